This is an optimization exercise on Yosys and OpenROAD, whose aim is small area, a short achievable clock period and few clock cycles per item, not a production implementation.
Where RTL was checked, it was by simulation tests only, not by an equivalence proof against the original.
The runs stand in the order in which they began. Some may have run side by side, so a run need not build on the results above it, and the first need not be the original design.
Some runs may be left out. An edit can pass the tests and still lose a function that they never use.
Function not checked in runs 2 to 5 and 13: the RTL went through the layout flow alone.
No activity file was given, so power comes from the tool's default toggle rates.

[run.sh]
#!/bin/bash
# synth_recipe.tcl (not shown) runs the flow's synth.tcl, then flattens the netlist and writes it again
# the make line also repeats each setting of config.mk as NAME=value (left out here)
make -C /OpenROAD-flow-scripts/flow DESIGN_CONFIG=/design/flow/config.mk WORK_HOME=/design/flow/orfs CLKGATE_MAP_FILE= SYNTH_SCRIPT=/design/flow/synth_recipe.tcl finish
[config.mk]
export PLATFORM = sky130hd
export DESIGN_NAME = parametric_crc64_engine
export DESIGN_NICKNAME = parametric_crc64_engine
export VERILOG_FILES = /design/flow/design.v
export SDC_FILE = /design/flow/constraint.sdc
export NUM_CORES = 4
export LEC_CHECK = 0
export CAP_MARGIN = 20
export CORE_MARGIN = 2
export CORE_UTILIZATION = 40
export SLEW_MARGIN = 20
[constraint.sdc]
create_clock -name core_clock -period 6.0 [get_ports {clk}]
set_input_delay 1.2000 -clock core_clock [delete_from_list [all_inputs] [get_ports {clk}]]
set_output_delay 1.2000 -clock core_clock [all_outputs]
set_load 0.01 [all_outputs]
[design.v]
`timescale 1ns / 1ps
package pcrc64_pkg;
  localparam int CrcWidth   = 64;
  localparam int ByteWidth  = 8;
  localparam int CountWidth = 32;
  localparam int CfgIdxWidth = 3;
  localparam logic [CrcWidth-1:0]   PolyReset   = 64'h42F0_E1EB_A9EA_3693;
  localparam logic [CrcWidth-1:0]   InitReset   = '0;
  localparam logic [CrcWidth-1:0]   XorOutReset = '0;
  localparam logic [CountWidth-1:0] CountMax    = '1;
  typedef enum logic [CfgIdxWidth-1:0] {
    REG_POLYNOMIAL    = 3'd0,
    REG_INITIAL_VALUE = 3'd1,
    REG_XOR_OUT       = 3'd2,
    REG_REFLECT_IN    = 3'd3,
    REG_REFLECT_OUT   = 3'd4
  } cfg_reg_e;
  typedef enum logic {
    OP_ABSORB  = 1'b0,
    OP_RESTART = 1'b1
  } op_kind_e;
  typedef struct packed {
    logic                 kind;   
    logic [ByteWidth-1:0] data;
  } op_t;
  typedef struct packed {
    logic [CrcWidth-1:0] polynomial;
    logic [CrcWidth-1:0] initial_value;
    logic [CrcWidth-1:0] xor_out;
    logic                reflect_out;
  } crc_cfg_t;
  function automatic logic [ByteWidth-1:0] flip8(input logic [ByteWidth-1:0] b);
    logic [ByteWidth-1:0] r;
    for (int i = 0; i < ByteWidth; i = i + 1) begin
      r[i] = b[ByteWidth-1-i];
    end
    flip8 = r;
  endfunction
  function automatic logic [CrcWidth-1:0] flip64(input logic [CrcWidth-1:0] v);
    logic [CrcWidth-1:0] r;
    for (int i = 0; i < CrcWidth; i = i + 1) begin
      r[i] = v[CrcWidth-1-i];
    end
    flip64 = r;
  endfunction
  function automatic logic [CrcWidth-1:0] crc_step8(input logic [CrcWidth-1:0]  crc,
                                                     input logic [ByteWidth-1:0] din,
                                                     input logic [CrcWidth-1:0]  poly);
    logic [CrcWidth-1:0] r;
    r = crc ^ {din, {(CrcWidth-ByteWidth){1'b0}}};
    for (int i = 0; i < ByteWidth; i = i + 1) begin
      if (r[CrcWidth-1]) begin
        r = {r[CrcWidth-2:0], 1'b0} ^ poly;
      end else begin
        r = {r[CrcWidth-2:0], 1'b0};
      end
    end
    crc_step8 = r;
  endfunction
endpackage
`timescale 1ns / 1ps
module pcrc64_front (
  input  logic                            clk,
  input  logic                            rst,
  input  logic                            s_axis_tvalid,
  output logic                            s_axis_tready,
  input  logic [pcrc64_pkg::ByteWidth-1:0] s_axis_tdata,   
  input  logic                            s_axis_tuser,   
  input  logic                            reflect_in,
  output logic                            q_valid,
  input  logic                            q_ready,
  output pcrc64_pkg::op_t                 q_op
);
  pcrc64_pkg::op_t        entry0;
  pcrc64_pkg::op_t        entry1;
  logic       wr_ptr;
  logic       rd_ptr;
  logic [1:0] count;
  logic       push;
  logic       pop;
  pcrc64_pkg::op_t        op_in;
  assign s_axis_tready = (count != 2'd2);
  assign q_valid       = (count != 2'd0);
  assign q_op          = rd_ptr ? entry1 : entry0;
  assign push          = s_axis_tvalid && s_axis_tready;
  assign pop           = q_valid && q_ready;
  always_comb begin
    op_in.kind = s_axis_tuser;
    op_in.data = reflect_in ? pcrc64_pkg::flip8(s_axis_tdata) : s_axis_tdata;
  end
  always_ff @(posedge clk) begin
    if (rst) begin
      wr_ptr <= 1'b0;
      rd_ptr <= 1'b0;
      count  <= 2'd0;
    end else begin
      if (push) begin
        wr_ptr <= ~wr_ptr;
      end
      if (pop) begin
        rd_ptr <= ~rd_ptr;
      end
      if (push && !pop) begin
        count <= count + 2'd1;
      end else if (pop && !push) begin
        count <= count - 2'd1;
      end
    end
  end
  always_ff @(posedge clk) begin
    if (push && !wr_ptr) begin
      entry0 <= op_in;
    end
    if (push && wr_ptr) begin
      entry1 <= op_in;
    end
  end
endmodule
`timescale 1ns / 1ps
module pcrc64_back (
  input  logic                                clk,
  input  logic                                rst,
  input  pcrc64_pkg::crc_cfg_t                cfg,
  input  logic                                q_valid,
  output logic                                q_ready,
  input  pcrc64_pkg::op_t                     q_op,
  output logic                                m_axis_tvalid,
  input  logic                                m_axis_tready,
  output logic [pcrc64_pkg::CrcWidth+pcrc64_pkg::CountWidth-1:0] m_axis_tdata
);
  logic [pcrc64_pkg::CrcWidth-1:0]   crc_register;
  logic [pcrc64_pkg::CrcWidth-1:0]   crc_register_next;
  logic [pcrc64_pkg::CountWidth-1:0] bytes_absorbed;
  logic [pcrc64_pkg::CountWidth-1:0] bytes_absorbed_next;
  logic [pcrc64_pkg::CrcWidth-1:0]   crc_finished;
  logic                  take;
  assign q_ready = !m_axis_tvalid || m_axis_tready;
  assign take    = q_valid && q_ready;
  always_comb begin
    case (q_op.kind)
      pcrc64_pkg::OP_RESTART: begin
        crc_register_next   = cfg.initial_value;
        bytes_absorbed_next = '0;
      end
      pcrc64_pkg::OP_ABSORB: begin
        crc_register_next   = pcrc64_pkg::crc_step8(crc_register, q_op.data, cfg.polynomial);
        bytes_absorbed_next = (bytes_absorbed == pcrc64_pkg::CountMax) ? bytes_absorbed
                                                           : bytes_absorbed + 32'd1;
      end
      default: begin
        crc_register_next   = crc_register;
        bytes_absorbed_next = bytes_absorbed;
      end
    endcase
    crc_finished = (cfg.reflect_out ? pcrc64_pkg::flip64(crc_register_next) : crc_register_next)
                   ^ cfg.xor_out;
  end
  always_ff @(posedge clk) begin
    if (rst) begin
      crc_register   <= pcrc64_pkg::InitReset;
      bytes_absorbed <= '0;
      m_axis_tvalid  <= 1'b0;
    end else begin
      if (take) begin
        crc_register   <= crc_register_next;
        bytes_absorbed <= bytes_absorbed_next;
        m_axis_tvalid  <= 1'b1;
      end else if (m_axis_tready) begin
        m_axis_tvalid  <= 1'b0;
      end
    end
  end
  always_ff @(posedge clk) begin
    if (take) begin
      m_axis_tdata <= {bytes_absorbed_next, crc_finished};
    end
  end
endmodule
`timescale 1ns / 1ps
module parametric_crc64_engine (
  input  logic                                clk,
  input  logic                                rst,
  input  logic                                s_axis_tvalid,
  output logic                                s_axis_tready,
  input  logic [pcrc64_pkg::ByteWidth-1:0]    s_axis_tdata,   
  input  logic                                s_axis_tuser,   
  output logic                                m_axis_tvalid,
  input  logic                                m_axis_tready,
  output logic [pcrc64_pkg::CrcWidth+pcrc64_pkg::CountWidth-1:0] m_axis_tdata,
  input  logic                                cfg_valid,
  output logic                                cfg_ready,
  input  logic [pcrc64_pkg::CfgIdxWidth-1:0]  cfg_index,
  input  logic [pcrc64_pkg::CrcWidth-1:0]     cfg_data
);
  pcrc64_pkg::crc_cfg_t crc_cfg;
  logic     reflect_in;
  logic     q_valid;
  logic     q_ready;
  pcrc64_pkg::op_t      q_op;
  assign cfg_ready = 1'b1;
  always_ff @(posedge clk) begin
    if (rst) begin
      crc_cfg.polynomial    <= pcrc64_pkg::PolyReset;
      crc_cfg.initial_value <= pcrc64_pkg::InitReset;
      crc_cfg.xor_out       <= pcrc64_pkg::XorOutReset;
      crc_cfg.reflect_out   <= 1'b0;
      reflect_in            <= 1'b0;
    end else if (cfg_valid && cfg_ready) begin
      case (cfg_index)
        pcrc64_pkg::REG_POLYNOMIAL:    crc_cfg.polynomial    <= cfg_data;
        pcrc64_pkg::REG_INITIAL_VALUE: crc_cfg.initial_value <= cfg_data;
        pcrc64_pkg::REG_XOR_OUT:       crc_cfg.xor_out       <= cfg_data;
        pcrc64_pkg::REG_REFLECT_IN:    reflect_in            <= cfg_data[0];
        pcrc64_pkg::REG_REFLECT_OUT:   crc_cfg.reflect_out   <= cfg_data[0];
        default: begin
        end
      endcase
    end
  end
  pcrc64_front u_front (
    .clk           (clk),
    .rst           (rst),
    .s_axis_tvalid (s_axis_tvalid),
    .s_axis_tready (s_axis_tready),
    .s_axis_tdata  (s_axis_tdata),
    .s_axis_tuser  (s_axis_tuser),
    .reflect_in    (reflect_in),
    .q_valid       (q_valid),
    .q_ready       (q_ready),
    .q_op          (q_op)
  );
  pcrc64_back u_back (
    .clk           (clk),
    .rst           (rst),
    .cfg           (crc_cfg),
    .q_valid       (q_valid),
    .q_ready       (q_ready),
    .q_op          (q_op),
    .m_axis_tvalid (m_axis_tvalid),
    .m_axis_tready (m_axis_tready),
    .m_axis_tdata  (m_axis_tdata)
  );
endmodule
==> run notes, run 1 <==
* Hold Crit Class: flop to flop
* Placer congestion estimate at between 0.8 and 0.9
* Hold buffers post-CTS at 0
* Worst relative slew slack at 0.302
* Worst-path clk slew at approximately 0.060 ns
* Placed cells at between 4,000 and 5,000
* Final worst-path cycle share at 0.955
* Remaining antenna violation count after routing at 0
* Slowest Stage Delay on Critical Path at ~0.57 ns
* Area contributors post-synth: dfxtp_1 22%, edfxtp_1 13%, nand2_1 12%, xnor2_1 10%, mux2i_1 4.3%
* Register area share after synthesis at 0.350
* Yosys cell types at 80
* CTS tree: built
* Nets at about 3,300
* Top delay family on crit path: XOR/XNOR gates
* Max clock buf depth at 3
* Final hold violation count at 0
* Final setup viols at 0
* Critical path fanouts, max at 43
* Share of layout cells above drive strength 1 at 0.0709
* Cell Chain, Critical Path: mux2i_4 -> xor2_2 -> buf_4 -> nor2_1 -> o2bb2ai_1 -> a31oi_1 -> xnor3_1 -> nor3_1 -> buf_4 -> nor3_1 -> nor4_2 -> bufbuf_16 -> mux2i_1 -> xnor3_1 -> and4_1 -> a211oi_2 -> mux2i_1 -> xor2_1
* Final core utilization at 0.465
* FMAX at approximately 170 MHz
* Die height at around 260 um
* Initial DRC count at roughly 2,500
* Primary FF master, synth: dfxtp_1
* Slowest library cell on the worst path: xnor3_1
* Final Skew at 0.0183 ns
* Initial antenna violation count at 2
* DR WL/cell at 21.5 um
* Core footprint at 65,900 um^2
* WHS Path Cells at 2
* Largest net degree at the start of global routing at ~150
* Cell area after placement at just under 30,000 um^2
* Clock sink count at about 410
* Total gr overflow at 0
* CTS H-tree lvls at 2
* Dpl ws at about 0.18 ns
* Non-Filler Instances at about 4,100
* Async SR Flop Fraction at 0
* Synth warn at 3
* First-pass GRT wire length at ~140 mm
* CP Capture Type: flop
* Initial core utilization at 0.404
* Fin crit period at 5.73 ns
* Total Die Area at 68,600 um^2
* Max-slew violations at 0
* CTS root buffer: clkbuf_16
* Status: finished clean
* Global Route Usage Sum at 0.254
* Die X at about 260 um
* Row Count at 94
* WL final at approximately 88 mm
* Final Worst Setup Slack at 0.271 ns
* Syn avg cell area at 8.31 um^2
* R2R Setup Slk at 0.27 ns
* TritonCTS buffer count at between 40 and 50
* Vias in the first global route at 22,200
* Max-Cap Viols at 0
* EDFF count, synth at 114
* Worst skew pair latency at roughly 0.6 ns
* Post-synth top area share at 0.222
* WP depth at 18
* Req. time, crit path at 6.33 ns
* Fillers at between 6,000 and 7,000
* IO Pins at 180
* Worst slew pin tran at around 1.0 ns
* Area leader, netlist: dfxtp_1
* Worst Setup Start Kind: flop
* Via count at about 23,000
* Mapped Area at 26,600 um^2
* Pre-antenna DRT Iters at 6
* Critical Path AT at 6.05 ns
* Worst path bufs/invs at 3
* Post-synth net total at between 3,000 and 4,000
* Post-synthesis sequential element count at between 400 and 500
* Finished Cell Area at between 30,000 and 40,000 um^2
* DRC at 0
* Vias per cell at 5.71
* Area delta synth->final at 15.1%
* HPWL after DPL at between 50 and 60 mm
* Synthesized instance count at roughly 3,200
* Crit Path Category: flop to flop
* FF-to-FF path depth at 18
* Port Buffers at roughly 180
[Yosys cell counts, drive strengths merged, types with 7 or more instances]
| cell | n |
|---|---|
| a211o | 74 |
| a211oi | 154 |
| a21oi | 218 |
| a221oi | 12 |
| a22oi | 7 |
| a311oi | 8 |
| and3 | 11 |
| and4 | 49 |
| buf | 56 |
| clkbuf | 238 |
| dfxtp | 295 |
| edfxtp | 114 |
| inv | 60 |
| mux2 | 10 |
| mux2i | 116 |
| nand2 | 837 |
| nand3 | 23 |
| nand4 | 10 |
| nor2 | 199 |
| nor3 | 18 |
| o211a | 7 |
| o211ai | 77 |
| o21ai | 30 |
| o221ai | 8 |
| o22ai | 14 |
| o311ai | 45 |
| or3 | 7 |
| xnor2 | 310 |
| xnor3 | 49 |
| xor2 | 86 |
[layout make-up]
type	instances	area, um^2	share of cell area
timing repair buffer	250	2460	0.0804
sequential	409	9330	0.304
antenna	1	2.50	0.0000816
multi-input combinational	2439	16000	0.523
tap	864	1080	0.0353
clock buffer	67	1290	0.0421
inverter	62	240	0.00784
clock inverter	19	201	0.00657
[sequential cells by signal, indices dropped and copies added, names as in the netlist, 2 cells and up]
signal and cells:
u_front.count 2, crc_cfg 193, u_back.bytes_absorbed 32, u_back.m_axis_tdata 96, u_back.crc_register 64, u_front.entry0 9
u_front.entry1 9
[stage by stage]
stage               hold WS, ns  TNS (ns)
finish                    0.457         0
global route              0.474  -0.00108
CTS                       0.456         0
detailed placement        0.448         0
global placement          0.442         0
floorplan                 0.436         0
[cells in the final DEF, fill, tap and decap left out, types with 6 or more instances in the layout]
cell               n
nand2_1          837
xnor2_1          306
dfxtp_1          293
a21oi_1          216
nor2_1           194
clkdlybuf4s50_1  177
a211oi_1         139
edfxtp_1         114
mux2i_1          112
xor2_1            84
o211ai_1          77
a211o_1           74
buf_4             62
inv_1             59
xnor3_1           49
and4_1            48
clkbuf_16         47
o311ai_2          29
o21ai_0           24
nand3_1           23
nor3_1            17
clkbuf_1          16
a211oi_2          15
o311ai_1          15
o22ai_1           14
a221oi_1          12
and3_1            11
nand4_1           10
buf_12             9
o221ai_1           8
mux2_2             8
clkinv_2           8
a311oi_1           7
o211a_1            7
a22oi_1            7
or3_1              6
nand3b_1           6
[cell families after synthesis]
group           after synthesis  share of synthesized area
fa+ha+maj                     2                   0.000940
xor+xnor                    446                      0.173
flops                       409                      0.350
other cells                   1                   0.000141
compound gates              678                      0.187
simple gates               1186                      0.186
mux                         126                     0.0488
buf+inv                     356                     0.0529
[layer usage]
metal / vias up / share of wire / global-route usage
li1: 11100 / - / -
met1: 11400 / 0.45 / 0.366
met2: 909 / 0.45 / 0.398
met3: 145 / 0.067 / 0.0290
met4: 0 / 0.028 / 0.0774
met5: - / 0 / 0
[worst paths after layout]
| path | start | endpoint |
|---|---|---|
| worst max-delay path | u_front.rd_ptr | u_back.m_axis_tdata[21] |
| worst min-delay path | crc_cfg[82] | crc_cfg[82] |
| worst max register to register | u_front.rd_ptr | u_back.m_axis_tdata[21] |
| worst min register to register | crc_cfg[82] | crc_cfg[82] |
[timing repair]
item / in CTS / in global routing
endpoints found under the setup margin: 0 / 48
gates resized for setup: 0 / 7
setup buffers: 0 / 2
[worst reg2reg max path: cells and delay by family, from the launching register on]
kind | cells | cell delay [ns]
DFF | 1 | 0.46
AOI/OAI and AO/OA | 3 | 0.68
buffers and inverters | 3 | 1.16
and+or+nand+nor | 5 | 0.83
xor gates and xnor gates | 4 | 1.47
muxes | 3 | 0.87
Testbench counts, summed over its fixed seeds: cycles 19,264, items 19,200.
Power of run 1 is not shown: default switching activity piles up to over one toggle a cycle in this logic, so the estimate is an artifact.
==> inputs of run 2 (changes only) <==
==> design.v (replaced) <==
`timescale 1ns / 1ps
package pcrc64_pkg;
  localparam int CrcWidth    = 64;
  localparam int ByteWidth   = 8;
  localparam int CountWidth  = 32;
  localparam int CfgIdxWidth = 3;
  localparam logic [CrcWidth-1:0]   PolyReset   = 64'h42F0_E1EB_A9EA_3693;
  localparam logic [CrcWidth-1:0]   InitReset   = '0;
  localparam logic [CrcWidth-1:0]   XorOutReset = '0;
  function automatic logic [ByteWidth-1:0] flip8(input logic [ByteWidth-1:0] b);
    logic [ByteWidth-1:0] r;
    for (int i = 0; i < ByteWidth; i = i + 1) begin
      r[i] = b[ByteWidth-1-i];
    end
    flip8 = r;
  endfunction
  function automatic logic [CrcWidth-1:0] flip64(input logic [CrcWidth-1:0] v);
    logic [CrcWidth-1:0] r;
    for (int i = 0; i < CrcWidth; i = i + 1) begin
      r[i] = v[CrcWidth-1-i];
    end
    flip64 = r;
  endfunction
  function automatic logic [CrcWidth-1:0] crc_step8(input logic [CrcWidth-1:0]  crc,
                                                     input logic [ByteWidth-1:0] din,
                                                     input logic [CrcWidth-1:0]  poly);
    logic [ByteWidth-1:0] t;
    logic [ByteWidth-1:0] f;
    logic [CrcWidth-1:0]  r;
    logic                 b;
    t = crc[CrcWidth-1 -: ByteWidth] ^ din;
    for (int i = 0; i < ByteWidth; i = i + 1) begin
      b = t[ByteWidth-1-i];
      for (int k = 0; k < i; k = k + 1) begin
        b = b ^ (f[k] & poly[CrcWidth-i+k]);
      end
      f[i] = b;
    end
    r = {crc[CrcWidth-ByteWidth-1:0], {ByteWidth{1'b0}}};
    for (int k = 0; k < ByteWidth; k = k + 1) begin
      r = r ^ ({CrcWidth{f[k]}} & (poly << (ByteWidth-1-k)));
    end
    crc_step8 = r;
  endfunction
endpackage
`timescale 1ns / 1ps
module pcrc64_front (
  input  logic                             clk,
  input  logic                             rst,
  input  logic                             s_axis_tvalid,
  output logic                             s_axis_tready,
  input  logic [pcrc64_pkg::ByteWidth-1:0] s_axis_tdata,
  input  logic                             s_axis_tuser,
  input  logic                             reflect_in,
  output logic                             q_valid,
  input  logic                             q_ready,
  output logic                             q_kind,
  output logic [pcrc64_pkg::ByteWidth-1:0] q_data
);
  logic push;
  assign s_axis_tready = !q_valid || q_ready;
  assign push          = s_axis_tvalid && s_axis_tready;
  always_ff @(posedge clk) begin
    if (rst) begin
      q_valid <= 1'b0;
    end else if (push) begin
      q_valid <= 1'b1;
    end else if (q_ready) begin
      q_valid <= 1'b0;
    end
  end
  always_ff @(posedge clk) begin
    if (push) begin
      q_kind <= s_axis_tuser;
      q_data <= reflect_in ? pcrc64_pkg::flip8(s_axis_tdata) : s_axis_tdata;
    end
  end
endmodule
`timescale 1ns / 1ps
module pcrc64_back (
  input  logic                                clk,
  input  logic                                rst,
  input  logic [pcrc64_pkg::CrcWidth-1:0]     polynomial,
  input  logic [pcrc64_pkg::CrcWidth-1:0]     initial_value,
  input  logic [pcrc64_pkg::CrcWidth-1:0]     xor_out,
  input  logic                                reflect_out,
  input  logic                                q_valid,
  output logic                                q_ready,
  input  logic                                q_kind,
  input  logic [pcrc64_pkg::ByteWidth-1:0]    q_data,
  output logic                                m_axis_tvalid,
  input  logic                                m_axis_tready,
  output logic [pcrc64_pkg::CrcWidth+pcrc64_pkg::CountWidth-1:0] m_axis_tdata
);
  logic [pcrc64_pkg::CrcWidth-1:0]   crc_register;
  logic [pcrc64_pkg::CountWidth-1:0] bytes_absorbed;
  logic                              take;
  assign q_ready = !m_axis_tvalid || m_axis_tready;
  assign take    = q_valid && q_ready;
  always_ff @(posedge clk) begin
    if (rst) begin
      crc_register   <= pcrc64_pkg::InitReset;
      bytes_absorbed <= '0;
      m_axis_tvalid  <= 1'b0;
    end else begin
      if (take) begin
        m_axis_tvalid <= 1'b1;
        if (q_kind) begin
          crc_register   <= initial_value;
          bytes_absorbed <= '0;
        end else begin
          crc_register   <= pcrc64_pkg::crc_step8(crc_register, q_data, polynomial);
          if (!(&bytes_absorbed)) begin
            bytes_absorbed <= bytes_absorbed + 32'd1;
          end
        end
      end else if (m_axis_tready) begin
        m_axis_tvalid <= 1'b0;
      end
    end
  end
  assign m_axis_tdata = {bytes_absorbed,
                         (reflect_out ? pcrc64_pkg::flip64(crc_register) : crc_register) ^ xor_out};
endmodule
`timescale 1ns / 1ps
module parametric_crc64_engine (
  input  logic                                clk,
  input  logic                                rst,
  input  logic                                s_axis_tvalid,
  output logic                                s_axis_tready,
  input  logic [pcrc64_pkg::ByteWidth-1:0]    s_axis_tdata,   
  input  logic                                s_axis_tuser,   
  output logic                                m_axis_tvalid,
  input  logic                                m_axis_tready,
  output logic [pcrc64_pkg::CrcWidth+pcrc64_pkg::CountWidth-1:0] m_axis_tdata,
  input  logic                                cfg_valid,
  output logic                                cfg_ready,
  input  logic [pcrc64_pkg::CfgIdxWidth-1:0]  cfg_index,
  input  logic [pcrc64_pkg::CrcWidth-1:0]     cfg_data
);
  logic [pcrc64_pkg::CrcWidth-1:0]  polynomial;
  logic [pcrc64_pkg::CrcWidth-1:0]  initial_value;
  logic [pcrc64_pkg::CrcWidth-1:0]  xor_out;
  logic                             reflect_in;
  logic                             reflect_out;
  logic                             q_valid;
  logic                             q_ready;
  logic                             q_kind;
  logic [pcrc64_pkg::ByteWidth-1:0] q_data;
  assign cfg_ready = 1'b1;
  always_ff @(posedge clk) begin
    if (rst) begin
      polynomial    <= pcrc64_pkg::PolyReset;
      initial_value <= pcrc64_pkg::InitReset;
      xor_out       <= pcrc64_pkg::XorOutReset;
      reflect_in    <= 1'b0;
      reflect_out   <= 1'b0;
    end else if (cfg_valid) begin
      case (cfg_index)
        3'd0: polynomial    <= cfg_data;
        3'd1: initial_value <= cfg_data;
        3'd2: xor_out       <= cfg_data;
        3'd3: reflect_in    <= cfg_data[0];
        3'd4: reflect_out   <= cfg_data[0];
        default: begin
        end
      endcase
    end
  end
  pcrc64_front u_front (
    .clk           (clk),
    .rst           (rst),
    .s_axis_tvalid (s_axis_tvalid),
    .s_axis_tready (s_axis_tready),
    .s_axis_tdata  (s_axis_tdata),
    .s_axis_tuser  (s_axis_tuser),
    .reflect_in    (reflect_in),
    .q_valid       (q_valid),
    .q_ready       (q_ready),
    .q_kind        (q_kind),
    .q_data        (q_data)
  );
  pcrc64_back u_back (
    .clk           (clk),
    .rst           (rst),
    .polynomial    (polynomial),
    .initial_value (initial_value),
    .xor_out       (xor_out),
    .reflect_out   (reflect_out),
    .q_valid       (q_valid),
    .q_ready       (q_ready),
    .q_kind        (q_kind),
    .q_data        (q_data),
    .m_axis_tvalid (m_axis_tvalid),
    .m_axis_tready (m_axis_tready),
    .m_axis_tdata  (m_axis_tdata)
  );
endmodule
==> run 2 against run 1 <==
Compared with the run above:
- first-iteration DRC count down 47%
- clock skew up 0.012 ns
- register-to-register slack better by 0.88 ns
- flip-flop and latch count fell by 108
- setup slack better by 0.88 ns
- critical path type unchanged
==> run notes, run 2 <==
* CTS resizes at 0 (unchanged)
* IO Pins at 180 (unchanged)
* Core footprint at 50,300 um^2 (-24%)
* Register area share after synthesis at 0.299 (-0.0512)
* Worst Setup Start Kind: flop
* Vias in the first global route at 17,700 (-20%)
* Via count at 18,200 (-23%)
* CP Capture Type: flop
* First-pass GRT wire length at 102 mm (-25%)
* Post-synth net total at 2,801 (-15%)
* Gate power share at 0.621
* WL final at 64.8 mm (-27%)
* CTS H-tree lvls at 2 (unchanged)
* Largest family of logic cells by synthesized area: XOR/XNOR gates
* Most frequent cells in the layout: 894 x nand2_1, 386 x xnor2_1, 291 x dfxtp_1
* DRC at 0 (unchanged)
* Worst slew pin tran at 1.11 ns (+0.0577 ns)
* Final Skew at 0.0300 ns (+0.0118 ns)
* Pre-antenna DRT Iters at 5 (-1)
* TritonCTS buffer count at 36 (-22%)
* Port Buffers at 178 (unchanged)
* Req. time, crit path at 6.40 ns (+0.07 ns)
* DR WL/cell at 19.0 um (-12%)
* Hold Crit Class: flop to flop
* Sequential cell area at 6120 um^2 (-34%)
* Die X at 230 um (-12%)
* Top-count cell post-synth: nand2_1
* N_diodes at 0 (-1)
* Hold buffers post-CTS at 0 (unchanged)
* Post-synthesis sequential element count at 301 (-26%)
* Final core utilization at 0.471 (+0.00599)
* Nets at 2,801 (-15%)
* Row Count at 82 (-13%)
* Fin crit period at 4.85 ns (-0.882 ns)
* Mux cell area share after synthesis at 0.0402 (-0.00863)
* Yosys cell types at 59 (-26%)
* Commonest cells post-synth: 896 x nand2_1, 389 x xnor2_1, 292 x dfxtp_1, 219 x clkbuf_1, 180 x a21oi_1
* Multi-input gate area at 13,500 um^2 (-16%)
* Crit Path Category: flop to flop
* Max clock buf depth at 3 (unchanged)
* Vias per cell at 5.31 (-7.0%)
* CTS tree: built
* Area delta synth->final at 15.9%
* Compound-Gate Fraction of Synth Area at 0.0952 (-0.0917)
* EDFF count, synth at 9 (-92%)
* Final worst-path cycle share at 0.808 (-0.147)
* Final hold violation count at 0 (unchanged)
* Initial DRC count at 1,329 (-47%)
* Total Die Area at 52,900 um^2 (-23%)
* Worst relative slew slack at 0.263 (-0.0385)
* Hold_ws at 0.455 ns (-0.00215 ns)
* Worst skew pair latency at 0.57 ns (-0.03 ns)
* Worst vdd ir at between 200 and 250 uV
* Area leader, netlist: dfxtp_1
* Non-Filler Instances at 3,416 (-17%)
* Pwr Density at between 500 and 600 nW/um^2
* Largest net degree at the start of global routing at 106 (-27%)
* Area share of xor/xnor cells in the synthesized design at 0.274 (+0.100)
* Fillers at 4,931 (-22%)
* RSZ-0062 raised after global routing: false
* Placer congestion estimate at 0.853 (-2.2%)
* Placed cells at 3,353 (-17%)
* Commonest non-fill, non-tap cell in the layout: nand2_1
* Mapped Area at 20,400 um^2 (-23%)
* Setup TNS after final layout at 0 ns (unchanged)
* Postcts setup bufs at 0 (unchanged)
* Post-synthesis simple-gate area fraction at 0.243 (+0.0571)
* P_sw at between 0.005 and 0.006 W
* Area contributors post-synth: dfxtp_1 29%, xnor2_1 17%, nand2_1 16%, xnor3_1 7.1%, a21oi_1 4.4%
* Async SR Flop Fraction at 0 (unchanged)
* Remaining antenna violation count after routing at 0 (unchanged)
* Internal power at between 0.007 and 0.008 W
* Die height at 230 um (-12%)
* Status: finished clean
* Initial antenna violation count at 0 (-2)
* Primary FF master, synth: dfxtp_1
* HPWL after DPL at 42.6 mm (-22%)
* Syn avg cell area at 7.52 um^2 (-9.5%)
* Synth warn at 3 (unchanged)
* Clock sink count at 301 (-26%)
* Share of layout cells above drive strength 1 at 0.0430 (-0.0279)
* Final setup viols at 0 (unchanged)
* Total gr overflow at 0 (unchanged)
* Post-synth top area share at 0.286 (+0.0642)
* Worst-path clk slew at 0.07 ns (about the same)
* Adder-cell share of the synthesized area at 0.000612 (-0.000328)
* Clock power share at 0.182
* CTS root buffer: clkbuf_16
* Initial core utilization at 0.407 (+0.00236)
* Critical Path AT at 5.25 ns (-0.80 ns)
* Seq pwr share at 0.197
* Static Leakage at between 8 and 9 nW
* Max-Cap Viols at 0 (unchanged)
* Global Route Usage Sum at 0.242 (-0.0120)
* Synthesized instance count at 2,719 (-15%)
* Critical path fanouts, max at 32 (-26%)
* FMAX at 206 MHz (+18%)
* Sw Share at 0.395
* Max-slew violations at 0 (unchanged)
run 2: final timing paths:
path	end	slack, ns	startpoint	cells after the start
max	u_back.crc_register[32]	1.15	polynomial[62]	13
max reg2reg	u_back.crc_register[32]	1.15	polynomial[62]	13
min reg2reg	initial_value[11]	0.45	initial_value[11]	2
min	initial_value[11]	0.45	initial_value[11]	2
run 2: cell families (layout without fill, tap and decap cells):
logic type / after synthesis / in the layout
AOI/OAI and AO/OA: 353 / 353
xor gates and xnor gates: 535 / 535
adders and majority gates: 1 / 1
buffers and inverters: 253 / 278
DFF: 301 / 301
muxes: 81 / 81
other: 1 / 1
and+or+nand+nor: 1194 / 1194
run 2: power groups by stage:
| stage | clock network (W) | logic (W) | registers, W |
|---|---|---|---|
| 6_report | 0.00231 | 0.00788 | 0.00250 |
| 5_1_grt | 0.00243 | 0.00850 | 0.00251 |
| 4_1_cts | 0.00236 | 0.00791 | 0.00248 |
| 3_5_place_dp | 0 | 0.00785 | 0.00253 |
| 3_3_place_gp | 0 | 0.00781 | 0.00252 |
| 2_1_floorplan | 0 | 0.00634 | 0.00235 |
run 2: routing by layer:
metal | share of wire | global-route usage | wire (um)
met5 | 0 | 0 | 0
met1 | 0.46 | 0.331 | 29900
met3 | 0.055 | 0.0351 | 3590
met4 | 0.027 | 0.0786 | 1760
met2 | 0.46 | 0.392 | 29600
run 2: through the flow:
| step | power [W] | cell area, um^2 | setup WS (ns) |
|---|---|---|---|
| after CTS | 0.0127 | 23700 | 1.24 |
| after global placement | 0.0103 | 22500 | 1.35 |
| final | 0.0127 | 23700 | 1.15 |
| after floorplan | 0.00869 | 20400 | 2.26 |
| after global routing | 0.0134 | 23700 | 0.880 |
| after detailed placement | 0.0104 | 22500 | 1.25 |
run 2: worst max-delay path: stages, from the launching register on:
cell       delay [ns]
dfxtp_1          0.80
inv_1            0.31
nor3_1           0.46
o21ai_0          0.19
a211oi_1         0.39
nor3_1           0.12
xnor3_1          0.37
a2bb2oi_1        0.14
o31ai_1          0.13
o21ai_4          0.79
buf_4            0.48
and3_1           0.23
xor2_1           0.16
o21ai_1          0.07
run 2: cell type report:
class                   instances  area share
multi-input cells            2165       0.568
well taps                     672      0.0355
clock inverters                15     0.00898
flip-flops and latches        301       0.258
repair buffers                206      0.0857
clock buffers                  48      0.0425
inverters                       9     0.00148
==> inputs of run 3 (changes only) <==
--- a/design.v
+++ b/design.v
@@ -21,21 +21,47 @@
     end
     flip64 = r;
   endfunction
+  localparam int QBits = 28;
+  function automatic logic [QBits-1:0] qmat(input logic [CrcWidth-1:0] poly);
+    logic [63:0]      l;
+    logic [7:0]       row;
+    logic [QBits-1:0] q;
+    l = '0;
+    for (int i = 0; i < 8; i = i + 1) begin
+      row = '0;
+      row[i] = 1'b1;
+      for (int k = 0; k < i; k = k + 1) begin
+        row = row ^ ({8{poly[CrcWidth-i+k]}} & l[k*8 +: 8]);
+      end
+      l[i*8 +: 8] = row;
+    end
+    for (int i = 1; i < 8; i = i + 1) begin
+      for (int k = 0; k < i; k = k + 1) begin
+        q[i*(i-1)/2 + k] = l[i*8 + k];
+      end
+    end
+    qmat = q;
+  endfunction
+  function automatic logic [ByteWidth-1:0] qapply(input logic [QBits-1:0]     q,
+                                                  input logic [ByteWidth-1:0] u);
+    logic [ByteWidth-1:0] f;
+    for (int i = 0; i < 8; i = i + 1) begin
+      f[i] = u[i];
+      for (int k = 0; k < i; k = k + 1) begin
+        f[i] = f[i] ^ (q[i*(i-1)/2 + k] & u[k]);
+      end
+    end
+    qapply = f;
+  endfunction
   function automatic logic [CrcWidth-1:0] crc_step8(input logic [CrcWidth-1:0]  crc,
                                                      input logic [ByteWidth-1:0] din,
-                                                     input logic [CrcWidth-1:0]  poly);
+                                                     input logic [CrcWidth-1:0]  poly,
+                                                     input logic [QBits-1:0]     q);
     logic [ByteWidth-1:0] t;
     logic [ByteWidth-1:0] f;
     logic [CrcWidth-1:0]  r;
-    logic                 b;
     t = crc[CrcWidth-1 -: ByteWidth] ^ din;
-    for (int i = 0; i < ByteWidth; i = i + 1) begin
-      b = t[ByteWidth-1-i];
-      for (int k = 0; k < i; k = k + 1) begin
-        b = b ^ (f[k] & poly[CrcWidth-i+k]);
-      end
-      f[i] = b;
-    end
+    f = qapply(q, flip8(t));
     r = {crc[CrcWidth-ByteWidth-1:0], {ByteWidth{1'b0}}};
     for (int k = 0; k < ByteWidth; k = k + 1) begin
       r = r ^ ({CrcWidth{f[k]}} & (poly << (ByteWidth-1-k)));
@@ -81,6 +107,7 @@
   input  logic                                clk,
   input  logic                                rst,
   input  logic [pcrc64_pkg::CrcWidth-1:0]     polynomial,
+  input  logic [pcrc64_pkg::QBits-1:0]        poly_q,
   input  logic [pcrc64_pkg::CrcWidth-1:0]     initial_value,
   input  logic [pcrc64_pkg::CrcWidth-1:0]     xor_out,
   input  logic                                reflect_out,
@@ -109,7 +136,7 @@
           crc_register   <= initial_value;
           bytes_absorbed <= '0;
         end else begin
-          crc_register   <= pcrc64_pkg::crc_step8(crc_register, q_data, polynomial);
+          crc_register   <= pcrc64_pkg::crc_step8(crc_register, q_data, polynomial, poly_q);
           if (!(&bytes_absorbed)) begin
             bytes_absorbed <= bytes_absorbed + 32'd1;
           end
@@ -141,6 +168,7 @@
   logic [pcrc64_pkg::CrcWidth-1:0]  polynomial;
   logic [pcrc64_pkg::CrcWidth-1:0]  initial_value;
   logic [pcrc64_pkg::CrcWidth-1:0]  xor_out;
+  logic [pcrc64_pkg::QBits-1:0]     poly_q;
   logic                             reflect_in;
   logic                             reflect_out;
   logic                             q_valid;
@@ -165,6 +193,13 @@
         default: begin
         end
       endcase
+    end
+  end
+  always_ff @(posedge clk) begin
+    if (rst) begin
+      poly_q <= pcrc64_pkg::qmat(pcrc64_pkg::PolyReset);
+    end else begin
+      poly_q <= pcrc64_pkg::qmat(polynomial);
     end
   end
   pcrc64_front u_front (
@@ -184,6 +219,7 @@
     .clk           (clk),
     .rst           (rst),
     .polynomial    (polynomial),
+    .poly_q        (poly_q),
     .initial_value (initial_value),
     .xor_out       (xor_out),
     .reflect_out   (reflect_out),
--- a/config.mk
+++ b/config.mk
@@ -5,7 +5,9 @@
 export SDC_FILE = /design/flow/constraint.sdc
 export NUM_CORES = 4
 export LEC_CHECK = 0
+export ABC_CLOCK_PERIOD_IN_PS = 3000
 export CAP_MARGIN = 20
 export CORE_MARGIN = 2
-export CORE_UTILIZATION = 40
+export CORE_UTILIZATION = 60
+export SETUP_SLACK_MARGIN = 2.5
 export SLEW_MARGIN = 20
==> run 3 against run 2 <==
Compared with the run above:
- maximum frequency grew 37%
- clock skew shrank 0.013 ns
- power grew 3.8%
- cell count shrank 6.4%
- global-route usage grew 14 points
- sequential share of layout area shrank 0.54 points
- flip-flop and latch count grew 7
- largest cell class unchanged
- synthesized cell count is the same
- clock power grew 4%
- setup slack gained 1.3 ns
- critical endpoint unchanged
- register-to-register slack gained 1.3 ns
==> run notes, run 3 <==
* Vias per cell at 6.42 (+21%)
* Worst slew pin tran at 1.16 ns (+0.0550 ns)
* Worst-path clk slew at 0.06 ns (about the same)
* Commonest cells post-synth: 724 x nand2_1, 299 x dfxtp_1, 294 x a21oi_1, 266 x xnor2_1, 232 x clkbuf_1
* P_sw at 0.00509 W (+1.7%)
* Synth warn at 3 (unchanged)
* Commonest non-fill, non-tap cell in the layout: nand2_1
* Pwr Density at 531 nW/um^2 (-0.71%)
* Reg2Reg Launch Point: u_back.crc_register[58]
* IO Pins at 180 (unchanged)
* Crit Path Category: flop to flop
* RR Endpoint: u_back.crc_register[32]
* Internal power at 0.00807 W (+5.2%)
* DRC at 0 (unchanged)
* Final worst-path cycle share at 0.589 (-0.218)
* Initial antenna violation count at 0 (unchanged)
* Status: finished clean
* Global Route Usage Sum at 0.385 (+0.143)
* WHS Path Cells at 2 (unchanged)
* Initial DRC count at 2,654 (+100%)
* Worst skew pair latency at 0.54 ns (-0.03 ns)
* Vias in the first global route at 19,300 (+9.1%)
* Mapped Area at 21,100 um^2 (+3.1%)
* Share of layout cells above drive strength 1 at 0.0711 (+0.0281)
* Post-synthesis sequential element count at 308 (+2.3%)
* Syn avg cell area at 7.75 um^2 (+3.1%)
* Yosys cell types at 51 (-14%)
* Critical Path AT at 3.99 ns (-1.26 ns)
* Worst Min Path Start: initial_value[49]
* Static Leakage at 9.60 nW (+9.5%)
* Primary FF master, synth: dfxtp_1
* Hold_ws at 0.451 ns (-0.00445 ns)
* HPWL after DPL at 43.9 mm (+3.0%)
* Setup TNS after final layout at 0 ns (unchanged)
* Cell area after placement at 22,700 um^2 (+1.0%)
* Most frequent cells in the layout: 723 x nand2_1, 295 x dfxtp_1, 293 x a21oi_1
* Worst relative slew slack at 0.226 (-0.0367)
* Hold buffers post-CTS at 0 (unchanged)
* Gate power share at 0.614 (-0.007)
* Post-synth top area share at 0.284 (-0.00196)
* Clock power share at 0.183 (about the same)
* First-pass GRT wire length at 111 mm (+8.4%)
* Slowest Stage Delay on Critical Path at 0.75 ns (-0.05 ns)
* Core footprint at 34,500 um^2 (-31%)
* R2R Setup Slk at 2.46 ns (+1.31 ns)
* FF-to-FF path depth at 9 (-4)
* Die X at 191 um (-17%)
* DR WL/cell at 22.9 um (+21%)
* Area delta synth->final at 17.6%
* Req. time, crit path at 6.45 ns (+0.05 ns)
* WL final at 73.1 mm (+13%)
* Row Count at 68 (-17%)
* Placer congestion estimate at 0.887 (+3.9%)
* Nets at 2,805 (+0.14%)
* EDFF count, synth at 9 (unchanged)
* Worst Setup Start Kind: flop
* FMAX at 283 MHz (+37%)
* Area contributors post-synth: dfxtp_1 28%, nand2_1 13%, xnor2_1 11%, xnor3_1 7.2%, a21oi_1 7.0%
* Finished Cell Area at 24,800 um^2 (+4.5%)
* Pre-antenna DRT Iters at 6 (+1)
* Cell Chain, Critical Path: xor2_1 -> nand2_1 -> xnor2_1 -> xnor3_4 -> buf_4 -> nand2_1 -> xnor2_1 -> xnor3_1 -> o22ai_1
* Via count at 20,500 (+13%)
* Fin crit period at 3.54 ns (-1.31 ns)
* Max clock buf depth at 3 (unchanged)
* Total gr overflow at 0 (unchanged)
* Clock sink count at 308 (+2.3%)
* CTS root buffer: clkbuf_16
* CTS H-tree lvls at 2 (unchanged)
* Final Skew at 0.0167 ns (-0.0134 ns)
* RSZ-0062 raised after global routing: true
* TritonCTS buffer count at 36 (unchanged)
* Slowest library cell on the worst path: xnor3_4
* Synthesized instance count at 2,719 (unchanged)
* Area leader, netlist: dfxtp_1
* Total Die Area at 36,600 um^2 (-31%)
* Async SR Flop Fraction at 0 (unchanged)
* Final hold violation count at 0 (unchanged)
* Register area share after synthesis at 0.297 (-0.00236)
* Port Buffers at 178 (unchanged)
* Final setup viols at 0 (unchanged)
* Worst vdd ir at 329 uV (+51%)
* Die height at 191 um (-17%)
* Remaining antenna violation count after routing at 0 (unchanged)
* Largest net degree at the start of global routing at 110 (+3.8%)
* N_diodes at 0 (unchanged)
* Critical path fanouts, max at 24 (-25%)
* Post-synth net total at 2,804 (+0.11%)
* Initial core utilization at 0.610 (+0.203)
* Max-Cap Viols at 0 (unchanged)
* Sw Share at 0.387 (-0.00805)
* Top-count cell post-synth: nand2_1
* Seq pwr share at 0.203 (+0.006)
* Hold EP: initial_value[49]
* CP Capture Type: flop
* CTS tree: built
* Max-slew violations at 0 (unchanged)
* Hold Crit Class: flop to flop
## run 3: how the worst max path moves through the flow
stage                               to               startpoint  slack (ns)  cells past startpoint
3_5_place_dp    u_back.crc_register[6]            m_axis_tready        1.90                      6
5_1_grt        u_back.crc_register[36]        u_front.q_data[7]        2.44                     10
3_3_place_gp    u_back.crc_register[6]            m_axis_tready        1.97                      6
6_report       u_back.crc_register[32]  u_back.crc_register[58]        2.46                      9
4_1_cts         u_back.crc_register[5]  u_back.crc_register[62]        2.46                     10
2_1_floorplan         m_axis_tdata[23]              reflect_out        3.21                      4
## run 3: stage by stage
step	utilization	power, W	std cells	setup slack, ns
final	0.717	0.0132	3197	2.46
after global routing	0.717	0.0137	3197	2.44
after CTS	0.706	0.0128	3191	2.46
after detailed placement	0.657	0.0101	3114	1.90
after global placement	0.657	0.00999	3114	1.97
after floorplan	-	0.00861	2719	3.21
## run 3: layer usage
metal	wire length, um	vias up	track usage	share of wire
met2	32500	1298	0.601	0.44
met5	0	-	0	0
li1	-	9252	-	-
met3	7940	245	0.0782	0.11
met4	3690	0	0.172	0.050
met1	29000	9745	0.513	0.40
## run 3: power groups by stage
stage               clock, W  combinational, W  sequential (W)
finish               0.00241           0.00808         0.00267
global route         0.00249           0.00853         0.00267
CTS                  0.00242           0.00777         0.00261
detailed placement         0           0.00748         0.00264
global placement           0           0.00736         0.00263
floorplan                  0           0.00618         0.00243
## run 3: logic make-up after synthesis
family | Yosys count | share of synthesized area
simple gates | 1056 | 0.216
compound gates | 518 | 0.153
xor+xnor | 479 | 0.245
flops | 308 | 0.297
buf+inv | 277 | 0.0511
mux | 76 | 0.0366
fa+ha+maj | 4 | 0.00238
other cells | 1 | 0.000178
## run 3: critical path: cells and delay by family (launching register included)
| family | cells | cell delay, ns |
|---|---|---|
| xor gates and xnor gates | 5 | 2.22 |
| DFF | 1 | 0.51 |
| buffers and inverters | 1 | 0.32 |
| and+or+nand+nor | 2 | 0.21 |
| AOI/OAI and AO/OA | 1 | 0.17 |
## run 3: layout make-up
cell class / instances / area, um^2
Inverter: 9 / 33.8
Sequential cell: 308 / 6260
Clock inverter: 13 / 216
Clock buffer: 47 / 1050
Timing Repair Buffer: 225 / 2320
Multi-Input combinational cell: 2140 / 14300
Tap cell: 455 / 569
Fill cell: 2778 / 9770
## run 3: timing repair
action	in CTS	in global routing
gates cloned	4	3
resized for setup	51	58
pin swaps	3	5
setup buffers	13	3
endpoints found under the setup margin	129	99
==> inputs of run 4 (changes only) <==
--- a/config.mk
+++ b/config.mk
@@ -5,9 +5,9 @@
 export SDC_FILE = /design/flow/constraint.sdc
 export NUM_CORES = 4
 export LEC_CHECK = 0
-export ABC_CLOCK_PERIOD_IN_PS = 3000
+export ABC_CLOCK_PERIOD_IN_PS = 2500
 export CAP_MARGIN = 20
 export CORE_MARGIN = 2
-export CORE_UTILIZATION = 60
-export SETUP_SLACK_MARGIN = 2.5
+export CORE_UTILIZATION = 40
+export SETUP_SLACK_MARGIN = 3.5
 export SLEW_MARGIN = 20
==> run 4 against run 3 <==
Compared with the run above:
- clock-buffer cell count up 12
- non-clock buffer count up 226
- critical path depth up 5
- core utilization down 13 points
- die area up 49%
- power up 40%
- cell count up 15%
- wire length up 36%
- largest power group unchanged
- highest routed layer is now met5
==> run notes, run 4 <==
* Max clock buf depth at 3 (unchanged)
* Final core utilization at 0.589 (-0.128)
* Worst Setup Start Kind: flop
* Pwr Density at 600 nW/um^2 (+13%)
* First-pass GRT wire length at 136 mm (+23%)
* Final setup viols at 0 (unchanged)
* Top-count cell post-synth: nand2_1
* Final worst-path cycle share at 0.555 (-0.0349)
* Worst vdd ir at 317 uV (-3.7%)
* Hold buffers post-CTS at 0 (unchanged)
* Fillers at 4,232 (+52%)
* Synth warn at 3 (unchanged)
* R2R Setup Slk at 2.67 ns (+0.21 ns)
* Slowest library cell on the worst path: xnor3_1
* Clock power share at 0.139 (-0.044)
* Critical path fanouts, max at 14 (-42%)
* N_diodes at 0 (unchanged)
* Via count at 23,300 (+13%)
* Row Count at 84 (+24%)
* Area delta synth->final at 46.4%
* Commonest cells post-synth: 724 x nand2_1, 299 x dfxtp_1, 294 x a21oi_1, 266 x xnor2_1, 232 x clkbuf_1
* RSZ-0062 raised after global routing: true
* DRC at 0 (unchanged)
* IO Pins at 180 (unchanged)
* Share of layout cells above drive strength 1 at 0.261 (+0.190)
* Placer congestion estimate at 0.840 (-5.3%)
* Worst Min Path Start: initial_value[49]
* FF-to-FF path depth at 14 (+5)
* Hold Crit Class: flop to flop
* HPWL after DPL at 45.2 mm (+3.0%)
* TritonCTS buffer count at 38 (+5.6%)
* P_sw at 0.00743 W (+46%)
* Finished Cell Area at 30,800 um^2 (+24%)
* Crit Path Category: flop to flop
* Worst-path clk slew at 0.06 ns (about the same)
* Primary FF master, synth: dfxtp_1
* Remaining antenna violation count after routing at 0 (unchanged)
* Die X at 234 um (+22%)
* Most frequent cells in the layout: 671 x nand2_1, 292 x a21oi_1, 275 x dfxtp_1
* Synthesized instance count at 2,719 (unchanged)
* Largest net degree at the start of global routing at 160 (+45%)
* Pre-antenna DRT Iters at 7 (+1)
* WHS Path Cells at 2 (unchanged)
* Worst slew pin tran at 1.04 ns (-0.122 ns)
* CTS H-tree lvls at 2 (unchanged)
* Final hold violation count at 0 (unchanged)
* WL final at 99.5 mm (+36%)
* Mapped Area at 21,100 um^2 (unchanged)
* Reg2Reg Launch Point: u_front.q_data[7]
* Worst path bufs/invs at 6 (+5)
* Fin crit period at 3.33 ns (-0.209 ns)
* Req. time, crit path at 6.52 ns (+0.07 ns)
* Port Buffers at 178 (unchanged)
* Register area share after synthesis at 0.297 (unchanged)
* Initial core utilization at 0.403 (-0.207)
* Worst skew pair latency at 0.60 ns (+0.06 ns)
* Top delay family on crit path: XOR/XNOR gates
* Commonest non-fill, non-tap cell in the layout: nand2_1
* FMAX at 301 MHz (+6.3%)
* Sw Share at 0.402 (+0.0149)
* Hold EP: initial_value[49]
* Initial DRC count at 3,735 (+41%)
* Die height at 234 um (+22%)
* EDFF count, synth at 9 (unchanged)
* Slowest Stage Delay on Critical Path at 0.45 ns (-0.30 ns)
* DR WL/cell at 27.1 um (+19%)
* Max-slew violations at 0 (unchanged)
* Cell Chain, Critical Path: buf_6 -> xor2_4 -> buf_12 -> buf_12 -> a21oi_4 -> buf_12 -> buf_4 -> buf_16 -> o32ai_1 -> a32oi_1 -> xor2_2 -> xnor2_1 -> xnor3_1 -> o22ai_1
* Area leader, netlist: dfxtp_1
* Static Leakage at 12.7 nW (+32%)
* Total gr overflow at 0 (unchanged)
* Max-Cap Viols at 0 (unchanged)
* Internal power at 0.0111 W (+37%)
* Initial antenna violation count at 2 (+2)
* Vias per cell at 6.34 (-1.3%)
* Critical Path AT at 3.84 ns (-0.15 ns)
* Yosys cell types at 51 (unchanged)
* Area contributors post-synth: dfxtp_1 28%, nand2_1 13%, xnor2_1 11%, xnor3_1 7.2%, a21oi_1 7.0%
* Hold_ws at 0.450 ns (-0.0000610 ns)
* Seq pwr share at 0.153 (-0.050)
* Vias in the first global route at 21,400 (+11%)
* Syn avg cell area at 7.75 um^2 (unchanged)
* Final Skew at 0.0361 ns (+0.0194 ns)
* Status: finished clean
* Post-synthesis sequential element count at 308 (unchanged)
* Post-synth net total at 2,804 (unchanged)
* Post-synth top area share at 0.284 (unchanged)
* Gate power share at 0.708 (+0.094)
* CTS root buffer: clkbuf_16
* Worst relative slew slack at 0.308 (+0.0812)
* Total Die Area at 54,500 um^2 (+49%)
* Async SR Flop Fraction at 0 (unchanged)
* Clock sink count at 308 (unchanged)
* Cell area after placement at 23,000 um^2 (+1.5%)
* Nets at 3,036 (+8.2%)
* Global Route Usage Sum at 0.331 (-0.0537)
* Core footprint at 52,300 um^2 (+52%)
* CP Capture Type: flop
* Setup TNS after final layout at 0 ns (unchanged)
* RR Endpoint: u_back.crc_register[9]
* Most used cell along the critical path: buf_12
* CTS tree: built
-- run 4: cell counts after synthesis --
No cell type changed its count.
-- run 4: stage by stage --
stage	setup slack, ns	std cells	total power (W)
final	2.67	3668	0.0185
after global placement	2.20	3346	0.0102
after floorplan	3.39	2719	0.00868
after detailed placement	2.07	3346	0.0103
after CTS	2.78	3605	0.0164
after global routing	2.65	3668	0.0189
-- run 4: cell type report --
type,count,area [um^2],area share
multi-input cells,2143,16700,0.542
inverters,9,33.8,0.00110
clock buffers,59,1180,0.0384
clock inverters,10,178,0.00576
repair buffers,451,5560,0.180
well taps,688,861,0.0279
flip-flops and latches,308,6300,0.204
-- run 4: timing repair --
action / in CTS / in global routing
pin swaps: 189 / 153
gates resized for setup: 699 / 269
hold endpoints to repair: 0 / 0
cloned: 44 / 3
setup buffers: 146 / 60
endpoints found under the setup margin: 362 / 258
-- run 4: cells by family (layout without fill, tap and decap cells) --
logic type	count (synthesis)	after routing	synth area share
AOI/OAI and AO/OA	518	519	0.153
DFF	308	308	0.297
muxes	76	76	0.0366
adders and majority gates	4	4	0.00238
other	1	1	0.000178
and+or+nand+nor	1056	1056	0.216
xor gates and xnor gates	479	487	0.245
buffers and inverters	277	529	0.0511
-- run 4: how the worst max path moves through the flow --
stage	start	endpoint	slack [ns]	cells after the start
floorplan	m_axis_tready	s_axis_tready	3.39	2
global placement	u_back.crc_register[63]	u_back.crc_register[38]	2.20	10
detailed placement	u_back.crc_register[63]	u_back.crc_register[31]	2.07	10
CTS	reflect_out	m_axis_tdata[18]	2.78	6
global route	reflect_out	m_axis_tdata[18]	2.65	6
finish	u_front.q_data[7]	u_back.crc_register[9]	2.67	14
-- run 4: power groups by stage --
stage	Combinational, W	Sequential [W]	Clock (W)
after floorplan	0.00625	0.00243	0
after global placement	0.00752	0.00268	0
after detailed placement	0.00763	0.00268	0
after CTS	0.0111	0.00274	0.00255
after global routing	0.0134	0.00281	0.00265
final	0.0131	0.00283	0.00256
-- run 4: tightest hold or removal path, delay by kind of cell, from the launching register on --
kind             cells  cell delay [ns]
flip-flops           1             0.30
AND/OR/NAND/NOR      1             0.05
AO/OA/AOI/OAI        1             0.05
-- run 4: routing by layer --
layer / vias to the layer above / GRT usage / share of wire
met5: - / 0 / 0.00045
met2: 1892 / 0.481 / 0.42
li1: 9738 / - / -
met3: 581 / 0.120 / 0.15
met1: 11100 / 0.424 / 0.36
met4: 4 / 0.181 / 0.069
==> inputs of run 5 (changes only) <==
--- a/design.v
+++ b/design.v
@@ -83,22 +83,37 @@
   output logic                             q_kind,
   output logic [pcrc64_pkg::ByteWidth-1:0] q_data
 );
-  logic push;
-  assign s_axis_tready = !q_valid || q_ready;
-  assign push          = s_axis_tvalid && s_axis_tready;
-  always_ff @(posedge clk) begin
-    if (rst) begin
-      q_valid <= 1'b0;
+  logic                             skid_valid;
+  logic                             skid_kind;
+  logic [pcrc64_pkg::ByteWidth-1:0] skid_data;
+  logic                             push;
+  logic                             advance;
+  logic                             in_kind;
+  logic [pcrc64_pkg::ByteWidth-1:0] in_data;
+  assign s_axis_tready = !skid_valid;
+  assign push          = s_axis_tvalid && !skid_valid;
+  assign advance       = !q_valid || q_ready;
+  assign in_kind       = s_axis_tuser;
+  assign in_data       = reflect_in ? pcrc64_pkg::flip8(s_axis_tdata) : s_axis_tdata;
+  always_ff @(posedge clk) begin
+    if (rst) begin
+      q_valid    <= 1'b0;
+      skid_valid <= 1'b0;
+    end else if (advance) begin
+      q_valid    <= skid_valid || push;
+      skid_valid <= 1'b0;
     end else if (push) begin
-      q_valid <= 1'b1;
-    end else if (q_ready) begin
-      q_valid <= 1'b0;
-    end
-  end
-  always_ff @(posedge clk) begin
+      skid_valid <= 1'b1;
+    end
+  end
+  always_ff @(posedge clk) begin
+    if (advance) begin
+      q_kind <= skid_valid ? skid_kind : in_kind;
+      q_data <= skid_valid ? skid_data : in_data;
+    end
     if (push) begin
-      q_kind <= s_axis_tuser;
-      q_data <= reflect_in ? pcrc64_pkg::flip8(s_axis_tdata) : s_axis_tdata;
+      skid_kind <= in_kind;
+      skid_data <= in_data;
     end
   end
 endmodule
--- a/config.mk
+++ b/config.mk
@@ -5,9 +5,9 @@
 export SDC_FILE = /design/flow/constraint.sdc
 export NUM_CORES = 4
 export LEC_CHECK = 0
-export ABC_CLOCK_PERIOD_IN_PS = 2500
+export ABC_CLOCK_PERIOD_IN_PS = 2000
 export CAP_MARGIN = 20
 export CORE_MARGIN = 2
-export CORE_UTILIZATION = 40
-export SETUP_SLACK_MARGIN = 3.5
+export CORE_UTILIZATION = 60
+export SETUP_SLACK_MARGIN = 2.6
 export SLEW_MARGIN = 20
==> run 5 against run 4 <==
Compared with the run above:
- register-to-register slack got worse by 0.10 ns
- clock-buffer cell count decreased by 10
- combinational power decreased by 31%
- clock power fell by 14%
- non-clock buffer count is 214 lower
- global-route usage is 4.2 points higher
- clock skew fell by 0.016 ns
- flip-flop and latch count increased by 10
- highest routed layer unchanged
==> run notes, run 5 <==
* Compound-Gate Fraction of Synth Area at 0.149 (-0.00379)
* Placer congestion estimate at 0.881 (+4.9%)
* Largest family of logic cells by synthesized area: XOR/XNOR gates
* Critical Path AT at 3.90 ns (+0.06 ns)
* Finished Cell Area at 25,400 um^2 (-18%)
* Synthesized instance count at 2,751 (+1.2%)
* Clock sink count at 318 (+3.2%)
* Slowest Stage Delay on Critical Path at 0.58 ns (+0.13 ns)
* Area contributors post-synth: dfxtp_1 28%, nand2_1 13%, xnor2_1 11%, xnor3_1 7.0%, a21oi_1 6.7%
* Worst Min Path Start: initial_value[62]
* Post-synthesis sequential element count at 318 (+3.2%)
* Yosys cell types at 55 (+7.8%)
* N_diodes at 0 (unchanged)
* Max-Cap Viols at 0 (unchanged)
* Fillers at 2,906 (-31%)
* FMAX at 292 MHz (-3.0%)
* Share of layout cells above drive strength 1 at 0.0786 (-0.183)
* Nets at 2,847 (-6.2%)
* Total gr overflow at 0 (unchanged)
* Pwr Density at 553 nW/um^2 (-7.8%)
* Seq pwr share at 0.201 (+0.048)
* TritonCTS buffer count at 36 (-5.3%)
* Worst vdd ir at 394 uV (+24%)
* Multi-input gate area at 14,700 um^2 (-12%)
* Worst relative slew slack at 0.319 (+0.0111)
* Max-slew violations at 0 (unchanged)
* Internal power at 0.00855 W (-23%)
* Mux cell area share after synthesis at 0.0414 (+0.00480)
* Non-Filler Instances at 3,248 (-11%)
* DR WL/cell at 22.5 um (-17%)
* Core footprint at 35,500 um^2 (-32%)
* Sequential cell area at 6550 um^2 (+4.0%)
* Placed cells at 3,152 (-5.8%)
* Post-synth top area share at 0.279 (-0.00548)
* CTS H-tree lvls at 2 (unchanged)
* Max clock buf depth at 3 (unchanged)
* Fin crit period at 3.43 ns (+0.103 ns)
* Status: finished clean
* Most frequent cells in the layout: 722 x nand2_1, 296 x dfxtp_1, 289 x a21oi_1
* Final setup viols at 0 (unchanged)
* Mapped Area at 21,600 um^2 (+2.3%)
* Worst Setup Start Kind: flop
* Port Buffers at 178 (unchanged)
* WL final at 73.1 mm (-27%)
* Static Leakage at 10.2 nW (-20%)
* Area share of xor/xnor cells in the synthesized design at 0.240 (-0.00419)
* Critical path fanouts, max at 32 (+18)
* Post-synth net total at 2,836 (+1.1%)
* Initial DRC count at 2,518 (-33%)
* Req. time, crit path at 6.47 ns (-0.05 ns)
* Worst skew pair latency at 0.55 ns (-0.05 ns)
* Async SR Flop Fraction at 0 (unchanged)
* Final core utilization at 0.717 (+0.128)
* Row Count at 69 (-18%)
* M1 wire length at 29.1 mm (-18%)
* HPWL after DPL at 44.0 mm (-2.5%)
* Hold buffers post-CTS at 0 (unchanged)
* Vias per cell at 6.34 (about the same)
* Total Die Area at 37,500 um^2 (-31%)
* Commonest cells post-synth: 725 x nand2_1, 300 x dfxtp_1, 290 x a21oi_1, 266 x xnor2_1, 224 x clkbuf_1
* Crit path launch: u_front.q_data[5]
* First-pass GRT wire length at 112 mm (-18%)
* IO Pins at 180 (unchanged)
* Die height at 194 um (-17%)
* Area leader, netlist: dfxtp_1
* Sw Share at 0.392 (-0.00956)
* Clock power share at 0.157 (+0.018)
* Pre-antenna DRT Iters at 7 (unchanged)
* Cell Chain, Critical Path: xor2_4 -> nand2_1 -> xnor2_1 -> xnor3_4 -> buf_6 -> nand2_1 -> xnor2_1 -> xnor3_1 -> o22ai_1
* Cell area after placement at 23,200 um^2 (+0.72%)
* Global Route Usage Sum at 0.373 (+0.0419)
* Vias in the first global route at 19,600 (-8.6%)
* Post-synthesis simple-gate area fraction at 0.212 (-0.00342)
* Hold Crit Class: flop to flop
* Primary FF master, synth: dfxtp_1
* Initial antenna violation count at 0 (-2)
* Hold_ws at 0.450 ns (-0.0000870 ns)
* Final hold violation count at 0 (unchanged)
* CTS tree: built
* Worst-path clk slew at 0.06 ns (about the same)
* Remaining antenna violation count after routing at 0 (unchanged)
* Die X at 194 um (-17%)
* CP Capture Type: flop
* Max layer used: met5
* Final Skew at 0.0204 ns (-0.0157 ns)
* DRC at 0 (unchanged)
* Register area share after synthesis at 0.304 (+0.00676)
* Metal3 WL at 8.53 mm (-43%)
* RSZ-0062 raised after global routing: true
* Syn avg cell area at 7.84 um^2 (+1.1%)
* Via count at 20,600 (-11%)
* Met2 Wirelength at 32.4 mm (-23%)
* P_sw at 0.00551 W (-26%)
* Crit Path Category: flop to flop
* Setup TNS after final layout at 0 ns (unchanged)
* CTS root buffer: clkbuf_16
* Initial core utilization at 0.608 (+0.205)
* Slowest library cell on the worst path: xnor3_4
* Top-count cell post-synth: nand2_1
* Worst slew pin tran at 1.02 ns (-0.0167 ns)
* Gate power share at 0.643 (-0.065)
* Adder-cell share of the synthesized area at 0.00232 (-0.0000536)
* Final worst-path cycle share at 0.572 (+0.0171)
* Area delta synth->final at 18.0%
* Commonest non-fill, non-tap cell in the layout: nand2_1
* Largest net degree at the start of global routing at 89 (-44%)
* EDFF count, synth at 18 (+9)
* Reg2Reg Launch Point: u_front.q_data[5]
* Synth warn at 3 (unchanged)
run 5: changes by cell type after synthesis, sizes merged, moves of 3 or more:
cell,delta
inv,+4
xor2,+5
nand3,-3
or3,-4
nor2,+8
buf,+10
o21ai,-5
a21oi,-4
clkbuf,-8
edfxtp,+9
mux2,+9
o211ai,+3
run 5: layer usage:
layer / up-vias / track usage
li1: 9393 / -
met1: 9797 / 0.511
met2: 1193 / 0.576
met3: 215 / 0.0774
met4: 2 / 0.150
met5: - / 0
run 5: area by class of cell:
type / instances / area share
multi-input cells: 2156 / 0.578
flip-flops and latches: 318 / 0.258
repair buffers: 237 / 0.0953
clock buffers: 49 / 0.0389
well taps: 461 / 0.0227
clock inverters: 14 / 0.00590
inverters: 13 / 0.00192
run 5: cell families (layout without fill, tap and decap cells):
logic type | after synthesis | after routing
buffers and inverters | 283 | 313
AOI/OAI and AO/OA | 513 | 514
and+or+nand+nor | 1062 | 1063
DFF | 318 | 318
xor gates and xnor gates | 483 | 487
adders and majority gates | 4 | 4
other | 1 | 1
muxes | 87 | 87
run 5: final timing paths:
path / endpoint / cells after the start / slack [ns]
worst min-delay path: initial_value[62] / 2 / 0.45
worst min register to register: initial_value[62] / 2 / 0.45
worst max-delay path: u_back.crc_register[28] / 9 / 2.57
worst max register to register: u_back.crc_register[28] / 9 / 2.57
run 5: what timing repair did:
item / CTS / global route
cloned: 5 / 4
pin swaps: 3 / 7
setup endpoints to repair: 126 / 81
resized for setup: 138 / 48
setup buffers: 8 / 16
run 5: worst max-delay path, delay by kind of cell, from the launching register on:
| kind | cells | cell delay [ns] |
|---|---|---|
| buf+inv | 1 | 0.34 |
| flops | 1 | 0.52 |
| compound gates | 1 | 0.13 |
| simple gates | 2 | 0.27 |
| xor+xnor | 5 | 2.09 |
run 5: power groups by stage:
stage	Sequential (W)	Clock, W	Combinational, W
global route	0.00282	0.00231	0.00949
finish	0.00282	0.00221	0.00904
global placement	0.00275	0	0.00829
floorplan	0.00252	0	0.00697
CTS	0.00277	0.00222	0.00861
detailed placement	0.00275	0	0.00845
run 5: through the flow:
| step | setup slack [ns] | total power [W] |
|---|---|---|
| after floorplan | 3.21 | 0.00950 |
| after global placement | 2.13 | 0.0110 |
| after detailed placement | 2.02 | 0.0112 |
| after CTS | 2.42 | 0.0136 |
| after global routing | 2.45 | 0.0146 |
| final | 2.57 | 0.0141 |
==> inputs of run 6 (changes only) <==
--- a/design.v
+++ b/design.v
@@ -21,47 +21,39 @@
     end
     flip64 = r;
   endfunction
-  localparam int QBits = 28;
-  function automatic logic [QBits-1:0] qmat(input logic [CrcWidth-1:0] poly);
-    logic [63:0]      l;
-    logic [7:0]       row;
-    logic [QBits-1:0] q;
-    l = '0;
-    for (int i = 0; i < 8; i = i + 1) begin
-      row = '0;
-      row[i] = 1'b1;
-      for (int k = 0; k < i; k = k + 1) begin
-        row = row ^ ({8{poly[CrcWidth-i+k]}} & l[k*8 +: 8]);
+  function automatic logic [ByteWidth-1:1] qvec(input logic [CrcWidth-1:0] poly);
+    logic [ByteWidth-1:0] q;
+    q    = '0;
+    q[0] = 1'b1;
+    for (int j = 1; j < ByteWidth; j = j + 1) begin
+      for (int i = 1; i <= j; i = i + 1) begin
+        q[j] = q[j] ^ (poly[CrcWidth-i] & q[j-i]);
       end
-      l[i*8 +: 8] = row;
-    end
-    for (int i = 1; i < 8; i = i + 1) begin
-      for (int k = 0; k < i; k = k + 1) begin
-        q[i*(i-1)/2 + k] = l[i*8 + k];
-      end
-    end
-    qmat = q;
-  endfunction
-  function automatic logic [ByteWidth-1:0] qapply(input logic [QBits-1:0]     q,
+    end
+    qvec = q[ByteWidth-1:1];
+  endfunction
+  function automatic logic [ByteWidth-1:0] qapply(input logic [ByteWidth-1:1] q,
                                                   input logic [ByteWidth-1:0] u);
     logic [ByteWidth-1:0] f;
-    for (int i = 0; i < 8; i = i + 1) begin
+    for (int i = 0; i < ByteWidth; i = i + 1) begin
       f[i] = u[i];
       for (int k = 0; k < i; k = k + 1) begin
-        f[i] = f[i] ^ (q[i*(i-1)/2 + k] & u[k]);
+        f[i] = f[i] ^ (q[i-k] & u[k]);
       end
     end
     qapply = f;
   endfunction
+  function automatic logic [ByteWidth-1:0] byte_share(input logic [ByteWidth-1:1] q,
+                                                      input logic [ByteWidth-1:0] b);
+    byte_share = qapply(q, flip8(b));
+  endfunction
   function automatic logic [CrcWidth-1:0] crc_step8(input logic [CrcWidth-1:0]  crc,
-                                                     input logic [ByteWidth-1:0] din,
+                                                     input logic [ByteWidth-1:0] v,
                                                      input logic [CrcWidth-1:0]  poly,
-                                                     input logic [QBits-1:0]     q);
-    logic [ByteWidth-1:0] t;
+                                                     input logic [ByteWidth-1:1] q);
     logic [ByteWidth-1:0] f;
     logic [CrcWidth-1:0]  r;
-    t = crc[CrcWidth-1 -: ByteWidth] ^ din;
-    f = qapply(q, flip8(t));
+    f = qapply(q, flip8(crc[CrcWidth-1 -: ByteWidth])) ^ v;
     r = {crc[CrcWidth-ByteWidth-1:0], {ByteWidth{1'b0}}};
     for (int k = 0; k < ByteWidth; k = k + 1) begin
       r = r ^ ({CrcWidth{f[k]}} & (poly << (ByteWidth-1-k)));
@@ -78,6 +70,7 @@
   input  logic [pcrc64_pkg::ByteWidth-1:0] s_axis_tdata,
   input  logic                             s_axis_tuser,
   input  logic                             reflect_in,
+  input  logic [pcrc64_pkg::ByteWidth-1:1] poly_q,
   output logic                             q_valid,
   input  logic                             q_ready,
   output logic                             q_kind,
@@ -94,7 +87,8 @@
   assign push          = s_axis_tvalid && !skid_valid;
   assign advance       = !q_valid || q_ready;
   assign in_kind       = s_axis_tuser;
-  assign in_data       = reflect_in ? pcrc64_pkg::flip8(s_axis_tdata) : s_axis_tdata;
+  assign in_data       = pcrc64_pkg::byte_share(poly_q, reflect_in ? pcrc64_pkg::flip8(s_axis_tdata)
+                                                                   : s_axis_tdata);
   always_ff @(posedge clk) begin
     if (rst) begin
       q_valid    <= 1'b0;
@@ -122,7 +116,7 @@
   input  logic                                clk,
   input  logic                                rst,
   input  logic [pcrc64_pkg::CrcWidth-1:0]     polynomial,
-  input  logic [pcrc64_pkg::QBits-1:0]        poly_q,
+  input  logic [pcrc64_pkg::ByteWidth-1:1]    poly_q,
   input  logic [pcrc64_pkg::CrcWidth-1:0]     initial_value,
   input  logic [pcrc64_pkg::CrcWidth-1:0]     xor_out,
   input  logic                                reflect_out,
@@ -183,7 +177,7 @@
   logic [pcrc64_pkg::CrcWidth-1:0]  polynomial;
   logic [pcrc64_pkg::CrcWidth-1:0]  initial_value;
   logic [pcrc64_pkg::CrcWidth-1:0]  xor_out;
-  logic [pcrc64_pkg::QBits-1:0]     poly_q;
+  logic [pcrc64_pkg::ByteWidth-1:1] poly_q;
   logic                             reflect_in;
   logic                             reflect_out;
   logic                             q_valid;
@@ -212,9 +206,9 @@
   end
   always_ff @(posedge clk) begin
     if (rst) begin
-      poly_q <= pcrc64_pkg::qmat(pcrc64_pkg::PolyReset);
-    end else begin
-      poly_q <= pcrc64_pkg::qmat(polynomial);
+      poly_q <= pcrc64_pkg::qvec(pcrc64_pkg::PolyReset);
+    end else if (cfg_valid && cfg_index == 3'd0) begin
+      poly_q <= pcrc64_pkg::qvec(cfg_data);
     end
   end
   pcrc64_front u_front (
@@ -225,6 +219,7 @@
     .s_axis_tdata  (s_axis_tdata),
     .s_axis_tuser  (s_axis_tuser),
     .reflect_in    (reflect_in),
+    .poly_q        (poly_q),
     .q_valid       (q_valid),
     .q_ready       (q_ready),
     .q_kind        (q_kind),
--- a/config.mk
+++ b/config.mk
@@ -5,9 +5,9 @@
 export SDC_FILE = /design/flow/constraint.sdc
 export NUM_CORES = 4
 export LEC_CHECK = 0
-export ABC_CLOCK_PERIOD_IN_PS = 2000
+export ABC_CLOCK_PERIOD_IN_PS = 3000
 export CAP_MARGIN = 20
 export CORE_MARGIN = 2
 export CORE_UTILIZATION = 60
-export SETUP_SLACK_MARGIN = 2.6
+export SETUP_SLACK_MARGIN = 2.5
 export SLEW_MARGIN = 20
==> run 6 against run 5 <==
Compared with the run above:
- highest routed layer is now met4
- sequential share of layout area rose by 1.9 points
- synthesized cell count rose by 1.3%
- final area down 7.2%
- clock power shrank 4%
==> run notes, run 6 <==
* Status: finished clean
* Pre-antenna DRT Iters at 5 (-2)
* Max clock buf depth at 3 (unchanged)
* Vias per cell at 5.76 (-9.1%)
* Reg2Reg Launch Point: u_back.crc_register[63]
* Placer congestion estimate at 0.922 (+4.7%)
* Post-synth top area share at 0.288 (+0.00945)
* WL final at 62.9 mm (-14%)
* Area contributors post-synth: dfxtp_1 29%, xnor2_1 22%, nand2_1 17%, a21oi_1 5.7%, xor2_1 4.0%
* Register area share after synthesis at 0.314 (+0.0104)
* Mux cell area share after synthesis at 0.0392 (-0.00219)
* Remaining antenna violation count after routing at 0 (unchanged)
* Hold buffers post-CTS at 0 (unchanged)
* Initial antenna violation count at 0 (unchanged)
* Sequential cell area at 6530 um^2 (-0.32%)
* Synthesized instance count at 2,788 (+1.3%)
* CP Capture Type: primary output
* Die X at 190 um (-1.8%)
* HPWL after DPL at 40.5 mm (-8.0%)
* RR Endpoint: u_back.crc_register[54]
* Fin crit period at 3.52 ns (+0.0891 ns)
* IO Pins at 180 (unchanged)
* TritonCTS buffer count at 37 (+2.8%)
* Die height at 190 um (-1.8%)
* Commonest non-fill, non-tap cell in the layout: nand2_1
* Non-Filler Instances at 3,265 (+0.52%)
* Final Skew at 0.0250 ns (+0.00468 ns)
* Total Die Area at 36,100 um^2 (-3.5%)
* Core footprint at 34,300 um^2 (-3.4%)
* Final Worst Setup Slack at 2.48 ns (-0.0891 ns)
* DRC at 0 (unchanged)
* Slowest Stage Delay on Critical Path at 0.56 ns (-0.02 ns)
* Post-synth net total at 2,873 (+1.3%)
* Critical Path AT at 2.32 ns (-1.58 ns)
* Initial DRC count at 1,814 (-28%)
* Compound-Gate Fraction of Synth Area at 0.0912 (-0.0576)
* Slowest library cell on the worst path: clkdlybuf4s50_1
* Global Route Usage Sum at 0.342 (-0.0309)
* Hold Crit Class: flop to flop
* Row Count at 68 (-1.4%)
* Critical path fanouts, max at 16 (-50%)
* RSZ-0062 raised after global routing: true
* Share of layout cells above drive strength 1 at 0.0470 (-0.0316)
* Worst slew pin tran at 1.06 ns (+0.0347 ns)
* CTS tree: built
* Port Buffers at 178 (unchanged)
* Setup TNS after final layout at 0 ns (unchanged)
* Mapped Area at 20,800 um^2 (-3.6%)
* Most frequent cells in the layout: 940 x nand2_1, 523 x xnor2_1, 296 x dfxtp_1
* Area leader, netlist: dfxtp_1
* Fillers at 2,896 (-0.34%)
* Area delta synth->final at 13.6%
* Post-synthesis sequential element count at 317 (-0.31%)
* EDFF count, synth at 18 (unchanged)
* Final hold violation count at 0 (unchanged)
* Crit Path Category: flop to primary output
* Cell Chain, Critical Path: buf_12 -> mux2i_1 -> xnor2_1 -> clkdlybuf4s50_1
* Finished Cell Area at 23,600 um^2 (-7.2%)
* Pwr Density at 627 nW/um^2 (+14%)
* N_diodes at 0 (unchanged)
* Clock sink count at 317 (-0.31%)
* FMAX at 284 MHz (-2.5%)
* CTS H-tree lvls at 2 (unchanged)
* Worst relative slew slack at 0.296 (-0.0232)
* Max-slew violations at 0 (unchanged)
* WP depth at 4 (-5)
* Worst Setup Start Kind: flop
* Primary FF master, synth: dfxtp_1
* Nets at 2,872 (+0.88%)
* Worst-path clk slew at 0.06 ns (about the same)
* Via count at 18,800 (-8.6%)
* Hold_ws at 0.448 ns (-0.00201 ns)
* Dpl ws at 1.96 ns (-0.0535 ns)
* Top delay family on crit path: buffers and inverters
* Worst setup path endpoint: m_axis_tdata[50]
* Synth warn at 3 (unchanged)
* Vias in the first global route at 17,500 (-11%)
* R2R Setup Slk at 2.65 ns (+0.08 ns)
* Largest net degree at the start of global routing at 100 (+12%)
* Async SR Flop Fraction at 0 (unchanged)
* Max-Cap Viols at 0 (unchanged)
* Placed cells at 3,200 (+1.5%)
* First-pass GRT wire length at 98.2 mm (-13%)
* FF-to-FF path depth at 9 (unchanged)
* Final setup viols at 0 (unchanged)
* Final worst-path cycle share at 0.587 (+0.0148)
* Total gr overflow at 0 (unchanged)
* DR WL/cell at 19.3 um (-14%)
* Worst path bufs/invs at 2 (+1)
* Adder-cell share of the synthesized area at 0.00241 (+0.0000868)
* Syn avg cell area at 7.45 um^2 (-4.9%)
* Req. time, crit path at 4.80 ns (-1.67 ns)
* Post-synthesis simple-gate area fraction at 0.233 (+0.0206)
* CTS root buffer: clkbuf_16
* Worst skew pair latency at 0.55 ns (about the same)
* Worst vdd ir at 538 uV (+36%)
* Multi-input gate area at 13,300 um^2 (-9.2%)
* Yosys cell types at 47 (-15%)
* Initial core utilization at 0.606 (-0.00149)
* Commonest cells post-synth: 942 x nand2_1, 525 x xnor2_1, 299 x dfxtp_1, 237 x a21oi_1, 151 x clkbuf_1
* Leading registers by flop count: initial_value (64), u_back.crc_register (64), xor_out (64)
* Cell area after placement at 22,300 um^2 (-3.8%)
* Top-count cell post-synth: nand2_1
* Static Leakage at 8.36 nW (-18%)
* Largest family of logic cells by synthesized area: XOR/XNOR gates
* Area share of xor/xnor cells in the synthesized design at 0.269 (+0.0284)
* Crit path launch: reflect_out
## run 6: worst min-delay path by stage
stage,from,to,slack (ns),cells after the start
2_1_floorplan,initial_value[10],initial_value[10],0.43,2
3_3_place_gp,initial_value[38],initial_value[38],0.44,2
3_5_place_dp,initial_value[39],initial_value[39],0.44,2
4_1_cts,initial_value[39],initial_value[39],0.45,2
5_1_grt,initial_value[31],initial_value[31],0.47,2
6_report,initial_value[4],initial_value[4],0.45,2
## run 6: layout make-up
| type | instances | share of cell area |
|---|---|---|
| repair buffers | 199 | 0.0856 |
| multi-input cells | 2225 | 0.565 |
| well taps | 455 | 0.0241 |
| flip-flops and latches | 317 | 0.277 |
| clock inverters | 12 | 0.00313 |
| clock buffers | 50 | 0.0438 |
| inverters | 7 | 0.00111 |
## run 6: where the power goes
group	leakage, nW	switching [W]	internal, W
Sequential	2.61	0.000418	0.00234
Clock	0.548	0.000914	0.00121
Combinational	5.20	0.00515	0.00478
## run 6: tightest hold or removal path, cell delays in order (launching register included)
cell and delay, ns:
dfxtp_1 0.30, nand2_1 0.05, a21oi_1 0.05
## run 6: per-layer routing
layer,vias up,global-route usage,routed length [um]
met3,127,0.0498,5170
met2,830,0.532,28300
met5,-,0,0
met4,0,0.150,2350
met1,8946,0.472,27100
li1,8918,-,-
## run 6: repair_timing
| item | in CTS | in global routing |
|---|---|---|
| resized for setup | 1 | 24 |
| hold endpoints to repair | 0 | 0 |
| endpoints found under the setup margin | 95 | 55 |
| setup buffers | 3 | 0 |
## run 6: logic make-up after synthesis
logic type / Yosys count
adder cells (fa/ha/maj): 4
buffers and inverters: 246
AND/OR/NAND/NOR: 1166
AO/OA/AOI/OAI: 346
flip-flops: 317
multiplexers: 80
other: 1
XOR/XNOR: 628
## run 6: per-stage QoR
step / power [W] / util
2_1_floorplan: 0.0107 / -
3_3_place_gp: 0.0124 / 0.651
3_5_place_dp: 0.0125 / 0.651
4_1_cts: 0.0147 / 0.686
5_1_grt: 0.0157 / 0.688
6_report: 0.0148 / 0.688
Testbench counts for the RTL of run 6, summed over its fixed seeds: cycles 19,264, items 19,200.
==> inputs of run 7 (changes only) <==
--- a/config.mk
+++ b/config.mk
@@ -5,9 +5,8 @@
 export SDC_FILE = /design/flow/constraint.sdc
 export NUM_CORES = 4
 export LEC_CHECK = 0
-export ABC_CLOCK_PERIOD_IN_PS = 3000
 export CAP_MARGIN = 20
 export CORE_MARGIN = 2
 export CORE_UTILIZATION = 60
-export SETUP_SLACK_MARGIN = 2.5
+export SETUP_SLACK_MARGIN = 2.9
 export SLEW_MARGIN = 20
==> run 7 against run 6 <==
Compared with the run above:
- still clean
- sequential power increased by 5%
- power grew 2.9%
- global-route usage increased by 1.2 points
- final area increased by 5.2%
- worst hold slack gained 0.0025 ns
- non-clock buffer count is 39 higher
==> run notes, run 7 <==
* Status: finished clean
* Hold buffers post-CTS at 0 (unchanged)
* CTS tree: built
* WL final at 66.8 mm (+6.2%)
* Initial antenna violation count at 0 (unchanged)
* First-pass GRT wire length at 101 mm (+3.2%)
* Final worst-path cycle share at 0.539 (-0.0480)
* Mapped Area at 20,800 um^2 (unchanged)
* Crit path launch: reflect_out
* Top-count cell post-synth: nand2_1
* Finished Cell Area at 24,800 um^2 (+5.2%)
* Yosys cell types at 47 (unchanged)
* Share of layout cells above drive strength 1 at 0.109 (+0.0625)
* RSZ-0062 raised after global routing: true
* Pre-antenna DRT Iters at 6 (+1)
* Max-Cap Viols at 0 (unchanged)
* Async SR Flop Fraction at 0 (unchanged)
* Nets at 2,914 (+1.5%)
* Post-synth net total at 2,873 (unchanged)
* Reg2Reg Launch Point: u_back.crc_register[57]
* Post-synthesis sequential element count at 317 (unchanged)
* Hold_ws at 0.451 ns (+0.00252 ns)
* Static Leakage at 9.12 nW (+9.2%)
* Core footprint at 34,300 um^2 (unchanged)
* Register area share after synthesis at 0.314 (unchanged)
* Die height at 190 um (unchanged)
* CP Capture Type: primary output
* Remaining antenna violation count after routing at 0 (unchanged)
* Worst relative slew slack at 0.285 (-0.0111)
* Total gr overflow at 0 (unchanged)
* FMAX at 309 MHz (+8.9%)
* Area leader, netlist: dfxtp_1
* Syn avg cell area at 7.45 um^2 (unchanged)
* N_diodes at 0 (unchanged)
* Fillers at 2,660 (-8.1%)
* Leading registers by flop count: initial_value (64), u_back.crc_register (64), xor_out (64)
* Most frequent cells in the layout: 940 x nand2_1, 495 x xnor2_1, 294 x dfxtp_1
* Worst-path clk slew at 0.06 ns (about the same)
* CTS H-tree lvls at 2 (unchanged)
* Vias per cell at 5.85 (+1.5%)
* Row Count at 68 (unchanged)
* Critical Path AT at 2.03 ns (-0.29 ns)
* Initial DRC count at 2,245 (+24%)
* TritonCTS buffer count at 36 (-2.7%)
* Setup TNS after final layout at 0 ns (unchanged)
* Primary FF master, synth: dfxtp_1
* Placer congestion estimate at 0.910 (-1.3%)
* Hold Crit Class: flop to flop
* Critical path fanouts, max at 6 (-10)
* Pwr Density at 613 nW/um^2 (-2.2%)
* HPWL after DPL at 40.4 mm (-0.42%)
* EDFF count, synth at 18 (unchanged)
* Worst slew pin tran at 1.07 ns (+0.0167 ns)
* DRC at 0 (unchanged)
* Worst vdd ir at 704 uV (+31%)
* Commonest cells post-synth: 942 x nand2_1, 525 x xnor2_1, 299 x dfxtp_1, 237 x a21oi_1, 151 x clkbuf_1
* Global Route Usage Sum at 0.354 (+0.0124)
* CTS root buffer: clkbuf_16
* Final hold violation count at 0 (unchanged)
* Final Skew at 0.0232 ns (-0.00179 ns)
* Worst skew pair latency at 0.56 ns (about the same)
* Area contributors post-synth: dfxtp_1 29%, xnor2_1 22%, nand2_1 17%, a21oi_1 5.7%, xor2_1 4.0%
* Via count at 19,300 (+2.7%)
* Clock sink count at 317 (unchanged)
* Worst Setup Start Kind: flop
* Port Buffers at 178 (unchanged)
* Post-synth top area share at 0.288 (unchanged)
* Commonest non-fill, non-tap cell in the layout: nand2_1
* Die X at 190 um (unchanged)
* Max clock buf depth at 3 (unchanged)
* Area delta synth->final at 19.5%
* Final setup viols at 0 (unchanged)
* Synth warn at 3 (unchanged)
* Crit Path Category: flop to primary output
* Non-Filler Instances at 3,306 (+1.3%)
* Max-slew violations at 0 (unchanged)
* Total Die Area at 36,100 um^2 (unchanged)
* IO Pins at 180 (unchanged)
* Synthesized instance count at 2,788 (unchanged)
* Fin crit period at 3.23 ns (-0.288 ns)
* Initial core utilization at 0.606 (unchanged)
* Req. time, crit path at 4.80 ns (about the same)
* Placed cells at 3,200 (unchanged)
* DR WL/cell at 20.2 um (+4.9%)
* Largest net degree at the start of global routing at 203 (+100%)
* Worst Min Path Start: initial_value[35]
* Cell area after placement at 22,300 um^2 (about the same)
* Vias in the first global route at 18,100 (+3.2%)
-- run 7: cell counts after synthesis --
Identical to the previous run, type by type.
-- run 7: layout make-up --
cell class                      instances  area [um^2]  share of cell area
Clock buffer                           49         1020              0.0411
Clock inverter                         11          165             0.00665
Inverter                                7         26.3             0.00106
Multi-Input combinational cell       2229        14200               0.573
Sequential cell                       317         6540               0.263
Tap cell                              455          569              0.0229
Timing Repair Buffer                  238         2280              0.0917
-- run 7: path summary, 6_finish.rpt --
path / depth (start not counted) / slack [ns] / end
min: 2 / 0.45 / initial_value[35]
min reg2reg: 2 / 0.45 / initial_value[35]
max: 7 / 2.77 / m_axis_tdata[47]
max reg2reg: 8 / 2.85 / u_back.crc_register[38]
-- run 7: logic make-up after synthesis --
group / Yosys count / share of synthesized area
AO/OA/AOI/OAI: 346 / 0.0912
XOR/XNOR: 628 / 0.269
adder cells (fa/ha/maj): 4 / 0.00241
buffers and inverters: 246 / 0.0512
flip-flops: 317 / 0.314
multiplexers: 80 / 0.0392
other: 1 / 0.000180
AND/OR/NAND/NOR: 1166 / 0.233
-- run 7: layer usage --
layer | up-vias | GRT usage | part of all wire
met5 | - | 0 | 0
met4 | 0 | 0.136 | 0.039
met3 | 163 | 0.0625 | 0.088
met2 | 957 | 0.569 | 0.46
met1 | 9208 | 0.475 | 0.42
li1 | 9007 | - | -
-- run 7: metrics by stage --
step                      setup WS (ns)   util  power, W
final                              2.77  0.724    0.0152
after global routing               2.71  0.724    0.0161
after CTS                          2.69  0.709    0.0150
after detailed placement           1.98  0.652    0.0125
after global placement             1.95  0.651    0.0124
after floorplan                    2.93      -    0.0107
-- run 7: critical path, cell delays in order (launching register included) --
cell and delay, ns:
dfxtp_4 0.45, buf_12 0.13, buf_16 0.13, buf_8 0.11, buf_6 0.10, mux2i_4 0.26, xnor2_2 0.14, buf_2 0.16
-- run 7: report_power, final --
part / leakage (nW) / switching, W / internal [W] / total [W]
logic: 5.93 / 0.00524 / 0.00481 / 0.0101
clock network: 0.583 / 0.000925 / 0.00136 / 0.00229
registers: 2.61 / 0.000550 / 0.00234 / 0.00289
-- run 7: timing repair --
item	in CTS	in global routing
setup buffers	22	16
pin swaps	13	28
setup endpoints to repair	184	175
cloned	4	4
gates resized for setup	306	131
==> inputs of run 8 (changes only) <==
==> flow/run.sh (new file) <==
#!/bin/bash
# Layout flow: the standard flow (standard.sh), with one change: the
# buffers that global placement puts on every input and output port are
# sky130_fd_sc_hd__buf_2 cells instead of the cell OpenROAD picks by default
# (clkdlybuf4s50_1, a slow delay buffer twice the area). Synthesis is the
# standard one, run first and unchanged. Each run's full output goes to a log
# file of its own in this folder; ORFS keeps its per-step logs under orfs/logs.
set -euo pipefail
bash standard.sh synth > synth.log 2>&1
BUFFER_PORTS_ARGS="-buffer_cell sky130_fd_sc_hd__buf_2" bash standard.sh > layout.log 2>&1
==> standard.sh (new file) <==
#!/bin/bash
# synth_recipe.tcl (not shown) runs the flow's synth.tcl, then flattens the netlist and writes it again
# the make line also repeats each setting of config.mk as NAME=value (left out here)
make -C /OpenROAD-flow-scripts/flow DESIGN_CONFIG=/design/flow/config.mk WORK_HOME=/design/flow/orfs CLKGATE_MAP_FILE= SYNTH_SCRIPT=/design/flow/synth_recipe.tcl "${@:-finish}"
removed: run.sh
==> run 8 against run 7 <==
Compared with the run above:
- still clean on timing, DRC and antenna
- core utilization fell by 4.8 points
- setup slack improved by 0.087 ns
- synthesized area did not move
- maximum frequency is 2.8% higher
- sequential power decreased by 4%
- highest routed layer unchanged
==> run notes, run 8 <==
* Worst vdd ir at 506 uV (-28%)
* Pwr Density at 665 nW/um^2 (+8.4%)
* Register area share after synthesis at 0.314 (unchanged)
* Area leader, netlist: dfxtp_1
* Post-synthesis sequential element count at 317 (unchanged)
* Syn avg cell area at 7.45 um^2 (unchanged)
* Critical path fanouts, max at 16 (+10)
* FF-to-FF path depth at 9 (+1)
* Core footprint at 34,300 um^2 (unchanged)
* Critical Path AT at 1.94 ns (-0.09 ns)
* Port Buffers at 178 (unchanged)
* DRC at 0 (unchanged)
* Post-synth top area share at 0.288 (unchanged)
* Total Die Area at 36,100 um^2 (unchanged)
* Most frequent cells in the layout: 940 x nand2_1, 518 x xnor2_1, 294 x dfxtp_1
* Total gr overflow at 0 (unchanged)
* Row Count at 68 (unchanged)
* Worst Setup Start Kind: flop
* Design Power at 0.0154 W (+1.2%)
* Area delta synth->final at 11.5%
* Die height at 190 um (unchanged)
* Non-Filler Instances at 3,281 (-0.76%)
* DR WL/cell at 19.7 um (-2.3%)
* Hold buffers post-CTS at 0 (unchanged)
* Fin crit period at 3.14 ns (-0.0871 ns)
* Final worst-path cycle share at 0.524 (-0.0145)
* Leading registers by flop count: initial_value (64), u_back.crc_register (64), xor_out (64)
* Clock sink count at 317 (unchanged)
* Setup TNS after final layout at 0 ns (unchanged)
* Synthesized instance count at 2,788 (unchanged)
* IO Pins at 180 (unchanged)
* Cell area after placement at 21,400 um^2 (-4.0%)
* Placer congestion estimate at 0.915 (+0.55%)
* Share of layout cells above drive strength 1 at 0.116 (+0.00628)
* Top-count cell post-synth: nand2_1
* Hold Crit Class: flop to flop
* N_diodes at 0 (unchanged)
* Post-synth net total at 2,873 (unchanged)
* FMAX at 318 MHz (+2.8%)
* First-pass GRT wire length at 100 mm (-1.2%)
* Max-slew violations at 0 (unchanged)
* CP Capture Type: primary output
* EDFF count, synth at 18 (unchanged)
* Primary FF master, synth: dfxtp_1
* Remaining antenna violation count after routing at 0 (unchanged)
* Final setup viols at 0 (unchanged)
* Yosys cell types at 47 (unchanged)
* Placed cells at 3,201 (+0.031%)
* Final core utilization at 0.676 (-0.0485)
* Final hold violation count at 0 (unchanged)
* Worst slew pin tran at 1.02 ns (-0.0543 ns)
* Die X at 190 um (unchanged)
* WL final at 64.7 mm (-3.1%)
* Initial core utilization at 0.606 (unchanged)
* Pre-antenna DRT Iters at 5 (-1)
* WHS Path Cells at 2 (unchanged)
* Vias in the first global route at 17,800 (-1.4%)
* Crit Path Category: flop to primary output
* CTS tree: built
* Finished Cell Area at 23,200 um^2 (-6.7%)
* Initial antenna violation count at 0 (unchanged)
* TritonCTS buffer count at 38 (+5.6%)
* RSZ-0062 raised after global routing: true
* Worst relative slew slack at 0.319 (+0.0348)
* Static Leakage at 8.78 nW (-3.8%)
* Commonest cells post-synth: 942 x nand2_1, 525 x xnor2_1, 299 x dfxtp_1, 237 x a21oi_1, 151 x clkbuf_1
* Nets at 2,882 (-1.1%)
* Fillers at 2,988 (+12%)
* Async SR Flop Fraction at 0 (unchanged)
* Status: finished clean
* Max-Cap Viols at 0 (unchanged)
* HPWL after DPL at 40.5 mm (+0.35%)
* Req. time, crit path at 4.80 ns (about the same)
* Mapped Area at 20,800 um^2 (unchanged)
* CTS H-tree lvls at 2 (unchanged)
* Global Route Usage Sum at 0.350 (-0.00434)
* Initial DRC count at 1,749 (-22%)
* Area contributors post-synth: dfxtp_1 29%, xnor2_1 22%, nand2_1 17%, a21oi_1 5.7%, xor2_1 4.0%
* Synth warn at 3 (unchanged)
* Worst-path clk slew at 0.06 ns (about the same)
* Vias per cell at 5.79 (-0.96%)
* Via count at 19,000 (-1.7%)
* Largest net degree at the start of global routing at 97 (-52%)
* Commonest non-fill, non-tap cell in the layout: nand2_1
* Final Skew at 0.0234 ns (+0.000122 ns)
* Max clock buf depth at 3 (unchanged)
* CTS root buffer: clkbuf_16
* Worst skew pair latency at 0.57 ns (about the same)
==> run 8: cell counts after synthesis <==
Identical to the previous run, type by type.
==> run 8: path summary, 6_finish.rpt <==
check,slack (ns),to,start
hold / removal,0.45,initial_value[59],initial_value[59]
setup / recovery,2.86,m_axis_tdata[11],reflect_out
hold reg to reg,0.45,initial_value[59],initial_value[59]
setup reg to reg,2.95,u_back.crc_register[42],u_front.q_data[0]
==> run 8: cells by family after synthesis <==
| group | after synthesis | share of synthesized area |
|---|---|---|
| other | 1 | 0.000180 |
| muxes | 80 | 0.0392 |
| xor gates and xnor gates | 628 | 0.269 |
| AOI/OAI and AO/OA | 346 | 0.0912 |
| DFF | 317 | 0.314 |
| buffers and inverters | 246 | 0.0512 |
| and+or+nand+nor | 1166 | 0.233 |
| adders and majority gates | 4 | 0.00241 |
==> run 8: stage by stage <==
step                      hold WS (ns)  setup WS, ns
after floorplan                  0.432          2.93
after global placement           0.437          2.52
after detailed placement         0.442          2.47
after CTS                        0.449          2.86
after global routing             0.459          2.85
final                            0.448          2.86
==> run 8: worst max-delay path, stage by stage, from the launching register on <==
cell and delay, ns:
dfxtp_4 0.40, buf_12 0.19, mux2i_1 0.43, xnor2_1 0.19
buf_2 0.16
==> run 8: layout make-up <==
cell class / count / area [um^2] / share of cell area
inverter: 7 / 26.3 / 0.00113
sequential: 317 / 6540 / 0.282
multi-input combinational: 2229 / 13500 / 0.581
clock inverter: 17 / 277 / 0.0119
clock buffer: 52 / 1100 / 0.0477
tap: 455 / 569 / 0.0246
timing repair buffer: 204 / 1210 / 0.0521
==> run 8: layer usage <==
metal,track usage,up-vias,routed length (um)
met1,0.484,9132,28300
li1,-,8962,-
met2,0.552,780,29200
met3,0.0481,130,5020
met4,0.139,0,2190
met5,0,-,0
==> run 8: where the power goes <==
group | internal (W) | switching, W | total, W
registers | 0.00234 | 0.000421 | 0.00276
logic | 0.00479 | 0.00531 | 0.0101
clock network | 0.00159 | 0.000962 | 0.00256
==> run 8: repair_timing <==
| item | CTS | global route |
|---|---|---|
| cloned | 1 | 3 |
| pin swaps | 1 | 4 |
| hold endpoints to repair | 0 | 0 |
| resized for setup | 8 | 20 |
| endpoints found under the setup margin | 126 | 80 |
| setup buffers | 3 | 3 |
==> inputs of run 9 (changes only) <==
--- a/design.v
+++ b/design.v
@@ -185,24 +185,21 @@
   logic                             q_kind;
   logic [pcrc64_pkg::ByteWidth-1:0] q_data;
   assign cfg_ready = 1'b1;
-  always_ff @(posedge clk) begin
-    if (rst) begin
-      polynomial    <= pcrc64_pkg::PolyReset;
-      initial_value <= pcrc64_pkg::InitReset;
-      xor_out       <= pcrc64_pkg::XorOutReset;
-      reflect_in    <= 1'b0;
-      reflect_out   <= 1'b0;
-    end else if (cfg_valid) begin
-      case (cfg_index)
-        3'd0: polynomial    <= cfg_data;
-        3'd1: initial_value <= cfg_data;
-        3'd2: xor_out       <= cfg_data;
-        3'd3: reflect_in    <= cfg_data[0];
-        3'd4: reflect_out   <= cfg_data[0];
-        default: begin
-        end
-      endcase
-    end
+  logic [4:0] wr_load;
+  logic [4:0] wr_keep;
+  always_comb begin
+    for (int k = 0; k < 5; k = k + 1) begin
+      wr_load[k] = !rst && cfg_valid && (cfg_index == 3'(k));
+      wr_keep[k] = !rst && !(cfg_valid && (cfg_index == 3'(k)));
+    end
+  end
+  always_ff @(posedge clk) begin
+    polynomial    <= ({64{wr_load[0]}} & cfg_data) | ({64{wr_keep[0]}} & polynomial)
+                   | ({64{rst}} & pcrc64_pkg::PolyReset);
+    initial_value <= ({64{wr_load[1]}} & cfg_data) | ({64{wr_keep[1]}} & initial_value);
+    xor_out       <= ({64{wr_load[2]}} & cfg_data) | ({64{wr_keep[2]}} & xor_out);
+    reflect_in    <= (wr_load[3] & cfg_data[0]) | (wr_keep[3] & reflect_in);
+    reflect_out   <= (wr_load[4] & cfg_data[0]) | (wr_keep[4] & reflect_out);
   end
   always_ff @(posedge clk) begin
     if (rst) begin
--- a/config.mk
+++ b/config.mk
@@ -8,5 +8,5 @@
 export CAP_MARGIN = 20
 export CORE_MARGIN = 2
 export CORE_UTILIZATION = 60
-export SETUP_SLACK_MARGIN = 2.9
+export SETUP_SLACK_MARGIN = 3.2
 export SLEW_MARGIN = 20
==> run 9 against run 8 <==
Compared with the run above:
- clock skew is 0.0071 ns lower
- critical path depth stayed put
- core utilization is 2.9 points higher
- via count is 2.9% higher
- register-to-register slack better by 0.30 ns
- clock power is 7% lower
- die area is 0.80% lower
- largest cell class unchanged
==> run notes, run 9 <==
* Status: finished clean
* Post-synth net total at 2,875 (+0.070%)
* CP Capture Type: primary output
* Worst skew pair latency at 0.54 ns (-0.03 ns)
* Static Leakage at 9.30 nW (+5.9%)
* Register area share after synthesis at 0.318 (+0.00356)
* FF-to-FF path depth at 9 (unchanged)
* DRC at 0 (unchanged)
* Commonest non-fill, non-tap cell in the layout: nand2_1
* Area delta synth->final at 15.3%
* Final setup viols at 0 (unchanged)
* Worst setup path endpoint: m_axis_tdata[48]
* WL final at 68.9 mm (+6.5%)
* M2 GR Usage at 0.575 (+0.0230)
* Via count at 19,600 (+2.9%)
* CTS tree: built
* Worst-path clk slew at 0.06 ns (about the same)
* Commonest cells post-synth: 954 x nand2_1, 425 x xnor2_1, 300 x dfxtp_1, 237 x a21oi_1, 193 x xor2_1
* Primary FF master, synth: dfxtp_1
* RR Endpoint: u_back.crc_register[34]
* Worst Setup Start Kind: flop
* Placer congestion estimate at 0.853 (-6.8%)
* Crit path launch: reflect_out
* Initial antenna violation count at 1 (+1)
* Vias per cell at 5.94 (+2.6%)
* Pre-antenna DRT Iters at 7 (+2)
* DR WL/cell at 21.0 um (+6.2%)
* Final worst-path cycle share at 0.523 (-0.00111)
* Die height at 189 um (-0.40%)
* TritonCTS buffer count at 37 (-2.6%)
* Port Buffers at 178 (unchanged)
* Most used routing layer: met2
* WHS Path Cells at 2 (unchanged)
* Synth warn at 3 (unchanged)
* IO Pins at 180 (unchanged)
* Worst vdd ir at 566 uV (+12%)
* Yosys cell types at 45 (-4.3%)
* CTS H-tree lvls at 2 (unchanged)
* Core footprint at 33,700 um^2 (-1.7%)
* CTS root buffer: clkbuf_16
* Post-synthesis sequential element count at 318 (+0.32%)
* Largest net degree at the start of global routing at 90 (-7.2%)
* Hold Crit Class: flop to flop
* Nets at 2,897 (+0.52%)
* Post-synth top area share at 0.291 (+0.00335)
* First-pass GRT wire length at 105 mm (+4.8%)
* Async SR Flop Fraction at 0 (unchanged)
* Vias in the first global route at 18,600 (+4.5%)
* Die X at 189 um (-0.40%)
* Fillers at 2,798 (-6.4%)
* Syn avg cell area at 7.39 um^2 (-0.89%)
* Max-slew violations at 0 (unchanged)
* Synthesized instance count at 2,790 (+0.072%)
* HPWL after DPL at 40.9 mm (+1.1%)
* Final core utilization at 0.705 (+0.0293)
* Setup TNS after final layout at 0 ns (unchanged)
* Top-count cell post-synth: nand2_1
* Pwr Density at 639 nW/um^2 (-3.9%)
* Total gr overflow at 0 (unchanged)
* Row Count at 67 (-1.5%)
* RSZ-0062 raised after global routing: true
* Area contributors post-synth: dfxtp_1 29%, xnor2_1 18%, nand2_1 17%, xor2_1 8.2%, a21oi_1 5.8%
* Share of layout cells above drive strength 1 at 0.139 (+0.0237)
* Critical Path AT at 1.94 ns (about the same)
* Initial DRC count at 2,128 (+22%)
* Critical path fanouts, max at 9 (-7)
* EDFF count, synth at 18 (unchanged)
* Mapped Area at 20,600 um^2 (-0.82%)
* Initial core utilization at 0.612 (+0.00553)
* M3 GR Usage at 0.0712 (+0.0230)
* Worst relative slew slack at 0.376 (+0.0570)
* Area leader, netlist: dfxtp_1
* R2R Setup Slk at 3.25 ns (+0.30 ns)
* Remaining antenna violation count after routing at 0 (unchanged)
* Hold buffers post-CTS at 0 (unchanged)
* Total Die Area at 35,800 um^2 (-0.80%)
* Max clock buf depth at 3 (unchanged)
* Fin crit period at 3.14 ns (-0.00666 ns)
* Grt met1 use at 0.503 (+0.0192)
* Finished Cell Area at 23,800 um^2 (+2.5%)
* Cell area after placement at 21,300 um^2 (-0.53%)
* Reg2Reg Launch Point: u_back.crc_register[56]
* Max-Cap Viols at 0 (unchanged)
* FMAX at 319 MHz (+0.21%)
* Worst slew pin tran at 0.936 ns (-0.0834 ns)
* Global Route Usage Sum at 0.371 (+0.0214)
* Final Skew at 0.0162 ns (-0.00715 ns)
* Req. time, crit path at 4.80 ns (about the same)
* Most frequent cells in the layout: 951 x nand2_1, 399 x xnor2_1, 288 x dfxtp_1
* Final hold violation count at 0 (unchanged)
* Clock sink count at 318 (+0.32%)
* Crit Path Category: flop to primary output
[run 9: worst min-delay path by stage]
stage / from / end / slack, ns
6_report: initial_value[6] / initial_value[6] / 0.45
5_1_grt: initial_value[58] / initial_value[58] / 0.48
4_1_cts: initial_value[1] / initial_value[1] / 0.45
3_5_place_dp: initial_value[1] / initial_value[1] / 0.44
3_3_place_gp: initial_value[9] / initial_value[9] / 0.44
2_1_floorplan: initial_value[1] / initial_value[1] / 0.43
[run 9: critical path, stage by stage (launching register included)]
cell and delay (ns):
dfxtp_4 0.50, buf_12 0.21, mux2i_1 0.24, xnor2_1 0.23, buf_2 0.21
[run 9: kinds of logic (layout without fill, tap and decap cells)]
family                   Yosys count  after routing  synth area share
AO/OA/AOI/OAI                    345            345            0.0902
other                              1              2          0.000182
AND/OR/NAND/NOR                 1164           1164             0.229
buffers and inverters            252            294            0.0498
adder cells (fa/ha/maj)            4              4           0.00243
XOR/XNOR                         625            633             0.270
multiplexers                      81             81            0.0401
flip-flops                       318            318             0.318
[run 9: area by class of cell]
type	instances	area, um^2	area share
Timing Repair Buffer	215	1360	0.0571
Clock buffer	48	1060	0.0446
Inverter	12	52.6	0.00221
Clock inverter	19	208	0.00874
Multi-Input combinational cell	2228	13900	0.587
Sequential cell	318	6580	0.277
Antenna cell	1	2.50	0.000105
Tap cell	448	561	0.0236
[run 9: per-layer routing]
metal / wire length, um / part of all wire
met1: 28000 / 0.41
met2: 30900 / 0.45
met3: 7500 / 0.11
met4: 2610 / 0.038
met5: 0 / 0
[run 9: metrics by stage]
| stage | cells | hold slack, ns | total power, W | worst slack [ns] |
|---|---|---|---|---|
| 2_1_floorplan | 2790 | 0.431 | 0.0102 | 3.06 |
| 3_3_place_gp | 3195 | 0.437 | 0.0117 | 2.60 |
| 3_5_place_dp | 3195 | 0.442 | 0.0118 | 2.53 |
| 4_1_cts | 3280 | 0.449 | 0.0148 | 2.92 |
| 5_1_grt | 3289 | 0.477 | 0.0160 | 2.86 |
| 6_report | 3289 | 0.451 | 0.0152 | 2.86 |
[run 9: timing repair]
| item | in CTS | in global routing |
|---|---|---|
| setup buffers | 13 | 3 |
| setup endpoints to repair | 132 | 167 |
| pin swaps | 7 | 13 |
| endpoints found under the hold margin | 0 | 0 |
| gates cloned | 5 | 5 |
| resized for setup | 62 | 72 |
[run 9: report_power, final]
group	switching [W]	internal (W)	total, W
registers	0.000486	0.00235	0.00283
clock network	0.000951	0.00142	0.00237
logic	0.00534	0.00464	0.00998
Testbench counts for the RTL of run 9, summed over its fixed seeds: cycles 19,264, items 19,200.
==> inputs of run 10 (changes only) <==
==> flow/run.sh (replaced) <==
#!/bin/bash
# Layout flow: the standard flow (standard.sh) with two changes:
# - the buffers that global placement puts on every input and output port are
#   sky130_fd_sc_hd__buf_2 cells instead of the cell OpenROAD picks by default
#   (clkdlybuf4s50_1, a slow delay buffer twice the area);
# - clock tree synthesis builds the tree from clkbuf_8 cells, in clusters of
#   up to 16 sinks at most 60 um across, and inserts no
#   dummy loads (otherwise the standard arguments).
# Synthesis is the standard one, run first and unchanged. Each run's full
# output goes to a log file of its own in this folder; ORFS keeps its
# per-step logs under orfs/logs.
set -euo pipefail
bash standard.sh synth > synth.log 2>&1
export BUFFER_PORTS_ARGS="-buffer_cell sky130_fd_sc_hd__buf_2"
export CTS_ARGS="-sink_clustering_enable -repair_clock_nets -dont_use_dummy_load -buf_list sky130_fd_sc_hd__clkbuf_8 -sink_clustering_size 16 -sink_clustering_max_diameter 60"
bash standard.sh > layout.log 2>&1
--- a/config.mk
+++ b/config.mk
@@ -8,5 +8,5 @@
 export CAP_MARGIN = 20
 export CORE_MARGIN = 2
 export CORE_UTILIZATION = 60
-export SETUP_SLACK_MARGIN = 3.2
+export SETUP_SLACK_MARGIN = 2.9
 export SLEW_MARGIN = 20
==> run 10 against run 9 <==
Compared with the run above:
- synthesized area unchanged
- clock skew rose by 0.040 ns
- clock-buffer cell count shrank 17
- maximum frequency is 2.7% lower
- register-to-register slack lost 0.26 ns
- via count is 1.5% lower
- sequential share of layout area increased by 0.78 points
- non-clock buffer count rose by 5
- sequential power barely moved
- wire length down 1.2%
- worst hold slack better by 0.0042 ns
- largest power group unchanged
- highest routed layer unchanged
==> run notes, run 10 <==
* Area leader, netlist: dfxtp_1
* Initial DRC count at 2,054 (-3.5%)
* Reg2Reg Launch Point: u_back.crc_register[57]
* Total gr overflow at 0 (unchanged)
* Area contributors post-synth: dfxtp_1 29%, xnor2_1 18%, nand2_1 17%, xor2_1 8.2%, a21oi_1 5.8%
* Worst skew pair latency at 0.66 ns (+0.12 ns)
* Synthesized instance count at 2,790 (unchanged)
* Post-synth top area share at 0.291 (unchanged)
* Remaining antenna violation count after routing at 0 (unchanged)
* Final worst-path cycle share at 0.538 (+0.0147)
* CTS H-tree lvls at 1 (-1)
* Static Leakage at 8.93 nW (-3.9%)
* CTS tree: built
* Worst path bufs/invs at 3 (+1)
* Req. time, crit path at 4.80 ns (about the same)
* Total Die Area at 35,800 um^2 (unchanged)
* Initial core utilization at 0.612 (unchanged)
* Post-synthesis sequential element count at 318 (unchanged)
* Pwr Density at 607 nW/um^2 (-5.0%)
* Share of layout cells above drive strength 1 at 0.135 (-0.00482)
* RSZ-0062 raised after global routing: true
* Worst slew pin tran at 1.05 ns (+0.114 ns)
* WL final at 68.1 mm (-1.2%)
* Core footprint at 33,700 um^2 (unchanged)
* WHS Path Cells at 2 (unchanged)
* Initial antenna violation count at 1 (unchanged)
* Final Skew at 0.0564 ns (+0.0402 ns)
* Crit Path Category: flop to primary output
* Cell Chain, Critical Path: buf_6 -> buf_16 -> mux2i_1 -> xnor2_1 -> buf_2
* Hold EP: initial_value[55]
* Top delay family on crit path: buffers and inverters
* Commonest non-fill, non-tap cell in the layout: nand2_1
* Post-synth net total at 2,875 (unchanged)
* Final core utilization at 0.684 (-0.0212)
* Hold Crit Class: flop to flop
* Commonest cells post-synth: 954 x nand2_1, 425 x xnor2_1, 300 x dfxtp_1, 237 x a21oi_1, 193 x xor2_1
* Worst relative slew slack at 0.297 (-0.0796)
* HPWL after DPL at 41.0 mm (+0.22%)
* Primary FF master, synth: dfxtp_1
* Most frequent cells in the layout: 952 x nand2_1, 396 x xnor2_1, 292 x dfxtp_1
* CTS root buffer: clkbuf_8
* Max clock buf depth at 3 (unchanged)
* Mapped Area at 20,600 um^2 (unchanged)
* First-pass GRT wire length at 103 mm (-2.0%)
* TritonCTS buffer count at 31 (-16%)
* DRC at 0 (unchanged)
* Yosys cell types at 45 (unchanged)
* FF-to-FF path depth at 8 (-1)
* Async SR Flop Fraction at 0 (unchanged)
* Register area share after synthesis at 0.318 (unchanged)
* Die X at 189 um (unchanged)
* Final setup viols at 0 (unchanged)
* Fin crit period at 3.23 ns (+0.0880 ns)
* Die height at 189 um (unchanged)
* FMAX at 310 MHz (-2.7%)
* Top-count cell post-synth: nand2_1
* Syn avg cell area at 7.39 um^2 (unchanged)
* Area delta synth->final at 11.8%
* EDFF count, synth at 18 (unchanged)
* Placed cells at 3,195 (unchanged)
* Pre-antenna DRT Iters at 5 (-2)
* Row Count at 67 (unchanged)
* Port Buffers at 178 (unchanged)
* Worst Setup Start Kind: flop
* Global Route Usage Sum at 0.363 (-0.00804)
* Worst Min Path Start: initial_value[55]
* Hold buffers post-CTS at 0 (unchanged)
* Final hold violation count at 0 (unchanged)
* R2R Setup Slk at 2.99 ns (-0.26 ns)
* Non-Filler Instances at 3,258 (-0.94%)
* Vias per cell at 5.91 (-0.53%)
* Synth warn at 3 (unchanged)
* IO Pins at 180 (unchanged)
* Via count at 19,300 (-1.5%)
* Worst-path clk slew at 0.09 ns (+0.03 ns)
* Max-slew violations at 0 (unchanged)
* Setup TNS after final layout at 0 ns (unchanged)
* Worst vdd ir at 452 uV (-20%)
* Clock sink count at 318 (unchanged)
* Nets at 2,895 (-0.069%)
* Slowest library cell on the worst path: dfxtp_4
* Max-Cap Viols at 0 (unchanged)
* DR WL/cell at 20.9 um (-0.24%)
* RR Endpoint: u_back.crc_register[61]
* Placer congestion estimate at 0.884 (+3.7%)
* Fillers at 2,905 (+3.8%)
* Critical Path AT at 2.03 ns (+0.09 ns)
* CP Capture Type: primary output
* Largest net degree at the start of global routing at 81 (-10%)
* Slowest Stage Delay on Critical Path at 0.42 ns (-0.08 ns)
* Status: finished clean
* Vias in the first global route at 17,900 (-4.0%)
* Critical path fanouts, max at 9 (unchanged)
[run 10: report_power, final]
part           switching, W  total (W)  internal (W)
clock network      0.000742    0.00120      0.000456
logic               0.00536    0.00996       0.00459
registers          0.000501    0.00284       0.00234
[run 10: layer usage]
metal  vias to the layer above  share of wire  track usage  wire length, um
li1                       8926              -            -                -
met1                      9151           0.41        0.510            28200
met2                      1031           0.44        0.569            30100
met4                         0          0.043        0.132             2920
met3                       158           0.10       0.0526             6900
met5                         -              0            0                0
[run 10: layout make-up]
type | count | area, um^2 | share of cell area
diodes | 2 | 5.00 | 0.000217
clock buffers | 31 | 427 | 0.0185
inverters | 12 | 45.0 | 0.00195
multi-input cells | 2227 | 14000 | 0.608
flip-flops and latches | 318 | 6560 | 0.285
well taps | 448 | 561 | 0.0243
repair buffers | 220 | 1430 | 0.0619
[run 10: what timing repair did]
| action | 4_1_cts | 5_1_grt |
|---|---|---|
| cloned | 5 | 6 |
| gates resized for setup | 57 | 84 |
| setup endpoints to repair | 128 | 115 |
| setup buffers | 9 | 8 |
| pin swaps | 4 | 15 |
[run 10: cell families after synthesis]
family                     Yosys count  synth area share
and+or+nand+nor                   1164             0.229
xor gates and xnor gates           625             0.270
AOI/OAI and AO/OA                  345            0.0902
DFF                                318             0.318
buffers and inverters              252            0.0498
muxes                               81            0.0401
adders and majority gates            4           0.00243
other                                1          0.000182
[run 10: per-stage QoR]
stage	hold slack [ns]	power, W	instance area [um^2]	worst slack (ns)
floorplan	0.431	0.0102	20600	2.90
finish	0.455	0.0140	23100	2.77
global route	0.467	0.0148	23000	2.74
detailed placement	0.444	0.0118	21300	2.49
CTS	0.453	0.0134	22300	2.76
global placement	0.438	0.0117	21300	2.54
[run 10: worst max-delay path by stage]
stage | start | slack, ns | depth (start not counted) | endpoint
final | reflect_out | 2.77 | 5 | m_axis_tdata[47]
after global routing | reflect_out | 2.74 | 5 | m_axis_tdata[63]
after CTS | reflect_out | 2.76 | 5 | m_axis_tdata[61]
after detailed placement | poly_q[1] | 2.49 | 9 | u_back.crc_register[40]
after global placement | poly_q[1] | 2.54 | 9 | u_back.crc_register[40]
after floorplan | cfg_data[62] | 2.90 | 14 | poly_q[7]
[run 10: worst register-to-register path: stages (launching register included)]
cell and delay, ns:
dfxtp_2 0.48, xor2_1 0.24, xnor3_2 0.50, xnor3_2 0.89, nand2_1 0.15, xor2_1 0.18
xnor2_1 0.19, xnor2_1 0.14, o22ai_1 0.11
==> inputs of run 11 (changes only) <==
==> flow/run.sh (replaced) <==
#!/bin/bash
# Layout flow: the standard flow (standard.sh) with two changes:
# - the buffers that global placement puts on every input and output port are
#   sky130_fd_sc_hd__buf_2 cells instead of the cell OpenROAD picks by default
#   (clkdlybuf4s50_1, a slow delay buffer twice the area);
# - clock tree synthesis builds the tree from clkbuf_8 cells and inserts no
#   dummy loads (otherwise the standard arguments).
# Synthesis is the standard one, run first and unchanged. Each run's full
# output goes to a log file of its own in this folder; ORFS keeps its
# per-step logs under orfs/logs.
set -euo pipefail
bash standard.sh synth > synth.log 2>&1
export BUFFER_PORTS_ARGS="-buffer_cell sky130_fd_sc_hd__buf_2"
export CTS_ARGS="-sink_clustering_enable -repair_clock_nets -dont_use_dummy_load -buf_list sky130_fd_sc_hd__clkbuf_8"
bash standard.sh > layout.log 2>&1
==> run 11 against run 10 <==
Compared with the run above:
- combinational power is essentially flat
- cell count grew 1.1%
- still clean on timing, DRC and antenna
- worst hold slack lost 0.0032 ns
- register-to-register slack got worse by 0.04 ns
- via count is 2.4% higher
- wire length rose by 4.7%
- clock power rose by 36%
- highest routed layer unchanged
- global-route usage rose by 0.83 points
- largest cell class unchanged
- sequential power hardly changed
- critical path depth stayed put
- synthesized area unchanged
==> run notes, run 11 <==
* Vias per cell at 5.99 (+1.3%)
* Vias in the first global route at 18,100 (+1.6%)
* Post-synth top area share at 0.291 (unchanged)
* Placer congestion estimate at 0.884 (unchanged)
* Met2 Wirelength at 31.3 mm (+3.8%)
* Total gr overflow at 0 (unchanged)
* Final hold violation count at 0 (unchanged)
* Top-count cell post-synth: nand2_1
* Critical Path AT at 2.08 ns (+0.05 ns)
* Die X at 189 um (unchanged)
* Remaining antenna violation count after routing at 0 (unchanged)
* Worst-path clk slew at 0.05 ns (-0.04 ns)
* Async SR Flop Fraction at 0 (unchanged)
* Synth warn at 3 (unchanged)
* Max clock buf depth at 3 (unchanged)
* CTS H-tree lvls at 2 (+1)
* Core footprint at 33,700 um^2 (unchanged)
* M1 wire length at 28.6 mm (+1.5%)
* IO Pins at 180 (unchanged)
* HPWL after DPL at 41.0 mm (unchanged)
* Primary FF master, synth: dfxtp_1
* Row Count at 67 (unchanged)
* EDFF count, synth at 18 (unchanged)
* Post-synthesis sequential element count at 318 (unchanged)
* Share of layout cells above drive strength 1 at 0.150 (+0.0152)
* Most frequent cells in the layout: 952 x nand2_1, 386 x xnor2_1, 291 x dfxtp_1
* Static Leakage at 9.31 nW (+4.2%)
* Worst Setup Start Kind: flop
* Max layer used: met4
* Mapped Area at 20,600 um^2 (unchanged)
* Die height at 189 um (unchanged)
* CTS tree: built
* Worst vdd ir at 482 uV (+6.7%)
* Post-synth net total at 2,875 (unchanged)
* Max-slew violations at 0 (unchanged)
* Critical path fanouts, max at 16 (+7)
* Worst relative slew slack at 0.338 (+0.0413)
* DRC at 0 (unchanged)
* Global Route Usage Sum at 0.372 (+0.00834)
* CP Capture Type: primary output
* Via count at 19,700 (+2.4%)
* Commonest non-fill, non-tap cell in the layout: nand2_1
* Worst skew pair latency at 0.65 ns (about the same)
* First-pass GRT wire length at 105 mm (+1.7%)
* Req. time, crit path at 4.80 ns (about the same)
* Fin crit period at 3.28 ns (+0.0589 ns)
* Final Skew at 0.0574 ns (+0.000992 ns)
* Hold Crit Class: flop to flop
* Area contributors post-synth: dfxtp_1 29%, xnor2_1 18%, nand2_1 17%, xor2_1 8.2%, a21oi_1 5.8%
* Total Die Area at 35,800 um^2 (unchanged)
* TritonCTS buffer count at 54 (+74%)
* Pwr Density at 624 nW/um^2 (+2.8%)
* Area delta synth->final at 15.1%
* Clock sink count at 318 (unchanged)
* Placed cells at 3,195 (unchanged)
* Crit Path Category: flop to primary output
* Initial DRC count at 2,271 (+11%)
* Hold buffers post-CTS at 0 (unchanged)
* Largest net degree at the start of global routing at 81 (unchanged)
* Nets at 2,930 (+1.2%)
* Port Buffers at 178 (unchanged)
* Max-Cap Viols at 0 (unchanged)
* Worst slew pin tran at 0.992 ns (-0.0577 ns)
* WL final at 71.3 mm (+4.7%)
* Area leader, netlist: dfxtp_1
* Status: finished clean
* Final worst-path cycle share at 0.547 (+0.00982)
* Non-Filler Instances at 3,293 (+1.1%)
* Synthesized instance count at 2,790 (unchanged)
* CTS root buffer: clkbuf_8
* Setup TNS after final layout at 0 ns (unchanged)
* Yosys cell types at 45 (unchanged)
* FMAX at 304 MHz (-1.8%)
* Final setup viols at 0 (unchanged)
* RSZ-0062 raised after global routing: true
* DR WL/cell at 21.7 um (+3.6%)
* Pre-antenna DRT Iters at 7 (+2)
* Metal3 WL at 7.90 mm (+14%)
* Commonest cells post-synth: 954 x nand2_1, 425 x xnor2_1, 300 x dfxtp_1, 237 x a21oi_1, 193 x xor2_1
* Register area share after synthesis at 0.318 (unchanged)
* Syn avg cell area at 7.39 um^2 (unchanged)
* Initial core utilization at 0.612 (unchanged)
* Initial antenna violation count at 2 (+1)
[run 11: cell counts after synthesis]
Identical to the previous run, type by type.
[run 11: metal layers]
layer / GRT usage / vias up
met1: 0.512 / 9397
met2: 0.574 / 1114
met4: 0.159 / 0
met3: 0.0638 / 218
li1: - / 8994
met5: 0 / -
[run 11: critical path: stages (launching register included)]
cell and delay, ns:
dfxtp_4 0.38, buf_12 0.14, buf_16 0.21, mux2i_1 0.33
xnor2_1 0.19, buf_2 0.17
[run 11: logic make-up (layout without fill, tap and decap cells)]
family                   Yosys count  count (layout)  synth area share
AO/OA/AOI/OAI                    345             345            0.0902
buffers and inverters            252             295            0.0498
other                              1               3          0.000182
flip-flops                       318             318             0.318
adder cells (fa/ha/maj)            4               4           0.00243
multiplexers                      81              81            0.0401
XOR/XNOR                         625             635             0.270
AND/OR/NAND/NOR                 1164            1164             0.229
[run 11: timing repair]
item,4_1_cts,5_1_grt
pin swaps,6,21
gates cloned,6,8
gates resized for setup,67,100
setup buffers,9,17
endpoints found under the setup margin,128,127
[run 11: power breakdown]
| part | total (W) | switching (W) | internal, W | leakage [nW] |
|---|---|---|---|---|
| combinational | 0.0103 | 0.00553 | 0.00478 | 6.31 |
| clock | 0.00163 | 0.000841 | 0.000789 | 0.388 |
| sequential | 0.00287 | 0.000520 | 0.00235 | 2.62 |
[run 11: path summary, 6_finish.rpt]
check | startpoint | to | slack (ns) | cells after the start
worst max-delay path | reflect_out | m_axis_tdata[35] | 2.72 | 5
worst min-delay path | initial_value[56] | initial_value[56] | 0.45 | 2
worst max register to register | u_back.crc_register[57] | u_back.crc_register[60] | 2.95 | 8
worst min register to register | initial_value[56] | initial_value[56] | 0.45 | 2
[run 11: area by class of cell]
class                      instances  area, um^2
antenna                            2        5.00
clock buffer                      54         743
multi-input combinational       2230       14300
timing repair buffer             229        1560
inverter                          12        45.0
sequential                       318        6560
fill                            2823        9970
tap                              448         561
[run 11: stage by stage]
stage	utilization	hold WS [ns]	setup slack [ns]	total power, W	cell area [um^2]
floorplan	-	0.431	2.90	0.0102	20600
finish	0.704	0.452	2.72	0.0148	23700
global placement	0.632	0.438	2.54	0.0117	21300
global route	0.704	0.464	2.63	0.0156	23700
detailed placement	0.632	0.444	2.49	0.0118	21300
CTS	0.672	0.450	2.80	0.0138	22600
==> inputs of run 12 (changes only) <==
--- a/config.mk
+++ b/config.mk
@@ -7,6 +7,7 @@
 export LEC_CHECK = 0
 export CAP_MARGIN = 20
 export CORE_MARGIN = 2
-export CORE_UTILIZATION = 60
+export CORE_UTILIZATION = 70
+export PLACE_DENSITY = 0.75
 export SETUP_SLACK_MARGIN = 2.9
 export SLEW_MARGIN = 20
==> run 12 against run 11 <==
Compared with the run above:
- first-iteration DRC count up 11%
- still clean
- clock power down 3%
- flip-flop and latch count unchanged
- global-route usage up 2.6 points
- largest power group unchanged
- maximum frequency up 2.0%
- critical path type unchanged
- wire length down 8.9%
- cell count down 2.6%
- combinational power down 5%
==> run notes, run 12 <==
* Seq pwr share at 0.198 (+0.004)
* Hold Crit Class: flop to flop
* Req. time, crit path at 4.80 ns (about the same)
* Worst slew pin tran at 1.05 ns (+0.0570 ns)
* Yosys cell types at 45 (unchanged)
* DR WL/cell at 20.3 um (-6.5%)
* Post-synth top area share at 0.291 (unchanged)
* N_diodes at 0 (-2)
* Sw Share at 0.466 (about the same)
* Worst-path clk slew at 0.06 ns (about the same)
* Register area share after synthesis at 0.318 (unchanged)
* Area delta synth->final at 11.1%
* Commonest cells post-synth: 954 x nand2_1, 425 x xnor2_1, 300 x dfxtp_1, 237 x a21oi_1, 193 x xor2_1
* CTS root buffer: clkbuf_8
* Grt met1 use at 0.521 (+0.00863)
* Hold buffers post-CTS at 0 (unchanged)
* Worst skew pair latency at 0.60 ns (-0.05 ns)
* CP Capture Type: primary output
* Syn avg cell area at 7.39 um^2 (unchanged)
* Area contributors post-synth: dfxtp_1 29%, xnor2_1 18%, nand2_1 17%, xor2_1 8.2%, a21oi_1 5.8%
* Setup TNS after final layout at 0 ns (unchanged)
* Port Buffers at 178 (unchanged)
* Post-synth net total at 2,875 (unchanged)
* Final Worst Setup Slack at 2.78 ns (+0.0635 ns)
* Initial DRC count at 2,521 (+11%)
* Pre-antenna DRT Iters at 8 (+1)
* Row Count at 62 (-7.5%)
* Most used routing layer: met2
* Clock sink count at 318 (unchanged)
* Commonest non-fill, non-tap cell in the layout: nand2_1
* FMAX at 310 MHz (+2.0%)
* TritonCTS buffer count at 52 (-3.7%)
* Die height at 176 um (-7.3%)
* Global Route Usage Sum at 0.398 (+0.0262)
* Total gr overflow at 0 (unchanged)
* Pwr Density at 618 nW/um^2 (-1.0%)
* Vias in the first global route at 18,400 (+1.5%)
* Mapped Area at 20,600 um^2 (unchanged)
* First-pass GRT wire length at 98.3 mm (-6.1%)
* EDFF count, synth at 18 (unchanged)
* M3 GR Usage at 0.0831 (+0.0194)
* Placer congestion estimate at 0.923 (+4.4%)
* Total Die Area at 30,800 um^2 (-14%)
* Worst relative slew slack at 0.299 (-0.0391)
* Max-slew violations at 0 (unchanged)
* Fin crit period at 3.22 ns (-0.0635 ns)
* Final core utilization at 0.793 (+0.0892)
* Non-Filler Instances at 3,207 (-2.6%)
* Internal power at 0.00756 W (-4.5%)
* Placed cells at 3,131 (-2.0%)
* WL final at 65.0 mm (-8.9%)
* P_sw at 0.00659 W (-4.4%)
* M2 GR Usage at 0.638 (+0.0636)
* Via count at 19,700 (+0.046%)
* Initial antenna violation count at 0 (-2)
* IO Pins at 180 (unchanged)
* Final hold violation count at 0 (unchanged)
* Post-synthesis sequential element count at 318 (unchanged)
* Max clock buf depth at 3 (unchanged)
* Worst Setup Start Kind: flop
* Nets at 2,910 (-0.68%)
* Share of layout cells above drive strength 1 at 0.131 (-0.0188)
* Largest net degree at the start of global routing at 111 (+37%)
* Initial core utilization at 0.714 (+0.103)
* Status: finished clean
* Crit Path Category: flop to primary output
* Final setup viols at 0 (unchanged)
* Synth warn at 3 (unchanged)
* Top-count cell post-synth: nand2_1
* Fillers at 2,080 (-26%)
* Die X at 176 um (-7.3%)
* Gate power share at 0.690 (-0.006)
* Synthesized instance count at 2,790 (unchanged)
* Static Leakage at 8.93 nW (-4.1%)
* CTS tree: built
* HPWL after DPL at 39.3 mm (-4.2%)
* Vias per cell at 6.15 (+2.7%)
* Core footprint at 28,900 um^2 (-14%)
* Final worst-path cycle share at 0.537 (-0.0106)
* Worst vdd ir at 712 uV (+48%)
* Dpl ws at 2.39 ns (-0.104 ns)
* Max-Cap Viols at 0 (unchanged)
* Final Skew at 0.0441 ns (-0.0133 ns)
* Primary FF master, synth: dfxtp_1
* DRC at 0 (unchanged)
* Critical path fanouts, max at 9 (-7)
* Clock power share at 0.112 (+0.002)
* CTS H-tree lvls at 2 (unchanged)
* Remaining antenna violation count after routing at 0 (unchanged)
* Most frequent cells in the layout: 952 x nand2_1, 407 x xnor2_1, 295 x dfxtp_1
* Critical Path AT at 2.02 ns (-0.06 ns)
* Async SR Flop Fraction at 0 (unchanged)
* RSZ-0062 raised after global routing: true
* Area leader, netlist: dfxtp_1
run 12: cell counts after synthesis:
Identical to the previous run, type by type.
run 12: worst paths after layout:
path,cells past startpoint,slack [ns],startpoint,endpoint
setup / recovery,5,2.78,reflect_out,m_axis_tdata[11]
hold reg to reg,2,0.45,initial_value[20],initial_value[20]
setup reg to reg,8,2.82,u_back.crc_register[63],u_back.crc_register[37]
hold / removal,2,0.45,initial_value[20],initial_value[20]
run 12: per-layer routing:
layer  vias to the layer above  part of all wire
li1                       8944                 -
met1                      9276              0.38
met2                      1285              0.45
met3                       227              0.13
met4                         0             0.043
met5                         -                 0
run 12: final cells by class:
class	count	area, um^2	share of cell area
flip-flops and latches	318	6560	0.286
repair buffers	217	1380	0.0603
clock buffers	52	716	0.0313
multi-input cells	2224	13700	0.599
inverters	12	45.0	0.00197
well taps	384	480	0.0210
run 12: cells by family after synthesis:
logic type	share of synthesized area
other	0.000182
buffers and inverters	0.0498
AND/OR/NAND/NOR	0.229
multiplexers	0.0401
flip-flops	0.318
XOR/XNOR	0.270
adder cells (fa/ha/maj)	0.00243
AO/OA/AOI/OAI	0.0902
run 12: through the flow:
stage	hold slack, ns	instance area [um^2]	total power [W]
3_3_place_gp	0.438	21200	0.0116
4_1_cts	0.449	22200	0.0136
2_1_floorplan	0.431	20600	0.0102
6_report	0.451	22900	0.0141
5_1_grt	0.471	22900	0.0149
3_5_place_dp	0.442	21200	0.0118
run 12: power groups by stage:
stage | clock network [W] | logic (W) | registers, W
floorplan | 0 | 0.00764 | 0.00253
global placement | 0 | 0.00889 | 0.00273
finish | 0.00158 | 0.00976 | 0.00281
global route | 0.00166 | 0.0104 | 0.00280
CTS | 0.00157 | 0.00933 | 0.00271
detailed placement | 0 | 0.00908 | 0.00274
run 12: critical path, cell delays in order, from the launching register on:
cell and delay, ns:
dfxtp_4 0.41, buf_4 0.14, buf_12 0.14, mux2i_2 0.39
xnor2_1 0.18, buf_2 0.17
run 12: timing repair:
action | CTS | global route
setup buffers | 4 | 12
pin swaps | 3 | 7
hold endpoints to repair | 0 | 0
setup endpoints to repair | 126 | 111
cloned | 4 | 4
resized for setup | 27 | 73
==> inputs of run 13 (changes only) <==
--- a/design.v
+++ b/design.v
@@ -76,38 +76,23 @@
   output logic                             q_kind,
   output logic [pcrc64_pkg::ByteWidth-1:0] q_data
 );
-  logic                             skid_valid;
-  logic                             skid_kind;
-  logic [pcrc64_pkg::ByteWidth-1:0] skid_data;
-  logic                             push;
-  logic                             advance;
-  logic                             in_kind;
-  logic [pcrc64_pkg::ByteWidth-1:0] in_data;
-  assign s_axis_tready = !skid_valid;
-  assign push          = s_axis_tvalid && !skid_valid;
-  assign advance       = !q_valid || q_ready;
-  assign in_kind       = s_axis_tuser;
-  assign in_data       = pcrc64_pkg::byte_share(poly_q, reflect_in ? pcrc64_pkg::flip8(s_axis_tdata)
-                                                                   : s_axis_tdata);
+  logic push;
+  assign s_axis_tready = !q_valid || q_ready;
+  assign push          = s_axis_tvalid && s_axis_tready;
   always_ff @(posedge clk) begin
     if (rst) begin
-      q_valid    <= 1'b0;
-      skid_valid <= 1'b0;
-    end else if (advance) begin
-      q_valid    <= skid_valid || push;
-      skid_valid <= 1'b0;
+      q_valid <= 1'b0;
     end else if (push) begin
-      skid_valid <= 1'b1;
-    end
-  end
-  always_ff @(posedge clk) begin
-    if (advance) begin
-      q_kind <= skid_valid ? skid_kind : in_kind;
-      q_data <= skid_valid ? skid_data : in_data;
-    end
+      q_valid <= 1'b1;
+    end else if (q_ready) begin
+      q_valid <= 1'b0;
+    end
+  end
+  always_ff @(posedge clk) begin
     if (push) begin
-      skid_kind <= in_kind;
-      skid_data <= in_data;
+      q_kind <= s_axis_tuser;
+      q_data <= pcrc64_pkg::byte_share(poly_q, reflect_in ? pcrc64_pkg::flip8(s_axis_tdata)
+                                                          : s_axis_tdata);
     end
   end
 endmodule
--- a/config.mk
+++ b/config.mk
@@ -7,7 +7,6 @@
 export LEC_CHECK = 0
 export CAP_MARGIN = 20
 export CORE_MARGIN = 2
-export CORE_UTILIZATION = 70
-export PLACE_DENSITY = 0.75
+export CORE_UTILIZATION = 60
 export SETUP_SLACK_MARGIN = 2.9
 export SLEW_MARGIN = 20
==> run 13 against run 12 <==
Compared with the run above:
- critical path depth is the same
- setup slack gained 0.026 ns
- largest cell class unchanged
- highest routed layer unchanged
- critical path type unchanged
- clock power is essentially flat
==> run notes, run 13 <==
* Status: finished clean
* RSZ-0062 raised after global routing: true
* WL final at 63.8 mm (-1.8%)
* Primary FF master, synth: dfxtp_1
* EDFF count, synth at 9 (-9)
* Row Count at 67 (+8.1%)
* Worst slew pin tran at 1.06 ns (+0.00938 ns)
* Port Buffers at 178 (unchanged)
* Compound-Gate Fraction of Synth Area at 0.0852 (-0.00498)
* Post-synth net total at 2,823 (-1.8%)
* Crit Path Category: flop to primary output
* Critical path fanouts, max at 5 (-4)
* Final worst-path cycle share at 0.533 (-0.00428)
* Post-synthesis sequential element count at 308 (-3.1%)
* Worst vdd ir at 456 uV (-36%)
* Final hold violation count at 0 (unchanged)
* CP Capture Type: primary output
* Mapped Area at 20,100 um^2 (-2.5%)
* Nets at 2,862 (-1.6%)
* Total gr overflow at 0 (unchanged)
* Via count at 18,600 (-5.9%)
* DR WL/cell at 19.8 um (-2.3%)
* Pre-antenna DRT Iters at 6 (-2)
* First-pass GRT wire length at 97.0 mm (-1.3%)
* Remaining antenna violation count after routing at 0 (unchanged)
* Placer congestion estimate at 0.863 (-6.6%)
* Critical Path AT at 2.00 ns (-0.02 ns)
* TritonCTS buffer count at 54 (+3.8%)
* Hold Crit Class: flop to flop
* Design Power at 0.0133 W (-5.9%)
* Static Leakage at 8.85 nW (-0.96%)
* Final Worst Setup Slack at 2.80 ns (+0.0257 ns)
* Area delta synth->final at 12.3%
* Top-count cell post-synth: nand2_1
* Pwr Density at 590 nW/um^2 (-4.5%)
* Adder-cell share of the synthesized area at 0.00249 (+0.0000621)
* Commonest cells post-synth: 949 x nand2_1, 423 x xnor2_1, 299 x dfxtp_1, 229 x a21oi_1, 210 x xor2_1
* HPWL after DPL at 39.4 mm (+0.40%)
* Worst skew pair latency at 0.63 ns (+0.03 ns)
* Initial antenna violation count at 0 (unchanged)
* Synthesized instance count at 2,738 (-1.9%)
* Hold buffers post-CTS at 0 (unchanged)
* Max clock buf depth at 3 (unchanged)
* Initial DRC count at 1,945 (-23%)
* Async SR Flop Fraction at 0 (unchanged)
* Core footprint at 33,300 um^2 (+15%)
* DRC at 0 (unchanged)
* N_diodes at 0 (unchanged)
* Clock sink count at 308 (-3.1%)
* Syn avg cell area at 7.34 um^2 (-0.64%)
* Placed cells at 3,146 (+0.48%)
* Vias in the first global route at 17,400 (-5.3%)
* Worst relative slew slack at 0.294 (-0.00456)
* Area leader, netlist: dfxtp_1
* FMAX at 313 MHz (+0.80%)
* Dpl ws at 2.59 ns (+0.199 ns)
* Synth warn at 3 (unchanged)
* Fin crit period at 3.20 ns (-0.0257 ns)
* CTS tree: built
* Area share of xor/xnor cells in the synthesized design at 0.283 (+0.0126)
* Die X at 187 um (+6.5%)
* IO Pins at 180 (unchanged)
* Global Route Usage Sum at 0.346 (-0.0522)
* Non-Filler Instances at 3,223 (+0.50%)
* Register area share after synthesis at 0.311 (-0.00632)
* Largest family of logic cells by synthesized area: XOR/XNOR gates
* Initial core utilization at 0.604 (-0.110)
* Req. time, crit path at 4.80 ns (about the same)
* Final Skew at 0.0256 ns (-0.0184 ns)
* Commonest non-fill, non-tap cell in the layout: nand2_1
* Share of layout cells above drive strength 1 at 0.134 (+0.00335)
* CTS H-tree lvls at 2 (unchanged)
* Worst-path clk slew at 0.06 ns (about the same)
* Yosys cell types at 42 (-6.7%)
* Max-slew violations at 0 (unchanged)
* Max-Cap Viols at 0 (unchanged)
* Mux cell area share after synthesis at 0.0373 (-0.00283)
* Most frequent cells in the layout: 948 x nand2_1, 401 x xnor2_1, 291 x dfxtp_1
* Vias per cell at 5.76 (-6.3%)
* Total Die Area at 35,000 um^2 (+13%)
* Largest net degree at the start of global routing at 92 (-17%)
* CTS root buffer: clkbuf_8
* Final setup viols at 0 (unchanged)
* Post-synth top area share at 0.298 (+0.00646)
* Worst Setup Start Kind: flop
* Area contributors post-synth: dfxtp_1 30%, xnor2_1 18%, nand2_1 18%, xor2_1 9.2%, a21oi_1 5.7%
* Setup TNS after final layout at 0 ns (unchanged)
* Post-synthesis simple-gate area fraction at 0.231 (+0.00201)
* Die height at 187 um (+6.5%)
[run 13: final timing paths]
path                           start                      to  slack [ns]  cells after the start
max                      reflect_out        m_axis_tdata[17]        2.80                      5
min                initial_value[42]       initial_value[42]        0.45                      2
min reg2reg        initial_value[42]       initial_value[42]        0.45                      2
max reg2reg  u_back.crc_register[62]  u_back.crc_register[3]        2.88                      8
[run 13: repair_timing]
action,4_1_cts,5_1_grt
setup buffers,5,6
pin swaps,4,15
gates cloned,2,9
endpoints found under the hold margin,0,0
endpoints found under the setup margin,88,118
resized for setup,34,88
[run 13: per-layer routing]
layer	share of wire	GRT usage
met1	0.43	0.475
met3	0.091	0.0589
met5	0	0
met2	0.46	0.549
met4	0.026	0.121
[run 13: cells by family after synthesis]
| kind of cell | Yosys count |
|---|---|
| other | 1 |
| XOR/XNOR | 639 |
| flip-flops | 308 |
| multiplexers | 74 |
| adder cells (fa/ha/maj) | 4 |
| AO/OA/AOI/OAI | 317 |
| buffers and inverters | 242 |
| AND/OR/NAND/NOR | 1153 |
[run 13: critical path, stage by stage (launching register included)]
cell and delay, ns:
dfxtp_4 0.41, buf_8 0.15, clkbuf_16 0.17, mux2i_1 0.32, xnor2_1 0.16, buf_2 0.15
[run 13: cell type report]
class                           count  area (um^2)
Clock buffer                       54          743
Multi-Input combinational cell   2191        13600
Inverter                            5         18.8
Tap cell                          448          561
Fill cell                        2925        10700
Timing Repair Buffer              217         1420
Sequential cell                   308         6270
[run 13: where the power goes]
group / internal, W / switching, W
clock network: 0.000789 / 0.000815
registers: 0.00226 / 0.000491
logic: 0.00416 / 0.00480
[run 13: stage by stage]
step | hold WS (ns) | utilization | instance area [um^2]
after floorplan | 0.431 | - | 20100
after global placement | 0.437 | 0.625 | 20800
after detailed placement | 0.442 | 0.625 | 20800
after CTS | 0.450 | 0.655 | 21800
after global routing | 0.470 | 0.678 | 22600
final | 0.450 | 0.678 | 22600
==> inputs of run 14 (changes only) <==
==> design.v: back to that of run 6 <==
==> run 14 against run 13 <==
Compared with the run above:
- largest cell class unchanged
- highest routed layer unchanged
- maximum frequency rose by 0.58%
- flip-flop and latch count rose by 9
- still clean
- final area rose by 1.5%
==> run notes, run 14 <==
* CTS root buffer: clkbuf_8
* Share of layout cells above drive strength 1 at 0.126 (-0.00817)
* Core footprint at 34,300 um^2 (+3.0%)
* Area leader, netlist: dfxtp_1
* Primary FF master, synth: dfxtp_1
* First-pass GRT wire length at 99.8 mm (+2.8%)
* Pwr Density at 633 nW/um^2 (+7.2%)
* Setup TNS after final layout at 0 ns (unchanged)
* CP Capture Type: primary output
* Total Die Area at 36,100 um^2 (+3.3%)
* Final hold violation count at 0 (unchanged)
* Final core utilization at 0.668 (-0.0101)
* FMAX at 315 MHz (+0.58%)
* Placed cells at 3,201 (+1.7%)
* Row Count at 68 (+1.5%)
* Total gr overflow at 0 (unchanged)
* Crit Path Category: flop to primary output
* Static Leakage at 8.63 nW (-2.5%)
* HPWL after DPL at 40.5 mm (+2.7%)
* TritonCTS buffer count at 54 (unchanged)
* Worst relative slew slack at 0.316 (+0.0214)
* Critical Path AT at 1.98 ns (-0.02 ns)
* Fin crit period at 3.18 ns (-0.0184 ns)
* Commonest non-fill, non-tap cell in the layout: nand2_1
* Cell Chain, Critical Path: buf_16 -> mux2i_2 -> xnor2_1 -> buf_2
* Max clock buf depth at 3 (unchanged)
* Hold Crit Class: flop to flop
* CTS H-tree lvls at 2 (unchanged)
* Vias in the first global route at 17,800 (+1.8%)
* Async SR Flop Fraction at 0 (unchanged)
* Worst skew pair latency at 0.65 ns (+0.02 ns)
* Synth warn at 3 (unchanged)
* Register area share after synthesis at 0.314 (+0.00275)
* Cell area after placement at 21,400 um^2 (+3.1%)
* Vias per cell at 5.81 (+0.85%)
* Initial core utilization at 0.606 (+0.00222)
* Worst Setup Start Kind: flop
* Top-count cell post-synth: nand2_1
* Non-Filler Instances at 3,267 (+1.4%)
* Final worst-path cycle share at 0.530 (-0.00307)
* Most frequent cells in the layout: 940 x nand2_1, 511 x xnor2_1, 294 x dfxtp_1
* Largest net degree at the start of global routing at 97 (+5.4%)
* Sw Share at 0.455 (-0.00344)
* Max layer used: met4
* Metal3 WL at 5.53 mm (-4.7%)
* P_sw at 0.00659 W (+8.0%)
* Fillers at 2,982 (+1.9%)
* Status: finished clean
* Slowest library cell on the worst path: dfxtp_4
* Hold buffers post-CTS at 0 (unchanged)
* Seq pwr share at 0.195 (-0.012)
* Initial antenna violation count at 0 (unchanged)
* Req. time, crit path at 4.80 ns (about the same)
* Max-Cap Viols at 0 (unchanged)
* Max-slew violations at 0 (unchanged)
* Worst vdd ir at 523 uV (+15%)
* Clock power share at 0.112 (-0.008)
* Mapped Area at 20,800 um^2 (+3.4%)
* CTS tree: built
* Placer congestion estimate at 0.915 (+6.1%)
* Final Skew at 0.0492 ns (+0.0236 ns)
* IO Pins at 180 (unchanged)
* DRC at 0 (unchanged)
* Area delta synth->final at 10.2%
* N_diodes at 0 (unchanged)
* Post-synthesis sequential element count at 317 (+2.9%)
* Via count at 19,000 (+2.2%)
* Remaining antenna violation count after routing at 0 (unchanged)
* Synthesized instance count at 2,788 (+1.8%)
* Finished Cell Area at 22,900 um^2 (+1.5%)
* Final setup viols at 0 (unchanged)
* Syn avg cell area at 7.45 um^2 (+1.6%)
* Pre-antenna DRT Iters at 7 (+1)
* Post-synth net total at 2,873 (+1.8%)
* Die X at 190 um (+1.7%)
* Worst slew pin tran at 1.02 ns (-0.0342 ns)
* Critical path fanouts, max at 17 (+12)
* Port Buffers at 178 (unchanged)
* Internal power at 0.00790 W (+9.5%)
* RSZ-0062 raised after global routing: true
* WL final at 65.3 mm (+2.2%)
* Nets at 2,899 (+1.3%)
* Slowest Stage Delay on Critical Path at 0.42 ns (about the same)
* Clock sink count at 317 (+2.9%)
* Leading registers by flop count: initial_value (64), u_back.crc_register (64), xor_out (64)
* Global Route Usage Sum at 0.348 (+0.00241)
* Commonest cells post-synth: 942 x nand2_1, 525 x xnor2_1, 299 x dfxtp_1, 237 x a21oi_1, 151 x clkbuf_1
* DR WL/cell at 20.0 um (+0.87%)
* Met2 Wirelength at 29.6 mm (+1.4%)
* EDFF count, synth at 18 (+9)
* Hold_ws at 0.449 ns (-0.000613 ns)
* Area contributors post-synth: dfxtp_1 29%, xnor2_1 22%, nand2_1 17%, a21oi_1 5.7%, xor2_1 4.0%
* Die height at 190 um (+1.7%)
* Worst-path clk slew at 0.06 ns (about the same)
* M1 wire length at 28.0 mm (+3.3%)
* Post-synth top area share at 0.288 (-0.00981)
* Gate power share at 0.693 (+0.020)
* Yosys cell types at 47 (+12%)
* Initial DRC count at 1,790 (-8.0%)
==> run 14: what timing repair did <==
action / CTS / global route
setup buffers: 4 / 1
gates cloned: 0 / 6
setup endpoints to repair: 126 / 122
pin swaps: 1 / 3
gates resized for setup: 47 / 38
==> run 14: cells by family after synthesis <==
| group | count (synthesis) | share of synthesized area |
|---|---|---|
| and+or+nand+nor | 1166 | 0.233 |
| xor gates and xnor gates | 628 | 0.269 |
| AOI/OAI and AO/OA | 346 | 0.0912 |
| DFF | 317 | 0.314 |
| buffers and inverters | 246 | 0.0512 |
| muxes | 80 | 0.0392 |
| adders and majority gates | 4 | 0.00241 |
| other | 1 | 0.000180 |
==> run 14: final timing paths <==
| check | from | slack (ns) | depth (start not counted) | endpoint |
|---|---|---|---|---|
| max | reflect_out | 2.82 | 4 | m_axis_tdata[18] |
| max reg2reg | u_back.crc_register[63] | 2.94 | 8 | u_back.crc_register[56] |
| min | initial_value[15] | 0.45 | 2 | initial_value[15] |
| min reg2reg | initial_value[15] | 0.45 | 2 | initial_value[15] |
==> run 14: cell type report <==
class,count,area [um^2],area share
flip-flops and latches,317,6540,0.285
well taps,455,569,0.0249
clock buffers,54,743,0.0324
multi-input cells,2230,13800,0.603
repair buffers,204,1210,0.0528
inverters,7,26.3,0.00115
==> run 14: per-stage QoR <==
stage	setup WS, ns	total power, W
detailed placement	2.47	0.0123
finish	2.82	0.0145
floorplan	2.93	0.0107
CTS	2.82	0.0141
global route	2.79	0.0154
global placement	2.52	0.0122
==> run 14: power by group through the flow <==
stage | clock [W] | combinational, W | sequential, W
3_3_place_gp | 0 | 0.00941 | 0.00276
3_5_place_dp | 0 | 0.00954 | 0.00277
4_1_cts | 0.00165 | 0.00969 | 0.00275
5_1_grt | 0.00172 | 0.0109 | 0.00282
2_1_floorplan | 0 | 0.00819 | 0.00253
6_report | 0.00162 | 0.0100 | 0.00282
==> run 14: critical path, delay by kind of cell (launching register included) <==
family | cells | cell delay (ns)
multiplexers | 1 | 0.26
XOR/XNOR | 1 | 0.22
buffers and inverters | 2 | 0.43
flip-flops | 1 | 0.42
==> run 14: layer usage <==
layer,vias to the layer above,GRT usage
met5,-,0
met4,0,0.134
met3,124,0.0446
met2,785,0.544
met1,9114,0.489
li1,8963,-
Testbench counts for the RTL of run 14, summed over its fixed seeds: cycles 19,264, items 19,200.
==> inputs of run 15 (changes only) <==
--- a/design.v
+++ b/design.v
@@ -76,38 +76,23 @@
   output logic                             q_kind,
   output logic [pcrc64_pkg::ByteWidth-1:0] q_data
 );
-  logic                             skid_valid;
-  logic                             skid_kind;
-  logic [pcrc64_pkg::ByteWidth-1:0] skid_data;
-  logic                             push;
-  logic                             advance;
-  logic                             in_kind;
-  logic [pcrc64_pkg::ByteWidth-1:0] in_data;
-  assign s_axis_tready = !skid_valid;
-  assign push          = s_axis_tvalid && !skid_valid;
-  assign advance       = !q_valid || q_ready;
-  assign in_kind       = s_axis_tuser;
-  assign in_data       = pcrc64_pkg::byte_share(poly_q, reflect_in ? pcrc64_pkg::flip8(s_axis_tdata)
-                                                                   : s_axis_tdata);
+  logic push;
+  assign s_axis_tready = !q_valid || q_ready;
+  assign push          = s_axis_tvalid && s_axis_tready;
   always_ff @(posedge clk) begin
     if (rst) begin
-      q_valid    <= 1'b0;
-      skid_valid <= 1'b0;
-    end else if (advance) begin
-      q_valid    <= skid_valid || push;
-      skid_valid <= 1'b0;
+      q_valid <= 1'b0;
     end else if (push) begin
-      skid_valid <= 1'b1;
-    end
-  end
-  always_ff @(posedge clk) begin
-    if (advance) begin
-      q_kind <= skid_valid ? skid_kind : in_kind;
-      q_data <= skid_valid ? skid_data : in_data;
-    end
+      q_valid <= 1'b1;
+    end else if (q_ready) begin
+      q_valid <= 1'b0;
+    end
+  end
+  always_ff @(posedge clk) begin
     if (push) begin
-      skid_kind <= in_kind;
-      skid_data <= in_data;
+      q_kind <= s_axis_tuser;
+      q_data <= pcrc64_pkg::byte_share(poly_q, reflect_in ? pcrc64_pkg::flip8(s_axis_tdata)
+                                                          : s_axis_tdata);
     end
   end
 endmodule
@@ -120,6 +105,7 @@
   input  logic [pcrc64_pkg::CrcWidth-1:0]     initial_value,
   input  logic [pcrc64_pkg::CrcWidth-1:0]     xor_out,
   input  logic                                reflect_out,
+  input  logic                                reflect_out_n,   
   input  logic                                q_valid,
   output logic                                q_ready,
   input  logic                                q_kind,
@@ -155,8 +141,11 @@
       end
     end
   end
+  logic [pcrc64_pkg::CrcWidth-1:0] crc_flipped;
+  assign crc_flipped = pcrc64_pkg::flip64(crc_register);
   assign m_axis_tdata = {bytes_absorbed,
-                         (reflect_out ? pcrc64_pkg::flip64(crc_register) : crc_register) ^ xor_out};
+                         (reflect_out_n ? crc_register[63:32] : crc_flipped[63:32]) ^ xor_out[63:32],
+                         (reflect_out   ? crc_flipped[31:0]   : crc_register[31:0])  ^ xor_out[31:0]};
 endmodule
 `timescale 1ns / 1ps
 module parametric_crc64_engine (
@@ -180,29 +169,28 @@
   logic [pcrc64_pkg::ByteWidth-1:1] poly_q;
   logic                             reflect_in;
   logic                             reflect_out;
+  logic                             reflect_out_n;
   logic                             q_valid;
   logic                             q_ready;
   logic                             q_kind;
   logic [pcrc64_pkg::ByteWidth-1:0] q_data;
   assign cfg_ready = 1'b1;
-  always_ff @(posedge clk) begin
-    if (rst) begin
-      polynomial    <= pcrc64_pkg::PolyReset;
-      initial_value <= pcrc64_pkg::InitReset;
-      xor_out       <= pcrc64_pkg::XorOutReset;
-      reflect_in    <= 1'b0;
-      reflect_out   <= 1'b0;
-    end else if (cfg_valid) begin
-      case (cfg_index)
-        3'd0: polynomial    <= cfg_data;
-        3'd1: initial_value <= cfg_data;
-        3'd2: xor_out       <= cfg_data;
-        3'd3: reflect_in    <= cfg_data[0];
-        3'd4: reflect_out   <= cfg_data[0];
-        default: begin
-        end
-      endcase
-    end
+  logic [4:0] wr_load;
+  logic [4:0] wr_keep;
+  always_comb begin
+    for (int k = 0; k < 5; k = k + 1) begin
+      wr_load[k] = !rst && cfg_valid && (cfg_index == 3'(k));
+      wr_keep[k] = !rst && !(cfg_valid && (cfg_index == 3'(k)));
+    end
+  end
+  always_ff @(posedge clk) begin
+    polynomial    <= ({64{wr_load[0]}} & cfg_data) | ({64{wr_keep[0]}} & polynomial)
+                   | ({64{rst}} & pcrc64_pkg::PolyReset);
+    initial_value <= ({64{wr_load[1]}} & cfg_data) | ({64{wr_keep[1]}} & initial_value);
+    xor_out       <= ({64{wr_load[2]}} & cfg_data) | ({64{wr_keep[2]}} & xor_out);
+    reflect_in    <= (wr_load[3] & cfg_data[0]) | (wr_keep[3] & reflect_in);
+    reflect_out   <= (wr_load[4] & cfg_data[0]) | (wr_keep[4] & reflect_out);
+    reflect_out_n <= (wr_load[4] & ~cfg_data[0]) | (wr_keep[4] & reflect_out_n) | rst;
   end
   always_ff @(posedge clk) begin
     if (rst) begin
@@ -233,6 +221,7 @@
     .initial_value (initial_value),
     .xor_out       (xor_out),
     .reflect_out   (reflect_out),
+    .reflect_out_n (reflect_out_n),
     .q_valid       (q_valid),
     .q_ready       (q_ready),
     .q_kind        (q_kind),
==> run 15 against run 14 <==
Compared with the run above:
- first-iteration DRC count down 5.5%
- die area fell by 5.3%
- synthesized cell count is 11% lower
- flip-flop and latch count is 8 lower
- critical path depth stayed put
- highest routed layer unchanged
- global-route usage up 1.1 points
- sequential power shrank 1%
- wire length is 4.1% lower
- sequential share of layout area up 0.079 points
- maximum frequency about the same
==> run notes, run 15 <==
* Mapped Area at 19,600 um^2 (-5.5%)
* Initial DRC count at 1,692 (-5.5%)
* Synthesized instance count at 2,473 (-11%)
* Async SR Flop Fraction at 0 (unchanged)
* IO Pins at 180 (unchanged)
* Worst-path clk slew at 0.05 ns (about the same)
* Grt met1 use at 0.497 (+0.00757)
* Area leader, netlist: dfxtp_1
* Worst Min Path Start: initial_value[45]
* Worst relative slew slack at 0.318 (+0.00228)
* Pre-antenna DRT Iters at 8 (+1)
* DR WL/cell at 21.1 um (+5.8%)
* First-pass GRT wire length at 95.1 mm (-4.7%)
* Most used routing layer: met2
* Status: finished clean
* Total gr overflow at 0 (unchanged)
* Area delta synth->final at 11.8%
* Area contributors post-synth: dfxtp_1 31%, xnor2_1 19%, nand2_1 13%, xor2_1 9.1%, a22o_1 4.3%
* Gate power share at 0.661 (-0.032)
* Commonest non-fill, non-tap cell in the layout: nand2_1
* DRC at 0 (unchanged)
* Die X at 185 um (-2.7%)
* Post-synth top area share at 0.306 (+0.0176)
* Initial antenna violation count at 0 (unchanged)
* Yosys cell types at 42 (-11%)
* Hold_ws at 0.451 ns (+0.00137 ns)
* Core footprint at 32,400 um^2 (-5.6%)
* Synth warn at 3 (unchanged)
* RSZ-0062 raised after global routing: true
* P_sw at 0.00579 W (-12%)
* Port Buffers at 178 (unchanged)
* CTS H-tree lvls at 2 (unchanged)
* TritonCTS buffer count at 53 (-1.9%)
* Seq pwr share at 0.216 (+0.021)
* Via count at 17,400 (-8.3%)
* Commonest cells post-synth: 688 x nand2_1, 429 x xnor2_1, 300 x dfxtp_1, 204 x xor2_1, 141 x a21oi_1
* RR Endpoint: u_back.crc_register[49]
* Share of layout cells above drive strength 1 at 0.139 (+0.0131)
* HPWL after DPL at 38.9 mm (-3.9%)
* Syn avg cell area at 7.94 um^2 (+6.6%)
* Top-count cell post-synth: nand2_1
* Final Skew at 0.0301 ns (-0.0191 ns)
* Sw Share at 0.451 (-0.00455)
* M3 GR Usage at 0.0521 (+0.00746)
* Vias per cell at 5.88 (+1.1%)
* Non-Filler Instances at 2,961 (-9.4%)
* FF-to-FF path depth at 8 (unchanged)
* Hold EP: initial_value[45]
* Clock power share at 0.123 (+0.011)
* Max-slew violations at 0 (unchanged)
* Hold Crit Class: flop to flop
* FMAX at 315 MHz (about the same)
* R2R Setup Slk at 2.88 ns (-0.06 ns)
* Row Count at 66 (-2.9%)
* Critical Path AT at 1.98 ns (about the same)
* WL final at 62.6 mm (-4.1%)
* Internal power at 0.00706 W (-11%)
* CTS root buffer: clkbuf_8
* EDFF count, synth at 9 (-9)
* Final worst-path cycle share at 0.530 (about the same)
* CTS tree: built
* Clock sink count at 309 (-2.5%)
* Dpl ws at 2.29 ns (-0.185 ns)
* Post-synthesis sequential element count at 309 (-2.5%)
* WHS Path Cells at 2 (unchanged)
* Final setup viols at 0 (unchanged)
* Max clock buf depth at 3 (unchanged)
* Vias in the first global route at 16,300 (-8.2%)
* Post-synth net total at 2,558 (-11%)
* Setup TNS after final layout at 0 ns (unchanged)
* Remaining antenna violation count after routing at 0 (unchanged)
* Reg2Reg Launch Point: u_back.crc_register[57]
* Pwr Density at 585 nW/um^2 (-7.5%)
* Register area share after synthesis at 0.319 (+0.00538)
* Primary FF master, synth: dfxtp_1
* Global Route Usage Sum at 0.358 (+0.0105)
* Placer congestion estimate at 0.879 (-4.0%)
* Final Worst Setup Slack at 2.82 ns (-0.00239 ns)
* Die height at 185 um (-2.7%)
* Design Power at 0.0129 W (-11%)
* Worst skew pair latency at 0.64 ns (about the same)
* Static Leakage at 8.72 nW (+1.0%)
* CP Capture Type: primary output
* Total Die Area at 34,200 um^2 (-5.3%)
* N_diodes at 0 (unchanged)
* Critical path fanouts, max at 5 (-12)
* M2 GR Usage at 0.555 (+0.0110)
* Nets at 2,606 (-10%)
* Placed cells at 2,898 (-9.5%)
* Req. time, crit path at 4.80 ns (about the same)
* Crit Path Category: flop to primary output
* Worst vdd ir at 666 uV (+27%)
* Worst slew pin tran at 1.02 ns (-0.00132 ns)
* Fin crit period at 3.18 ns (+0.00239 ns)
* Largest net degree at the start of global routing at 65 (-33%)
* Final hold violation count at 0 (unchanged)
* Most frequent cells in the layout: 688 x nand2_1, 415 x xnor2_1, 296 x dfxtp_1
* Max-Cap Viols at 0 (unchanged)
* Initial core utilization at 0.607 (+0.000870)
* Worst Setup Start Kind: flop
[run 15: critical path: stages, from the launching register on]
cell and delay [ns]:
dfxtp_4 0.49, buf_12 0.21, mux2i_2 0.30, xnor2_2 0.18, buf_2 0.18
[run 15: cells by family after synthesis]
logic type                 after synthesis  share of synthesized area
AOI/OAI and AO/OA                      356                      0.120
xor gates and xnor gates               639                      0.289
adders and majority gates                4                    0.00255
buffers and inverters                  224                     0.0494
DFF                                    309                      0.319
muxes                                   74                     0.0381
other                                    1                   0.000191
and+or+nand+nor                        866                      0.181
[run 15: final cells by class]
class	instances	area, um^2
clock buffer	53	729
fill	2805	10400
inverter	5	18.8
multi-input combinational	1941	13100
sequential	309	6290
tap	442	553
timing repair buffer	211	1330
[run 15: what timing repair did]
action,in CTS,in global routing
hold buffers,0,0
endpoints found under the setup margin,116,125
setup buffers,0,2
endpoints found under the hold margin,0,0
gates cloned,5,3
gates resized for setup,50,60
pin swaps,8,19
[run 15: per-stage QoR]
stage                     utilization  instance area (um^2)
after global placement          0.631                 20400
after CTS                       0.665                 21500
after floorplan                     -                 19700
final                           0.679                 22000
after detailed placement        0.631                 20400
after global routing            0.679                 22000
[run 15: how the worst max path moves through the flow]
| stage | from | to | slack (ns) | cells past startpoint |
|---|---|---|---|---|
| 2_1_floorplan | cfg_data[62] | poly_q[7] | 2.91 | 14 |
| 3_3_place_gp | m_axis_tready | u_back.bytes_absorbed[16] | 2.33 | 9 |
| 3_5_place_dp | m_axis_tready | u_back.bytes_absorbed[16] | 2.29 | 9 |
| 4_1_cts | reflect_out | m_axis_tdata[10] | 2.78 | 4 |
| 5_1_grt | reflect_out_n | m_axis_tdata[44] | 2.80 | 4 |
| 6_report | reflect_out_n | m_axis_tdata[43] | 2.82 | 4 |
[run 15: metal layers]
layer	wire, um	vias to the layer above
li1	-	8115
met1	26600	8411
met2	28400	744
met3	5240	131
met4	2320	0
met5	0	-
[run 15: power by group through the flow]
stage / clock network (W) / logic, W / registers (W)
2_1_floorplan: 0 / 0.00705 / 0.00246
3_3_place_gp: 0 / 0.00818 / 0.00269
3_5_place_dp: 0 / 0.00828 / 0.00270
4_1_cts: 0.00160 / 0.00836 / 0.00270
5_1_grt: 0.00167 / 0.00919 / 0.00278
6_report: 0.00158 / 0.00849 / 0.00278
Testbench counts for the RTL of run 15, summed over its fixed seeds: cycles 19,264, items 19,200.
==> inputs of run 16 (changes only) <==
==> flow/run.sh (replaced) <==
#!/bin/bash
# Layout flow: the standard flow (standard.sh) with two changes:
# - the buffers that global placement puts on every input and output port are
#   sky130_fd_sc_hd__buf_1 cells instead of the cell OpenROAD picks by default
#   (clkdlybuf4s50_1, a slow delay buffer twice the area);
# - clock tree synthesis builds the tree from clkbuf_8 cells and inserts no
#   dummy loads (otherwise the standard arguments).
# Synthesis is the standard one, run first and unchanged. Each run's full
# output goes to a log file of its own in this folder; ORFS keeps its
# per-step logs under orfs/logs.
set -euo pipefail
bash standard.sh synth > synth.log 2>&1
export BUFFER_PORTS_ARGS="-buffer_cell sky130_fd_sc_hd__buf_1"
export CTS_ARGS="-sink_clustering_enable -repair_clock_nets -dont_use_dummy_load -buf_list sky130_fd_sc_hd__clkbuf_8"
bash standard.sh > layout.log 2>&1
--- a/config.mk
+++ b/config.mk
@@ -5,8 +5,8 @@
 export SDC_FILE = /design/flow/constraint.sdc
 export NUM_CORES = 4
 export LEC_CHECK = 0
-export CAP_MARGIN = 20
+export CAP_MARGIN = 5
 export CORE_MARGIN = 2
 export CORE_UTILIZATION = 60
 export SETUP_SLACK_MARGIN = 2.9
-export SLEW_MARGIN = 20
+export SLEW_MARGIN = 5
==> run 16 against run 15 <==
Compared with the run above:
- core utilization fell by 1.7 points
- global-route usage fell by 0.89 points
- clock power barely moved
- first-iteration DRC count rose by 15%
- combinational power rose by 0.7%
- final area fell by 2.6%
- sequential share of layout area rose by 0.75 points
- critical path type unchanged
- largest cell class unchanged
==> run notes, run 16 <==
* Die height at 185 um (unchanged)
* Register area share after synthesis at 0.319 (unchanged)
* Nets at 2,606 (unchanged)
* Share of layout cells above drive strength 1 at 0.0611 (-0.0782)
* Post-synth top area share at 0.306 (unchanged)
* Static Leakage at 8.13 nW (-6.8%)
* Non-Filler Instances at 2,961 (unchanged)
* EDFF count, synth at 9 (unchanged)
* WHS Path Cells at 2 (unchanged)
* CTS root buffer: clkbuf_8
* Remaining antenna violation count after routing at 0 (unchanged)
* Worst-path clk slew at 0.06 ns (about the same)
* Hold EP: initial_value[45]
* CP Capture Type: primary output
* Crit Path Category: flop to primary output
* M1 wire length at 27.0 mm (+1.6%)
* Post-synth net total at 2,558 (unchanged)
* Hold_ws at 0.450 ns (-0.000195 ns)
* WL final at 63.4 mm (+1.3%)
* Post-synthesis sequential element count at 309 (unchanged)
* DR WL/cell at 21.4 um (+1.3%)
* Worst slew pin tran at 1.14 ns (+0.117 ns)
* RSZ-0062 raised after global routing: true
* Largest net degree at the start of global routing at 91 (+40%)
* Clock sink count at 309 (unchanged)
* TritonCTS buffer count at 53 (unchanged)
* Final Skew at 0.0474 ns (+0.0173 ns)
* Core footprint at 32,400 um^2 (unchanged)
* Setup TNS after final layout at 0 ns (unchanged)
* Syn avg cell area at 7.94 um^2 (unchanged)
* Reg2Reg Launch Point: u_back.crc_register[62]
* Area delta synth->final at 8.98%
* Worst Min Path Start: initial_value[45]
* Final setup viols at 0 (unchanged)
* Primary FF master, synth: dfxtp_1
* Commonest cells post-synth: 688 x nand2_1, 429 x xnor2_1, 300 x dfxtp_1, 204 x xor2_1, 141 x a21oi_1
* RR Endpoint: u_back.crc_register[60]
* Vias per cell at 5.90 (+0.35%)
* Area leader, netlist: dfxtp_1
* Metal3 WL at 5.92 mm (+13%)
* Worst relative slew slack at 0.240 (-0.0780)
* Fillers at 2,894 (+3.2%)
* Async SR Flop Fraction at 0 (unchanged)
* N_diodes at 0 (unchanged)
* Max-slew violations at 0 (unchanged)
* Critical Path AT at 1.90 ns (-0.08 ns)
* Die X at 185 um (unchanged)
* Area contributors post-synth: dfxtp_1 31%, xnor2_1 19%, nand2_1 13%, xor2_1 9.1%, a22o_1 4.3%
* Synth warn at 3 (unchanged)
* First-pass GRT wire length at 92.7 mm (-2.5%)
* Hold Crit Class: flop to flop
* Final hold violation count at 0 (unchanged)
* Sequential cell area at 6290 um^2 (about the same)
* Row Count at 66 (unchanged)
* Initial antenna violation count at 1 (+1)
* Yosys cell types at 42 (unchanged)
* Vias in the first global route at 16,200 (-0.92%)
* IO Pins at 180 (unchanged)
* Placed cells at 2,897 (-0.035%)
* Initial DRC count at 1,949 (+15%)
* Mapped Area at 19,600 um^2 (unchanged)
* Placer congestion estimate at 0.880 (+0.22%)
* HPWL after DPL at 38.5 mm (-0.97%)
* Req. time, crit path at 4.80 ns (about the same)
* Synthesized instance count at 2,473 (unchanged)
* Dpl ws at 2.35 ns (+0.0589 ns)
* FMAX at 323 MHz (+2.7%)
* CTS H-tree lvls at 2 (unchanged)
* Max-Cap Viols at 0 (unchanged)
* R2R Setup Slk at 2.98 ns (+0.10 ns)
* Fin crit period at 3.10 ns (-0.0821 ns)
* Final worst-path cycle share at 0.516 (-0.0137)
* Top-count cell post-synth: nand2_1
* Max layer used: met4
* Final Worst Setup Slack at 2.90 ns (+0.0821 ns)
* Most frequent cells in the layout: 688 x nand2_1, 422 x xnor2_1, 295 x dfxtp_1
* Pwr Density at 599 nW/um^2 (+2.5%)
* Multi-input gate area at 12,800 um^2 (-2.1%)
* Global Route Usage Sum at 0.350 (-0.00886)
* Worst skew pair latency at 0.62 ns (-0.02 ns)
* Total gr overflow at 0 (unchanged)
* DRC at 0 (unchanged)
* Status: finished clean
* FF-to-FF path depth at 8 (unchanged)
* Critical path fanouts, max at 16 (+11)
* Pre-antenna DRT Iters at 5 (-3)
* Initial core utilization at 0.607 (unchanged)
* Commonest non-fill, non-tap cell in the layout: nand2_1
* Total Die Area at 34,200 um^2 (unchanged)
* Port Buffers at 178 (unchanged)
* Met2 Wirelength at 28.0 mm (-1.6%)
* CTS tree: built
* Worst Setup Start Kind: flop
* Via count at 17,500 (+0.35%)
* Worst vdd ir at 613 uV (-7.9%)
* Max clock buf depth at 3 (unchanged)
run 16: cell families after synthesis:
family                     synth area share
and+or+nand+nor                       0.181
xor gates and xnor gates              0.289
AOI/OAI and AO/OA                     0.120
DFF                                   0.319
buffers and inverters                0.0494
muxes                                0.0381
adders and majority gates           0.00255
other                              0.000191
run 16: timing repair:
item | in CTS | in global routing
setup buffers | 0 | 2
gates cloned | 1 | 8
endpoints found under the setup margin | 109 | 101
hold buffers | 0 | 0
pin swaps | 2 | 2
endpoints found under the hold margin | 0 | 0
resized for setup | 27 | 41
run 16: routing by layer:
metal | global-route usage | vias up
met3 | 0.0639 | 144
met1 | 0.485 | 8343
met2 | 0.534 | 869
met4 | 0.147 | 0
li1 | - | 8106
met5 | 0 | -
run 16: cell type report:
cell class                 count  share of cell area
multi-input combinational   1944               0.597
sequential                   309               0.294
clock buffer                  53              0.0341
tap                          442              0.0258
timing repair buffer         208              0.0483
inverter                       5            0.000877
run 16: power breakdown:
group | switching [W] | total (W) | internal (W)
logic | 0.00460 | 0.00855 | 0.00395
clock network | 0.000794 | 0.00157 | 0.000774
registers | 0.000449 | 0.00272 | 0.00227
run 16: worst max-delay path by stage:
| stage | from | end | slack [ns] | cells after the start |
|---|---|---|---|---|
| floorplan | cfg_data[62] | poly_q[7] | 2.91 | 14 |
| global placement | cfg_data[62] | poly_q[7] | 2.35 | 13 |
| detailed placement | cfg_data[62] | poly_q[7] | 2.35 | 13 |
| CTS | reflect_out_n | m_axis_tdata[41] | 2.85 | 4 |
| global route | poly_q[3] | u_back.crc_register[60] | 2.85 | 8 |
| finish | reflect_out | m_axis_tdata[10] | 2.90 | 4 |
run 16: worst max-delay path, stage by stage (launching register included):
cell and delay, ns:
dfxtp_4 0.43, clkbuf_16 0.26, mux2i_4 0.30, xnor2_1 0.14, buf_1 0.18
run 16: through the flow:
step | util | area, um^2 | power (W)
floorplan | - | 19700 | 0.00952
global placement | 0.624 | 20200 | 0.0108
detailed placement | 0.624 | 20200 | 0.0110
CTS | 0.650 | 21100 | 0.0126
global route | 0.661 | 21400 | 0.0137
finish | 0.661 | 21400 | 0.0128
==> inputs of run 17 (changes only) <==
--- a/config.mk
+++ b/config.mk
@@ -5,8 +5,8 @@
 export SDC_FILE = /design/flow/constraint.sdc
 export NUM_CORES = 4
 export LEC_CHECK = 0
-export CAP_MARGIN = 5
+export CAP_MARGIN = 10
 export CORE_MARGIN = 2
 export CORE_UTILIZATION = 60
 export SETUP_SLACK_MARGIN = 2.9
-export SLEW_MARGIN = 5
+export SLEW_MARGIN = 10
==> run 17 against run 16 <==
Compared with the run above:
- still clean on timing, DRC and antenna
- clock-buffer cell count did not move
- non-clock buffer count unchanged
- sequential power hardly changed
- maximum frequency unchanged
- cell count did not move
- setup slack stayed put
- power did not move
==> run notes, run 17 <==
* Global Route Usage Sum at 0.350 (unchanged)
* CTS H-tree lvls at 2 (unchanged)
* Total Die Area at 34,200 um^2 (unchanged)
* DR WL/cell at 21.4 um (unchanged)
* CTS tree: built
* Vias in the first global route at 16,200 (unchanged)
* Finished Cell Area at 21,400 um^2 (unchanged)
* Die height at 185 um (unchanged)
* Top-count cell post-synth: nand2_1
* Total gr overflow at 0 (unchanged)
* Setup TNS after final layout at 0 ns (unchanged)
* Post-synthesis sequential element count at 309 (unchanged)
* Initial antenna violation count at 1 (unchanged)
* Design Power at 0.0128 W (unchanged)
* Yosys cell types at 42 (unchanged)
* Syn avg cell area at 7.94 um^2 (unchanged)
* Max-slew violations at 0 (unchanged)
* Area leader, netlist: dfxtp_1
* Vias per cell at 5.90 (unchanged)
* Synthesized instance count at 2,473 (unchanged)
* Area delta synth->final at 8.98% (unchanged)
* Max clock buf depth at 3 (unchanged)
* Async SR Flop Fraction at 0 (unchanged)
* CP Capture Type: primary output
* Largest net degree at the start of global routing at 91 (unchanged)
* WL final at 63.4 mm (unchanged)
* Fin crit period at 3.10 ns (unchanged)
* Worst relative slew slack at 0.240 (unchanged)
* Synth warn at 3 (unchanged)
* Pre-antenna DRT Iters at 5 (unchanged)
* Initial core utilization at 0.607 (unchanged)
* IO Pins at 180 (unchanged)
* Most frequent cells in the layout: 688 x nand2_1, 422 x xnor2_1, 295 x dfxtp_1
* Static Leakage at 8.13 nW (unchanged)
* Worst Min Path Start: initial_value[45]
* TritonCTS buffer count at 53 (unchanged)
* Max-Cap Viols at 0 (unchanged)
* Final worst-path cycle share at 0.516 (unchanged)
* EDFF count, synth at 9 (unchanged)
* Commonest cells post-synth: 688 x nand2_1, 429 x xnor2_1, 300 x dfxtp_1, 204 x xor2_1, 141 x a21oi_1
* DRC at 0 (unchanged)
* Pwr Density at 599 nW/um^2 (unchanged)
* Area contributors post-synth: dfxtp_1 31%, xnor2_1 19%, nand2_1 13%, xor2_1 9.1%, a22o_1 4.3%
* FF-to-FF path depth at 8 (unchanged)
* RSZ-0062 raised after global routing: true
* Primary FF master, synth: dfxtp_1
* Crit Path Category: flop to primary output
* Share of layout cells above drive strength 1 at 0.0611 (unchanged)
* Worst-path clk slew at 0.06 ns (about the same)
* FMAX at 323 MHz (unchanged)
* Mapped Area at 19,600 um^2 (unchanged)
* HPWL after DPL at 38.5 mm (unchanged)
* WHS Path Cells at 2 (unchanged)
* Core footprint at 32,400 um^2 (unchanged)
* Row Count at 66 (unchanged)
* Status: finished clean
* Critical path fanouts, max at 16 (unchanged)
* Hold Crit Class: flop to flop
* CTS root buffer: clkbuf_8
* Initial DRC count at 1,949 (unchanged)
* Final core utilization at 0.661 (unchanged)
* Worst Setup Start Kind: flop
* Final hold violation count at 0 (unchanged)
* Final Skew at 0.0474 ns (unchanged)
* Req. time, crit path at 4.80 ns (about the same)
* Via count at 17,500 (unchanged)
* Clock sink count at 309 (unchanged)
* Post-synth net total at 2,558 (unchanged)
* Reg2Reg Launch Point: u_back.crc_register[62]
* Nets at 2,606 (unchanged)
* R2R Setup Slk at 2.98 ns (about the same)
* Hold EP: initial_value[45]
* Worst skew pair latency at 0.62 ns (about the same)
* Post-synth top area share at 0.306 (unchanged)
* Placer congestion estimate at 0.880 (unchanged)
* First-pass GRT wire length at 92.7 mm (unchanged)
* Worst vdd ir at 613 uV (unchanged)
* Port Buffers at 178 (unchanged)
* Worst slew pin tran at 1.14 ns (unchanged)
* Final setup viols at 0 (unchanged)
* Die X at 185 um (unchanged)
* RR Endpoint: u_back.crc_register[60]
* Hold_ws at 0.450 ns (unchanged)
* Critical Path AT at 1.90 ns (about the same)
* Register area share after synthesis at 0.319 (unchanged)
* Commonest non-fill, non-tap cell in the layout: nand2_1
* Remaining antenna violation count after routing at 0 (unchanged)
* Cell area after placement at 20,200 um^2 (unchanged)
* N_diodes at 0 (unchanged)
## run 17: cell counts after synthesis
No cell type changed its count.
## run 17: metrics by stage
| stage | setup WS [ns] | cells |
|---|---|---|
| after floorplan | 2.91 | 2473 |
| after global placement | 2.35 | 2897 |
| after detailed placement | 2.35 | 2897 |
| after CTS | 2.85 | 2951 |
| after global routing | 2.85 | 2961 |
| final | 2.90 | 2961 |
## run 17: logic make-up after synthesis
logic type / after synthesis / synth area share
XOR/XNOR: 639 / 0.289
adder cells (fa/ha/maj): 4 / 0.00255
flip-flops: 309 / 0.319
multiplexers: 74 / 0.0381
AND/OR/NAND/NOR: 866 / 0.181
buffers and inverters: 224 / 0.0494
AO/OA/AOI/OAI: 356 / 0.120
other: 1 / 0.000191
## run 17: how the worst max path moves through the flow
stage	cells after the start	start	slack [ns]	end
after floorplan	14	cfg_data[62]	2.91	poly_q[7]
after global placement	13	cfg_data[62]	2.35	poly_q[7]
after detailed placement	13	cfg_data[62]	2.35	poly_q[7]
after CTS	4	reflect_out_n	2.85	m_axis_tdata[41]
after global routing	8	poly_q[3]	2.85	u_back.crc_register[60]
final	4	reflect_out	2.90	m_axis_tdata[10]
## run 17: cell type report
type	instances	area [um^2]
tap	442	553
sequential	309	6290
clock buffer	53	729
fill	2894	11000
timing repair buffer	208	1030
multi-input combinational	1944	12800
inverter	5	18.8
## run 17: power breakdown
| group | internal, W | total, W | switching [W] | leakage (nW) |
|---|---|---|---|---|
| combinational | 0.00395 | 0.00855 | 0.00460 | 5.23 |
| clock | 0.000774 | 0.00157 | 0.000794 | 0.381 |
| sequential | 0.00227 | 0.00272 | 0.000449 | 2.52 |
## run 17: worst max-delay path: stages (launching register included)
cell	delay, ns
dfxtp_4	0.43
clkbuf_16	0.26
mux2i_4	0.30
xnor2_1	0.14
buf_1	0.18
## run 17: repair_timing
action                     in CTS  in global routing
hold buffers                    0                  0
setup buffers                   0                  2
pin swaps                       2                  2
resized for setup              27                 41
gates cloned                    1                  8
setup endpoints to repair     109                101
## run 17: per-layer routing
metal	share of wire	routed length [um]	GRT usage
met4	0.039	2490	0.147
met2	0.44	28000	0.534
met3	0.093	5920	0.0639
met5	0	0	0
met1	0.43	27000	0.485
==> inputs of run 18 (changes only) <==
--- a/config.mk
+++ b/config.mk
@@ -8,5 +8,5 @@
 export CAP_MARGIN = 10
 export CORE_MARGIN = 2
 export CORE_UTILIZATION = 60
-export SETUP_SLACK_MARGIN = 2.9
+export SETUP_SLACK_MARGIN = 3.05
 export SLEW_MARGIN = 10
==> run 18 against run 17 <==
Compared with the run above:
- critical endpoint is now m_axis_tdata[51]
- highest routed layer is now met5
- clock-buffer cell count up 1
- wire length up 3.6%
- synthesized cell count unchanged
- largest power group unchanged
==> run notes, run 18 <==
* Worst Setup Start Kind: flop
* Largest net degree at the start of global routing at 82 (-9.9%)
* Clock sink count at 309 (unchanged)
* Final worst-path cycle share at 0.532 (+0.0154)
* Fillers at 2,763 (-4.5%)
* Core footprint at 32,400 um^2 (unchanged)
* IO Pins at 180 (unchanged)
* Syn avg cell area at 7.94 um^2 (unchanged)
* EDFF count, synth at 9 (unchanged)
* Final Skew at 0.0330 ns (-0.0144 ns)
* Fin crit period at 3.19 ns (+0.0923 ns)
* Hold buffers post-CTS at 0 (unchanged)
* Worst vdd ir at 548 uV (-11%)
* CTS root buffer: clkbuf_8
* Share of layout cells above drive strength 1 at 0.114 (+0.0526)
* Vias per cell at 6.02 (+2.1%)
* Total Die Area at 34,200 um^2 (unchanged)
* Total gr overflow at 0 (unchanged)
* CP Capture Type: primary output
* HPWL after DPL at 39.9 mm (+3.6%)
* Max-Cap Viols at 0 (unchanged)
* Area delta synth->final at 14.2%
* Pre-antenna DRT Iters at 5 (unchanged)
* Die height at 185 um (unchanged)
* Global Route Usage Sum at 0.371 (+0.0210)
* Initial core utilization at 0.607 (unchanged)
* Area contributors post-synth: dfxtp_1 31%, xnor2_1 19%, nand2_1 13%, xor2_1 9.1%, a22o_1 4.3%
* Commonest cells post-synth: 688 x nand2_1, 429 x xnor2_1, 300 x dfxtp_1, 204 x xor2_1, 141 x a21oi_1
* Cell Chain, Critical Path: buf_6 -> buf_12 -> mux2i_1 -> xnor2_1 -> buf_2
* M3 GR Usage at 0.0739 (+0.0100)
* Top delay family on crit path: buffers and inverters
* Multi-input gate area at 13,500 um^2 (+5.4%)
* Slowest Stage Delay on Critical Path at 0.38 ns (-0.05 ns)
* Vias in the first global route at 16,700 (+3.1%)
* First-pass GRT wire length at 97.4 mm (+5.0%)
* CTS tree: built
* Port Buffers at 178 (unchanged)
* DR WL/cell at 22.0 um (+2.9%)
* Most frequent cells in the layout: 688 x nand2_1, 402 x xnor2_1, 288 x dfxtp_1
* Synthesized instance count at 2,473 (unchanged)
* Nets at 2,627 (+0.81%)
* Final core utilization at 0.693 (+0.0319)
* Max-slew violations at 0 (unchanged)
* Synth warn at 3 (unchanged)
* CTS H-tree lvls at 2 (unchanged)
* DRC at 0 (unchanged)
* Post-synthesis sequential element count at 309 (unchanged)
* Req. time, crit path at 4.80 ns (about the same)
* Final setup viols at 0 (unchanged)
* Worst relative slew slack at 0.210 (-0.0295)
* Via count at 18,000 (+2.9%)
* Worst path bufs/invs at 3 (+1)
* Mapped Area at 19,600 um^2 (unchanged)
* Post-synth net total at 2,558 (unchanged)
* Die X at 185 um (unchanged)
* Area leader, netlist: dfxtp_1
* Slowest library cell on the worst path: dfxtp_4
* RSZ-0062 raised after global routing: true
* Hold Crit Class: flop to flop
* Critical path fanouts, max at 5 (-11)
* Final Worst Setup Slack at 2.81 ns (-0.0923 ns)
* Top-count cell post-synth: nand2_1
* Worst slew pin tran at 1.18 ns (+0.0389 ns)
* N_diodes at 0 (unchanged)
* Pwr Density at 601 nW/um^2 (+0.25%)
* FMAX at 314 MHz (-2.9%)
* Initial DRC count at 2,031 (+4.2%)
* Final hold violation count at 0 (unchanged)
* Max clock buf depth at 3 (unchanged)
* Setup TNS after final layout at 0 ns (unchanged)
* Remaining antenna violation count after routing at 0 (unchanged)
* Grt met1 use at 0.502 (+0.0175)
* Critical Path AT at 1.99 ns (+0.09 ns)
* Worst-path clk slew at 0.06 ns (about the same)
* Initial antenna violation count at 1 (unchanged)
* WL final at 65.7 mm (+3.6%)
* Dpl ws at 2.48 ns (+0.135 ns)
* Post-synth top area share at 0.306 (unchanged)
* Yosys cell types at 42 (unchanged)
* Register area share after synthesis at 0.319 (unchanged)
* Row Count at 66 (unchanged)
* Sequential cell area at 6300 um^2 (+0.14%)
* Primary FF master, synth: dfxtp_1
* Commonest non-fill, non-tap cell in the layout: nand2_1
* Status: finished clean
* Worst skew pair latency at 0.64 ns (+0.02 ns)
* Placer congestion estimate at 0.874 (-0.68%)
* M2 GR Usage at 0.569 (+0.0345)
* TritonCTS buffer count at 54 (+1.9%)
* Async SR Flop Fraction at 0 (unchanged)
* Most used routing layer: met2
* Crit Path Category: flop to primary output
* Static Leakage at 8.61 nW (+5.9%)
-- run 18: stage by stage --
step / std cells / power [W] / hold slack (ns) / instance area, um^2
6_report: 2982 / 0.0135 / 0.452 / 22400
5_1_grt: 2982 / 0.0143 / 0.465 / 22400
4_1_cts: 2972 / 0.0130 / 0.451 / 21700
3_5_place_dp: 2900 / 0.0110 / 0.443 / 20200
3_3_place_gp: 2900 / 0.0108 / 0.438 / 20200
2_1_floorplan: 2473 / 0.00952 / 0.431 / 19700
-- run 18: metal layers --
layer / wire length, um / up-vias
li1: - / 8180
met1: 26800 / 8633
met2: 29300 / 968
met3: 6960 / 177
met4: 2710 / 2
met5: 13 / -
-- run 18: kinds of logic (layout without fill, tap and decap cells) --
group | count (synthesis) | count (layout) | synth area share
AO/OA/AOI/OAI | 356 | 356 | 0.120
flip-flops | 309 | 309 | 0.319
multiplexers | 74 | 74 | 0.0381
adder cells (fa/ha/maj) | 4 | 4 | 0.00255
XOR/XNOR | 639 | 645 | 0.289
other | 1 | 1 | 0.000191
AND/OR/NAND/NOR | 866 | 867 | 0.181
buffers and inverters | 224 | 284 | 0.0494
-- run 18: timing repair --
action                     4_1_cts  5_1_grt
setup endpoints to repair      126      137
gates cloned                    11        3
pin swaps                       23       30
setup buffers                    7        7
resized for setup              122      119
-- run 18: path summary, 6_finish.rpt --
kind / startpoint / endpoint / depth (start not counted) / slack [ns]
max: reflect_out_n / m_axis_tdata[51] / 5 / 2.81
min: initial_value[11] / initial_value[11] / 2 / 0.45
max reg2reg: u_back.crc_register[59] / u_back.crc_register[60] / 8 / 3.05
min reg2reg: initial_value[11] / initial_value[11] / 2 / 0.45
-- run 18: worst min-delay path: cells and delay by family (launching register included) --
| family | cells | cell delay, ns |
|---|---|---|
| flops | 1 | 0.31 |
| compound gates | 1 | 0.05 |
| simple gates | 1 | 0.05 |
-- run 18: area by class of cell --
type,count,area share
multi-input combinational,1947,0.600
inverter,5,0.000836
sequential,309,0.281
clock buffer,54,0.0331
timing repair buffer,225,0.0605
tap,442,0.0246
-- run 18: where the power goes --
part           internal [W]  total, W  switching [W]
Clock              0.000787   0.00160       0.000816
Combinational       0.00427   0.00908        0.00481
Sequential          0.00227   0.00280       0.000531
==> inputs of run 19 (changes only) <==
--- a/config.mk
+++ b/config.mk
@@ -8,5 +8,5 @@
 export CAP_MARGIN = 10
 export CORE_MARGIN = 2
 export CORE_UTILIZATION = 60
-export SETUP_SLACK_MARGIN = 3.05
+export SETUP_SLACK_MARGIN = 2.75
 export SLEW_MARGIN = 10
==> run 19 against run 18 <==
Compared with the run above:
- non-clock buffer count fell by 24
- via count down 4.4%
- final area shrank 6.1%
- core utilization fell by 4.2 points
==> run notes, run 19 <==
* Status: finished clean
* Die X at 185 um (unchanged)
* Register area share after synthesis at 0.319 (unchanged)
* Pwr Density at 606 nW/um^2 (+0.82%)
* Worst-path clk slew at 0.05 ns (about the same)
* Postcts setup bufs at 0 (-7)
* Worst path bufs/invs at 2 (-1)
* WL final at 60.9 mm (-7.4%)
* Global Route Usage Sum at 0.349 (-0.0215)
* Commonest non-fill, non-tap cell in the layout: nand2_1
* Worst vdd ir at 407 uV (-26%)
* CTS tree: built
* Primary FF master, synth: dfxtp_1
* IO Pins at 180 (unchanged)
* Placer congestion estimate at 0.900 (+3.0%)
* Post-synthesis sequential element count at 309 (unchanged)
* EDFF count, synth at 9 (unchanged)
* Final Skew at 0.0602 ns (+0.0273 ns)
* Max-slew violations at 0 (unchanged)
* Slowest Stage Delay on Critical Path at 0.42 ns (+0.04 ns)
* CTS H-tree lvls at 2 (unchanged)
* Worst skew pair latency at 0.64 ns (about the same)
* Synth warn at 3 (unchanged)
* Crit Path Category: flop to primary output
* Worst Setup Start Kind: flop
* Non-Filler Instances at 2,953 (-0.97%)
* Share of layout cells above drive strength 1 at 0.0466 (-0.0672)
* N_diodes at 0 (unchanged)
* Setup TNS after final layout at 0 ns (unchanged)
* CTS root buffer: clkbuf_8
* Total gr overflow at 0 (unchanged)
* Dpl ws at 2.39 ns (-0.0934 ns)
* CP Capture Type: primary output
* Mapped Area at 19,600 um^2 (unchanged)
* Critical path fanouts, max at 33 (+28)
* Worst slew pin tran at 1.10 ns (-0.0794 ns)
* Pre-antenna DRT Iters at 7 (+2)
* DRC at 0 (unchanged)
* Final core utilization at 0.651 (-0.0424)
* Fin crit period at 3.21 ns (+0.0164 ns)
* HPWL after DPL at 38.7 mm (-3.1%)
* Worst relative slew slack at 0.267 (+0.0565)
* Most frequent cells in the layout: 688 x nand2_1, 424 x xnor2_1, 295 x dfxtp_1
* FMAX at 312 MHz (-0.51%)
* Remaining antenna violation count after routing at 0 (unchanged)
* Via count at 17,200 (-4.4%)
* Synthesized instance count at 2,473 (unchanged)
* Row Count at 66 (unchanged)
* DR WL/cell at 20.6 um (-6.4%)
* Max-Cap Viols at 0 (unchanged)
* Yosys cell types at 42 (unchanged)
* Port Buffers at 178 (unchanged)
* Slowest library cell on the worst path: mux2i_2
* Req. time, crit path at 4.80 ns (about the same)
* Initial DRC count at 1,462 (-28%)
* Initial antenna violation count at 0 (-1)
* Initial core utilization at 0.607 (unchanged)
* Vias in the first global route at 16,300 (-1.9%)
* TritonCTS buffer count at 53 (-1.9%)
* Placed cells at 2,897 (-0.10%)
* Syn avg cell area at 7.94 um^2 (unchanged)
* Area delta synth->final at 7.25%
* Fillers at 2,966 (+7.3%)
* Final worst-path cycle share at 0.534 (+0.00273)
* Final setup viols at 0 (unchanged)
* First-pass GRT wire length at 92.6 mm (-4.9%)
* Final hold violation count at 0 (unchanged)
* Nets at 2,598 (-1.1%)
* Final Worst Setup Slack at 2.79 ns (-0.0164 ns)
* Area leader, netlist: dfxtp_1
* Static Leakage at 8.00 nW (-7.0%)
* R2R Setup Slk at 2.82 ns (-0.23 ns)
* RSZ-0062 raised after global routing: true
* Top delay family on crit path: buffers and inverters
* Cell Chain, Critical Path: buf_12 -> mux2i_2 -> xnor2_1 -> buf_1
* Multi-input gate area at 12,600 um^2 (-6.4%)
* Die height at 185 um (unchanged)
* Vias per cell at 5.82 (-3.4%)
* Max clock buf depth at 3 (unchanged)
* Async SR Flop Fraction at 0 (unchanged)
* Critical Path AT at 2.01 ns (+0.02 ns)
* Core footprint at 32,400 um^2 (unchanged)
* Area contributors post-synth: dfxtp_1 31%, xnor2_1 19%, nand2_1 13%, xor2_1 9.1%, a22o_1 4.3%
* Top-count cell post-synth: nand2_1
* Clock sink count at 309 (unchanged)
* Largest net degree at the start of global routing at 91 (+11%)
* Total Die Area at 34,200 um^2 (unchanged)
* Hold Crit Class: flop to flop
* Post-synth top area share at 0.306 (unchanged)
* Sequential cell area at 6280 um^2 (-0.22%)
* Post-synth net total at 2,558 (unchanged)
* Commonest cells post-synth: 688 x nand2_1, 429 x xnor2_1, 300 x dfxtp_1, 204 x xor2_1, 141 x a21oi_1
==> run 19: cell counts after synthesis <==
Identical to the previous run, type by type.
==> run 19: kinds of logic (layout without fill, tap and decap cells) <==
family	Yosys count	after routing	synth area share
and+or+nand+nor	866	866	0.181
xor gates and xnor gates	639	642	0.289
AOI/OAI and AO/OA	356	356	0.120
DFF	309	309	0.319
buffers and inverters	224	259	0.0494
muxes	74	74	0.0381
adders and majority gates	4	4	0.00255
other	1	1	0.000191
==> run 19: final timing paths <==
path / endpoint / from / cells past startpoint
max: m_axis_tdata[9] / reflect_out / 4
min reg2reg: initial_value[11] / initial_value[11] / 2
max reg2reg: u_back.crc_register[44] / u_back.crc_register[61] / 8
min: initial_value[11] / initial_value[11] / 2
==> run 19: power breakdown <==
group	internal, W	switching, W
logic	0.00390	0.00461
clock network	0.000774	0.000795
registers	0.00227	0.000418
total	0.00694	0.00582
==> run 19: per-stage QoR <==
step / instance area (um^2) / hold slack, ns / power, W
floorplan: 19600 / 0.431 / 0.00952
global placement: 20200 / 0.437 / 0.0109
detailed placement: 20200 / 0.443 / 0.0110
CTS: 21000 / 0.450 / 0.0126
global route: 21100 / 0.473 / 0.0136
finish: 21100 / 0.450 / 0.0128
==> run 19: layout make-up <==
| class | instances | share of cell area |
|---|---|---|
| well taps | 442 | 0.0262 |
| clock buffers | 53 | 0.0346 |
| flip-flops and latches | 309 | 0.298 |
| multi-input cells | 1943 | 0.599 |
| repair buffers | 201 | 0.0414 |
| inverters | 5 | 0.000891 |
==> run 19: routing by layer <==
metal | vias to the layer above | global-route usage | share of wire
met4 | 0 | 0.143 | 0.040
met3 | 148 | 0.0735 | 0.083
met1 | 8268 | 0.471 | 0.43
li1 | 8097 | - | -
met2 | 661 | 0.544 | 0.45
met5 | - | 0 | 0
==> run 19: repair_timing <==
item / CTS / global route
hold buffers: 0 / 0
cloned: 0 / 3
pin swaps: 2 / 3
setup endpoints to repair: 67 / 45
gates resized for setup: 8 / 13
==> run 19: tightest hold or removal path: cells and delay by family, from the launching register on <==
family / cells / cell delay, ns
compound gates: 1 / 0.05
flops: 1 / 0.30
simple gates: 1 / 0.05
==> inputs of run 20 (changes only) <==
==> flow/run.sh (replaced) <==
#!/bin/bash
# Layout flow: the standard flow (standard.sh) with two changes:
# - the buffers that global placement puts on every input and output port are
#   sky130_fd_sc_hd__buf_1 cells instead of the cell OpenROAD picks by default
#   (clkdlybuf4s50_1, a slow delay buffer twice the area);
# - clock tree synthesis builds the tree from clkbuf_4 and clkbuf_8 cells and inserts no
#   dummy loads (otherwise the standard arguments).
# Synthesis is the standard one, run first and unchanged. Each run's full
# output goes to a log file of its own in this folder; ORFS keeps its
# per-step logs under orfs/logs.
set -euo pipefail
bash standard.sh synth > synth.log 2>&1
export BUFFER_PORTS_ARGS="-buffer_cell sky130_fd_sc_hd__buf_1"
export CTS_ARGS="-sink_clustering_enable -repair_clock_nets -dont_use_dummy_load -buf_list {sky130_fd_sc_hd__clkbuf_4 sky130_fd_sc_hd__clkbuf_8}"
bash standard.sh > layout.log 2>&1
--- a/config.mk
+++ b/config.mk
@@ -8,5 +8,5 @@
 export CAP_MARGIN = 10
 export CORE_MARGIN = 2
 export CORE_UTILIZATION = 60
-export SETUP_SLACK_MARGIN = 2.75
+export SETUP_SLACK_MARGIN = 2.9
 export SLEW_MARGIN = 10
==> run 20 against run 19 <==
Compared with the run above:
- global-route usage rose by 0.052 points
- first-iteration DRC count rose by 33%
- register-to-register slack improved by 0.16 ns
- clock skew fell by 0.013 ns
- synthesized cell count did not move
- flip-flop and latch count did not move
- die area did not move
- still clean on timing, DRC and antenna
- clock-buffer cell count did not move
- sequential share of layout area fell by 0.45 points
- non-clock buffer count rose by 7
==> run notes, run 20 <==
* Status: finished clean
* Worst relative slew slack at 0.240 (-0.0269)
* Register area share after synthesis at 0.319 (unchanged)
* Final core utilization at 0.661 (+0.0105)
* Finished Cell Area at 21,400 um^2 (+1.6%)
* Largest net degree at the start of global routing at 91 (unchanged)
* Mux cell area share after synthesis at 0.0381 (unchanged)
* Clock sink count at 309 (unchanged)
* Primary FF master, synth: dfxtp_1
* Req. time, crit path at 4.80 ns (about the same)
* Max-slew violations at 0 (unchanged)
* Area leader, netlist: dfxtp_1
* Mapped Area at 19,600 um^2 (unchanged)
* M2 GR Usage at 0.534 (-0.00944)
* Commonest non-fill, non-tap cell in the layout: nand2_1
* M3 GR Usage at 0.0639 (-0.00963)
* Max clock buf depth at 3 (unchanged)
* Max-Cap Viols at 0 (unchanged)
* Die X at 185 um (unchanged)
* Area contributors post-synth: dfxtp_1 31%, xnor2_1 19%, nand2_1 13%, xor2_1 9.1%, a22o_1 4.3%
* Final Skew at 0.0474 ns (-0.0129 ns)
* Post-synth top area share at 0.306 (unchanged)
* WL final at 63.4 mm (+4.1%)
* Vias in the first global route at 16,200 (-1.1%)
* DRC at 0 (unchanged)
* Vias per cell at 5.90 (+1.4%)
* Cell area after placement at 20,200 um^2 (unchanged)
* EDFF count, synth at 9 (unchanged)
* Worst setup path endpoint: m_axis_tdata[10]
* Crit Path Category: flop to primary output
* Initial core utilization at 0.607 (unchanged)
* Worst Setup Start Kind: flop
* Via count at 17,500 (+1.7%)
* DR WL/cell at 21.4 um (+3.9%)
* Area delta synth->final at 8.98%
* RR Endpoint: u_back.crc_register[60]
* CTS root buffer: clkbuf_8
* FF-to-FF path depth at 8 (unchanged)
* Largest family of logic cells by synthesized area: XOR/XNOR gates
* Initial DRC count at 1,949 (+33%)
* Total gr overflow at 0 (unchanged)
* Placed cells at 2,897 (unchanged)
* Placer congestion estimate at 0.880 (-2.2%)
* Final hold violation count at 0 (unchanged)
* Async SR Flop Fraction at 0 (unchanged)
* Synth warn at 3 (unchanged)
* Nets at 2,606 (+0.31%)
* Critical path fanouts, max at 16 (-52%)
* Crit path launch: reflect_out
* Worst skew pair latency at 0.62 ns (-0.02 ns)
* RSZ-0062 raised after global routing: true
* Yosys cell types at 42 (unchanged)
* Core footprint at 32,400 um^2 (unchanged)
* Area share of xor/xnor cells in the synthesized design at 0.289 (unchanged)
* FMAX at 323 MHz (+3.5%)
* Pwr Density at 599 nW/um^2 (-1.1%)
* Worst-path clk slew at 0.06 ns (about the same)
* Final setup viols at 0 (unchanged)
* IO Pins at 180 (unchanged)
* Post-synthesis sequential element count at 309 (unchanged)
* Syn avg cell area at 7.94 um^2 (unchanged)
* Compound-Gate Fraction of Synth Area at 0.120 (unchanged)
* CTS tree: built
* Static Leakage at 8.13 nW (+1.6%)
* TritonCTS buffer count at 53 (unchanged)
* Setup TNS after final layout at 0 ns (unchanged)
* N_diodes at 0 (unchanged)
* Global Route Usage Sum at 0.350 (+0.000521)
* Synthesized instance count at 2,473 (unchanged)
* Worst slew pin tran at 1.14 ns (+0.0404 ns)
* Reg2Reg Launch Point: u_back.crc_register[62]
* Post-synth net total at 2,558 (unchanged)
* Commonest cells post-synth: 688 x nand2_1, 429 x xnor2_1, 300 x dfxtp_1, 204 x xor2_1, 141 x a21oi_1
* Non-Filler Instances at 2,961 (+0.27%)
* CTS H-tree lvls at 2 (unchanged)
* Grt met1 use at 0.485 (+0.0143)
* Worst vdd ir at 613 uV (+51%)
* Pre-antenna DRT Iters at 5 (-2)
* Most used routing layer: met2
* Adder-cell share of the synthesized area at 0.00255 (unchanged)
* Final worst-path cycle share at 0.516 (-0.0181)
* Share of layout cells above drive strength 1 at 0.0611 (+0.0145)
* HPWL after DPL at 38.5 mm (-0.35%)
* Hold buffers post-CTS at 0 (unchanged)
* CP Capture Type: primary output
* Initial antenna violation count at 1 (+1)
* R2R Setup Slk at 2.98 ns (+0.16 ns)
* Hold Crit Class: flop to flop
* Most frequent cells in the layout: 688 x nand2_1, 422 x xnor2_1, 295 x dfxtp_1
* First-pass GRT wire length at 92.7 mm (+0.10%)
* Top-count cell post-synth: nand2_1
* Remaining antenna violation count after routing at 0 (unchanged)
* Post-synthesis simple-gate area fraction at 0.181 (unchanged)
* Critical Path AT at 1.90 ns (-0.11 ns)
* Total Die Area at 34,200 um^2 (unchanged)
* Die height at 185 um (unchanged)
* Fin crit period at 3.10 ns (-0.109 ns)
* Row Count at 66 (unchanged)
* Port Buffers at 178 (unchanged)
## run 20: cell counts after synthesis
No cell type changed its count.
## run 20: where the power goes
group	internal (W)	total [W]	switching [W]	leakage, nW
registers	0.00227	0.00272	0.000449	2.52
clock network	0.000774	0.00157	0.000794	0.381
logic	0.00395	0.00855	0.00460	5.23
## run 20: cells by family after synthesis
| logic type | Yosys count |
|---|---|
| AO/OA/AOI/OAI | 356 |
| XOR/XNOR | 639 |
| adder cells (fa/ha/maj) | 4 |
| buffers and inverters | 224 |
| flip-flops | 309 |
| multiplexers | 74 |
| other | 1 |
| AND/OR/NAND/NOR | 866 |
## run 20: worst min-delay path by stage
stage | slack (ns) | start | endpoint | cells after the start
after floorplan | 0.43 | initial_value[1] | initial_value[1] | 2
after global placement | 0.44 | initial_value[42] | initial_value[42] | 2
after detailed placement | 0.44 | initial_value[60] | initial_value[60] | 2
after CTS | 0.45 | initial_value[60] | initial_value[60] | 2
after global routing | 0.46 | initial_value[46] | initial_value[46] | 2
final | 0.45 | initial_value[45] | initial_value[45] | 2
## run 20: critical path, stage by stage (launching register included)
cell	delay [ns]
dfxtp_4	0.43
clkbuf_16	0.26
mux2i_4	0.30
xnor2_1	0.14
buf_1	0.18
## run 20: repair_timing
item | 4_1_cts | 5_1_grt
gates cloned | 1 | 8
setup endpoints to repair | 109 | 101
setup buffers | 0 | 2
pin swaps | 2 | 2
gates resized for setup | 27 | 41
## run 20: area by class of cell
class                   count  area, um^2
fillers                  2894       11000
flip-flops and latches    309        6290
multi-input cells        1944       12800
inverters                   5        18.8
repair buffers            208        1030
clock buffers              53         729
well taps                 442         553
## run 20: metal layers
layer,share of wire,wire (um)
met5,0,0
met4,0.039,2490
met3,0.093,5920
met2,0.44,28000
met1,0.43,27000
## run 20: through the flow
stage | setup WS, ns | hold WS [ns] | total power (W)
floorplan | 2.91 | 0.431 | 0.00952
global placement | 2.35 | 0.438 | 0.0108
detailed placement | 2.35 | 0.444 | 0.0110
CTS | 2.85 | 0.451 | 0.0126
global route | 2.85 | 0.463 | 0.0137
finish | 2.90 | 0.450 | 0.0128
==> inputs of run 21 (changes only) <==
==> flow/run.sh (replaced) <==
#!/bin/bash
# Layout flow: the standard flow (standard.sh) with two changes:
# - the buffers that global placement puts on every input and output port are
#   sky130_fd_sc_hd__buf_1 cells instead of the cell OpenROAD picks by default
#   (clkdlybuf4s50_1, a slow delay buffer twice the area);
# - clock tree synthesis builds the tree from clkbuf_8 cells and inserts no
#   dummy loads (otherwise the standard arguments).
# Synthesis is the standard one, run first and unchanged. Each run's full
# output goes to a log file of its own in this folder; ORFS keeps its
# per-step logs under orfs/logs.
set -euo pipefail
bash standard.sh synth > synth.log 2>&1
export BUFFER_PORTS_ARGS="-buffer_cell sky130_fd_sc_hd__buf_1"
export CTS_ARGS="-sink_clustering_enable -repair_clock_nets -dont_use_dummy_load -buf_list sky130_fd_sc_hd__clkbuf_8"
bash standard.sh > layout.log 2>&1
--- a/config.mk
+++ b/config.mk
@@ -10,3 +10,4 @@
 export CORE_UTILIZATION = 60
 export SETUP_SLACK_MARGIN = 2.9
 export SLEW_MARGIN = 10
+export TNS_END_PERCENT = 100
==> run 21 against run 20 <==
Compared with the run above:
- synthesized area is the same
- clock skew is the same
- core utilization is the same
- largest cell class unchanged
==> run notes, run 21 <==
* Pre-antenna DRT Iters at 5 (unchanged)
* Register area share after synthesis at 0.319 (unchanged)
* Die height at 185 um (unchanged)
* Top-count cell post-synth: nand2_1
* Final Skew at 0.0474 ns (unchanged)
* HPWL after DPL at 38.5 mm (unchanged)
* WHS Path Cells at 2 (unchanged)
* Die X at 185 um (unchanged)
* RR Endpoint: u_back.crc_register[60]
* Vias per cell at 5.90 (unchanged)
* Total gr overflow at 0 (unchanged)
* TritonCTS buffer count at 53 (unchanged)
* Placer congestion estimate at 0.880 (unchanged)
* CTS root buffer: clkbuf_8
* CTS tree: built
* WL final at 63.4 mm (unchanged)
* Total Die Area at 34,200 um^2 (unchanged)
* Max clock buf depth at 3 (unchanged)
* First-pass GRT wire length at 92.7 mm (unchanged)
* Critical Path AT at 1.90 ns (about the same)
* Max-slew violations at 0 (unchanged)
* Pwr Density at 599 nW/um^2 (unchanged)
* Reg2Reg Launch Point: u_back.crc_register[62]
* Commonest cells post-synth: 688 x nand2_1, 429 x xnor2_1, 300 x dfxtp_1, 204 x xor2_1, 141 x a21oi_1
* DRC at 0 (unchanged)
* Primary FF master, synth: dfxtp_1
* IO Pins at 180 (unchanged)
* Yosys cell types at 42 (unchanged)
* DR WL/cell at 21.4 um (unchanged)
* Area leader, netlist: dfxtp_1
* Via count at 17,500 (unchanged)
* Mapped Area at 19,600 um^2 (unchanged)
* Worst relative slew slack at 0.240 (unchanged)
* Remaining antenna violation count after routing at 0 (unchanged)
* R2R Setup Slk at 2.98 ns (about the same)
* Hold Crit Class: flop to flop
* Req. time, crit path at 4.80 ns (about the same)
* Setup TNS after final layout at 0 ns (unchanged)
* Area delta synth->final at 8.98% (unchanged)
* Row Count at 66 (unchanged)
* Fin crit period at 3.10 ns (unchanged)
* Area contributors post-synth: dfxtp_1 31%, xnor2_1 19%, nand2_1 13%, xor2_1 9.1%, a22o_1 4.3%
* Syn avg cell area at 7.94 um^2 (unchanged)
* Global Route Usage Sum at 0.350 (unchanged)
* Hold_ws at 0.450 ns (unchanged)
* Hold EP: initial_value[45]
* Async SR Flop Fraction at 0 (unchanged)
* FF-to-FF path depth at 8 (unchanged)
* Final worst-path cycle share at 0.516 (unchanged)
* Crit Path Category: flop to primary output
* EDFF count, synth at 9 (unchanged)
* Initial antenna violation count at 1 (unchanged)
* Static Leakage at 8.13 nW (unchanged)
* CTS H-tree lvls at 2 (unchanged)
* FMAX at 323 MHz (unchanged)
* Post-synthesis sequential element count at 309 (unchanged)
* Critical path fanouts, max at 16 (unchanged)
* Final hold violation count at 0 (unchanged)
* Initial DRC count at 1,949 (unchanged)
* Worst vdd ir at 613 uV (unchanged)
* Final setup viols at 0 (unchanged)
* Max-Cap Viols at 0 (unchanged)
* Most frequent cells in the layout: 688 x nand2_1, 422 x xnor2_1, 295 x dfxtp_1
* Worst-path clk slew at 0.06 ns (about the same)
* Clock sink count at 309 (unchanged)
* Nets at 2,606 (unchanged)
* Post-synth top area share at 0.306 (unchanged)
* Post-synth net total at 2,558 (unchanged)
* Share of layout cells above drive strength 1 at 0.0611 (unchanged)
* Worst slew pin tran at 1.14 ns (unchanged)
* RSZ-0062 raised after global routing: true
* Status: finished clean
* Worst skew pair latency at 0.62 ns (about the same)
* Vias in the first global route at 16,200 (unchanged)
* Worst Setup Start Kind: flop
* Port Buffers at 178 (unchanged)
* N_diodes at 0 (unchanged)
* Synthesized instance count at 2,473 (unchanged)
* Worst Min Path Start: initial_value[45]
* CP Capture Type: primary output
* Commonest non-fill, non-tap cell in the layout: nand2_1
* Synth warn at 3 (unchanged)
* Core footprint at 32,400 um^2 (unchanged)
* Largest net degree at the start of global routing at 91 (unchanged)
* Initial core utilization at 0.607 (unchanged)
## run 21: cell counts after synthesis
No cell type changed its count.
## run 21: worst max-delay path, cell delays in order (launching register included)
cell and delay (ns):
dfxtp_4 0.43, clkbuf_16 0.26, mux2i_4 0.30, xnor2_1 0.14, buf_1 0.18
## run 21: final cells by class
| class | instances | area (um^2) |
|---|---|---|
| Inverter | 5 | 18.8 |
| Clock buffer | 53 | 729 |
| Fill cell | 2894 | 11000 |
| Multi-Input combinational cell | 1944 | 12800 |
| Sequential cell | 309 | 6290 |
| Timing Repair Buffer | 208 | 1030 |
| Tap cell | 442 | 553 |
## run 21: where the power goes
group | total, W | internal [W] | switching [W]
sequential | 0.00272 | 0.00227 | 0.000449
clock | 0.00157 | 0.000774 | 0.000794
combinational | 0.00855 | 0.00395 | 0.00460
total | 0.0128 | 0.00699 | 0.00584
## run 21: worst max-delay path by stage
| stage | from | end | slack (ns) | cells after the start |
|---|---|---|---|---|
| 4_1_cts | reflect_out_n | m_axis_tdata[41] | 2.85 | 4 |
| 5_1_grt | poly_q[3] | u_back.crc_register[60] | 2.85 | 8 |
| 3_3_place_gp | cfg_data[62] | poly_q[7] | 2.35 | 13 |
| 3_5_place_dp | cfg_data[62] | poly_q[7] | 2.35 | 13 |
| 6_report | reflect_out | m_axis_tdata[10] | 2.90 | 4 |
| 2_1_floorplan | cfg_data[62] | poly_q[7] | 2.91 | 14 |
## run 21: timing repair
| item | CTS | global route |
|---|---|---|
| setup endpoints to repair | 109 | 101 |
| pin swaps | 2 | 2 |
| gates resized for setup | 27 | 41 |
| hold buffers | 0 | 0 |
| gates cloned | 1 | 8 |
| setup buffers | 0 | 2 |
## run 21: cells by family after synthesis
| logic type | synth area share |
|---|---|
| and+or+nand+nor | 0.181 |
| xor gates and xnor gates | 0.289 |
| muxes | 0.0381 |
| adders and majority gates | 0.00255 |
| buffers and inverters | 0.0494 |
| AOI/OAI and AO/OA | 0.120 |
| other | 0.000191 |
| DFF | 0.319 |
## run 21: metrics by stage
| step | setup slack (ns) | power [W] | cells | util | area (um^2) |
|---|---|---|---|---|---|
| 2_1_floorplan | 2.91 | 0.00952 | 2473 | - | 19700 |
| 3_3_place_gp | 2.35 | 0.0108 | 2897 | 0.624 | 20200 |
| 3_5_place_dp | 2.35 | 0.0110 | 2897 | 0.624 | 20200 |
| 4_1_cts | 2.85 | 0.0126 | 2951 | 0.650 | 21100 |
| 5_1_grt | 2.85 | 0.0137 | 2961 | 0.661 | 21400 |
| 6_report | 2.90 | 0.0128 | 2961 | 0.661 | 21400 |
## run 21: layer usage
layer / vias to the layer above / track usage / wire (um)
met3: 144 / 0.0639 / 5920
li1: 8106 / - / -
met4: 0 / 0.147 / 2490
met5: - / 0 / 0
met2: 869 / 0.534 / 28000
met1: 8343 / 0.485 / 27000

afterwards: timing with drivers on the ports:
No port has a modelled driver above. Below, the same layouts with a new extraction and two added sets of constraints. Step 1, drivers: a clkbuf_16 drives clk and a buf_2 each remaining input, both assumed. Step 2 moves the port delays by t, midway between the first and last clock arrival at a register: inputs arrive t later, outputs are due t later. That takes back most of the time a late clock gives input paths. Three values: ideal, step 1, step 2; two values: the first two.
run	t, ns	slack for setup (ns)	slew at the worst register clock pin (ns)
run 1	0.651	0.271 / 0.271 / 0.271	0.07 / 0.07
run 2	0.606	1.153 / 1.153 / 1.153	0.07 / 0.07
run 3	0.587	2.464 / 2.414 / 2.128	0.07 / 0.07
run 4	0.645	2.673 / 2.619 / 2.673	0.07 / 0.07
run 5	0.599	2.570 / 2.541 / 2.215	0.06 / 0.06
run 6	0.599	2.481 / 2.423 / 2.285	0.06 / 0.06
run 7	0.610	2.769 / 2.709 / 2.369	0.06 / 0.06
run 8	0.619	2.856 / 2.797 / 2.512	0.07 / 0.07
run 9	0.593	2.862 / 2.804 / 2.772	0.07 / 0.07
run 10	0.691	2.774 / 2.723 / 2.606	0.10 / 0.10
run 11	0.682	2.715 / 2.659 / 2.564	0.06 / 0.06
run 12	0.627	2.779 / 2.729 / 2.436	0.06 / 0.06
run 13	0.672	2.805 / 2.754 / 2.581	0.06 / 0.06
run 14	0.681	2.823 / 2.769 / 2.502	0.07 / 0.07
run 15	0.681	2.821 / 2.768 / 2.475	0.06 / 0.06
run 16	0.648	2.903 / 2.849 / 2.557	0.06 / 0.06
run 17	0.648	2.903 / 2.849 / 2.557	0.06 / 0.06
run 18	0.679	2.810 / 2.758 / 2.473	0.06 / 0.06
run 19	0.659	2.794 / 2.746 / 2.330	0.06 / 0.06
run 20	0.648	2.903 / 2.849 / 2.557	0.06 / 0.06
run 21	0.648	2.903 / 2.849 / 2.557	0.06 / 0.06
After both steps every run listed still meets setup and hold. For run 19, which loses most, drivers alone change the setup slack by -0.048 ns; drivers and shift together by -0.464 ns.
